From an optimization exercise on the open Yosys and OpenROAD flow, aimed at small area and a short achievable clock period; shortcuts taken in it are not production practice.
Where RTL was checked, it was by simulation tests only, not by an equivalence proof against the original.
Runs are listed by start time; runs that overlapped did not see each other's results, and the first one shown may already differ from the original design.
The series may have gaps, and a smaller design here may also do less where the tests do not look.
For run 3, only the layout was checked, not whether the RTL still works.
No driver is modelled on the clock port, so clocking that relies on it looks cheaper here than on a real chip.
Power and IR drop assume default switching activity.

File: flow/run.sh
#!/bin/bash
# synth_recipe.tcl (not shown) runs the flow's synth.tcl, then flattens the netlist and writes it again
# the make line also repeats each setting of config.mk as NAME=value (left out here)
make -C /OpenROAD-flow-scripts/flow DESIGN_CONFIG=/design/flow/config.mk WORK_HOME=/design/flow/orfs CLKGATE_MAP_FILE= SYNTH_SCRIPT=/design/flow/synth_recipe.tcl finish
File: flow/design.v
package dlx_pkg;
   localparam int DATA_W   = 32;
   localparam int REG_AW   = 5;
   localparam int NUM_REGS = 32;
   localparam int OP_W     = 6;
   localparam logic [OP_W-1:0] OP_RTYPE = 6'h00;
   localparam logic [OP_W-1:0] OP_J     = 6'h02;
   localparam logic [OP_W-1:0] OP_JAL   = 6'h03;
   localparam logic [OP_W-1:0] OP_BEQZ  = 6'h04;
   localparam logic [OP_W-1:0] OP_BNEZ  = 6'h05;
   localparam logic [OP_W-1:0] OP_LW    = 6'h23;
   localparam logic [DATA_W-1:0] NOP      = 32'h0000_0000;
   localparam logic [REG_AW-1:0] LINK_REG = 5'd31;
   typedef struct packed {
      logic [DATA_W-1:0] pc_4;
      logic [DATA_W-1:0] instr;
      logic              valid;
   } ifid_t;
   typedef enum logic [1:0] {
      CLS_R = 2'd0,
      CLS_I = 2'd1,
      CLS_J = 2'd2
   } instr_class_e;
   function automatic logic [1:0] classify(input logic [OP_W-1:0] op);
      case (op)
         OP_RTYPE:      classify = CLS_R;
         OP_J, OP_JAL:  classify = CLS_J;
         default:       classify = CLS_I;
      endcase
   endfunction
   function automatic logic [DATA_W-1:0] sext16(input logic [15:0] v);
      sext16 = {{16{v[15]}}, v};
   endfunction
   function automatic logic [DATA_W-1:0] sext26(input logic [25:0] v);
      sext26 = {{6{v[25]}}, v};
   endfunction
endpackage
import dlx_pkg::*;
module reg_file
(
   input  logic              clk_i,
   input  logic              rst_i,
   input  logic              we_i,
   input  logic [REG_AW-1:0] waddr_i,
   input  logic [DATA_W-1:0] wdata_i,
   input  logic [REG_AW-1:0] raddr1_i,
   input  logic [REG_AW-1:0] raddr2_i,
   output logic [DATA_W-1:0] rdata1_o,
   output logic [DATA_W-1:0] rdata2_o
);
   logic [DATA_W-1:0] regs_q [NUM_REGS];
   always_ff @(posedge clk_i) begin
      if (rst_i) begin
         for (int i = 0; i < NUM_REGS; i++) begin
            regs_q[i] <= '0;
         end
      end else if (we_i && (waddr_i != '0)) begin
         regs_q[waddr_i] <= wdata_i;
      end
   end
   always_comb begin
      rdata1_o = (raddr1_i == '0) ? '0 : regs_q[raddr1_i];
      rdata2_o = (raddr2_i == '0) ? '0 : regs_q[raddr2_i];
   end
endmodule
import dlx_pkg::*;
module id_stage
(
   input  logic              clk,
   input  logic              reset,
   input  logic [DATA_W-1:0] add_pc_4_in,
   input  logic [DATA_W-1:0] instruction_in,
   input  logic              wb_reg_write,
   input  logic [REG_AW-1:0] wb_rd,
   input  logic [DATA_W-1:0] wb_data,
   input  logic              ex_mem_read,
   input  logic [REG_AW-1:0] ex_rd,
   output logic [DATA_W-1:0] add_out,
   output logic              mux_pcsrc_out,
   output logic              pc_write_en,
   output logic              id_valid,
   output logic [OP_W-1:0]   id_opcode,
   output logic [REG_AW-1:0] id_rs1,
   output logic [REG_AW-1:0] id_rs2,
   output logic [REG_AW-1:0] id_rd,
   output logic [DATA_W-1:0] id_pc_4,
   output logic [DATA_W-1:0] id_rs1_data,
   output logic [DATA_W-1:0] id_rs2_data,
   output logic [DATA_W-1:0] id_imm
);
   dlx_pkg::ifid_t ifid_q;
   dlx_pkg::ifid_t ifid_d;
   logic [1:0]        cls;
   logic [OP_W-1:0]   opcode;
   logic [REG_AW-1:0] rs1, rs2, rd_r;
   logic              uses_rs1, uses_rs2;
   logic              load_hazard, wb_hazard, stall;
   logic              cond_taken, taken;
   logic [DATA_W-1:0] rs1_data, rs2_data;
   logic [DATA_W-1:0] imm;
   always_ff @(posedge clk) begin
      if (reset) begin
         ifid_q.pc_4  <= '0;
         ifid_q.instr <= NOP;
         ifid_q.valid <= 1'b0;
      end else begin
         ifid_q <= ifid_d;
      end
   end
   always_comb begin
      ifid_d = ifid_q;
      if (stall) begin
         ifid_d = ifid_q;
      end else if (taken) begin
         ifid_d.pc_4  = add_pc_4_in;
         ifid_d.instr = NOP;
         ifid_d.valid = 1'b0;
      end else begin
         ifid_d.pc_4  = add_pc_4_in;
         ifid_d.instr = instruction_in;
         ifid_d.valid = 1'b1;
      end
   end
   assign opcode = ifid_q.instr[31:26];
   assign rs1    = ifid_q.instr[25:21];
   assign rs2    = ifid_q.instr[20:16];
   assign rd_r   = ifid_q.instr[15:11];
   assign cls    = dlx_pkg::classify(opcode);
   assign uses_rs1 = (cls != CLS_J);
   assign uses_rs2 = (cls == CLS_R);
   reg_file u_reg_file (
      .clk_i    (clk),
      .rst_i    (reset),
      .we_i     (wb_reg_write),
      .waddr_i  (wb_rd),
      .wdata_i  (wb_data),
      .raddr1_i (rs1),
      .raddr2_i (rs2),
      .rdata1_o (rs1_data),
      .rdata2_o (rs2_data)
   );
   assign load_hazard = ex_mem_read && (ex_rd != '0) &&
                        ((uses_rs1 && (ex_rd == rs1)) ||
                         (uses_rs2 && (ex_rd == rs2)));
   assign wb_hazard = wb_reg_write && (wb_rd != '0) &&
                      ((uses_rs1 && (wb_rd == rs1)) ||
                       (uses_rs2 && (wb_rd == rs2)));
   assign stall = ifid_q.valid && (load_hazard || wb_hazard);
   always_comb begin
      case (opcode)
         OP_BEQZ:      cond_taken = (rs1_data == '0);
         OP_BNEZ:      cond_taken = (rs1_data != '0);
         OP_J, OP_JAL: cond_taken = 1'b1;
         default:      cond_taken = 1'b0;
      endcase
   end
   assign taken = ifid_q.valid && !stall && cond_taken;
   always_comb begin
      case (opcode)
         OP_RTYPE:              id_rd = rd_r;
         OP_JAL:                id_rd = LINK_REG;
         OP_J, OP_BEQZ, OP_BNEZ: id_rd = '0;
         default:               id_rd = rs2;
      endcase
   end
   assign imm = (cls == CLS_J) ? dlx_pkg::sext26(ifid_q.instr[25:0])
                               : dlx_pkg::sext16(ifid_q.instr[15:0]);
   assign add_out       = ifid_q.pc_4 + imm;
   assign mux_pcsrc_out = taken;
   assign pc_write_en   = reset || !stall;
   assign id_valid      = ifid_q.valid && !stall;
   assign id_opcode     = opcode;
   assign id_rs1        = rs1;
   assign id_rs2        = rs2;
   assign id_pc_4       = ifid_q.pc_4;
   assign id_rs1_data   = rs1_data;
   assign id_rs2_data   = rs2_data;
   assign id_imm        = imm;
endmodule
File: flow/config.mk
export PLATFORM = sky130hd
export DESIGN_NAME = id_stage
export DESIGN_NICKNAME = id_stage
export VERILOG_FILES = /design/flow/design.v
export SDC_FILE = /design/flow/constraint.sdc
export NUM_CORES = 4
export LEC_CHECK = 0
export CAP_MARGIN = 20
export CORE_MARGIN = 2
export CORE_UTILIZATION = 40
export SETUP_SLACK_MARGIN = 0.15
export SLEW_MARGIN = 20
File: flow/constraint.sdc
create_clock -name core_clock -period 5.8 [get_ports {clk}]
set_input_delay 1.1600 -clock core_clock [delete_from_list [all_inputs] [get_ports {clk}]]
set_output_delay 1.1600 -clock core_clock [all_outputs]
set_load 0.01 [all_outputs]
==> results of run 1 <==
[flip-flops by register name, indices dropped and copies added (netlist names), named ones only]
| name | cells |
|---|---|
| u_reg_file.regs_q | 1024 |
| ifid_q | 65 |
[worst max path at each step]
stage | end | slack, ns | cells after the start
final | mux_pcsrc_out | 0.03 | 11
after global routing | mux_pcsrc_out | -0.09 | 14
after CTS | mux_pcsrc_out | 0.06 | 12
after detailed placement | mux_pcsrc_out | -0.15 | 11
after global placement | mux_pcsrc_out | -0.19 | 11
after floorplan | u_reg_file.regs_q[28][0] | 0.86 | 6
[layer usage]
layer	wire (um)	vias up	GRT usage [%]
met1	83400	20800	38.8
met3	27800	531	8.07
met4	10400	4	12.7
met2	108000	2905	48.1
li1	-	15900	-
met5	24	-	0
[power by group through the flow]
stage	combinational (mW)	clock [mW]	sequential [mW]
floorplan	3.73	0	9.46
global placement	6.60	0	9.66
detailed placement	6.61	0	9.69
CTS	6.80	8.06	9.52
global route	7.07	8.36	9.58
finish	6.86	8.00	9.54
[synth_stat cells, drive strengths merged, types with 18 or more instances]
cell / instances / area [sq um]
a21o: 36 / 270
a21oi: 69 / 357
a32oi: 18 / 158
and2: 997 / 6240
and3: 22 / 138
buf: 166 / 1080
clkbuf: 315 / 1180
dfxtp: 75 / 1500
edfxtp: 1024 / 30700
ha: 31 / 388
inv: 32 / 120
mux2i: 90 / 901
mux4: 573 / 12900
nand2: 123 / 462
nand3: 32 / 160
nor2: 129 / 484
o21ai: 55 / 275
o22ai: 35 / 219
xnor2: 29 / 254
[cells in the final DEF, fill, tap and decap left out, drive strengths merged, types with 9 or more instances in the layout]
cell type,Yosys,routed
mux4,573,573
a32oi,18,18
a21oi,69,69
xnor2,29,29
conb,1,32
inv,32,34
diode,0,30
or4,14,14
clkdlybuf4s50,0,276
nor2,129,129
nand2b,10,10
nor2b,11,11
clkinv,0,56
a211o,14,14
clkbuf,315,143
nand2,123,123
nand3b,9,9
xor2,17,17
nor4,14,14
o21ai,55,55
and2,997,997
o41ai,16,16
dfxtp,75,75
o22ai,35,35
bufinv,0,18
ha,31,31
nand3,32,32
a21o,36,36
edfxtp,1024,1024
and3,22,22
mux2i,90,90
buf,166,259
[worst min-delay path: stages, from the launching register on]
cell                      delay, ns
sky130_fd_sc_hd__dfxtp_1       0.33
sky130_fd_sc_hd__nand2_1       0.06
sky130_fd_sc_hd__a21oi_1       0.05
[timing repair]
item,CTS,global route
pin swaps,9,2
hold endpoints to repair,0,0
hold buffers,0,0
resized for setup,41,13
setup buffers,14,3
setup endpoints to repair,10,11
gates cloned,6,0
[metrics by stage]
step / TNS (ns) / worst slack (ns) / cell area, sq um / std cells
floorplan: 0 / 0.863 / 59700 / 4101
global route: -0.0924 / -0.0924 / 70400 / 6335
detailed placement: -0.148 / -0.148 / 65900 / 6077
global placement: -0.190 / -0.190 / 65900 / 6077
finish: 0 / 0.0280 / 70500 / 6356
CTS: 0 / 0.0649 / 70400 / 6323
[layout make-up]
| cell class | instances | area (sq um) |
|---|---|---|
| timing repair buffer | 550 | 5710 |
| fill | 12600 | 77400 |
| inverter | 32 | 126 |
| antenna | 30 | 75.1 |
| clock inverter | 84 | 927 |
| clock buffer | 142 | 3100 |
| sequential | 1099 | 32300 |
| tap | 1930 | 2410 |
| multi-input combinational | 2489 | 25800 |
[kinds of logic (layout without fill, tap and decap cells)]
kind of cell | after synthesis | after routing | share of synthesized area [%]
flops | 1099 | 1099 | 54.1
compound gates | 317 | 317 | 3.74
xor+xnor | 46 | 46 | 0.676
other cells | 1 | 62 | 0.00629
buf+inv | 513 | 808 | 4.00
mux | 665 | 665 | 23.2
simple gates | 1397 | 1397 | 13.6
fa+ha+maj | 32 | 32 | 0.684
==> impl_metrics.prom, run 1 <==
# TYPE chip_impl_metric gauge
chip_impl_info{name="cts_tree",value="built"} 1
chip_impl_metric{name="cp_slowest_stage_delay",unit="ns"} 0.85
chip_impl_metric{name="clock_power_share",unit="%"} 32.8
chip_impl_metric{name="dr.first_iter.drc_count",unit=""} 6121
chip_impl_info{name="grt_setup_unrepaired",value="yes"} 1
chip_impl_metric{name="maximum_frequency_from_static_timing_analysis",unit="MHz"} 173
chip_impl_metric{name="share_comb_of_total_power",unit="%"} 28.1
chip_impl_metric{name="die_width",unit="um"} 390
chip_impl_metric{name="via_count",unit=""} 40200
chip_impl_metric{name="final_util",unit="%"} 47.7
chip_impl_metric{name="post_synthesis_register_bit_count",unit=""} 1099
chip_impl_metric{name="placementRows",unit=""} 141
chip_impl_metric{name="place_hpwl",unit="um"} 145000
chip_impl_metric{name="drtPass1Iterations",unit=""} 6
chip_impl_metric{name="clock_tree.buffer_depth",unit=""} 3
chip_impl_metric{name="clkSlewWorstSetupHoldPaths",unit="ns"} 0.06
chip_impl_metric{name="netSwitchingPower",unit="mW"} 7.47
chip_impl_metric{name="avgRoutedWirePerCell",unit="um"} 36.2
chip_impl_metric{name="final_layout_size_suffix_gt1_share",unit="%"} 26.1
chip_impl_metric{name="worstSkewPairLatency",unit="ns"} 0.78
chip_impl_metric{name="standby_leakage_power",unit="nW"} 24.4
chip_impl_metric{name="critical_path_buf_inv_count",unit=""} 3
chip_impl_metric{name="first_global_vias",unit=""} 39900
chip_impl_metric{name="grt_first_pass_wirelength",unit="um"} 318000
chip_impl_info{name="crit-reg2reg-capture",value="ifid_q[6]"} 1
chip_impl_metric{name="cell_depth_of_the_worst_flop_to_flop_path",unit=""} 12
chip_impl_metric{name="routabilityCongestion",unit=""} 0.905
chip_impl_info{name="critical-path-top-delay-family",value="simple AND/OR/NAND/NOR gates"} 1
chip_impl_metric{name="syn_to_final_growth",unit="%"} 18.2
chip_impl_metric{name="instance_count_of_the_mapped_netlist",unit=""} 4070
chip_impl_metric{name="timing.hold.ws",unit="ns"} 0.482
chip_impl_metric{name="worst-endpoint-arrival",unit="ns"} 4.61
chip_impl_metric{name="synthesis.yosys.warnings",unit=""} 2
chip_impl_info{name="start_kind",value="flip-flop"} 1
chip_impl_metric{name="syn_area_per_cell",unit="sq um"} 14.6
chip_impl_metric{name="overflow",unit=""} 0
chip_impl_metric{name="layout.nets",unit=""} 4433
chip_impl_metric{name="h-tree-depth",unit=""} 3
chip_impl_info{name="critical_path.cell_chain",value="buf_4 -> or3b_2 -> o22ai_1 -> nor4_1 -> o21a_1 -> or4_4 -> nor4_2 -> buf_4 -> mux2i_2 -> a21oi_4 -> buf_2"} 1
chip_impl_info{name="min_path_type",value="reg -> reg"} 1
chip_impl_metric{name="ys_types",unit=""} 68
chip_impl_metric{name="internal_power",unit="mW"} 16.9
chip_impl_metric{name="min_tclk_post_route",unit="ns"} 5.77
chip_impl_metric{name="floorplan.io_pins",unit=""} 294
chip_impl_metric{name="largest_net_degree_at_the_start_of_global_routing",unit=""} 51
chip_impl_metric{name="net_sw_share",unit="%"} 30.6
chip_impl_metric{name="drt_drc_violations_left",unit=""} 0
chip_impl_metric{name="floorplan.core_area",unit="sq mm"} 0.148
chip_impl_metric{name="timing.hold.worst_path_depth",unit=""} 2
chip_impl_metric{name="die-area",unit="sq mm"} 0.152
chip_impl_metric{name="synth.yosys.seq_area_share",unit="%"} 54.1
chip_impl_metric{name="number_of_enable_flip_flop_cells_after_synthesis",unit=""} 1024
chip_impl_info{name="ys_flop_type",value="sky130_fd_sc_hd__edfxtp_1"} 1
chip_impl_metric{name="cts-buffers-inserted",unit=""} 119
chip_impl_metric{name="post-route-period-util",unit="%"} 99.5
chip_impl_metric{name="peakVddDrop",unit="V"} 0.000247
chip_impl_metric{name="antenna_violating_nets_post_route",unit=""} 0
chip_impl_metric{name="start_util",unit="%"} 40.3
chip_impl_info{name="crit_path_end_kind",value="output port"} 1
chip_impl_info{name="min_from",value="ifid_q[33]"} 1
chip_impl_metric{name="total_power",unit="mW"} 24.4
chip_impl_metric{name="cp_max_fo",unit=""} 14
chip_impl_metric{name="clock_tree_sinks",unit=""} 1099
chip_impl_metric{name="maxSlewHeadroom",unit="%"} 19.4
chip_impl_metric{name="timing.clock.skew",unit="ns"} 0.0421
chip_impl_metric{name="routed_wl",unit="um"} 230000
chip_impl_metric{name="grt_antenna_before_repair",unit=""} 41
chip_impl_metric{name="finalSetupViolCount",unit=""} 0
chip_impl_metric{name="drv_cap",unit=""} 0
chip_impl_metric{name="port_buffers",unit=""} 293
chip_impl_metric{name="timing_max_transition_violations_final",unit=""} 0
chip_impl_metric{name="pwr-share-seq",unit="%"} 39.1
chip_impl_metric{name="drt-vias-per-instance",unit=""} 6.32
chip_impl_metric{name="powerDensity",unit="mW/mm^2"} 346
chip_impl_metric{name="dieHeight",unit="um"} 390
chip_impl_metric{name="r2r_slack",unit="ns"} 1.39
chip_impl_info{name="cts_root_buf",value="sky130_fd_sc_hd__clkbuf_16"} 1
chip_impl_info{name="timing.critical_path.slowest_stage_cell",value="sky130_fd_sc_hd__nor4_1"} 1
chip_impl_metric{name="synthesis.area",unit="sq mm"} 0.0596
chip_impl_metric{name="worstPathRequired",unit="ns"} 4.64
chip_impl_metric{name="async_reset_ff_share",unit="%"} 0
chip_impl_info{name="critical-path-top-cell-by-count",value="sky130_fd_sc_hd__buf_4"} 1
chip_impl_metric{name="finalHoldViolations",unit=""} 0
chip_impl_metric{name="worstMarginPinSlew",unit="ns"} 1.21
chip_impl_info{name="timing.setup.critical_path_class",value="reg -> out"} 1
chip_impl_info{name="hold_path_end",value="ifid_q[33]"} 1
chip_impl_metric{name="grt_usage",unit="%"} 30.1
chip_impl_info{name="status",value="complete, no violations"} 1
==> run 2: changes to the inputs <==
--- a/flow/design.v
+++ b/flow/design.v
@@ -47,20 +47,42 @@
    input  logic [REG_AW-1:0] raddr2_i,
    output logic [DATA_W-1:0] rdata1_o,
-   output logic [DATA_W-1:0] rdata2_o
+   output logic [DATA_W-1:0] rdata2_o,
+   output logic              nz1_o
 );
-   logic [DATA_W-1:0] regs_q [NUM_REGS];
+   logic [DATA_W-1:0] regs_q [1:NUM_REGS-1];
+   logic [NUM_REGS-1:1] nz_q;
+   logic [NUM_REGS-1:1] wen, sel1, sel2;
+   logic                wdata_nz;
+   assign wdata_nz = |wdata_i;
+   always_comb begin
+      for (int i = 1; i < NUM_REGS; i++) begin
+         wen[i] = we_i && (waddr_i == i[REG_AW-1:0]);
+      end
+   end
+   always_ff @(posedge clk_i) begin
+      for (int i = 1; i < NUM_REGS; i++) begin
+         regs_q[i] <= (wdata_i & {DATA_W{wen[i]}}) | (regs_q[i] & {DATA_W{!wen[i]}});
+      end
+   end
    always_ff @(posedge clk_i) begin
       if (rst_i) begin
-         for (int i = 0; i < NUM_REGS; i++) begin
-            regs_q[i] <= '0;
+         nz_q <= '0;
+      end else begin
+         for (int i = 1; i < NUM_REGS; i++) begin
+            if (wen[i]) nz_q[i] <= wdata_nz;
          end
-      end else if (we_i && (waddr_i != '0)) begin
-         regs_q[waddr_i] <= wdata_i;
-      end
-   end
-   always_comb begin
-      rdata1_o = (raddr1_i == '0) ? '0 : regs_q[raddr1_i];
-      rdata2_o = (raddr2_i == '0) ? '0 : regs_q[raddr2_i];
-   end
+      end
+   end
+   always_comb begin
+      rdata1_o = '0;
+      rdata2_o = '0;
+      for (int i = 1; i < NUM_REGS; i++) begin
+         sel1[i] = nz_q[i] && (raddr1_i == i[REG_AW-1:0]);
+         sel2[i] = nz_q[i] && (raddr2_i == i[REG_AW-1:0]);
+         rdata1_o = rdata1_o | (regs_q[i] & {DATA_W{sel1[i]}});
+         rdata2_o = rdata2_o | (regs_q[i] & {DATA_W{sel2[i]}});
+      end
+   end
+   assign nz1_o = |sel1;
 endmodule
 import dlx_pkg::*;
@@ -98,4 +120,5 @@
    logic              cond_taken, taken;
    logic [DATA_W-1:0] rs1_data, rs2_data;
+   logic              rs1_nz;
    logic [DATA_W-1:0] imm;
    always_ff @(posedge clk) begin
@@ -138,5 +161,6 @@
       .raddr2_i (rs2),
       .rdata1_o (rs1_data),
-      .rdata2_o (rs2_data)
+      .rdata2_o (rs2_data),
+      .nz1_o    (rs1_nz)
    );
    assign load_hazard = ex_mem_read && (ex_rd != '0) &&
@@ -149,6 +173,6 @@
    always_comb begin
       case (opcode)
-         OP_BEQZ:      cond_taken = (rs1_data == '0);
-         OP_BNEZ:      cond_taken = (rs1_data != '0);
+         OP_BEQZ:      cond_taken = !rs1_nz;
+         OP_BNEZ:      cond_taken = rs1_nz;
          OP_J, OP_JAL: cond_taken = 1'b1;
          default:      cond_taken = 1'b0;
==> impl_metrics.prom, run 2 <==
# TYPE chip_impl_metric gauge
chip_impl_info{name="min_path_type",value="reg -> reg"} 1
chip_impl_metric{name="ys_types",unit=""} 62
chip_impl_metric{name="grt_antenna_before_repair",unit=""} 11
chip_impl_metric{name="die_width",unit="um"} 347
chip_impl_metric{name="total_power",unit="mW"} 17.3
chip_impl_metric{name="area_used_by_sequential_logic_in_the_layout",unit="sq mm"} 0.0317
chip_impl_metric{name="via_count",unit=""} 39700
chip_impl_metric{name="synth.yosys.seq_area_share",unit="%"} 67.4
chip_impl_metric{name="first_global_vias",unit=""} 36800
chip_impl_metric{name="largest_net_degree_at_the_start_of_global_routing",unit=""} 49
chip_impl_info{name="reg2reg_from",value="ifid_q[24]"} 1
chip_impl_metric{name="drv_cap",unit=""} 0
chip_impl_metric{name="layout.nets",unit=""} 3722
chip_impl_metric{name="start_util",unit="%"} 40.4
chip_impl_info{name="timing.setup.critical_path_class",value="reg -> out"} 1
chip_impl_info{name="ys_flop_type",value="sky130_fd_sc_hd__edfxtp_1"} 1
chip_impl_metric{name="cts_hold_buffers",unit=""} 0
chip_impl_metric{name="clock_tree_sinks",unit=""} 1088
chip_impl_metric{name="netlist.area_leader.share",unit="%"} 63.3
chip_impl_metric{name="clkSlewWorstSetupHoldPaths",unit="ns"} 0.07
chip_impl_metric{name="peakVddDrop",unit="V"} 0.000262
chip_impl_info{name="critical-path-top-cell-by-count",value="sky130_fd_sc_hd__buf_4"} 1
chip_impl_metric{name="placementRows",unit=""} 125
chip_impl_metric{name="worst-endpoint-arrival",unit="ns"} 4.52
chip_impl_info{name="status",value="complete, no violations"} 1
chip_impl_metric{name="antenna_violating_nets_post_route",unit=""} 0
chip_impl_metric{name="grt_usage",unit="%"} 36.3
chip_impl_metric{name="r2r_slack",unit="ns"} 2.00
chip_impl_metric{name="worstMarginPinSlew",unit="ns"} 1.36
chip_impl_metric{name="synthesis.area",unit="sq mm"} 0.0471
chip_impl_metric{name="worstPathRequired",unit="ns"} 4.64
chip_impl_info{name="min_from",value="ifid_q[30]"} 1
chip_impl_metric{name="grt_first_pass_wirelength",unit="um"} 303000
chip_impl_info{name="cts_root_buf",value="sky130_fd_sc_hd__clkbuf_16"} 1
chip_impl_metric{name="routed_wl",unit="um"} 227000
chip_impl_metric{name="final_layout_size_suffix_gt1_share",unit="%"} 12.8
chip_impl_info{name="yosysMostFrequentCell",value="sky130_fd_sc_hd__edfxtp_1"} 1
chip_impl_info{name="cts_tree",value="built"} 1
chip_impl_metric{name="syn_to_final_growth",unit="%"} 19.1
chip_impl_metric{name="powerDensity",unit="mW/mm^2"} 309
chip_impl_metric{name="setup_tns",unit="ns"} 0
chip_impl_metric{name="finalHoldViolations",unit=""} 0
chip_impl_metric{name="timing_max_transition_violations_final",unit=""} 0
chip_impl_metric{name="h-tree-depth",unit=""} 3
chip_impl_metric{name="cp_slowest_stage_delay",unit="ns"} 1.12
chip_impl_metric{name="timing.clock.skew",unit="ns"} 0.0124
chip_impl_metric{name="post_synthesis_register_bit_count",unit=""} 1088
chip_impl_metric{name="min_tclk_post_route",unit="ns"} 5.68
chip_impl_metric{name="async_reset_ff_share",unit="%"} 0
chip_impl_info{name="synth_top_area_cells",value="sky130_fd_sc_hd__edfxtp_1 63%, sky130_fd_sc_hd__a22oi_1 9.3%, sky130_fd_sc_hd__dfxtp_1 4.1%, sky130_fd_sc_hd__a22o_1 3.5%, sky130_fd_sc_hd__a221oi_1 2.9%"} 1
chip_impl_metric{name="floorplan.core_area",unit="sq mm"} 0.116
chip_impl_info{name="crit_path_end_kind",value="output port"} 1
chip_impl_metric{name="die-area",unit="sq mm"} 0.120
chip_impl_metric{name="floorplan.io_pins",unit=""} 294
chip_impl_metric{name="syn_area_per_cell",unit="sq um"} 14.1
chip_impl_metric{name="worstSkewPairLatency",unit="ns"} 0.72
chip_impl_metric{name="dr.first_iter.drc_count",unit=""} 10500
chip_impl_metric{name="timing.hold.ws",unit="ns"} 0.517
chip_impl_metric{name="place_hpwl",unit="um"} 127000
chip_impl_metric{name="fillCellCount",unit=""} 10000
chip_impl_metric{name="maximum_frequency_from_static_timing_analysis",unit="MHz"} 176
chip_impl_metric{name="avgRoutedWirePerCell",unit="um"} 43.6
chip_impl_metric{name="multi_input_area",unit="sq mm"} 0.0140
chip_impl_metric{name="routabilityCongestion",unit=""} 0.959
chip_impl_metric{name="drt-vias-per-instance",unit=""} 7.63
chip_impl_metric{name="port_buffers",unit=""} 293
chip_impl_metric{name="timing.final.ws_setup",unit="ns"} 0.121
chip_impl_metric{name="dp_worst_setup_slack",unit="ns"} 0.613
chip_impl_info{name="critical_path.cell_chain",value="buf_4 -> nor2_1 -> and3_2 -> buf_4 -> a22oi_1 -> nand3_1 -> or4_1 -> clkdlybuf4s50_1"} 1
chip_impl_metric{name="finalSetupViolCount",unit=""} 0
chip_impl_info{name="timing.critical_path.slowest_stage_cell",value="sky130_fd_sc_hd__and3_2"} 1
chip_impl_metric{name="overflow",unit=""} 0
chip_impl_metric{name="dieHeight",unit="um"} 347
chip_impl_metric{name="post-route-period-util",unit="%"} 97.9
chip_impl_metric{name="synthesis.yosys.warnings",unit=""} 3
chip_impl_info{name="grt_setup_unrepaired",value="yes"} 1
chip_impl_metric{name="maxSlewHeadroom",unit="%"} 9.40
chip_impl_info{name="mostFrequentLayoutCell",value="sky130_fd_sc_hd__edfxtp_1"} 1
chip_impl_metric{name="timing.hold.worst_path_depth",unit=""} 1
chip_impl_info{name="hold_path_end",value="ifid_q[30]"} 1
chip_impl_metric{name="standby_leakage_power",unit="nW"} 18.7
chip_impl_metric{name="drtPass1Iterations",unit=""} 12
chip_impl_metric{name="cts-buffers-inserted",unit=""} 113
chip_impl_metric{name="cell_depth_of_the_worst_flop_to_flop_path",unit=""} 8
chip_impl_info{name="synth_top_cells_by_count",value="992 x sky130_fd_sc_hd__edfxtp_1, 582 x sky130_fd_sc_hd__a22oi_1, 244 x sky130_fd_sc_hd__clkbuf_1, 233 x sky130_fd_sc_hd__nand3_1, 189 x sky130_fd_sc_hd__a22o_1"} 1
chip_impl_metric{name="clock_tree.buffer_depth",unit=""} 3
chip_impl_info{name="crit-reg2reg-capture",value="ifid_q[20]"} 1
chip_impl_metric{name="cp_max_fo",unit=""} 22
chip_impl_metric{name="instance_count_of_the_mapped_netlist",unit=""} 3348
chip_impl_info{name="synth.largest_area_cell",value="sky130_fd_sc_hd__edfxtp_1"} 1
chip_impl_info{name="final_cell_mix",value="992 x sky130_fd_sc_hd__edfxtp_1, 582 x sky130_fd_sc_hd__a22oi_1, 285 x sky130_fd_sc_hd__clkdlybuf4s50_1, 233 x sky130_fd_sc_hd__nand3_1, 189 x sky130_fd_sc_hd__a22o_1"} 1
chip_impl_metric{name="number_of_enable_flip_flop_cells_after_synthesis",unit=""} 992
chip_impl_metric{name="drt_drc_violations_left",unit=""} 0
chip_impl_info{name="start_kind",value="flip-flop"} 1
-- run 2: cell type report --
cell class | instances | area share (%)
timing repair buffer | 479 | 8.23
clock buffer | 129 | 5.17
clock inverter | 81 | 1.48
antenna | 8 | 0.0357
multi-input combinational | 1888 | 25.0
tap | 1524 | 3.40
sequential | 1088 | 56.6
inverter | 10 | 0.0670
-- run 2: kinds of logic (layout without fill, tap and decap cells) --
| kind of cell | after synthesis | in the layout | share of synthesized area, % |
|---|---|---|---|
| other cells | 0 | 8 | 0 |
| fa+ha+maj | 32 | 32 | 0.867 |
| xor+xnor | 46 | 46 | 0.856 |
| compound gates | 1134 | 1134 | 19.2 |
| simple gates | 643 | 643 | 7.41 |
| flops | 1088 | 1088 | 67.4 |
| mux | 33 | 33 | 0.705 |
| buf+inv | 372 | 699 | 3.61 |
-- run 2: how the worst max path moves through the flow --
| stage | endpoint | slack [ns] | from | depth (start not counted) |
|---|---|---|---|---|
| after floorplan | flip-flop | 1.29 | wb_rd[4] | 4 |
| after global placement | add_out[29] | 0.62 | ifid_q[29] | 14 |
| after detailed placement | add_out[31] | 0.61 | ifid_q[29] | 14 |
| after CTS | add_out[31] | 0.16 | ifid_q[29] | 14 |
| after global routing | add_out[25] | 0.15 | ifid_q[30] | 13 |
| final | id_rs2_data[16] | 0.12 | ifid_q[19] | 8 |
-- run 2: per-layer routing --
metal  vias up  share of wire (%)  global-route usage (%)
li1      14500                  -                       -
met1     19300                 33                    46.9
met2      4779                 41                    52.1
met3      1149                 18                    13.8
met4        14                7.5                    20.6
met5         -               0.11                   0.320
-- run 2: power by group --
group	leakage [nW]	switching, mW	internal (mW)
sequential	9.73	0.102	8.68
combinational	7.19	0.607	0.447
clock	1.82	3.26	4.22
-- run 2: stage by stage --
stage          std cells  cell area (sq um)  util [%]
5_1_grt             5204              56000      48.1
2_1_floorplan       3348              47100         -
3_5_place_dp        4989              52200      44.9
3_3_place_gp        4988              52200      44.9
6_report            5207              56000      48.1
4_1_cts             5199              56000      48.1
-- run 2: timing repair --
item | in CTS | in global routing
endpoints found under the setup margin | 5 | 14
pin swaps | 0 | 1
gates resized for setup | 7 | 13
setup buffers | 0 | 0
-- run 2: worst max-delay path: cells and delay by family (launching register included) --
| family | cells | cell delay, ns |
|---|---|---|
| simple gates | 4 | 2.04 |
| buf+inv | 3 | 1.28 |
| compound gates | 1 | 0.15 |
| flops | 1 | 0.30 |
==> run 3: changes to the inputs <==
--- a/flow/design.v
+++ b/flow/design.v
@@ -62,5 +62,5 @@
    always_ff @(posedge clk_i) begin
       for (int i = 1; i < NUM_REGS; i++) begin
-         regs_q[i] <= (wdata_i & {DATA_W{wen[i]}}) | (regs_q[i] & {DATA_W{!wen[i]}});
+         if (wen[i]) regs_q[i] <= wdata_i;
       end
    end
@@ -111,45 +111,58 @@
    output logic [DATA_W-1:0] id_imm
 );
-   dlx_pkg::ifid_t ifid_q;
-   dlx_pkg::ifid_t ifid_d;
-   logic [1:0]        cls;
+   logic [DATA_W-1:0] pc4_q, instr_q;
+   logic              valid_q;
+   logic [DATA_W-1:0] rs1_data_q, rs2_data_q, target_q;
+   logic              haz1_q, haz2_q;    
+   logic              br_q;              
+   logic              jfmt_q;            
+   logic [REG_AW-1:0] rd_q;              
    logic [OP_W-1:0]   opcode;
-   logic [REG_AW-1:0] rs1, rs2, rd_r;
-   logic              uses_rs1, uses_rs2;
-   logic              load_hazard, wb_hazard, stall;
-   logic              cond_taken, taken;
-   logic [DATA_W-1:0] rs1_data, rs2_data;
-   logic              rs1_nz;
-   logic [DATA_W-1:0] imm;
-   always_ff @(posedge clk) begin
-      if (reset) begin
-         ifid_q.pc_4  <= '0;
-         ifid_q.instr <= NOP;
-         ifid_q.valid <= 1'b0;
-      end else begin
-         ifid_q <= ifid_d;
-      end
-   end
+   logic [REG_AW-1:0] rs1, rs2;
+   logic              stall, taken;
+   logic [OP_W-1:0]   in_opcode;
+   logic [REG_AW-1:0] in_rs1, in_rs2, in_rd;
+   logic [1:0]        in_cls;
+   logic              in_jfmt, in_haz1, in_haz2;
+   logic [DATA_W-1:0] in_imm, in_target;
+   logic [DATA_W-1:0] rf_rdata1, rf_rdata2;
+   logic              rf_nz1;
+   logic              wb_en, wb_nz;
+   logic              fwd_in1, fwd_in2, fwd_q1, fwd_q2;
+   logic              in_nz1;
+   function automatic logic cond(input logic [OP_W-1:0] op, input logic nz);
+      case (op)
+         OP_BEQZ:      cond = !nz;
+         OP_BNEZ:      cond = nz;
+         OP_J, OP_JAL: cond = 1'b1;
+         default:      cond = 1'b0;
+      endcase
+   endfunction
+   assign opcode = instr_q[31:26];
+   assign rs1    = instr_q[25:21];
+   assign rs2    = instr_q[20:16];
+   assign stall = (ex_mem_read  && ((haz1_q && (ex_rd == rs1)) ||
+                                    (haz2_q && (ex_rd == rs2)))) ||
+                  (wb_reg_write && ((haz1_q && (wb_rd == rs1)) ||
+                                    (haz2_q && (wb_rd == rs2))));
+   assign taken = br_q && !stall;
+   assign in_opcode = instruction_in[31:26];
+   assign in_rs1    = instruction_in[25:21];
+   assign in_rs2    = instruction_in[20:16];
+   assign in_cls    = dlx_pkg::classify(in_opcode);
+   assign in_jfmt   = (in_cls == CLS_J);
+   assign in_haz1   = (in_cls != CLS_J) && (in_rs1 != '0);
+   assign in_haz2   = (in_cls == CLS_R) && (in_rs2 != '0);
+   assign in_imm    = in_jfmt ? dlx_pkg::sext26(instruction_in[25:0])
+                              : dlx_pkg::sext16(instruction_in[15:0]);
+   assign in_target = add_pc_4_in + in_imm;
    always_comb begin
-      ifid_d = ifid_q;
-      if (stall) begin
-         ifid_d = ifid_q;
-      end else if (taken) begin
-         ifid_d.pc_4  = add_pc_4_in;
-         ifid_d.instr = NOP;
-         ifid_d.valid = 1'b0;
-      end else begin
-         ifid_d.pc_4  = add_pc_4_in;
-         ifid_d.instr = instruction_in;
-         ifid_d.valid = 1'b1;
-      end
-   end
-   assign opcode = ifid_q.instr[31:26];
-   assign rs1    = ifid_q.instr[25:21];
-   assign rs2    = ifid_q.instr[20:16];
-   assign rd_r   = ifid_q.instr[15:11];
-   assign cls    = dlx_pkg::classify(opcode);
-   assign uses_rs1 = (cls != CLS_J);
-   assign uses_rs2 = (cls == CLS_R);
+      case (in_opcode)
+         OP_RTYPE:               in_rd = instruction_in[15:11];
+         OP_JAL:                 in_rd = LINK_REG;
+         OP_J, OP_BEQZ, OP_BNEZ: in_rd = '0;
+         default:                in_rd = in_rs2;
+      endcase
+   end
    reg_file u_reg_file (
       .clk_i    (clk),
@@ -158,46 +171,76 @@
       .waddr_i  (wb_rd),
       .wdata_i  (wb_data),
-      .raddr1_i (rs1),
-      .raddr2_i (rs2),
-      .rdata1_o (rs1_data),
-      .rdata2_o (rs2_data),
-      .nz1_o    (rs1_nz)
+      .raddr1_i (in_rs1),
+      .raddr2_i (in_rs2),
+      .rdata1_o (rf_rdata1),
+      .rdata2_o (rf_rdata2),
+      .nz1_o    (rf_nz1)
    );
-   assign load_hazard = ex_mem_read && (ex_rd != '0) &&
-                        ((uses_rs1 && (ex_rd == rs1)) ||
-                         (uses_rs2 && (ex_rd == rs2)));
-   assign wb_hazard = wb_reg_write && (wb_rd != '0) &&
-                      ((uses_rs1 && (wb_rd == rs1)) ||
-                       (uses_rs2 && (wb_rd == rs2)));
-   assign stall = ifid_q.valid && (load_hazard || wb_hazard);
-   always_comb begin
-      case (opcode)
-         OP_BEQZ:      cond_taken = !rs1_nz;
-         OP_BNEZ:      cond_taken = rs1_nz;
-         OP_J, OP_JAL: cond_taken = 1'b1;
-         default:      cond_taken = 1'b0;
-      endcase
-   end
-   assign taken = ifid_q.valid && !stall && cond_taken;
-   always_comb begin
-      case (opcode)
-         OP_RTYPE:              id_rd = rd_r;
-         OP_JAL:                id_rd = LINK_REG;
-         OP_J, OP_BEQZ, OP_BNEZ: id_rd = '0;
-         default:               id_rd = rs2;
-      endcase
-   end
-   assign imm = (cls == CLS_J) ? dlx_pkg::sext26(ifid_q.instr[25:0])
-                               : dlx_pkg::sext16(ifid_q.instr[15:0]);
-   assign add_out       = ifid_q.pc_4 + imm;
+   assign wb_en   = wb_reg_write && (wb_rd != '0);
+   assign wb_nz   = |wb_data;
+   assign fwd_in1 = wb_en && (wb_rd == in_rs1);
+   assign fwd_in2 = wb_en && (wb_rd == in_rs2);
+   assign fwd_q1  = wb_en && (wb_rd == rs1);
+   assign fwd_q2  = wb_en && (wb_rd == rs2);
+   assign in_nz1  = fwd_in1 ? wb_nz : rf_nz1;
+   always_ff @(posedge clk) begin
+      if (reset) begin
+         pc4_q      <= '0;
+         instr_q    <= NOP;
+         valid_q    <= 1'b0;
+         rs1_data_q <= '0;
+         rs2_data_q <= '0;
+         target_q   <= '0;
+         haz1_q     <= 1'b0;
+         haz2_q     <= 1'b0;
+         br_q       <= 1'b0;
+         jfmt_q     <= 1'b0;
+         rd_q       <= '0;
+      end else if (stall) begin
+         if (fwd_q1) begin
+            rs1_data_q <= wb_data;
+            br_q       <= cond(opcode, wb_nz);
+         end
+         if (fwd_q2) begin
+            rs2_data_q <= wb_data;
+         end
+      end else if (taken) begin
+         pc4_q      <= add_pc_4_in;
+         instr_q    <= NOP;
+         valid_q    <= 1'b0;
+         rs1_data_q <= '0;
+         rs2_data_q <= '0;
+         target_q   <= add_pc_4_in;
+         haz1_q     <= 1'b0;
+         haz2_q     <= 1'b0;
+         br_q       <= 1'b0;
+         jfmt_q     <= 1'b0;
+         rd_q       <= '0;
+      end else begin
+         pc4_q      <= add_pc_4_in;
+         instr_q    <= instruction_in;
+         valid_q    <= 1'b1;
+         rs1_data_q <= fwd_in1 ? wb_data : rf_rdata1;
+         rs2_data_q <= fwd_in2 ? wb_data : rf_rdata2;
+         target_q   <= in_target;
+         haz1_q     <= in_haz1;
+         haz2_q     <= in_haz2;
+         br_q       <= cond(in_opcode, in_nz1);
+         jfmt_q     <= in_jfmt;
+         rd_q       <= in_rd;
+      end
+   end
+   assign add_out       = target_q;
    assign mux_pcsrc_out = taken;
    assign pc_write_en   = reset || !stall;
-   assign id_valid      = ifid_q.valid && !stall;
+   assign id_valid      = valid_q && !stall;
    assign id_opcode     = opcode;
    assign id_rs1        = rs1;
    assign id_rs2        = rs2;
-   assign id_pc_4       = ifid_q.pc_4;
-   assign id_rs1_data   = rs1_data;
-   assign id_rs2_data   = rs2_data;
-   assign id_imm        = imm;
+   assign id_rd         = rd_q;
+   assign id_pc_4       = pc4_q;
+   assign id_rs1_data   = rs1_data_q;
+   assign id_rs2_data   = rs2_data_q;
+   assign id_imm        = jfmt_q ? dlx_pkg::sext26(instr_q[25:0])
+                                 : dlx_pkg::sext16(instr_q[15:0]);
 endmodule
==> flow/flow/run.sh (new file) <==
#!/bin/bash
# The standard layout (standard.sh, unchanged synthesis and steps),
# with one change: the port buffers that global placement inserts start as
# the smallest plain buffer instead of the tool's default pick
# (clkdlybuf4s50_1); timing repair still resizes any that are critical.
set -euo pipefail
bash standard.sh BUFFER_PORTS_ARGS="-buffer_cell sky130_fd_sc_hd__buf_1" finish > standard_finish.log 2>&1
==> flow/standard.sh (new file) <==
#!/bin/bash
# synth_recipe.tcl (not shown) runs the flow's synth.tcl, then flattens the netlist and writes it again
# the make line also repeats each setting of config.mk as NAME=value (left out here)
make -C /OpenROAD-flow-scripts/flow DESIGN_CONFIG=/design/flow/config.mk WORK_HOME=/design/flow/orfs CLKGATE_MAP_FILE= SYNTH_SCRIPT=/design/flow/synth_recipe.tcl "${@:-finish}"
--- a/flow/config.mk
+++ b/flow/config.mk
@@ -8,5 +8,6 @@
 export CAP_MARGIN = 20
 export CORE_MARGIN = 2
-export CORE_UTILIZATION = 40
-export SETUP_SLACK_MARGIN = 0.15
+export CORE_UTILIZATION = 45
+export CTS_BUF_LIST = sky130_fd_sc_hd__clkbuf_8
+export SETUP_SLACK_MARGIN = 2.5
 export SLEW_MARGIN = 20
removed: flow/run.sh
==> impl_metrics.prom, run 3 <==
# TYPE chip_impl_metric gauge
chip_impl_metric{name="synthSimpleGateAreaFrac",unit="%"} 8.37
chip_impl_metric{name="final_cells",unit=""} 5975
chip_impl_metric{name="placementRows",unit=""} 125
chip_impl_metric{name="total_power",unit="mW"} 17.9
chip_impl_info{name="final_cell_mix",value="992 x sky130_fd_sc_hd__edfxtp_1, 333 x sky130_fd_sc_hd__a22o_1, 289 x sky130_fd_sc_hd__a221oi_1, 270 x sky130_fd_sc_hd__buf_1, 260 x sky130_fd_sc_hd__a22oi_1"} 1
chip_impl_info{name="critical_path.cell_chain",value="buf_2 -> xor2_1 -> nor3_2 -> a22o_1 -> nand2_2 -> and2_4 -> nor2_4 -> inv_4 -> buf_6"} 1
chip_impl_metric{name="clkSlewWorstSetupHoldPaths",unit="ns"} 0.06
chip_impl_metric{name="powerDensity",unit="mW/mm^2"} 297
chip_impl_metric{name="setup_tns",unit="ns"} 0
chip_impl_metric{name="cell_depth_of_the_worst_flop_to_flop_path",unit=""} 10
chip_impl_metric{name="largest_net_degree_at_the_start_of_global_routing",unit=""} 79
chip_impl_metric{name="maxSlewHeadroom",unit="%"} 12.6
chip_impl_metric{name="finalHoldViolations",unit=""} 0
chip_impl_info{name="start_kind",value="input port"} 1
chip_impl_info{name="timing.critical_path.slowest_stage_cell",value="sky130_fd_sc_hd__nor3_2"} 1
chip_impl_metric{name="floorplan.core_area",unit="sq mm"} 0.116
chip_impl_metric{name="syn_area_per_cell",unit="sq um"} 13.4
chip_impl_metric{name="die-area",unit="sq mm"} 0.119
chip_impl_metric{name="timing.hold.worst_path_depth",unit=""} 2
chip_impl_info{name="ys_flop_type",value="sky130_fd_sc_hd__edfxtp_1"} 1
chip_impl_metric{name="drv_cap",unit=""} 0
chip_impl_metric{name="port_buffers",unit=""} 293
chip_impl_metric{name="timing_max_transition_violations_final",unit=""} 0
chip_impl_info{name="reg2reg_from",value="instr_q[16]"} 1
chip_impl_metric{name="start_util",unit="%"} 45.1
chip_impl_metric{name="peakVddDrop",unit="V"} 0.000245
chip_impl_metric{name="synth_xor_area_share",unit="%"} 0.972
chip_impl_info{name="yosysMostFrequentCell",value="sky130_fd_sc_hd__edfxtp_1"} 1
chip_impl_metric{name="routabilityCongestion",unit=""} 0.994
chip_impl_info{name="mostFrequentLayoutCell",value="sky130_fd_sc_hd__edfxtp_1"} 1
chip_impl_metric{name="number_of_enable_flip_flop_cells_after_synthesis",unit=""} 992
chip_impl_metric{name="post_synthesis_register_bit_count",unit=""} 1193
chip_impl_metric{name="avgRoutedWirePerCell",unit="um"} 44.2
chip_impl_metric{name="r2r_slack",unit="ns"} 2.81
chip_impl_metric{name="dr.first_iter.drc_count",unit=""} 11600
chip_impl_metric{name="synthesis.yosys.warnings",unit=""} 3
chip_impl_metric{name="maximum_frequency_from_static_timing_analysis",unit="MHz"} 274
chip_impl_info{name="cts_tree",value="built"} 1
chip_impl_metric{name="placed_cells_incl_taps",unit=""} 5577
chip_impl_metric{name="layout.nets",unit=""} 4422
chip_impl_info{name="synth_top_cells_by_count",value="992 x sky130_fd_sc_hd__edfxtp_1, 333 x sky130_fd_sc_hd__a22o_1, 291 x sky130_fd_sc_hd__a221oi_1, 261 x sky130_fd_sc_hd__a22oi_1, 246 x sky130_fd_sc_hd__nand2_1"} 1
chip_impl_metric{name="async_reset_ff_share",unit="%"} 0
chip_impl_info{name="synth_top_area_cells",value="sky130_fd_sc_hd__edfxtp_1 57%, sky130_fd_sc_hd__dfxtp_1 7.7%, sky130_fd_sc_hd__a22o_1 5.6%, sky130_fd_sc_hd__a221oi_1 4.9%, sky130_fd_sc_hd__a22oi_1 3.8%"} 1
chip_impl_metric{name="antenna_violating_nets_post_route",unit=""} 0
chip_impl_info{name="status",value="complete, no violations"} 1
chip_impl_metric{name="largest_reg_flops",unit=""} 992
chip_impl_metric{name="drt_drc_violations_left",unit=""} 0
chip_impl_metric{name="standby_leakage_power",unit="nW"} 20.5
chip_impl_metric{name="h-tree-depth",unit=""} 4
chip_impl_metric{name="synthesis.area",unit="sq mm"} 0.0522
chip_impl_info{name="grt_setup_unrepaired",value="yes"} 1
chip_impl_metric{name="netlist.area_leader.share",unit="%"} 57.0
chip_impl_metric{name="grt_usage",unit="%"} 42.9
chip_impl_info{name="regMostFlops",value="u_reg_file.regs_q"} 1
chip_impl_metric{name="final_util",unit="%"} 52.0
chip_impl_metric{name="worstSkewPairLatency",unit="ns"} 0.93
chip_impl_metric{name="post_synth_mux_area_share",unit="%"} 0.172
chip_impl_metric{name="post-route-period-util",unit="%"} 62.9
chip_impl_metric{name="worstMarginPinSlew",unit="ns"} 1.31
chip_impl_metric{name="first_global_vias",unit=""} 41900
chip_impl_metric{name="synth.yosys.seq_area_share",unit="%"} 64.7
chip_impl_info{name="crit_path_end_kind",value="output port"} 1
chip_impl_info{name="synth.largest_area_cell",value="sky130_fd_sc_hd__edfxtp_1"} 1
chip_impl_metric{name="drtPass1Iterations",unit=""} 15
chip_impl_metric{name="clock_tree.buffer_depth",unit=""} 3
chip_impl_metric{name="syn_to_final_growth",unit="%"} 15.1
chip_impl_metric{name="routed_wl",unit="um"} 264000
chip_impl_metric{name="cts-buffers-inserted",unit=""} 189
chip_impl_metric{name="via_count",unit=""} 46300
chip_impl_info{name="cts_root_buf",value="sky130_fd_sc_hd__clkbuf_8"} 1
chip_impl_metric{name="drt-vias-per-instance",unit=""} 7.74
chip_impl_info{name="hold_path_end",value="valid_q"} 1
chip_impl_metric{name="grt_first_pass_wirelength",unit="um"} 348000
chip_impl_metric{name="floorplan.io_pins",unit=""} 294
chip_impl_metric{name="fillCellCount",unit=""} 9939
chip_impl_metric{name="clock_tree_sinks",unit=""} 1193
chip_impl_info{name="min_from",value="valid_q"} 1
chip_impl_metric{name="ys_types",unit=""} 78
chip_impl_metric{name="cp_max_fo",unit=""} 8
chip_impl_metric{name="post_synth_fa_ha_maj_area_fraction",unit="%"} 0.781
chip_impl_metric{name="worstPathRequired",unit="ns"} 4.64
chip_impl_info{name="min_path_type",value="reg -> reg"} 1
chip_impl_metric{name="timing.clock.skew",unit="ns"} 0.0445
chip_impl_metric{name="synth_compound_area_share",unit="%"} 21.1
chip_impl_metric{name="final_layout_size_suffix_gt1_share",unit="%"} 16.8
chip_impl_metric{name="min_tclk_post_route",unit="ns"} 3.65
chip_impl_metric{name="finalSetupViolCount",unit=""} 0
chip_impl_metric{name="dieHeight",unit="um"} 345
chip_impl_metric{name="cp_slowest_stage_delay",unit="ns"} 0.24
chip_impl_info{name="crit-reg2reg-capture",value="rd_q[0]"} 1
chip_impl_metric{name="place_hpwl",unit="um"} 153000
chip_impl_info{name="timing.setup.critical_path_class",value="in -> out"} 1
chip_impl_metric{name="overflow",unit=""} 0
chip_impl_info{name="synth_comb_area_leader",value="compound AO/OA/AOI/OAI gates"} 1
chip_impl_metric{name="instance_count_of_the_mapped_netlist",unit=""} 3911
chip_impl_metric{name="die_width",unit="um"} 345
chip_impl_metric{name="worst-endpoint-arrival",unit="ns"} 2.49
chip_impl_metric{name="grt_antenna_before_repair",unit=""} 18
run 3: layout make-up:
| class | instances | area [sq um] | area share (%) |
|---|---|---|---|
| diodes | 13 | 32.5 | 0.0541 |
| clock buffers | 215 | 2960 | 4.92 |
| clock inverters | 134 | 810 | 1.35 |
| inverters | 15 | 58.8 | 0.0978 |
| multi-input cells | 2336 | 17100 | 28.4 |
| flip-flops and latches | 1193 | 33800 | 56.3 |
| well taps | 1524 | 1910 | 3.17 |
| repair buffers | 545 | 3430 | 5.70 |
run 3: power breakdown:
group          internal, mW  switching, mW
logic                 0.307          0.699
registers              9.44          0.127
clock network          3.71           3.60
run 3: layer usage:
metal | wire (um) | GRT usage, %
met5 | 121 | 0.641
met4 | 22300 | 26.0
met3 | 49500 | 22.5
met2 | 103000 | 58.3
met1 | 89000 | 53.7
run 3: how the worst max path moves through the flow:
stage	from	endpoint	slack, ns
floorplan	instruction_in[30]	target_q[31]	1.86
global placement	instruction_in[24]	rs1_data_q[12]	1.12
detailed placement	instruction_in[24]	rs1_data_q[27]	1.16
CTS	instr_q[18]	pc_write_en	2.17
global route	wb_rd[0]	pc_write_en	2.11
finish	wb_rd[0]	pc_write_en	2.15
run 3: kinds of logic (layout without fill, tap and decap cells):
kind of cell    Yosys count  in the layout
simple gates            887            887
other cells               0             13
fa+ha+maj                32             32
buf+inv                 382            909
compound gates         1350           1350
flops                  1193           1193
xor+xnor                 58             58
mux                       9              9
run 3: repair_timing:
item,4_1_cts,5_1_grt
cloned,1,1
hold buffers,0,0
pin swaps,12,18
resized for setup,71,32
setup buffers,16,16
hold endpoints to repair,0,0
setup endpoints to repair,85,41
run 3: worst max-delay path: cells and delay by family:
| kind | cells | cell delay, ns |
|---|---|---|
| and+or+nand+nor | 4 | 0.65 |
| buffers and inverters | 3 | 0.32 |
| AOI/OAI and AO/OA | 1 | 0.19 |
| xor gates and xnor gates | 1 | 0.17 |
run 3: stage by stage:
stage               instance area, sq um  worst slack (ns)  hold slack [ns]
finish                             60100              2.15            0.448
global route                       60100              2.11            0.457
CTS                                59800              2.17            0.442
detailed placement                 55600              1.16            0.434
global placement                   55600              1.12            0.424
floorplan                          52500              1.86            0.415
==> run 4: changes to the inputs <==
--- a/flow/design.v
+++ b/flow/design.v
@@ -37,54 +37,134 @@
 endpackage
 import dlx_pkg::*;
-module reg_file
+module rf_aoi222
 (
-   input  logic              clk_i,
-   input  logic              rst_i,
-   input  logic              we_i,
-   input  logic [REG_AW-1:0] waddr_i,
-   input  logic [DATA_W-1:0] wdata_i,
-   input  logic [REG_AW-1:0] raddr1_i,
-   input  logic [REG_AW-1:0] raddr2_i,
-   output logic [DATA_W-1:0] rdata1_o,
-   output logic [DATA_W-1:0] rdata2_o,
-   output logic              nz1_o
-);
-   logic [DATA_W-1:0] regs_q [1:NUM_REGS-1];
-   logic [NUM_REGS-1:1] nz_q;
-   logic [NUM_REGS-1:1] wen, sel1, sel2;
-   logic                wdata_nz;
-   assign wdata_nz = |wdata_i;
-   always_comb begin
-      for (int i = 1; i < NUM_REGS; i++) begin
-         wen[i] = we_i && (waddr_i == i[REG_AW-1:0]);
-      end
+   input  logic a1, a2, b1, b2, c1, c2,
+   output logic y
+);
+   assign y = !((a1 && a2) || (b1 && b2) || (c1 && c2));
+endmodule
+module rf_aoi22
+(
+   input  logic a1, a2, b1, b2,
+   output logic y
+);
+   assign y = !((a1 && a2) || (b1 && b2));
+endmodule
+module rf_nand11
+(
+   input  logic [10:0] a,
+   output logic        y
+);
+   assign y = !(&a);
+endmodule
+module rf_read_bit
+(
+   input  logic [NUM_REGS-1:1] sel,     
+   input  logic [NUM_REGS-1:1] d,       
+   input  logic                fw_sel,  
+   input  logic                fw_d,    
+   output logic                y
+);
+   logic [10:0] part;
+   for (genvar g = 0; g < 10; g++) begin : g_aoi
+      rf_aoi222 u_aoi (
+         .a1 (sel[3*g+1]), .a2 (d[3*g+1]),
+         .b1 (sel[3*g+2]), .b2 (d[3*g+2]),
+         .c1 (sel[3*g+3]), .c2 (d[3*g+3]),
+         .y  (part[g])
+      );
    end
-   always_ff @(posedge clk_i) begin
-      for (int i = 1; i < NUM_REGS; i++) begin
-         if (wen[i]) regs_q[i] <= wdata_i;
+   rf_aoi22 u_aoi_last (
+      .a1 (sel[31]), .a2 (d[31]),
+      .b1 (fw_sel),  .b2 (fw_d),
+      .y  (part[10])
+   );
+   rf_nand11 u_or (.a(part), .y(y));
+endmodule
+module rf_read_port
+(
+   input  logic [NUM_REGS-1:1] sel,
+   input  logic [(NUM_REGS-1)*DATA_W-1:0] regs,   
+   input  logic                fw_sel,
+   input  logic [DATA_W-1:0]   fw_data,
+   output logic [DATA_W-1:0]   rdata
+);
+   for (genvar b = 0; b < DATA_W; b++) begin : g_bit
+      logic [NUM_REGS-1:1] d;
+      for (genvar r = 1; r < NUM_REGS; r++) begin : g_r
+         assign d[r] = regs[(r-1)*DATA_W + b];
       end
+      rf_read_bit u_bit (
+         .sel    (sel),
+         .d      (d),
+         .fw_sel (fw_sel),
+         .fw_d   (fw_data[b]),
+         .y      (rdata[b])
+      );
    end
-   always_ff @(posedge clk_i) begin
-      if (rst_i) begin
-         nz_q <= '0;
-      end else begin
-         for (int i = 1; i < NUM_REGS; i++) begin
-            if (wen[i]) nz_q[i] <= wdata_nz;
-         end
+endmodule
+import dlx_pkg::*;
+module id_hazard
+(
+   input  logic              reset,
+   input  logic              valid,
+   input  logic              br,
+   input  logic              haz1,
+   input  logic              haz2,
+   input  logic [REG_AW-1:0] rs1,
+   input  logic [REG_AW-1:0] rs2,
+   input  logic              ex_mem_read,
+   input  logic [REG_AW-1:0] ex_rd,
+   input  logic              wb_reg_write,
+   input  logic [REG_AW-1:0] wb_rd,
+   output logic              stall,
+   output logic              taken,
+   output logic              pc_write_en,
+   output logic              id_valid
+);
+   assign stall = (ex_mem_read  && ((haz1 && (ex_rd == rs1)) ||
+                                    (haz2 && (ex_rd == rs2)))) ||
+                  (wb_reg_write && ((haz1 && (wb_rd == rs1)) ||
+                                    (haz2 && (wb_rd == rs2))));
+   assign taken       = br && !stall;
+   assign pc_write_en = reset || !stall;
+   assign id_valid    = valid && !stall;
+endmodule
+module id_target
+(
+   input  logic [DATA_W-1:0] pc4,
+   input  logic [DATA_W-1:0] instr,
+   output logic [DATA_W-1:0] target
+);
+   logic [DATA_W-1:0] imm;
+   assign imm    = (dlx_pkg::classify(instr[31:26]) == CLS_J)
+                   ? dlx_pkg::sext26(instr[25:0])
+                   : dlx_pkg::sext16(instr[15:0]);
+   assign target = pc4 + imm;
+endmodule
+module rf_wdec
+(
+   input  logic              we,
+   input  logic [REG_AW-1:0] waddr,
+   output logic [NUM_REGS-1:1] wen
+);
+   always_comb begin
+      for (int i = 1; i < NUM_REGS; i++) begin
+         wen[i] = we && (waddr == i[REG_AW-1:0]);
       end
    end
+endmodule
+module rf_rdec
+(
+   input  logic [REG_AW-1:0]   raddr,
+   input  logic [NUM_REGS-1:1] live,    
+   output logic [NUM_REGS-1:1] sel
+);
    always_comb begin
-      rdata1_o = '0;
-      rdata2_o = '0;
       for (int i = 1; i < NUM_REGS; i++) begin
-         sel1[i] = nz_q[i] && (raddr1_i == i[REG_AW-1:0]);
-         sel2[i] = nz_q[i] && (raddr2_i == i[REG_AW-1:0]);
-         rdata1_o = rdata1_o | (regs_q[i] & {DATA_W{sel1[i]}});
-         rdata2_o = rdata2_o | (regs_q[i] & {DATA_W{sel2[i]}});
+         sel[i] = live[i] && (raddr == i[REG_AW-1:0]);
       end
    end
-   assign nz1_o = |sel1;
 endmodule
-import dlx_pkg::*;
 module id_stage
 (
@@ -111,4 +191,6 @@
    output logic [DATA_W-1:0] id_imm
 );
+   logic [(NUM_REGS-1)*DATA_W-1:0] regs_q;    
+   logic [NUM_REGS-1:1]            nz_q;      
    logic [DATA_W-1:0] pc4_q, instr_q;
    logic              valid_q;
@@ -125,10 +207,10 @@
    logic [1:0]        in_cls;
    logic              in_jfmt, in_haz1, in_haz2;
-   logic [DATA_W-1:0] in_imm, in_target;
-   logic [DATA_W-1:0] rf_rdata1, rf_rdata2;
-   logic              rf_nz1;
-   logic              wb_en, wb_nz;
-   logic              fwd_in1, fwd_in2, fwd_q1, fwd_q2;
-   logic              in_nz1;
+   logic [DATA_W-1:0] in_target;
+   logic [NUM_REGS-1:1] wen, live, sel1, sel2;
+   logic                wb_en, wb_nz;
+   logic                fwd_in1, fwd_in2, fwd_q1, fwd_q2;
+   logic [DATA_W-1:0]   rd1, rd2;
+   logic                in_nz1;
    function automatic logic cond(input logic [OP_W-1:0] op, input logic nz);
       case (op)
@@ -142,9 +224,21 @@
    assign rs1    = instr_q[25:21];
    assign rs2    = instr_q[20:16];
-   assign stall = (ex_mem_read  && ((haz1_q && (ex_rd == rs1)) ||
-                                    (haz2_q && (ex_rd == rs2)))) ||
-                  (wb_reg_write && ((haz1_q && (wb_rd == rs1)) ||
-                                    (haz2_q && (wb_rd == rs2))));
-   assign taken = br_q && !stall;
+   id_hazard u_hazard (
+      .reset        (reset),
+      .valid        (valid_q),
+      .br           (br_q),
+      .haz1         (haz1_q),
+      .haz2         (haz2_q),
+      .rs1          (rs1),
+      .rs2          (rs2),
+      .ex_mem_read  (ex_mem_read),
+      .ex_rd        (ex_rd),
+      .wb_reg_write (wb_reg_write),
+      .wb_rd        (wb_rd),
+      .stall        (stall),
+      .taken        (taken),
+      .pc_write_en  (pc_write_en),
+      .id_valid     (id_valid)
+   );
    assign in_opcode = instruction_in[31:26];
    assign in_rs1    = instruction_in[25:21];
@@ -154,7 +248,9 @@
    assign in_haz1   = (in_cls != CLS_J) && (in_rs1 != '0);
    assign in_haz2   = (in_cls == CLS_R) && (in_rs2 != '0);
-   assign in_imm    = in_jfmt ? dlx_pkg::sext26(instruction_in[25:0])
-                              : dlx_pkg::sext16(instruction_in[15:0]);
-   assign in_target = add_pc_4_in + in_imm;
+   id_target u_target (
+      .pc4    (add_pc_4_in),
+      .instr  (instruction_in),
+      .target (in_target)
+   );
    always_comb begin
       case (in_opcode)
@@ -165,16 +261,4 @@
       endcase
    end
-   reg_file u_reg_file (
-      .clk_i    (clk),
-      .rst_i    (reset),
-      .we_i     (wb_reg_write),
-      .waddr_i  (wb_rd),
-      .wdata_i  (wb_data),
-      .raddr1_i (in_rs1),
-      .raddr2_i (in_rs2),
-      .rdata1_o (rf_rdata1),
-      .rdata2_o (rf_rdata2),
-      .nz1_o    (rf_nz1)
-   );
    assign wb_en   = wb_reg_write && (wb_rd != '0);
    assign wb_nz   = |wb_data;
@@ -183,5 +267,41 @@
    assign fwd_q1  = wb_en && (wb_rd == rs1);
    assign fwd_q2  = wb_en && (wb_rd == rs2);
-   assign in_nz1  = fwd_in1 ? wb_nz : rf_nz1;
+   rf_wdec u_wdec (
+      .we    (wb_reg_write),
+      .waddr (wb_rd),
+      .wen   (wen)
+   );
+   assign live = nz_q & ~wen;
+   rf_rdec u_rdec1 (.raddr(in_rs1), .live(live), .sel(sel1));
+   rf_rdec u_rdec2 (.raddr(in_rs2), .live(live), .sel(sel2));
+   always_ff @(posedge clk) begin
+      for (int i = 1; i < NUM_REGS; i++) begin
+         if (wen[i]) regs_q[(i-1)*DATA_W +: DATA_W] <= wb_data;
+      end
+   end
+   always_ff @(posedge clk) begin
+      if (reset) begin
+         nz_q <= '0;
+      end else begin
+         for (int i = 1; i < NUM_REGS; i++) begin
+            if (wen[i]) nz_q[i] <= wb_nz;
+         end
+      end
+   end
+   rf_read_port u_read1 (
+      .sel     (sel1),
+      .regs    (regs_q),
+      .fw_sel  (fwd_in1),
+      .fw_data (wb_data),
+      .rdata   (rd1)
+   );
+   rf_read_port u_read2 (
+      .sel     (sel2),
+      .regs    (regs_q),
+      .fw_sel  (fwd_in2),
+      .fw_data (wb_data),
+      .rdata   (rd2)
+   );
+   assign in_nz1 = (|sel1) || (fwd_in1 && wb_nz);
    always_ff @(posedge clk) begin
       if (reset) begin
@@ -221,6 +341,6 @@
          instr_q    <= instruction_in;
          valid_q    <= 1'b1;
-         rs1_data_q <= fwd_in1 ? wb_data : rf_rdata1;
-         rs2_data_q <= fwd_in2 ? wb_data : rf_rdata2;
+         rs1_data_q <= rd1;
+         rs2_data_q <= rd2;
          target_q   <= in_target;
          haz1_q     <= in_haz1;
@@ -233,6 +353,4 @@
    assign add_out       = target_q;
    assign mux_pcsrc_out = taken;
-   assign pc_write_en   = reset || !stall;
-   assign id_valid      = valid_q && !stall;
    assign id_opcode     = opcode;
    assign id_rs1        = rs1;
--- a/flow/config.mk
+++ b/flow/config.mk
@@ -8,6 +8,6 @@
 export CAP_MARGIN = 20
 export CORE_MARGIN = 2
-export CORE_UTILIZATION = 45
-export CTS_BUF_LIST = sky130_fd_sc_hd__clkbuf_8
-export SETUP_SLACK_MARGIN = 2.5
+export CORE_UTILIZATION = 40
+export SETUP_SLACK_MARGIN = 2.6
 export SLEW_MARGIN = 20
+export SYNTH_HIERARCHICAL = 1
==> impl_metrics.prom, run 4 <==
# TYPE chip_impl_metric gauge
chip_impl_info{name="yosysMostFrequentCell",value="sky130_fd_sc_hd__edfxtp_1"} 1
chip_impl_metric{name="timing_max_transition_violations_final",unit=""} 0
chip_impl_metric{name="via_count",unit=""} 41800
chip_impl_metric{name="netlist.area_leader.share",unit="%"} 59.4
chip_impl_metric{name="overflow",unit=""} 0
chip_impl_metric{name="clkSlewWorstSetupHoldPaths",unit="ns"} 0.06
chip_impl_metric{name="drtPass1Iterations",unit=""} 14
chip_impl_metric{name="layout.nets",unit=""} 4137
chip_impl_info{name="final_cell_mix",value="992 x sky130_fd_sc_hd__edfxtp_1, 640 x sky130_fd_sc_hd__a222oi_1, 255 x sky130_fd_sc_hd__buf_1, 250 x sky130_fd_sc_hd__nor2_1, 200 x sky130_fd_sc_hd__buf_4"} 1
chip_impl_metric{name="synthesis.yosys.warnings",unit=""} 10
chip_impl_metric{name="largest_net_degree_at_the_start_of_global_routing",unit=""} 85
chip_impl_info{name="status",value="complete, no violations"} 1
chip_impl_info{name="timing.setup.critical_path_class",value="in -> reg"} 1
chip_impl_metric{name="first_global_vias",unit=""} 38200
chip_impl_metric{name="worstSkewPairLatency",unit="ns"} 0.81
chip_impl_metric{name="cp_max_fo",unit=""} 8
chip_impl_metric{name="syn_area_per_cell",unit="sq um"} 14.9
chip_impl_metric{name="clock_tree_sinks",unit=""} 1193
chip_impl_metric{name="largest_reg_flops",unit=""} 992
chip_impl_info{name="grt_setup_unrepaired",value="yes"} 1
chip_impl_metric{name="syn_to_final_growth",unit="%"} 23.1
chip_impl_metric{name="timing.hold.worst_path_depth",unit=""} 2
chip_impl_metric{name="dr.first_iter.drc_count",unit=""} 10600
chip_impl_metric{name="cts-buffers-inserted",unit=""} 121
chip_impl_info{name="synth.largest_area_cell",value="sky130_fd_sc_hd__edfxtp_1"} 1
chip_impl_metric{name="peakVddDrop",unit="V"} 0.000283
chip_impl_metric{name="worstPathRequired",unit="ns"} 6.42
chip_impl_info{name="regMostFlops",value="regs_q"} 1
chip_impl_metric{name="floorplan.core_area",unit="sq mm"} 0.124
chip_impl_metric{name="standby_leakage_power",unit="nW"} 20.1
chip_impl_metric{name="cts_hold_buffers",unit=""} 0
chip_impl_metric{name="h-tree-depth",unit=""} 3
chip_impl_info{name="synth_top_area_cells",value="sky130_fd_sc_hd__edfxtp_1 59%, sky130_fd_sc_hd__a222oi_1 13%, sky130_fd_sc_hd__dfxtp_1 8.0%, sky130_fd_sc_hd__nor2_1 2.2%, sky130_fd_sc_hd__nand4_1 1.7%"} 1
chip_impl_metric{name="net_sw_share",unit="%"} 23.7
chip_impl_metric{name="maxSlewHeadroom",unit="%"} 25.7
chip_impl_metric{name="antenna_violating_nets_post_route",unit=""} 0
chip_impl_metric{name="timing.clock.skew",unit="ns"} 0.0900
chip_impl_metric{name="avgRoutedWirePerCell",unit="um"} 37.9
chip_impl_metric{name="dp_worst_setup_slack",unit="ns"} 0.802
chip_impl_metric{name="internal_power",unit="mW"} 14.2
chip_impl_metric{name="dieHeight",unit="um"} 358
chip_impl_metric{name="final_util",unit="%"} 49.8
chip_impl_metric{name="async_reset_ff_share",unit="%"} 0
chip_impl_metric{name="routabilityCongestion",unit=""} 0.905
chip_impl_metric{name="drt_drc_violations_left",unit=""} 0
chip_impl_info{name="crit_path_end_kind",value="flip-flop"} 1
chip_impl_info{name="cts_tree",value="built"} 1
chip_impl_metric{name="cell_depth_of_the_worst_flop_to_flop_path",unit=""} 9
chip_impl_metric{name="final_layout_size_suffix_gt1_share",unit="%"} 21.1
chip_impl_metric{name="share_comb_of_total_power",unit="%"} 6.6
chip_impl_metric{name="synth.yosys.seq_area_share",unit="%"} 67.5
chip_impl_metric{name="drv_cap",unit=""} 0
chip_impl_metric{name="worst-endpoint-arrival",unit="ns"} 4.07
chip_impl_metric{name="port_buffers",unit=""} 293
chip_impl_metric{name="setup_tns",unit="ns"} 0
chip_impl_metric{name="number_of_enable_flip_flop_cells_after_synthesis",unit=""} 992
chip_impl_metric{name="start_util",unit="%"} 40.4
chip_impl_metric{name="drt-vias-per-instance",unit=""} 7.29
chip_impl_metric{name="finalSetupViolCount",unit=""} 0
chip_impl_metric{name="instance_count_of_the_mapped_netlist",unit=""} 3357
chip_impl_metric{name="maximum_frequency_from_static_timing_analysis",unit="MHz"} 290
chip_impl_metric{name="netSwitchingPower",unit="mW"} 4.41
chip_impl_metric{name="post_synthesis_register_bit_count",unit=""} 1193
chip_impl_metric{name="clock_power_share",unit="%"} 42.1
chip_impl_metric{name="post-route-period-util",unit="%"} 59.4
chip_impl_info{name="cts_root_buf",value="sky130_fd_sc_hd__clkbuf_16"} 1
chip_impl_metric{name="worstMarginPinSlew",unit="ns"} 1.11
chip_impl_metric{name="floorplan.io_pins",unit=""} 294
chip_impl_info{name="ys_flop_type",value="sky130_fd_sc_hd__edfxtp_1"} 1
chip_impl_metric{name="placementRows",unit=""} 129
chip_impl_info{name="mostFrequentLayoutCell",value="sky130_fd_sc_hd__edfxtp_1"} 1
chip_impl_metric{name="grt_antenna_before_repair",unit=""} 10
chip_impl_metric{name="timing.final.ws_setup",unit="ns"} 2.36
chip_impl_metric{name="powerDensity",unit="mW/mm^2"} 301
chip_impl_metric{name="total_power",unit="mW"} 18.6
chip_impl_metric{name="timing.hold.ws",unit="ns"} 0.489
chip_impl_metric{name="pwr-share-seq",unit="%"} 51.4
chip_impl_metric{name="finalHoldViolations",unit=""} 0
chip_impl_metric{name="min_tclk_post_route",unit="ns"} 3.44
chip_impl_info{name="synth_top_cells_by_count",value="992 x sky130_fd_sc_hd__edfxtp_1, 640 x sky130_fd_sc_hd__a222oi_1, 290 x sky130_fd_sc_hd__nor2_1, 201 x sky130_fd_sc_hd__dfxtp_1, 138 x sky130_fd_sc_hd__nand4_1"} 1
chip_impl_metric{name="grt_usage",unit="%"} 30.4
chip_impl_metric{name="grt_first_pass_wirelength",unit="um"} 278000
chip_impl_metric{name="ys_types",unit=""} 79
chip_impl_metric{name="clock_tree.buffer_depth",unit=""} 3
chip_impl_metric{name="die_width",unit="um"} 358
chip_impl_info{name="start_kind",value="input port"} 1
chip_impl_metric{name="place_hpwl",unit="um"} 113000
chip_impl_metric{name="routed_wl",unit="um"} 217000
chip_impl_metric{name="die-area",unit="sq mm"} 0.128
chip_impl_info{name="min_path_type",value="reg -> reg"} 1
chip_impl_metric{name="synthesis.area",unit="sq mm"} 0.0501
## run 4: cell types whose count changed in the layout (fill, tap and decap cells not counted), moves of 120 or more
cell,before,now
sky130_fd_sc_hd__a22o_1,333,0
sky130_fd_sc_hd__a22oi_1,260,75
sky130_fd_sc_hd__a221oi_1,289,0
sky130_fd_sc_hd__clkbuf_16,2,122
sky130_fd_sc_hd__nand2_1,243,46
sky130_fd_sc_hd__clkbuf_8,215,3
sky130_fd_sc_hd__a222oi_1,94,640
## run 4: critical path: stages
cell and delay, ns:
sky130_fd_sc_hd__buf_12 0.10, sky130_fd_sc_hd__buf_8 0.12, sky130_fd_sc_hd__or4b_4 0.59, sky130_fd_sc_hd__nor2_4 0.15
sky130_fd_sc_hd__nor2b_4 0.07, sky130_fd_sc_hd__buf_12 0.15, sky130_fd_sc_hd__and3_4 0.27, sky130_fd_sc_hd__a222oi_1 0.39
sky130_fd_sc_hd__nand4_1 0.32, sky130_fd_sc_hd__or3_1 0.47, sky130_fd_sc_hd__a22oi_2 0.18, sky130_fd_sc_hd__a211oi_2 0.09
## run 4: worst paths after layout
| kind | slack (ns) | to | start |
|---|---|---|---|
| min reg2reg | 0.49 | rd_q[4] | rd_q[4] |
| max | 2.36 | rs2_data_q[28] | wb_rd[4] |
| max reg2reg | 2.87 | br_q | instr_q[25] |
| min | 0.49 | rd_q[4] | rd_q[4] |
## run 4: final cells by class
type,count,area (sq um)
repair buffers,569,3950
clock buffers,149,3160
multi-input cells,2092,17900
flip-flops and latches,1193,33800
fillers,10600,62300
inverters,17,63.8
clock inverters,75,756
diodes,7,17.5
well taps,1637,2050
## run 4: kinds of logic after synthesis
kind of cell             Yosys count  synth area share (%)
XOR/XNOR                          70                  1.22
adder cells (fa/ha/maj)           33                 0.839
AO/OA/AOI/OAI                   1064                  19.6
flip-flops                      1193                  67.5
AND/OR/NAND/NOR                  816                  8.55
multiplexers                      65                  1.30
buffers and inverters            116                 0.989
## run 4: repair_timing
| action | CTS | global route |
|---|---|---|
| pin swaps | 108 | 272 |
| gates cloned | 18 | 27 |
| endpoints found under the hold margin | 0 | 0 |
| setup endpoints to repair | 119 | 87 |
| setup buffers | 46 | 106 |
| gates resized for setup | 149 | 205 |
## run 4: power groups by stage
stage	clock (mW)	sequential [mW]	combinational [mW]
final	7.82	9.55	1.22
after global routing	8.20	9.56	1.30
after floorplan	0	9.73	0.532
after global placement	0	9.72	1.02
after detailed placement	0	9.72	1.03
after CTS	7.86	9.54	1.10
## run 4: Yosys stat by module, one instance, submodules excluded, excerpt
module	cell area, sq um	cells	flops+latches
id_stage	38300	1957	1193
id_target	1900	264	0
rf_rdec	318	47	0
id_hazard	283	36	0
rf_wdec	230	46	0
rf_nand11	23.8	4	0
rf_aoi22	12.5	1	0
rf_aoi222	10.0	1	0
## run 4: per-stage QoR
stage               std cells  area, sq um
detailed placement       5311        54500
floorplan                3357        50800
CTS                      5599        59600
global route             5735        61700
global placement         5311        54500
finish                   5739        61700
## run 4: per-layer routing
| layer | share of wire [%] | GRT usage [%] | routed length [um] | vias to the layer above |
|---|---|---|---|---|
| met2 | 41 | 44.1 | 88600 | 4028 |
| met3 | 18 | 10.4 | 38000 | 754 |
| met1 | 35 | 40.1 | 75600 | 20500 |
| li1 | - | - | - | 16600 |
| met5 | 0.25 | 0 | 552 | - |
| met4 | 6.6 | 16.2 | 14400 | 15 |
==> run 5: changes to the inputs <==
--- a/flow/design.v
+++ b/flow/design.v
@@ -82,4 +82,14 @@
    rf_nand11 u_or (.a(part), .y(y));
 endmodule
+module rf_hold
+(
+   input  logic              we,      
+   input  logic              we_n,    
+   input  logic [DATA_W-1:0] wdata,
+   input  logic [DATA_W-1:0] q,
+   output logic [DATA_W-1:0] d
+);
+   assign d = ({DATA_W{we}} & wdata) | ({DATA_W{we_n}} & q);
+endmodule
 module rf_read_port
 (
@@ -224,4 +234,22 @@
    assign rs1    = instr_q[25:21];
    assign rs2    = instr_q[20:16];
+   logic stall_o, taken_o;
+   id_hazard u_hazard_out (
+      .reset        (reset),
+      .valid        (valid_q),
+      .br           (br_q),
+      .haz1         (haz1_q),
+      .haz2         (haz2_q),
+      .rs1          (rs1),
+      .rs2          (rs2),
+      .ex_mem_read  (ex_mem_read),
+      .ex_rd        (ex_rd),
+      .wb_reg_write (wb_reg_write),
+      .wb_rd        (wb_rd),
+      .stall        (stall_o),
+      .taken        (taken_o),
+      .pc_write_en  (pc_write_en),
+      .id_valid     (id_valid)
+   );
    id_hazard u_hazard (
       .reset        (reset),
@@ -238,6 +266,6 @@
       .stall        (stall),
       .taken        (taken),
-      .pc_write_en  (pc_write_en),
-      .id_valid     (id_valid)
+      .pc_write_en  (),
+      .id_valid     ()
    );
    assign in_opcode = instruction_in[31:26];
@@ -275,8 +303,16 @@
    rf_rdec u_rdec1 (.raddr(in_rs1), .live(live), .sel(sel1));
    rf_rdec u_rdec2 (.raddr(in_rs2), .live(live), .sel(sel2));
+   logic [(NUM_REGS-1)*DATA_W-1:0] regs_d;
+   for (genvar r = 1; r < NUM_REGS; r++) begin : g_hold
+      rf_hold u_hold (
+         .we    (wen[r]),
+         .we_n  (!wen[r]),
+         .wdata (wb_data),
+         .q     (regs_q[(r-1)*DATA_W +: DATA_W]),
+         .d     (regs_d[(r-1)*DATA_W +: DATA_W])
+      );
+   end
    always_ff @(posedge clk) begin
-      for (int i = 1; i < NUM_REGS; i++) begin
-         if (wen[i]) regs_q[(i-1)*DATA_W +: DATA_W] <= wb_data;
-      end
+      regs_q <= regs_d;
    end
    always_ff @(posedge clk) begin
@@ -352,5 +388,5 @@
    end
    assign add_out       = target_q;
-   assign mux_pcsrc_out = taken;
+   assign mux_pcsrc_out = taken_o;
    assign id_opcode     = opcode;
    assign id_rs1        = rs1;
--- a/flow/config.mk
+++ b/flow/config.mk
@@ -9,4 +9,7 @@
 export CORE_MARGIN = 2
 export CORE_UTILIZATION = 40
+export CTS_BUF_LIST = sky130_fd_sc_hd__clkbuf_8
+export CTS_CLUSTER_DIAMETER = 50
+export CTS_CLUSTER_SIZE = 14
 export SETUP_SLACK_MARGIN = 2.6
 export SLEW_MARGIN = 20
==> impl_metrics.prom, run 5 <==
# TYPE chip_impl_metric gauge
chip_impl_metric{name="finalSetupViolCount",unit=""} 0
chip_impl_metric{name="clock_tree_sinks",unit=""} 1193
chip_impl_metric{name="via_count",unit=""} 50700
chip_impl_metric{name="powerDensity",unit="mW/mm^2"} 329
chip_impl_metric{name="worstMarginPinSlew",unit="ns"} 1.22
chip_impl_metric{name="final_cells",unit=""} 6765
chip_impl_info{name="hold_path_end",value="target_q[24]"} 1
chip_impl_info{name="final_cell_mix",value="1182 x sky130_fd_sc_hd__dfxtp_1, 930 x sky130_fd_sc_hd__a22o_1, 640 x sky130_fd_sc_hd__a222oi_1, 254 x sky130_fd_sc_hd__nor2_1, 232 x sky130_fd_sc_hd__buf_1"} 1
chip_impl_metric{name="fillCellCount",unit=""} 11900
chip_impl_metric{name="min_tclk_post_route",unit="ns"} 3.60
chip_impl_metric{name="placementRows",unit=""} 131
chip_impl_metric{name="drv_cap",unit=""} 0
chip_impl_metric{name="worst-endpoint-arrival",unit="ns"} 4.30
chip_impl_info{name="timing.setup.critical_path_class",value="in -> reg"} 1
chip_impl_metric{name="die-area",unit="sq mm"} 0.131
chip_impl_metric{name="cp_slowest_stage_delay",unit="ns"} 0.63
chip_impl_metric{name="area_used_by_sequential_logic_in_the_layout",unit="sq mm"} 0.0239
chip_impl_metric{name="placed_cells_incl_taps",unit=""} 6420
chip_impl_info{name="status",value="complete, no violations"} 1
chip_impl_metric{name="timing_max_transition_violations_final",unit=""} 0
chip_impl_metric{name="start_util",unit="%"} 40.3
chip_impl_info{name="regMostFlops",value="regs_q"} 1
chip_impl_info{name="min_path_type",value="reg -> reg"} 1
chip_impl_metric{name="floorplan.io_pins",unit=""} 294
chip_impl_info{name="min_from",value="target_q[24]"} 1
chip_impl_metric{name="syn_area_per_cell",unit="sq um"} 11.2
chip_impl_metric{name="clock_tree.buffer_depth",unit=""} 3
chip_impl_metric{name="cts_hold_buffers",unit=""} 0
chip_impl_metric{name="dieHeight",unit="um"} 363
chip_impl_metric{name="antenna_violating_nets_post_route",unit=""} 0
chip_impl_metric{name="final_layout_size_suffix_gt1_share",unit="%"} 17.6
chip_impl_metric{name="grt_first_pass_wirelength",unit="um"} 331000
chip_impl_metric{name="synthesis.yosys.warnings",unit=""} 10
chip_impl_metric{name="finalHoldViolations",unit=""} 0
chip_impl_metric{name="cell_depth_of_the_worst_flop_to_flop_path",unit=""} 10
chip_impl_metric{name="routed_wl",unit="um"} 245000
chip_impl_info{name="cts_tree",value="built"} 1
chip_impl_metric{name="floorplan.core_area",unit="sq mm"} 0.128
chip_impl_metric{name="post-route-period-util",unit="%"} 62.1
chip_impl_metric{name="drt_drc_violations_left",unit=""} 0
chip_impl_metric{name="instance_count_of_the_mapped_netlist",unit=""} 4598
chip_impl_metric{name="syn_to_final_growth",unit="%"} 14.5
chip_impl_metric{name="r2r_slack",unit="ns"} 2.83
chip_impl_info{name="crit_path_end_kind",value="flip-flop"} 1
chip_impl_metric{name="first_global_vias",unit=""} 46200
chip_impl_metric{name="h-tree-depth",unit=""} 3
chip_impl_metric{name="overflow",unit=""} 0
chip_impl_metric{name="worstPathRequired",unit="ns"} 6.49
chip_impl_metric{name="avgRoutedWirePerCell",unit="um"} 36.3
chip_impl_metric{name="timing.hold.worst_path_depth",unit=""} 2
chip_impl_metric{name="port_buffers",unit=""} 293
chip_impl_info{name="mostFrequentLayoutCell",value="sky130_fd_sc_hd__dfxtp_1"} 1
chip_impl_metric{name="maxSlewHeadroom",unit="%"} 18.5
chip_impl_metric{name="multi_input_area",unit="sq mm"} 0.0263
chip_impl_metric{name="peakVddDrop",unit="V"} 0.000208
chip_impl_metric{name="maximum_frequency_from_static_timing_analysis",unit="MHz"} 277
chip_impl_metric{name="grt_antenna_before_repair",unit=""} 13
chip_impl_info{name="cts_root_buf",value="sky130_fd_sc_hd__clkbuf_8"} 1
chip_impl_metric{name="standby_leakage_power",unit="nW"} 23.0
chip_impl_metric{name="worstSkewPairLatency",unit="ns"} 0.92
chip_impl_metric{name="setup_tns",unit="ns"} 0
chip_impl_metric{name="timing.clock.skew",unit="ns"} 0.0761
chip_impl_info{name="start_kind",value="input port"} 1
chip_impl_metric{name="drtPass1Iterations",unit=""} 14
chip_impl_metric{name="final_util",unit="%"} 46.2
chip_impl_metric{name="routabilityCongestion",unit=""} 0.949
chip_impl_info{name="reg2reg_from",value="instr_q[25]"} 1
chip_impl_metric{name="dr.first_iter.drc_count",unit=""} 12400
chip_impl_info{name="timing.critical_path.slowest_stage_cell",value="sky130_fd_sc_hd__a222oi_1"} 1
chip_impl_info{name="crit-reg2reg-capture",value="br_q"} 1
chip_impl_metric{name="place_hpwl",unit="um"} 141000
chip_impl_metric{name="cts-buffers-inserted",unit=""} 121
chip_impl_metric{name="largest_net_degree_at_the_start_of_global_routing",unit=""} 204
chip_impl_metric{name="clkSlewWorstSetupHoldPaths",unit="ns"} 0.08
chip_impl_metric{name="drt-vias-per-instance",unit=""} 7.49
chip_impl_metric{name="die_width",unit="um"} 363
chip_impl_metric{name="largest_reg_flops",unit=""} 992
chip_impl_metric{name="synthesis.area",unit="sq mm"} 0.0514
chip_impl_info{name="grt_setup_unrepaired",value="yes"} 1
chip_impl_info{name="critical_path.cell_chain",value="buf_12 -> buf_8 -> or4b_4 -> nor2_4 -> nor2b_4 -> and3_4 -> a222oi_1 -> nand4_1 -> or3_4 -> a22oi_2 -> a211oi_1"} 1
chip_impl_metric{name="grt_usage",unit="%"} 33.6
chip_impl_metric{name="cp_max_fo",unit=""} 5
chip_impl_metric{name="layout.nets",unit=""} 5150
-- run 5: cell type report --
| class | count | share of cell area [%] |
|---|---|---|
| multi-input combinational | 3100 | 44.7 |
| inverter | 49 | 0.312 |
| clock inverter | 75 | 1.35 |
| timing repair buffer | 542 | 6.24 |
| antenna | 9 | 0.0383 |
| sequential | 1193 | 40.6 |
| tap | 1662 | 3.53 |
| clock buffer | 135 | 3.16 |
-- run 5: how the worst max path moves through the flow --
stage,start,end,slack (ns),cells after the start
2_1_floorplan,wb_rd[2],rs2_data_q[28],2.19,9
3_3_place_gp,wb_rd[2],rs2_data_q[25],0.94,11
3_5_place_dp,wb_rd[2],rs1_data_q[2],0.93,11
4_1_cts,wb_rd[0],pc_write_en,2.35,7
5_1_grt,wb_rd[4],rs1_data_q[30],2.28,11
6_report,wb_rd[4],rs1_data_q[30],2.20,11
-- run 5: what timing repair did --
action,CTS,global route
gates cloned,11,27
pin swaps,90,164
setup buffers,44,44
resized for setup,139,133
endpoints found under the setup margin,327,85
endpoints found under the hold margin,0,0
-- run 5: routing by layer --
| metal | global-route usage, % | up-vias | part of all wire (%) |
|---|---|---|---|
| li1 | - | 20600 | - |
| met1 | 43.5 | 24700 | 36 |
| met2 | 48.8 | 4456 | 41 |
| met3 | 8.63 | 979 | 14 |
| met4 | 23.1 | 14 | 8.6 |
| met5 | 0.407 | - | 0.10 |
-- run 5: worst max-delay path, delay by kind of cell --
kind | cells | cell delay, ns
AO/OA/AOI/OAI | 3 | 0.85
AND/OR/NAND/NOR | 6 | 2.05
buffers and inverters | 2 | 0.23
-- run 5: per-stage QoR --
stage / hold WS [ns] / power [mW] / setup WS (ns) / instance area [sq um]
floorplan: 0.452 / 12.3 / 2.19 / 52200
global placement: 0.465 / 13.1 / 0.936 / 54000
detailed placement: 0.471 / 13.2 / 0.931 / 54100
CTS: 0.480 / 19.2 / 2.35 / 57500
global route: 0.500 / 20.0 / 2.28 / 58900
finish: 0.496 / 19.3 / 2.20 / 58900
-- run 5: power breakdown --
group	internal, mW	total, mW	switching, mW	leakage [nW]
registers	9.63	10.9	1.28	9.91
logic	1.27	2.39	1.12	11.7
clock network	2.70	6.05	3.35	1.37
total	13.6	19.3	5.75	23.0
==> run 6: changes to the inputs <==
--- a/flow/design.v
+++ b/flow/design.v
@@ -147,9 +147,26 @@
    output logic [DATA_W-1:0] target
 );
-   logic [DATA_W-1:0] imm;
-   assign imm    = (dlx_pkg::classify(instr[31:26]) == CLS_J)
-                   ? dlx_pkg::sext26(instr[25:0])
-                   : dlx_pkg::sext16(instr[15:0]);
-   assign target = pc4 + imm;
+   logic [DATA_W-1:0] imm, g, p, c;
+   assign imm = (dlx_pkg::classify(instr[31:26]) == CLS_J)
+                ? dlx_pkg::sext26(instr[25:0])
+                : dlx_pkg::sext16(instr[15:0]);
+   always_comb begin
+      g = pc4 & imm;
+      p = pc4 ^ imm;
+      for (int d = 1; d < DATA_W; d = d * 2) begin
+         for (int i = 2*d - 1; i < DATA_W; i = i + 2*d) begin
+            g[i] = g[i] | (p[i] & g[i-d]);
+            p[i] = p[i] & p[i-d];
+         end
+      end
+      for (int d = DATA_W / 4; d >= 1; d = d / 2) begin
+         for (int i = 3*d - 1; i < DATA_W; i = i + 2*d) begin
+            g[i] = g[i] | (p[i] & g[i-d]);
+            p[i] = p[i] & p[i-d];
+         end
+      end
+      c = {g[DATA_W-2:0], 1'b0};
+   end
+   assign target = pc4 ^ imm ^ c;
 endmodule
 module rf_wdec
==> flow/flow/run.sh (replaced) <==
#!/bin/bash
# The standard layout (standard.sh: unchanged synthesis and steps),
# with two changes passed to ORFS as make variables:
#  - the port buffers that global placement inserts start as the smallest
#    plain buffer instead of the tool's default pick (clkdlybuf4s50_1);
#    timing repair still resizes the critical ones;
#  - clock tree synthesis without dummy loads (the clock tree's buffer list
#    and clustering are the same as in config.mk).
set -euo pipefail
bash standard.sh \
  BUFFER_PORTS_ARGS="-buffer_cell sky130_fd_sc_hd__buf_1" \
  CTS_ARGS="-sink_clustering_enable -repair_clock_nets -buf_list sky130_fd_sc_hd__clkbuf_8 -sink_clustering_size 14 -sink_clustering_max_diameter 50 -dont_use_dummy_load" \
  finish > standard_finish.log 2>&1
--- a/flow/config.mk
+++ b/flow/config.mk
@@ -8,5 +8,5 @@
 export CAP_MARGIN = 20
 export CORE_MARGIN = 2
-export CORE_UTILIZATION = 40
+export CORE_UTILIZATION = 45
 export CTS_BUF_LIST = sky130_fd_sc_hd__clkbuf_8
 export CTS_CLUSTER_DIAMETER = 50
==> impl_metrics.prom, run 6 <==
# TYPE chip_impl_metric gauge
chip_impl_metric{name="powerDensity",unit="mW/mm^2"} 309
chip_impl_metric{name="die-area",unit="sq mm"} 0.116
chip_impl_metric{name="largest_net_degree_at_the_start_of_global_routing",unit=""} 84
chip_impl_metric{name="syn_area_per_cell",unit="sq um"} 11.3
chip_impl_info{name="status",value="complete, no violations"} 1
chip_impl_metric{name="via_count",unit=""} 50600
chip_impl_metric{name="cts-buffers-inserted",unit=""} 133
chip_impl_metric{name="min_tclk_post_route",unit="ns"} 3.60
chip_impl_info{name="regMostFlops",value="regs_q"} 1
chip_impl_metric{name="total_power",unit="mW"} 18.1
chip_impl_metric{name="dr.first_iter.drc_count",unit=""} 13100
chip_impl_metric{name="standby_leakage_power",unit="nW"} 22.9
chip_impl_metric{name="routed_wl",unit="um"} 248000
chip_impl_metric{name="synthesis.yosys.warnings",unit=""} 10
chip_impl_metric{name="floorplan.io_pins",unit=""} 294
chip_impl_info{name="timing.setup.critical_path_class",value="in -> reg"} 1
chip_impl_metric{name="setup_tns",unit="ns"} 0
chip_impl_metric{name="finalHoldViolations",unit=""} 0
chip_impl_metric{name="routabilityCongestion",unit=""} 0.950
chip_impl_metric{name="antenna_violating_nets_post_route",unit=""} 0
chip_impl_metric{name="finalSetupViolCount",unit=""} 0
chip_impl_metric{name="instance_count_of_the_mapped_netlist",unit=""} 4501
chip_impl_metric{name="final_layout_size_suffix_gt1_share",unit="%"} 19.1
chip_impl_metric{name="dieHeight",unit="um"} 341
chip_impl_metric{name="maximum_frequency_from_static_timing_analysis",unit="MHz"} 278
chip_impl_metric{name="clock_tree_sinks",unit=""} 1193
chip_impl_info{name="cts_tree",value="built"} 1
chip_impl_metric{name="post-route-period-util",unit="%"} 62.0
chip_impl_metric{name="synthesis.area",unit="sq mm"} 0.0510
chip_impl_metric{name="drt_drc_violations_left",unit=""} 0
chip_impl_metric{name="worstMarginPinSlew",unit="ns"} 1.20
chip_impl_metric{name="grt_antenna_before_repair",unit=""} 16
chip_impl_metric{name="placementRows",unit=""} 123
chip_impl_metric{name="grt_usage",unit="%"} 38.3
chip_impl_metric{name="largest_reg_flops",unit=""} 992
chip_impl_metric{name="r2r_slack",unit="ns"} 2.99
chip_impl_info{name="start_kind",value="input port"} 1
chip_impl_metric{name="drt-vias-per-instance",unit=""} 7.79
chip_impl_info{name="crit_path_end_kind",value="flip-flop"} 1
chip_impl_metric{name="timing.clock.skew",unit="ns"} 0.0923
chip_impl_metric{name="timing_max_transition_violations_final",unit=""} 0
chip_impl_metric{name="layout.nets",unit=""} 5132
chip_impl_metric{name="h-tree-depth",unit=""} 4
chip_impl_info{name="min_path_type",value="reg -> reg"} 1
chip_impl_metric{name="clock_tree.buffer_depth",unit=""} 3
chip_impl_metric{name="worstSkewPairLatency",unit="ns"} 0.90
chip_impl_metric{name="placed_cells_incl_taps",unit=""} 6164
chip_impl_metric{name="final_cells",unit=""} 6495
chip_impl_metric{name="die_width",unit="um"} 341
chip_impl_metric{name="peakVddDrop",unit="V"} 0.000185
chip_impl_info{name="grt_setup_unrepaired",value="yes"} 1
chip_impl_metric{name="maxSlewHeadroom",unit="%"} 19.6
chip_impl_metric{name="drtPass1Iterations",unit=""} 17
chip_impl_metric{name="overflow",unit=""} 0
chip_impl_metric{name="avgRoutedWirePerCell",unit="um"} 38.1
chip_impl_metric{name="place_hpwl",unit="um"} 133000
chip_impl_metric{name="grt_first_pass_wirelength",unit="um"} 329000
chip_impl_metric{name="worstPathRequired",unit="ns"} 6.56
chip_impl_info{name="mostFrequentLayoutCell",value="sky130_fd_sc_hd__dfxtp_1"} 1
chip_impl_metric{name="start_util",unit="%"} 45.3
chip_impl_metric{name="drv_cap",unit=""} 0
chip_impl_metric{name="first_global_vias",unit=""} 46000
chip_impl_metric{name="clkSlewWorstSetupHoldPaths",unit="ns"} 0.09
chip_impl_info{name="final_cell_mix",value="1182 x sky130_fd_sc_hd__dfxtp_1, 930 x sky130_fd_sc_hd__a22o_1, 640 x sky130_fd_sc_hd__a222oi_1, 236 x sky130_fd_sc_hd__nor2_1, 227 x sky130_fd_sc_hd__buf_1"} 1
chip_impl_metric{name="syn_to_final_growth",unit="%"} 14.8
chip_impl_metric{name="worst-endpoint-arrival",unit="ns"} 4.35
chip_impl_metric{name="floorplan.core_area",unit="sq mm"} 0.112
chip_impl_metric{name="cp_max_fo",unit=""} 33
chip_impl_metric{name="port_buffers",unit=""} 293
chip_impl_info{name="cts_root_buf",value="sky130_fd_sc_hd__clkbuf_8"} 1
[run 6: per-stage QoR]
stage	hold WS (ns)	worst slack, ns	instance area, sq um	utilization (%)
4_1_cts	0.488	2.47	56500	50.2
2_1_floorplan	0.452	1.99	51700	-
3_5_place_dp	0.474	1.04	53400	47.5
3_3_place_gp	0.469	1.03	53400	47.5
6_report	0.488	2.20	58600	52.1
5_1_grt	0.505	2.29	58500	52.0
[run 6: power by group]
part           switching, mW  internal, mW
sequential              1.18          9.63
clock                   2.94          2.04
combinational           1.07          1.24
total                   5.20          12.9
[run 6: repair_timing]
action / 4_1_cts / 5_1_grt
setup buffers: 58 / 84
pin swaps: 100 / 223
cloned: 14 / 22
hold buffers: 0 / 0
gates resized for setup: 194 / 206
setup endpoints to repair: 169 / 124
[run 6: area by class of cell]
type | count | area [sq um]
Antenna cell | 20 | 50.0
Clock buffer | 133 | 1830
Fill cell | 10100 | 53900
Inverter | 63 | 236
Multi-Input combinational cell | 2990 | 26200
Sequential cell | 1193 | 23900
Tap cell | 1500 | 1880
Timing Repair Buffer | 596 | 4440
[run 6: worst paths after layout]
path                                          from        endpoint  cells past startpoint
worst min register to register         target_q[6]     target_q[6]                      2
worst max-delay path            instruction_in[25]  rs1_data_q[30]                      8
worst max register to register            nz_q[16]  rs1_data_q[30]                      7
worst min-delay path                   target_q[6]     target_q[6]                      2
[run 6: critical path: stages]
cell and delay, ns:
sky130_fd_sc_hd__buf_2 0.34, sky130_fd_sc_hd__nor2b_2 0.82, sky130_fd_sc_hd__and3_4 0.74, sky130_fd_sc_hd__a222oi_1 0.24, sky130_fd_sc_hd__nand4_1 0.46, sky130_fd_sc_hd__or3_4 0.26
sky130_fd_sc_hd__a22oi_1 0.06, sky130_fd_sc_hd__a211oi_1 0.24
[run 6: per-layer routing]
metal	part of all wire, %	track usage [%]	wire (um)	up-vias
met5	0.10	0	252	-
li1	-	-	-	20300
met3	16	13.4	39200	1106
met4	8.9	26.5	22000	12
met2	40	53.9	98200	4724
met1	36	48.9	87900	24500
==> run 7: changes to the inputs <==
--- a/flow/design.v
+++ b/flow/design.v
@@ -44,10 +44,10 @@
    assign y = !((a1 && a2) || (b1 && b2) || (c1 && c2));
 endmodule
-module rf_aoi22
+module rf_nand2
 (
-   input  logic a1, a2, b1, b2,
+   input  logic a, b,
    output logic y
 );
-   assign y = !((a1 && a2) || (b1 && b2));
+   assign y = !(a && b);
 endmodule
 module rf_nand11
@@ -62,6 +62,4 @@
    input  logic [NUM_REGS-1:1] sel,     
    input  logic [NUM_REGS-1:1] d,       
-   input  logic                fw_sel,  
-   input  logic                fw_d,    
    output logic                y
 );
@@ -75,9 +73,5 @@
       );
    end
-   rf_aoi22 u_aoi_last (
-      .a1 (sel[31]), .a2 (d[31]),
-      .b1 (fw_sel),  .b2 (fw_d),
-      .y  (part[10])
-   );
+   rf_nand2 u_nand_last (.a(sel[31]), .b(d[31]), .y(part[10]));
    rf_nand11 u_or (.a(part), .y(y));
 endmodule
@@ -92,11 +86,31 @@
    assign d = ({DATA_W{we}} & wdata) | ({DATA_W{we_n}} & q);
 endmodule
+module pick3
+(
+   input  logic              sa,
+   input  logic [DATA_W-1:0] a,
+   input  logic              sb,
+   input  logic [DATA_W-1:0] b,
+   input  logic              sc,
+   input  logic [DATA_W-1:0] c,
+   output logic [DATA_W-1:0] y
+);
+   assign y = ({DATA_W{sa}} & a) | ({DATA_W{sb}} & b) | ({DATA_W{sc}} & c);
+endmodule
+module pick2
+(
+   input  logic              sa,
+   input  logic [DATA_W-1:0] a,
+   input  logic              sb,
+   input  logic [DATA_W-1:0] b,
+   output logic [DATA_W-1:0] y
+);
+   assign y = ({DATA_W{sa}} & a) | ({DATA_W{sb}} & b);
+endmodule
 module rf_read_port
 (
-   input  logic [NUM_REGS-1:1] sel,
+   input  logic [NUM_REGS-1:1]            sel,
    input  logic [(NUM_REGS-1)*DATA_W-1:0] regs,   
-   input  logic                fw_sel,
-   input  logic [DATA_W-1:0]   fw_data,
-   output logic [DATA_W-1:0]   rdata
+   output logic [DATA_W-1:0]              rdata
 );
    for (genvar b = 0; b < DATA_W; b++) begin : g_bit
@@ -106,9 +120,7 @@
       end
       rf_read_bit u_bit (
-         .sel    (sel),
-         .d      (d),
-         .fw_sel (fw_sel),
-         .fw_d   (fw_data[b]),
-         .y      (rdata[b])
+         .sel (sel),
+         .d   (d),
+         .y   (rdata[b])
       );
    end
@@ -317,5 +329,5 @@
       .wen   (wen)
    );
-   assign live = nz_q & ~wen;
+   assign live = nz_q;
    rf_rdec u_rdec1 (.raddr(in_rs1), .live(live), .sel(sel1));
    rf_rdec u_rdec2 (.raddr(in_rs2), .live(live), .sel(sel2));
@@ -342,27 +354,53 @@
       end
    end
-   rf_read_port u_read1 (
-      .sel     (sel1),
-      .regs    (regs_q),
-      .fw_sel  (fwd_in1),
-      .fw_data (wb_data),
-      .rdata   (rd1)
+   rf_read_port u_read1 (.sel(sel1), .regs(regs_q), .rdata(rd1));
+   rf_read_port u_read2 (.sel(sel2), .regs(regs_q), .rdata(rd2));
+   assign in_nz1 = fwd_in1 ? wb_nz : (|sel1);
+   logic load, hold, upd1, hold1, upd2, hold2;
+   logic [DATA_W-1:0] pc4_d, instr_d, target_d, rs1_data_d, rs2_data_d;
+   assign load  = !reset && !stall && !taken;    
+   assign hold  = !reset && stall;               
+   assign upd1  = hold && fwd_q1;                
+   assign hold1 = hold && !fwd_q1;
+   assign upd2  = hold && fwd_q2;
+   assign hold2 = hold && !fwd_q2;
+   pick2 u_pc4_d (
+      .sa (!reset && !stall), .a (add_pc_4_in),
+      .sb (hold),             .b (pc4_q),
+      .y  (pc4_d)
    );
-   rf_read_port u_read2 (
-      .sel     (sel2),
-      .regs    (regs_q),
-      .fw_sel  (fwd_in2),
-      .fw_data (wb_data),
-      .rdata   (rd2)
+   pick2 u_instr_d (
+      .sa (load), .a (instruction_in),
+      .sb (hold), .b (instr_q),
+      .y  (instr_d)
+   );
+   pick3 u_target_d (
+      .sa (load),                      .a (in_target),
+      .sb (!reset && !stall && taken), .b (add_pc_4_in),
+      .sc (hold),                      .c (target_q),
+      .y  (target_d)
+   );
+   pick3 u_rs1_data_d (
+      .sa (load && !fwd_in1),         .a (rd1),
+      .sb ((load && fwd_in1) || upd1), .b (wb_data),
+      .sc (hold1),                     .c (rs1_data_q),
+      .y  (rs1_data_d)
+   );
+   pick3 u_rs2_data_d (
+      .sa (load && !fwd_in2),         .a (rd2),
+      .sb ((load && fwd_in2) || upd2), .b (wb_data),
+      .sc (hold2),                     .c (rs2_data_q),
+      .y  (rs2_data_d)
    );
-   assign in_nz1 = (|sel1) || (fwd_in1 && wb_nz);
+   always_ff @(posedge clk) begin
+      pc4_q      <= pc4_d;
+      instr_q    <= instr_d;
+      target_q   <= target_d;
+      rs1_data_q <= rs1_data_d;
+      rs2_data_q <= rs2_data_d;
+   end
    always_ff @(posedge clk) begin
       if (reset) begin
-         pc4_q      <= '0;
-         instr_q    <= NOP;
          valid_q    <= 1'b0;
-         rs1_data_q <= '0;
-         rs2_data_q <= '0;
-         target_q   <= '0;
          haz1_q     <= 1'b0;
          haz2_q     <= 1'b0;
@@ -372,17 +410,8 @@
       end else if (stall) begin
          if (fwd_q1) begin
-            rs1_data_q <= wb_data;
             br_q       <= cond(opcode, wb_nz);
          end
-         if (fwd_q2) begin
-            rs2_data_q <= wb_data;
-         end
       end else if (taken) begin
-         pc4_q      <= add_pc_4_in;
-         instr_q    <= NOP;
          valid_q    <= 1'b0;
-         rs1_data_q <= '0;
-         rs2_data_q <= '0;
-         target_q   <= add_pc_4_in;
          haz1_q     <= 1'b0;
          haz2_q     <= 1'b0;
@@ -391,10 +420,5 @@
          rd_q       <= '0;
       end else begin
-         pc4_q      <= add_pc_4_in;
-         instr_q    <= instruction_in;
          valid_q    <= 1'b1;
-         rs1_data_q <= rd1;
-         rs2_data_q <= rd2;
-         target_q   <= in_target;
          haz1_q     <= in_haz1;
          haz2_q     <= in_haz2;
==> impl_metrics.prom, run 7 <==
# TYPE chip_impl_metric gauge
chip_impl_metric{name="maximum_frequency_from_static_timing_analysis",unit="MHz"} 293
chip_impl_metric{name="r2r_slack",unit="ns"} 2.77
chip_impl_metric{name="worstSkewPairLatency",unit="ns"} 0.87
chip_impl_metric{name="syn_area_per_cell",unit="sq um"} 11.6
chip_impl_metric{name="placementRows",unit=""} 121
chip_impl_metric{name="standby_leakage_power",unit="nW"} 22.3
chip_impl_metric{name="antenna_violating_nets_post_route",unit=""} 0
chip_impl_metric{name="floorplan.core_area",unit="sq mm"} 0.109
chip_impl_metric{name="first_global_vias",unit=""} 44200
chip_impl_metric{name="dr.first_iter.drc_count",unit=""} 12300
chip_impl_info{name="min_from",value="rd_q[4]"} 1
chip_impl_metric{name="clkSlewWorstSetupHoldPaths",unit="ns"} 0.09
chip_impl_metric{name="port_buffers",unit=""} 293
chip_impl_metric{name="avgRoutedWirePerCell",unit="um"} 37.6
chip_impl_metric{name="largest_net_degree_at_the_start_of_global_routing",unit=""} 106
chip_impl_metric{name="place_hpwl",unit="um"} 125000
chip_impl_metric{name="grt_first_pass_wirelength",unit="um"} 312000
chip_impl_metric{name="drv_cap",unit=""} 0
chip_impl_metric{name="worstMarginPinSlew",unit="ns"} 1.22
chip_impl_info{name="reg2reg_from",value="instr_q[21]"} 1
chip_impl_metric{name="grt_usage",unit="%"} 37.5
chip_impl_metric{name="routed_wl",unit="um"} 228000
chip_impl_metric{name="h-tree-depth",unit=""} 4
chip_impl_metric{name="total_power",unit="mW"} 17.9
chip_impl_info{name="min_path_type",value="reg -> reg"} 1
chip_impl_metric{name="routabilityCongestion",unit=""} 0.963
chip_impl_metric{name="net_sw_share",unit="%"} 28.1
chip_impl_metric{name="netSwitchingPower",unit="mW"} 5.05
chip_impl_info{name="crit-reg2reg-capture",value="rs2_data_q[10]"} 1
chip_impl_info{name="grt_setup_unrepaired",value="yes"} 1
chip_impl_metric{name="stdcell_area",unit="sq mm"} 0.0546
chip_impl_metric{name="overflow",unit=""} 0
chip_impl_metric{name="via_count",unit=""} 47400
chip_impl_metric{name="floorplan.io_pins",unit=""} 294
chip_impl_info{name="cts_tree",value="built"} 1
chip_impl_metric{name="drt-vias-per-instance",unit=""} 7.82
chip_impl_metric{name="powerDensity",unit="mW/mm^2"} 329
chip_impl_metric{name="drtPass1Iterations",unit=""} 14
chip_impl_metric{name="final_util",unit="%"} 50.2
chip_impl_info{name="hold_path_end",value="rd_q[4]"} 1
chip_impl_metric{name="final_layout_size_suffix_gt1_share",unit="%"} 14.5
chip_impl_metric{name="timing.hold.worst_path_depth",unit=""} 2
chip_impl_metric{name="cts_hold_buffers",unit=""} 0
chip_impl_info{name="final_cell_mix",value="1182 x sky130_fd_sc_hd__dfxtp_1, 991 x sky130_fd_sc_hd__a22o_1, 736 x sky130_fd_sc_hd__a222oi_1, 230 x sky130_fd_sc_hd__buf_1, 189 x sky130_fd_sc_hd__buf_4"} 1
chip_impl_metric{name="clock_power_share",unit="%"} 28.0
chip_impl_metric{name="timing.clock.skew",unit="ns"} 0.0773
chip_impl_metric{name="synthesis.area",unit="sq mm"} 0.0494
chip_impl_metric{name="syn_to_final_growth",unit="%"} 10.5
chip_impl_metric{name="pwr-share-seq",unit="%"} 60.2
chip_impl_metric{name="finalHoldViolations",unit=""} 0
chip_impl_metric{name="worst-endpoint-arrival",unit="ns"} 4.16
chip_impl_metric{name="die-area",unit="sq mm"} 0.112
chip_impl_metric{name="worstPathRequired",unit="ns"} 6.55
chip_impl_metric{name="clock_tree.buffer_depth",unit=""} 3
chip_impl_metric{name="cts-buffers-inserted",unit=""} 136
chip_impl_metric{name="maxSlewHeadroom",unit="%"} 18.4
chip_impl_info{name="crit_path_end_kind",value="flip-flop"} 1
chip_impl_metric{name="largest_reg_flops",unit=""} 992
chip_impl_metric{name="cp_max_fo",unit=""} 8
chip_impl_metric{name="setup_tns",unit="ns"} 0
chip_impl_info{name="start_kind",value="input port"} 1
chip_impl_metric{name="grt_antenna_before_repair",unit=""} 13
chip_impl_metric{name="clock_tree_sinks",unit=""} 1193
chip_impl_metric{name="instance_count_of_the_mapped_netlist",unit=""} 4255
chip_impl_info{name="status",value="complete, no violations"} 1
chip_impl_metric{name="start_util",unit="%"} 45.4
chip_impl_metric{name="die_width",unit="um"} 335
chip_impl_info{name="regMostFlops",value="regs_q"} 1
chip_impl_metric{name="synthesis.yosys.warnings",unit=""} 10
chip_impl_metric{name="layout.nets",unit=""} 4803
chip_impl_info{name="mostFrequentLayoutCell",value="sky130_fd_sc_hd__dfxtp_1"} 1
chip_impl_info{name="cts_root_buf",value="sky130_fd_sc_hd__clkbuf_8"} 1
chip_impl_metric{name="share_comb_of_total_power",unit="%"} 11.8
chip_impl_metric{name="finalSetupViolCount",unit=""} 0
chip_impl_metric{name="post-route-period-util",unit="%"} 58.8
chip_impl_metric{name="drt_drc_violations_left",unit=""} 0
chip_impl_info{name="timing.setup.critical_path_class",value="in -> reg"} 1
chip_impl_metric{name="min_tclk_post_route",unit="ns"} 3.41
chip_impl_metric{name="post_dp_cell_area",unit="sq mm"} 0.0513
chip_impl_metric{name="dieHeight",unit="um"} 335
chip_impl_metric{name="internal_power",unit="mW"} 12.9
chip_impl_metric{name="cell_depth_of_the_worst_flop_to_flop_path",unit=""} 12
chip_impl_metric{name="peakVddDrop",unit="V"} 0.000163
chip_impl_metric{name="timing_max_transition_violations_final",unit=""} 0
-- run 7: layer usage --
layer  wire length [um]  vias up  global-route usage [%]
met3              37100      876                    11.1
met1              82900    22700                    49.8
met2              90900     4723                    52.2
li1                   -    19100                       -
met4              17300       10                    25.6
met5                186        -                       0
-- run 7: worst max-delay path: stages --
cell,delay [ns]
sky130_fd_sc_hd__buf_2,0.15
sky130_fd_sc_hd__inv_1,0.09
sky130_fd_sc_hd__a31oi_4,0.26
sky130_fd_sc_hd__a41o_1,0.20
sky130_fd_sc_hd__ha_1,0.20
sky130_fd_sc_hd__a21oi_2,0.07
sky130_fd_sc_hd__o21bai_1,0.16
sky130_fd_sc_hd__a21oi_2,0.09
sky130_fd_sc_hd__o221a_2,0.28
sky130_fd_sc_hd__a22oi_2,0.28
sky130_fd_sc_hd__buf_4,0.17
sky130_fd_sc_hd__a31oi_2,0.10
sky130_fd_sc_hd__fa_2,0.54
sky130_fd_sc_hd__inv_1,0.04
sky130_fd_sc_hd__a222oi_1,0.29
sky130_fd_sc_hd__inv_1,0.07
-- run 7: worst max-delay path by stage --
stage | startpoint | endpoint | slack [ns] | cells after the start
floorplan | instruction_in[31] | target_q[31] | 1.85 | 15
global placement | instruction_in[28] | target_q[31] | 1.21 | 16
detailed placement | instruction_in[28] | target_q[31] | 1.19 | 16
CTS | instruction_in[28] | target_q[28] | 2.47 | 16
global route | instruction_in[31] | target_q[30] | 2.29 | 15
finish | instruction_in[15] | target_q[28] | 2.39 | 16
-- run 7: repair_timing --
action,4_1_cts,5_1_grt
gates cloned,1,7
endpoints found under the setup margin,453,95
pin swaps,32,85
gates resized for setup,131,105
setup buffers,26,38
-- run 7: cell type report --
| cell class | count | area, sq um |
|---|---|---|
| sequential | 1193 | 23900 |
| multi-input combinational | 2654 | 23300 |
| clock buffer | 136 | 1870 |
| antenna | 7 | 17.5 |
| fill | 9750 | 54200 |
| tap | 1414 | 1770 |
| inverter | 162 | 613 |
| timing repair buffer | 501 | 3080 |
-- run 7: per-stage QoR --
stage | setup slack (ns) | hold slack, ns | std cells
2_1_floorplan | 1.85 | 0.422 | 4255
3_3_place_gp | 1.21 | 0.431 | 5851
3_5_place_dp | 1.19 | 0.434 | 5851
4_1_cts | 2.47 | 0.448 | 6014
5_1_grt | 2.29 | 0.460 | 6063
6_report | 2.39 | 0.446 | 6067
-- run 7: power groups by stage --
stage          clock (mW)  combinational (mW)  sequential, mW
2_1_floorplan           0                1.43            10.6
3_3_place_gp            0                1.91            10.9
3_5_place_dp            0                1.98            10.9
4_1_cts              5.03                2.03            10.7
5_1_grt              5.32                2.28            10.9
6_report             5.03                2.12            10.8
==> run 8: changes to the inputs <==
--- a/flow/design.v
+++ b/flow/design.v
@@ -51,10 +51,10 @@
    assign y = !(a && b);
 endmodule
-module rf_nand11
+module rf_and11
 (
    input  logic [10:0] a,
    output logic        y
 );
-   assign y = !(&a);
+   assign y = &a;
 endmodule
 module rf_read_bit
@@ -62,5 +62,5 @@
    input  logic [NUM_REGS-1:1] sel,     
    input  logic [NUM_REGS-1:1] d,       
-   output logic                y
+   output logic                y_n      
 );
    logic [10:0] part;
@@ -74,5 +74,5 @@
    end
    rf_nand2 u_nand_last (.a(sel[31]), .b(d[31]), .y(part[10]));
-   rf_nand11 u_or (.a(part), .y(y));
+   rf_and11 u_or (.a(part), .y(y_n));
 endmodule
 module rf_hold
@@ -98,4 +98,16 @@
    assign y = ({DATA_W{sa}} & a) | ({DATA_W{sb}} & b) | ({DATA_W{sc}} & c);
 endmodule
+module pick3n
+(
+   input  logic              sa,
+   input  logic [DATA_W-1:0] a_n,
+   input  logic              sb,
+   input  logic [DATA_W-1:0] b,
+   input  logic              sc,
+   input  logic [DATA_W-1:0] c,
+   output logic [DATA_W-1:0] y
+);
+   assign y = ({DATA_W{sa}} & ~a_n) | ({DATA_W{sb}} & b) | ({DATA_W{sc}} & c);
+endmodule
 module pick2
 (
@@ -112,5 +124,5 @@
    input  logic [NUM_REGS-1:1]            sel,
    input  logic [(NUM_REGS-1)*DATA_W-1:0] regs,   
-   output logic [DATA_W-1:0]              rdata
+   output logic [DATA_W-1:0]              rdata_n    
 );
    for (genvar b = 0; b < DATA_W; b++) begin : g_bit
@@ -122,5 +134,5 @@
          .sel (sel),
          .d   (d),
-         .y   (rdata[b])
+         .y_n (rdata_n[b])
       );
    end
@@ -159,26 +171,8 @@
    output logic [DATA_W-1:0] target
 );
-   logic [DATA_W-1:0] imm, g, p, c;
-   assign imm = (dlx_pkg::classify(instr[31:26]) == CLS_J)
-                ? dlx_pkg::sext26(instr[25:0])
-                : dlx_pkg::sext16(instr[15:0]);
-   always_comb begin
-      g = pc4 & imm;
-      p = pc4 ^ imm;
-      for (int d = 1; d < DATA_W; d = d * 2) begin
-         for (int i = 2*d - 1; i < DATA_W; i = i + 2*d) begin
-            g[i] = g[i] | (p[i] & g[i-d]);
-            p[i] = p[i] & p[i-d];
-         end
-      end
-      for (int d = DATA_W / 4; d >= 1; d = d / 2) begin
-         for (int i = 3*d - 1; i < DATA_W; i = i + 2*d) begin
-            g[i] = g[i] | (p[i] & g[i-d]);
-            p[i] = p[i] & p[i-d];
-         end
-      end
-      c = {g[DATA_W-2:0], 1'b0};
-   end
-   assign target = pc4 ^ imm ^ c;
+   logic [DATA_W-1:0] t16, t26;
+   assign t16    = pc4 + dlx_pkg::sext16(instr[15:0]);
+   assign t26    = pc4 + dlx_pkg::sext26(instr[25:0]);
+   assign target = (dlx_pkg::classify(instr[31:26]) == CLS_J) ? t26 : t16;
 endmodule
 module rf_wdec
@@ -200,10 +194,32 @@
    output logic [NUM_REGS-1:1] sel
 );
+   logic [3:0] lo;    
+   logic [7:0] hi;    
+   rf_dec2 u_lo (.a(raddr[1:0]), .y(lo));
+   rf_dec3 u_hi (.a(raddr[4:2]), .y(hi));
    always_comb begin
       for (int i = 1; i < NUM_REGS; i++) begin
-         sel[i] = live[i] && (raddr == i[REG_AW-1:0]);
+         sel[i] = live[i] && lo[i % 4] && hi[i / 4];
       end
    end
 endmodule
+module rf_dec2
+(
+   input  logic [1:0] a,
+   output logic [3:0] y
+);
+   always_comb begin
+      for (int k = 0; k < 4; k++) y[k] = (a == k[1:0]);
+   end
+endmodule
+module rf_dec3
+(
+   input  logic [2:0] a,
+   output logic [7:0] y
+);
+   always_comb begin
+      for (int k = 0; k < 8; k++) y[k] = (a == k[2:0]);
+   end
+endmodule
 module id_stage
 (
@@ -250,5 +266,5 @@
    logic                wb_en, wb_nz;
    logic                fwd_in1, fwd_in2, fwd_q1, fwd_q2;
-   logic [DATA_W-1:0]   rd1, rd2;
+   logic [DATA_W-1:0]   rd1_n, rd2_n;
    logic                in_nz1;
    function automatic logic cond(input logic [OP_W-1:0] op, input logic nz);
@@ -354,6 +370,6 @@
       end
    end
-   rf_read_port u_read1 (.sel(sel1), .regs(regs_q), .rdata(rd1));
-   rf_read_port u_read2 (.sel(sel2), .regs(regs_q), .rdata(rd2));
+   rf_read_port u_read1 (.sel(sel1), .regs(regs_q), .rdata_n(rd1_n));
+   rf_read_port u_read2 (.sel(sel2), .regs(regs_q), .rdata_n(rd2_n));
    assign in_nz1 = fwd_in1 ? wb_nz : (|sel1);
    logic load, hold, upd1, hold1, upd2, hold2;
@@ -381,14 +397,14 @@
       .y  (target_d)
    );
-   pick3 u_rs1_data_d (
-      .sa (load && !fwd_in1),         .a (rd1),
-      .sb ((load && fwd_in1) || upd1), .b (wb_data),
-      .sc (hold1),                     .c (rs1_data_q),
+   pick3n u_rs1_data_d (
+      .sa (load && !fwd_in1),         .a_n (rd1_n),
+      .sb ((load && fwd_in1) || upd1), .b   (wb_data),
+      .sc (hold1),                     .c   (rs1_data_q),
       .y  (rs1_data_d)
    );
-   pick3 u_rs2_data_d (
-      .sa (load && !fwd_in2),         .a (rd2),
-      .sb ((load && fwd_in2) || upd2), .b (wb_data),
-      .sc (hold2),                     .c (rs2_data_q),
+   pick3n u_rs2_data_d (
+      .sa (load && !fwd_in2),         .a_n (rd2_n),
+      .sb ((load && fwd_in2) || upd2), .b   (wb_data),
+      .sc (hold2),                     .c   (rs2_data_q),
       .y  (rs2_data_d)
    );
==> impl_metrics.prom, run 8 <==
# TYPE chip_impl_metric gauge
chip_impl_info{name="status",value="complete, no violations"} 1
chip_impl_metric{name="instance_count_of_the_mapped_netlist",unit=""} 4345
chip_impl_metric{name="dr.first_iter.drc_count",unit=""} 9623
chip_impl_metric{name="post_dp_cell_area",unit="sq mm"} 0.0521
chip_impl_metric{name="clkSlewWorstSetupHoldPaths",unit="ns"} 0.08
chip_impl_info{name="cts_root_buf",value="sky130_fd_sc_hd__clkbuf_8"} 1
chip_impl_metric{name="floorplan.io_pins",unit=""} 294
chip_impl_metric{name="syn_to_final_growth",unit="%"} 8.85
chip_impl_metric{name="placementRows",unit=""} 122
chip_impl_metric{name="layout.nets",unit=""} 4821
chip_impl_metric{name="timing.hold.worst_path_depth",unit=""} 2
chip_impl_metric{name="via_count",unit=""} 46700
chip_impl_metric{name="peakVddDrop",unit="V"} 0.000186
chip_impl_metric{name="post-route-period-util",unit="%"} 56.3
chip_impl_metric{name="synthesis.area",unit="sq mm"} 0.0501
chip_impl_info{name="cts_tree",value="built"} 1
chip_impl_metric{name="clock_tree.buffer_depth",unit=""} 3
chip_impl_metric{name="total_power",unit="mW"} 17.6
chip_impl_metric{name="stdcell_area",unit="sq mm"} 0.0545
chip_impl_metric{name="setup_tns",unit="ns"} 0
chip_impl_metric{name="routed_wl",unit="um"} 219000
chip_impl_metric{name="h-tree-depth",unit=""} 3
chip_impl_metric{name="grt_antenna_before_repair",unit=""} 3
chip_impl_metric{name="grt_first_pass_wirelength",unit="um"} 308000
chip_impl_info{name="regMostFlops",value="regs_q"} 1
chip_impl_metric{name="dieHeight",unit="um"} 338
chip_impl_metric{name="worst-endpoint-arrival",unit="ns"} 3.99
chip_impl_metric{name="worstPathRequired",unit="ns"} 6.52
chip_impl_metric{name="placed_cells_incl_taps",unit=""} 6012
chip_impl_metric{name="min_tclk_post_route",unit="ns"} 3.27
chip_impl_metric{name="synthesis.yosys.warnings",unit=""} 12
chip_impl_metric{name="worstSkewPairLatency",unit="ns"} 0.86
chip_impl_metric{name="largest_reg_flops",unit=""} 992
chip_impl_metric{name="die_width",unit="um"} 338
chip_impl_metric{name="fillCellCount",unit=""} 10100
chip_impl_metric{name="drt-vias-per-instance",unit=""} 7.58
chip_impl_metric{name="antenna_violating_nets_post_route",unit=""} 0
chip_impl_metric{name="multi_input_area",unit="sq mm"} 0.0240
chip_impl_metric{name="routabilityCongestion",unit=""} 0.940
chip_impl_metric{name="drt_drc_violations_left",unit=""} 0
chip_impl_metric{name="die-area",unit="sq mm"} 0.114
chip_impl_info{name="min_path_type",value="reg -> reg"} 1
chip_impl_metric{name="maximum_frequency_from_static_timing_analysis",unit="MHz"} 306
chip_impl_metric{name="syn_area_per_cell",unit="sq um"} 11.5
chip_impl_info{name="timing.setup.critical_path_class",value="in -> reg"} 1
chip_impl_metric{name="worstMarginPinSlew",unit="ns"} 1.29
chip_impl_metric{name="timing.clock.skew",unit="ns"} 0.0801
chip_impl_metric{name="avgRoutedWirePerCell",unit="um"} 35.4
chip_impl_metric{name="start_util",unit="%"} 45.3
chip_impl_metric{name="place_hpwl",unit="um"} 126000
chip_impl_metric{name="largest_net_degree_at_the_start_of_global_routing",unit=""} 70
chip_impl_info{name="start_kind",value="input port"} 1
chip_impl_info{name="final_cell_mix",value="1182 x sky130_fd_sc_hd__dfxtp_1, 991 x sky130_fd_sc_hd__a22o_1, 672 x sky130_fd_sc_hd__a222oi_1, 230 x sky130_fd_sc_hd__buf_1, 172 x sky130_fd_sc_hd__buf_4"} 1
chip_impl_metric{name="cp_max_fo",unit=""} 6
chip_impl_metric{name="timing.hold.ws",unit="ns"} 0.450
chip_impl_metric{name="powerDensity",unit="mW/mm^2"} 323
chip_impl_metric{name="floorplan.core_area",unit="sq mm"} 0.111
chip_impl_info{name="mostFrequentLayoutCell",value="sky130_fd_sc_hd__dfxtp_1"} 1
chip_impl_metric{name="drtPass1Iterations",unit=""} 14
chip_impl_metric{name="final_cells",unit=""} 6166
chip_impl_metric{name="cell_depth_of_the_worst_flop_to_flop_path",unit=""} 10
chip_impl_metric{name="first_global_vias",unit=""} 43800
chip_impl_metric{name="area_used_by_sequential_logic_in_the_layout",unit="sq mm"} 0.0239
chip_impl_metric{name="standby_leakage_power",unit="nW"} 21.2
chip_impl_metric{name="clock_tree_sinks",unit=""} 1193
chip_impl_info{name="crit_path_end_kind",value="flip-flop"} 1
chip_impl_metric{name="overflow",unit=""} 0
chip_impl_metric{name="grt_usage",unit="%"} 36.5
chip_impl_metric{name="cts_hold_buffers",unit=""} 0
chip_impl_metric{name="finalSetupViolCount",unit=""} 0
chip_impl_metric{name="finalHoldViolations",unit=""} 0
chip_impl_metric{name="maxSlewHeadroom",unit="%"} 14.1
chip_impl_metric{name="drv_cap",unit=""} 0
chip_impl_metric{name="final_layout_size_suffix_gt1_share",unit="%"} 14.4
chip_impl_metric{name="cts-buffers-inserted",unit=""} 120
chip_impl_info{name="grt_setup_unrepaired",value="yes"} 1
chip_impl_metric{name="timing_max_transition_violations_final",unit=""} 0
chip_impl_metric{name="port_buffers",unit=""} 293
==> run 8: cell count changes in the layout (fill, tap and decap cells not counted), sizes merged, moves of 13 or more <==
| cell | previous run | this run |
|---|---|---|
| a21oi | 9 | 31 |
| a222oi | 736 | 672 |
| a22oi | 1 | 65 |
| buf | 461 | 428 |
| clkbuf | 176 | 163 |
| fa | 16 | 1 |
| inv | 160 | 82 |
| nor2 | 79 | 94 |
| nor3 | 9 | 74 |
| o21ai | 9 | 80 |
| or3 | 66 | 2 |
==> run 8: worst max-delay path, cell delays in order <==
cell                       delay (ns)
sky130_fd_sc_hd__buf_8           0.10
sky130_fd_sc_hd__nor2_4          0.17
sky130_fd_sc_hd__a31oi_4         0.14
sky130_fd_sc_hd__buf_6           0.14
sky130_fd_sc_hd__a41o_4          0.27
sky130_fd_sc_hd__ha_4            0.26
sky130_fd_sc_hd__a21o_1          0.19
sky130_fd_sc_hd__a31oi_1         0.17
sky130_fd_sc_hd__o221ai_1        0.14
sky130_fd_sc_hd__o21bai_4        0.20
sky130_fd_sc_hd__a221o_2         0.40
sky130_fd_sc_hd__a21oi_2         0.15
sky130_fd_sc_hd__xnor2_1         0.08
sky130_fd_sc_hd__a222oi_1        0.33
sky130_fd_sc_hd__inv_1           0.07
==> run 8: path summary, 6_finish.rpt <==
kind	startpoint	to	slack [ns]
worst min register to register	rd_q[4]	rd_q[4]	0.45
worst max register to register	instr_q[20]	rs2_data_q[10]	2.81
worst max-delay path	instruction_in[30]	target_q[29]	2.53
worst min-delay path	rd_q[4]	rd_q[4]	0.45
==> run 8: area by class of cell <==
cell class,count,share of cell area (%)
Multi-Input combinational cell,2809,44.1
Antenna cell,2,0.00918
Timing Repair Buffer,471,4.98
Sequential cell,1193,43.9
Tap cell,1488,3.42
Inverter,83,0.574
Clock buffer,120,3.03
==> run 8: report_power, final <==
group | internal (mW) | switching [mW]
logic | 1.22 | 0.959
clock network | 1.82 | 2.85
registers | 9.63 | 1.13
==> run 8: per-stage QoR <==
| stage | worst slack (ns) | util, % |
|---|---|---|
| floorplan | 2.18 | - |
| global placement | 1.46 | 47.1 |
| detailed placement | 1.37 | 47.1 |
| CTS | 2.57 | 48.8 |
| global route | 2.46 | 49.3 |
| finish | 2.53 | 49.3 |
==> run 8: routing by layer <==
metal / track usage (%) / up-vias / routed length (um) / share of wire [%]
met4: 23.6 / 0 / 16000 / 7.3
met2: 51.3 / 4014 / 88700 / 41
met3: 11.7 / 749 / 31100 / 14
met1: 47.8 / 22600 / 82800 / 38
met5: 0 / - / 0 / 0
li1: - / 19400 / - / -
==> run 8: what timing repair did <==
item / in CTS / in global routing
setup buffers: 5 / 25
gates resized for setup: 59 / 100
pin swaps: 3 / 30
setup endpoints to repair: 258 / 95
hold endpoints to repair: 0 / 0
==> run 9: changes to the inputs <==
--- a/flow/design.v
+++ b/flow/design.v
@@ -122,6 +122,7 @@
 module rf_read_port
 (
-   input  logic [NUM_REGS-1:1]            sel,
-   input  logic [(NUM_REGS-1)*DATA_W-1:0] regs,   
+   input  logic [NUM_REGS-1:1]            sel_lo,    
+   input  logic [NUM_REGS-1:1]            sel_hi,    
+   input  logic [(NUM_REGS-1)*DATA_W-1:0] regs,      
    output logic [DATA_W-1:0]              rdata_n    
 );
@@ -132,5 +133,5 @@
       end
       rf_read_bit u_bit (
-         .sel (sel),
+         .sel (b < DATA_W/2 ? sel_lo : sel_hi),
          .d   (d),
          .y_n (rdata_n[b])
@@ -263,5 +264,5 @@
    logic              in_jfmt, in_haz1, in_haz2;
    logic [DATA_W-1:0] in_target;
-   logic [NUM_REGS-1:1] wen, live, sel1, sel2;
+   logic [NUM_REGS-1:1] wen, live, sel1, sel2, sel1_hi, sel2_hi;
    logic                wb_en, wb_nz;
    logic                fwd_in1, fwd_in2, fwd_q1, fwd_q2;
@@ -346,6 +347,8 @@
    );
    assign live = nz_q;
-   rf_rdec u_rdec1 (.raddr(in_rs1), .live(live), .sel(sel1));
-   rf_rdec u_rdec2 (.raddr(in_rs2), .live(live), .sel(sel2));
+   rf_rdec u_rdec1    (.raddr(in_rs1), .live(live), .sel(sel1));
+   rf_rdec u_rdec1_hi (.raddr(in_rs1), .live(live), .sel(sel1_hi));
+   rf_rdec u_rdec2    (.raddr(in_rs2), .live(live), .sel(sel2));
+   rf_rdec u_rdec2_hi (.raddr(in_rs2), .live(live), .sel(sel2_hi));
    logic [(NUM_REGS-1)*DATA_W-1:0] regs_d;
    for (genvar r = 1; r < NUM_REGS; r++) begin : g_hold
@@ -370,6 +373,6 @@
       end
    end
-   rf_read_port u_read1 (.sel(sel1), .regs(regs_q), .rdata_n(rd1_n));
-   rf_read_port u_read2 (.sel(sel2), .regs(regs_q), .rdata_n(rd2_n));
+   rf_read_port u_read1 (.sel_lo(sel1), .sel_hi(sel1_hi), .regs(regs_q), .rdata_n(rd1_n));
+   rf_read_port u_read2 (.sel_lo(sel2), .sel_hi(sel2_hi), .regs(regs_q), .rdata_n(rd2_n));
    assign in_nz1 = fwd_in1 ? wb_nz : (|sel1);
    logic load, hold, upd1, hold1, upd2, hold2;
==> impl_metrics.prom, run 9 <==
# TYPE chip_impl_metric gauge
chip_impl_metric{name="h-tree-depth",unit=""} 4
chip_impl_metric{name="critical_path_buf_inv_count",unit=""} 2
chip_impl_metric{name="cts_hold_buffers",unit=""} 0
chip_impl_metric{name="drt-vias-per-instance",unit=""} 7.52
chip_impl_metric{name="instance_count_of_the_mapped_netlist",unit=""} 4431
chip_impl_metric{name="drv_cap",unit=""} 0
chip_impl_metric{name="first_global_vias",unit=""} 43800
chip_impl_metric{name="die-area",unit="sq mm"} 0.115
chip_impl_metric{name="finalSetupViolCount",unit=""} 0
chip_impl_metric{name="worstMarginPinSlew",unit="ns"} 1.20
chip_impl_info{name="min_path_type",value="reg -> reg"} 1
chip_impl_metric{name="worstSkewPairLatency",unit="ns"} 0.85
chip_impl_metric{name="standby_leakage_power",unit="nW"} 21.5
chip_impl_metric{name="routed_wl",unit="um"} 212000
chip_impl_metric{name="cell_depth_of_the_worst_flop_to_flop_path",unit=""} 9
chip_impl_info{name="final_cell_mix",value="1182 x sky130_fd_sc_hd__dfxtp_1, 991 x sky130_fd_sc_hd__a22o_1, 672 x sky130_fd_sc_hd__a222oi_1, 230 x sky130_fd_sc_hd__buf_1"} 1
chip_impl_metric{name="worst-endpoint-arrival",unit="ns"} 4.11
chip_impl_metric{name="cts-buffers-inserted",unit=""} 133
chip_impl_metric{name="timing.final.ws_setup",unit="ns"} 2.42
chip_impl_metric{name="cp_max_fo",unit=""} 16
chip_impl_info{name="crit-reg2reg-capture",value="rs1_data_q[4]"} 1
chip_impl_info{name="timing.setup.critical_path_class",value="in -> reg"} 1
chip_impl_metric{name="via_count",unit=""} 47000
chip_impl_metric{name="finalHoldViolations",unit=""} 0
chip_impl_metric{name="layout.nets",unit=""} 4893
chip_impl_metric{name="largest_reg_flops",unit=""} 992
chip_impl_metric{name="final_layout_size_suffix_gt1_share",unit="%"} 14.8
chip_impl_metric{name="start_util",unit="%"} 45.2
chip_impl_metric{name="r2r_slack",unit="ns"} 2.85
chip_impl_info{name="reg2reg_from",value="instr_q[22]"} 1
chip_impl_metric{name="overflow",unit=""} 0
chip_impl_metric{name="total_power",unit="mW"} 17.9
chip_impl_metric{name="die_width",unit="um"} 339
chip_impl_metric{name="avgRoutedWirePerCell",unit="um"} 34.0
chip_impl_metric{name="synthesis.area",unit="sq mm"} 0.0506
chip_impl_metric{name="clkSlewWorstSetupHoldPaths",unit="ns"} 0.09
chip_impl_metric{name="worstPathRequired",unit="ns"} 6.53
chip_impl_info{name="grt_setup_unrepaired",value="yes"} 1
chip_impl_metric{name="grt_first_pass_wirelength",unit="um"} 303000
chip_impl_metric{name="timing.hold.worst_path_depth",unit=""} 2
chip_impl_metric{name="setup_tns",unit="ns"} 0
chip_impl_metric{name="drt_drc_violations_left",unit=""} 0
chip_impl_metric{name="place_hpwl",unit="um"} 133000
chip_impl_metric{name="timing_max_transition_violations_final",unit=""} 0
chip_impl_info{name="start_kind",value="input port"} 1
chip_impl_info{name="crit_path_end_kind",value="flip-flop"} 1
chip_impl_info{name="cts_root_buf",value="sky130_fd_sc_hd__clkbuf_8"} 1
chip_impl_metric{name="powerDensity",unit="mW/mm^2"} 326
chip_impl_metric{name="placementRows",unit=""} 123
chip_impl_metric{name="clock_tree_sinks",unit=""} 1193
chip_impl_metric{name="post-route-period-util",unit="%"} 58.2
chip_impl_metric{name="min_tclk_post_route",unit="ns"} 3.38
chip_impl_metric{name="floorplan.io_pins",unit=""} 294
chip_impl_metric{name="timing.clock.skew",unit="ns"} 0.0777
chip_impl_metric{name="grt_antenna_before_repair",unit=""} 6
chip_impl_metric{name="peakVddDrop",unit="V"} 0.000188
chip_impl_info{name="cts_tree",value="built"} 1
chip_impl_metric{name="timing.hold.ws",unit="ns"} 0.445
chip_impl_info{name="critical-path-top-delay-family",value="simple AND/OR/NAND/NOR gates"} 1
chip_impl_metric{name="synthesis.yosys.warnings",unit=""} 12
chip_impl_info{name="critical_path.cell_chain",value="buf_1 -> buf_4 -> nor2_1 -> and3_1 -> a222oi_1 -> nand4_1 -> nor3_2 -> o21ai_1"} 1
chip_impl_metric{name="cp_slowest_stage_delay",unit="ns"} 0.65
chip_impl_metric{name="dr.first_iter.drc_count",unit=""} 10300
chip_impl_info{name="regMostFlops",value="regs_q"} 1
chip_impl_metric{name="dp_worst_setup_slack",unit="ns"} 1.13
chip_impl_metric{name="syn_to_final_growth",unit="%"} 8.46
chip_impl_metric{name="maximum_frequency_from_static_timing_analysis",unit="MHz"} 296
chip_impl_metric{name="syn_area_per_cell",unit="sq um"} 11.4
chip_impl_info{name="status",value="complete, no violations"} 1
chip_impl_metric{name="port_buffers",unit=""} 293
chip_impl_metric{name="routabilityCongestion",unit=""} 0.969
chip_impl_info{name="mostFrequentLayoutCell",value="sky130_fd_sc_hd__dfxtp_1"} 1
chip_impl_metric{name="largest_net_degree_at_the_start_of_global_routing",unit=""} 71
chip_impl_info{name="hold_path_end",value="rd_q[3]"} 1
chip_impl_metric{name="maxSlewHeadroom",unit="%"} 20.0
chip_impl_metric{name="dieHeight",unit="um"} 339
chip_impl_metric{name="fillCellCount",unit=""} 10500
chip_impl_metric{name="antenna_violating_nets_post_route",unit=""} 0
chip_impl_metric{name="drtPass1Iterations",unit=""} 13
chip_impl_metric{name="clock_tree.buffer_depth",unit=""} 3
chip_impl_info{name="min_from",value="rd_q[3]"} 1
chip_impl_metric{name="grt_usage",unit="%"} 34.7
chip_impl_info{name="timing.critical_path.slowest_stage_cell",value="sky130_fd_sc_hd__a222oi_1"} 1
chip_impl_metric{name="floorplan.core_area",unit="sq mm"} 0.112
[run 9: power breakdown]
group | internal, mW | total, mW | leakage [nW] | switching [mW]
sequential | 9.63 | 10.8 | 9.91 | 1.16
clock | 2.04 | 4.93 | 0.956 | 2.89
combinational | 1.21 | 2.18 | 10.7 | 0.975
[run 9: tightest hold or removal path: cells and delay by family (launching register included)]
family,cells,cell delay [ns]
AND/OR/NAND/NOR,2,0.09
flip-flops,1,0.31
[run 9: final cells by class]
class	instances	area, sq um	area share, %
Clock buffer	133	1830	3.33
Multi-Input combinational cell	2896	24500	44.7
Inverter	83	322	0.586
Timing Repair Buffer	442	2420	4.41
Antenna cell	1	2.50	0.00456
Timing Repair inverter	1	5.00	0.00911
Tap cell	1500	1880	3.42
Sequential cell	1193	23900	43.5
[run 9: worst max-delay path by stage]
| stage | start | cells after the start | endpoint | slack, ns |
|---|---|---|---|---|
| after floorplan | instruction_in[30] | 13 | target_q[29] | 2.18 |
| final | instruction_in[16] | 8 | rs2_data_q[8] | 2.42 |
| after global routing | instr_q[22] | 5 | pc_write_en | 2.44 |
| after CTS | instr_q[17] | 5 | pc_write_en | 2.49 |
| after global placement | wb_rd[3] | 10 | rs1_data_q[7] | 1.20 |
| after detailed placement | wb_rd[4] | 10 | rs1_data_q[7] | 1.13 |
[run 9: per-layer routing]
| layer | vias to the layer above | GRT usage, % | routed length (um) |
|---|---|---|---|
| li1 | 19700 | - | - |
| met1 | 22900 | 45.9 | 83100 |
| met2 | 3745 | 51.5 | 90500 |
| met3 | 641 | 11.4 | 29000 |
| met4 | 4 | 15.1 | 9720 |
| met5 | - | 0.163 | 23 |
[run 9: repair_timing]
| action | 4_1_cts | 5_1_grt |
|---|---|---|
| gates resized for setup | 70 | 118 |
| hold endpoints to repair | 0 | 0 |
| cloned | 0 | 2 |
| setup endpoints to repair | 200 | 235 |
| pin swaps | 4 | 26 |
| setup buffers | 8 | 15 |
[run 9: metrics by stage]
| stage | area (sq um) | util (%) | cells |
|---|---|---|---|
| detailed placement | 52500 | 46.8 | 6089 |
| floorplan | 50900 | - | 4431 |
| finish | 54900 | 49.0 | 6249 |
| global route | 54900 | 49.0 | 6249 |
| global placement | 52400 | 46.8 | 6088 |
| CTS | 54500 | 48.7 | 6230 |
==> run 10: changes to the inputs <==
--- a/flow/design.v
+++ b/flow/design.v
@@ -122,7 +122,6 @@
 module rf_read_port
 (
-   input  logic [NUM_REGS-1:1]            sel_lo,    
-   input  logic [NUM_REGS-1:1]            sel_hi,    
-   input  logic [(NUM_REGS-1)*DATA_W-1:0] regs,      
+   input  logic [NUM_REGS-1:1]            sel,
+   input  logic [(NUM_REGS-1)*DATA_W-1:0] regs,   
    output logic [DATA_W-1:0]              rdata_n    
 );
@@ -133,5 +132,5 @@
       end
       rf_read_bit u_bit (
-         .sel (b < DATA_W/2 ? sel_lo : sel_hi),
+         .sel (sel),
          .d   (d),
          .y_n (rdata_n[b])
@@ -264,5 +263,5 @@
    logic              in_jfmt, in_haz1, in_haz2;
    logic [DATA_W-1:0] in_target;
-   logic [NUM_REGS-1:1] wen, live, sel1, sel2, sel1_hi, sel2_hi;
+   logic [NUM_REGS-1:1] wen, live, sel1, sel2;
    logic                wb_en, wb_nz;
    logic                fwd_in1, fwd_in2, fwd_q1, fwd_q2;
@@ -280,22 +279,4 @@
    assign rs1    = instr_q[25:21];
    assign rs2    = instr_q[20:16];
-   logic stall_o, taken_o;
-   id_hazard u_hazard_out (
-      .reset        (reset),
-      .valid        (valid_q),
-      .br           (br_q),
-      .haz1         (haz1_q),
-      .haz2         (haz2_q),
-      .rs1          (rs1),
-      .rs2          (rs2),
-      .ex_mem_read  (ex_mem_read),
-      .ex_rd        (ex_rd),
-      .wb_reg_write (wb_reg_write),
-      .wb_rd        (wb_rd),
-      .stall        (stall_o),
-      .taken        (taken_o),
-      .pc_write_en  (pc_write_en),
-      .id_valid     (id_valid)
-   );
    id_hazard u_hazard (
       .reset        (reset),
@@ -312,6 +293,6 @@
       .stall        (stall),
       .taken        (taken),
-      .pc_write_en  (),
-      .id_valid     ()
+      .pc_write_en  (pc_write_en),
+      .id_valid     (id_valid)
    );
    assign in_opcode = instruction_in[31:26];
@@ -347,8 +328,6 @@
    );
    assign live = nz_q;
-   rf_rdec u_rdec1    (.raddr(in_rs1), .live(live), .sel(sel1));
-   rf_rdec u_rdec1_hi (.raddr(in_rs1), .live(live), .sel(sel1_hi));
-   rf_rdec u_rdec2    (.raddr(in_rs2), .live(live), .sel(sel2));
-   rf_rdec u_rdec2_hi (.raddr(in_rs2), .live(live), .sel(sel2_hi));
+   rf_rdec u_rdec1 (.raddr(in_rs1), .live(live), .sel(sel1));
+   rf_rdec u_rdec2 (.raddr(in_rs2), .live(live), .sel(sel2));
    logic [(NUM_REGS-1)*DATA_W-1:0] regs_d;
    for (genvar r = 1; r < NUM_REGS; r++) begin : g_hold
@@ -373,6 +352,6 @@
       end
    end
-   rf_read_port u_read1 (.sel_lo(sel1), .sel_hi(sel1_hi), .regs(regs_q), .rdata_n(rd1_n));
-   rf_read_port u_read2 (.sel_lo(sel2), .sel_hi(sel2_hi), .regs(regs_q), .rdata_n(rd2_n));
+   rf_read_port u_read1 (.sel(sel1), .regs(regs_q), .rdata_n(rd1_n));
+   rf_read_port u_read2 (.sel(sel2), .regs(regs_q), .rdata_n(rd2_n));
    assign in_nz1 = fwd_in1 ? wb_nz : (|sel1);
    logic load, hold, upd1, hold1, upd2, hold2;
@@ -448,5 +427,5 @@
    end
    assign add_out       = target_q;
-   assign mux_pcsrc_out = taken_o;
+   assign mux_pcsrc_out = taken;
    assign id_opcode     = opcode;
    assign id_rs1        = rs1;
==> impl_metrics.prom, run 10 <==
# TYPE chip_impl_metric gauge
chip_impl_info{name="status",value="complete, no violations"} 1
chip_impl_metric{name="maxSlewHeadroom",unit="%"} 20.8
chip_impl_metric{name="first_global_vias",unit=""} 44100
chip_impl_info{name="synth_top_cells_by_count",value="1193 x sky130_fd_sc_hd__dfxtp_1, 992 x sky130_fd_sc_hd__a22o_1, 672 x sky130_fd_sc_hd__a222oi_1, 215 x sky130_fd_sc_hd__buf_6, 142 x sky130_fd_sc_hd__nand4_1"} 1
chip_impl_metric{name="cp_slowest_stage_delay",unit="ns"} 0.45
chip_impl_metric{name="drv_cap",unit=""} 0
chip_impl_metric{name="powerDensity",unit="mW/mm^2"} 323
chip_impl_metric{name="final_cells",unit=""} 6166
chip_impl_metric{name="ys_types",unit=""} 79
chip_impl_metric{name="largest_reg_flops",unit=""} 992
chip_impl_metric{name="worstMarginPinSlew",unit="ns"} 1.19
chip_impl_metric{name="final_util",unit="%"} 49.5
chip_impl_metric{name="grt_usage",unit="%"} 36.3
chip_impl_metric{name="placementRows",unit=""} 122
chip_impl_metric{name="peakVddDrop",unit="V"} 0.000193
chip_impl_metric{name="post-route-period-util",unit="%"} 56.3
chip_impl_metric{name="async_reset_ff_share",unit="%"} 0
chip_impl_info{name="synth.largest_area_cell",value="sky130_fd_sc_hd__dfxtp_1"} 1
chip_impl_metric{name="pwr-share-seq",unit="%"} 61.2
chip_impl_metric{name="stdcell_area",unit="sq mm"} 0.0546
chip_impl_info{name="mostFrequentLayoutCell",value="sky130_fd_sc_hd__dfxtp_1"} 1
chip_impl_metric{name="syn_to_final_growth",unit="%"} 9.61
chip_impl_metric{name="grt_first_pass_wirelength",unit="um"} 306000
chip_impl_metric{name="min_tclk_post_route",unit="ns"} 3.27
chip_impl_metric{name="standby_leakage_power",unit="nW"} 21.3
chip_impl_metric{name="share_comb_of_total_power",unit="%"} 12.4
chip_impl_metric{name="placed_cells_incl_taps",unit=""} 6008
chip_impl_metric{name="synth.yosys.seq_area_share",unit="%"} 48.0
chip_impl_metric{name="post_synthesis_register_bit_count",unit=""} 1193
chip_impl_info{name="crit_path_end_kind",value="flip-flop"} 1
chip_impl_metric{name="netlist.area_leader.share",unit="%"} 48.0
chip_impl_metric{name="antenna_violating_nets_post_route",unit=""} 0
chip_impl_metric{name="internal_power",unit="mW"} 12.7
chip_impl_metric{name="maximum_frequency_from_static_timing_analysis",unit="MHz"} 306
chip_impl_metric{name="avgRoutedWirePerCell",unit="um"} 35.2
chip_impl_metric{name="cp_max_fo",unit=""} 21
chip_impl_metric{name="instance_count_of_the_mapped_netlist",unit=""} 4313
chip_impl_metric{name="routabilityCongestion",unit=""} 0.921
chip_impl_metric{name="timing.clock.skew",unit="ns"} 0.121
chip_impl_info{name="regMostFlops",value="regs_q"} 1
chip_impl_metric{name="syn_area_per_cell",unit="sq um"} 11.5
chip_impl_info{name="timing.setup.critical_path_class",value="in -> reg"} 1
chip_impl_info{name="final_cell_mix",value="1182 x sky130_fd_sc_hd__dfxtp_1, 991 x sky130_fd_sc_hd__a22o_1, 672 x sky130_fd_sc_hd__a222oi_1, 238 x sky130_fd_sc_hd__buf_1, 205 x sky130_fd_sc_hd__buf_4"} 1
chip_impl_metric{name="floorplan.io_pins",unit=""} 294
chip_impl_metric{name="post_dp_cell_area",unit="sq mm"} 0.0520
chip_impl_metric{name="largest_net_degree_at_the_start_of_global_routing",unit=""} 106
chip_impl_metric{name="dr.first_iter.drc_count",unit=""} 10900
chip_impl_info{name="ys_flop_type",value="sky130_fd_sc_hd__dfxtp_1"} 1
chip_impl_metric{name="finalHoldViolations",unit=""} 0
chip_impl_info{name="cts_tree",value="built"} 1
chip_impl_info{name="yosysMostFrequentCell",value="sky130_fd_sc_hd__dfxtp_1"} 1
chip_impl_metric{name="grt_antenna_before_repair",unit=""} 4
chip_impl_metric{name="cts_hold_buffers",unit=""} 0
chip_impl_metric{name="routed_wl",unit="um"} 217000
chip_impl_metric{name="die_width",unit="um"} 337
chip_impl_metric{name="dieHeight",unit="um"} 337
chip_impl_metric{name="cts-buffers-inserted",unit=""} 120
chip_impl_metric{name="setup_tns",unit="ns"} 0
chip_impl_metric{name="net_sw_share",unit="%"} 28.1
chip_impl_metric{name="finalSetupViolCount",unit=""} 0
chip_impl_metric{name="clkSlewWorstSetupHoldPaths",unit="ns"} 0.09
chip_impl_info{name="min_path_type",value="reg -> reg"} 1
chip_impl_metric{name="drt-vias-per-instance",unit=""} 7.57
chip_impl_metric{name="netSwitchingPower",unit="mW"} 4.96
chip_impl_metric{name="drtPass1Iterations",unit=""} 13
chip_impl_metric{name="worstSkewPairLatency",unit="ns"} 0.84
chip_impl_metric{name="clock_tree.buffer_depth",unit=""} 3
chip_impl_info{name="timing.critical_path.slowest_stage_cell",value="sky130_fd_sc_hd__a222oi_1"} 1
chip_impl_info{name="synth_top_area_cells",value="sky130_fd_sc_hd__dfxtp_1 48%, sky130_fd_sc_hd__a22o_1 17%, sky130_fd_sc_hd__a222oi_1 14%, sky130_fd_sc_hd__buf_6 4.9%, sky130_fd_sc_hd__nand4_1 1.8%"} 1
chip_impl_metric{name="drt_drc_violations_left",unit=""} 0
chip_impl_metric{name="clock_power_share",unit="%"} 26.5
chip_impl_metric{name="floorplan.core_area",unit="sq mm"} 0.110
chip_impl_metric{name="timing.final.ws_setup",unit="ns"} 2.53
chip_impl_metric{name="clock_tree_sinks",unit=""} 1193
chip_impl_metric{name="start_util",unit="%"} 45.2
chip_impl_metric{name="layout.nets",unit=""} 4822
chip_impl_metric{name="timing.hold.ws",unit="ns"} 0.452
chip_impl_metric{name="synthesis.yosys.warnings",unit=""} 12
chip_impl_metric{name="worst-endpoint-arrival",unit="ns"} 4.01
chip_impl_metric{name="worstPathRequired",unit="ns"} 6.54
chip_impl_info{name="cts_root_buf",value="sky130_fd_sc_hd__clkbuf_8"} 1
chip_impl_info{name="start_kind",value="input port"} 1
chip_impl_metric{name="dp_worst_setup_slack",unit="ns"} 1.36
chip_impl_metric{name="h-tree-depth",unit=""} 3
chip_impl_info{name="critical_path.cell_chain",value="buf_1 -> and2b_2 -> and3_1 -> buf_4 -> a222oi_1 -> nand4_1 -> nor3_2 -> o21ai_1"} 1
chip_impl_metric{name="synthesis.area",unit="sq mm"} 0.0498
chip_impl_metric{name="via_count",unit=""} 46700
chip_impl_metric{name="number_of_enable_flip_flop_cells_after_synthesis",unit=""} 0
chip_impl_metric{name="total_power",unit="mW"} 17.6
chip_impl_metric{name="port_buffers",unit=""} 293
chip_impl_metric{name="overflow",unit=""} 0
chip_impl_metric{name="timing_max_transition_violations_final",unit=""} 0
chip_impl_metric{name="die-area",unit="sq mm"} 0.113
chip_impl_metric{name="final_layout_size_suffix_gt1_share",unit="%"} 14.9
chip_impl_info{name="grt_setup_unrepaired",value="yes"} 1
chip_impl_metric{name="place_hpwl",unit="um"} 129000
-- run 10: modules after synthesis, one instance, submodules excluded, excerpt --
module,flops+latches,copies in the design
id_hazard,0,1
id_stage,1193,1
id_target,0,1
pick2,0,2
pick3,0,1
pick3n,0,2
rf_and11,0,64
rf_aoi222,0,640
rf_dec2,0,2
rf_dec3,0,2
rf_hold,0,31
rf_nand2,0,64
rf_rdec,0,2
rf_wdec,0,1
-- run 10: layout make-up --
class	instances	area [sq um]
flip-flops and latches	1193	23900
well taps	1488	1860
fillers	10000	55600
multi-input cells	2778	23900
inverters	82	309
diodes	1	2.50
repair buffers	504	2940
clock buffers	120	1650
-- run 10: repair_timing --
item | in CTS | in global routing
resized for setup | 68 | 88
pin swaps | 22 | 38
endpoints found under the setup margin | 131 | 79
gates cloned | 0 | 0
setup buffers | 15 | 22
-- run 10: worst max-delay path, delay by kind of cell --
family / cells / cell delay, ns
buffers and inverters: 2 / 0.73
AO/OA/AOI/OAI: 2 / 0.53
AND/OR/NAND/NOR: 4 / 1.59
-- run 10: worst paths after layout --
path / slack, ns / cells after the start / from / end
worst max-delay path: 2.53 / 8 / instruction_in[16] / rs2_data_q[26]
worst min-delay path: 0.45 / 2 / valid_q / valid_q
worst max register to register: 2.84 / 9 / instr_q[18] / rs1_data_q[22]
worst min register to register: 0.45 / 2 / valid_q / valid_q
-- run 10: kinds of logic (layout without fill, tap and decap cells) --
family	count (synthesis)	after routing	share of synthesized area (%)
AOI/OAI and AO/OA	2019	2019	36.4
xor gates and xnor gates	69	69	1.21
adders and majority gates	33	33	0.844
buffers and inverters	342	706	5.91
DFF	1193	1193	48.0
muxes	4	4	0.0804
other	0	1	0
and+or+nand+nor	653	653	7.58
-- run 10: power groups by stage --
stage	registers (mW)	clock network, mW	logic (mW)
final	10.8	4.66	2.18
after global routing	10.9	4.99	2.35
after CTS	10.7	4.68	2.09
after detailed placement	10.9	0	2.06
after global placement	10.8	0	2.00
after floorplan	10.6	0	1.51
-- run 10: layer usage --
| layer | GRT usage [%] | share of wire (%) |
|---|---|---|
| met2 | 51.9 | 41 |
| met4 | 23.7 | 7.2 |
| met1 | 47.7 | 38 |
| met3 | 10.1 | 14 |
| met5 | 0 | 0.017 |
==> run 11: changes to the inputs <==
--- a/flow/design.v
+++ b/flow/design.v
@@ -279,4 +279,22 @@
    assign rs1    = instr_q[25:21];
    assign rs2    = instr_q[20:16];
+   logic stall_o, taken_o;
+   id_hazard u_hazard_out (
+      .reset        (reset),
+      .valid        (valid_q),
+      .br           (br_q),
+      .haz1         (haz1_q),
+      .haz2         (haz2_q),
+      .rs1          (rs1),
+      .rs2          (rs2),
+      .ex_mem_read  (ex_mem_read),
+      .ex_rd        (ex_rd),
+      .wb_reg_write (wb_reg_write),
+      .wb_rd        (wb_rd),
+      .stall        (stall_o),
+      .taken        (taken_o),
+      .pc_write_en  (pc_write_en),
+      .id_valid     (id_valid)
+   );
    id_hazard u_hazard (
       .reset        (reset),
@@ -293,6 +311,6 @@
       .stall        (stall),
       .taken        (taken),
-      .pc_write_en  (pc_write_en),
-      .id_valid     (id_valid)
+      .pc_write_en  (),
+      .id_valid     ()
    );
    assign in_opcode = instruction_in[31:26];
@@ -427,5 +445,5 @@
    end
    assign add_out       = target_q;
-   assign mux_pcsrc_out = taken;
+   assign mux_pcsrc_out = taken_o;
    assign id_opcode     = opcode;
    assign id_rs1        = rs1;
--- a/flow/config.mk
+++ b/flow/config.mk
@@ -12,4 +12,5 @@
 export CTS_CLUSTER_DIAMETER = 50
 export CTS_CLUSTER_SIZE = 14
+export PLACE_DENSITY = 0.75
 export SETUP_SLACK_MARGIN = 2.6
 export SLEW_MARGIN = 20
==> impl_metrics.prom, run 11 <==
# TYPE chip_impl_metric gauge
chip_impl_metric{name="placementRows",unit=""} 122
chip_impl_metric{name="total_power",unit="mW"} 17.5
chip_impl_info{name="final_cell_mix",value="1182 x sky130_fd_sc_hd__dfxtp_1, 992 x sky130_fd_sc_hd__a22o_1, 672 x sky130_fd_sc_hd__a222oi_1, 230 x sky130_fd_sc_hd__buf_1, 200 x sky130_fd_sc_hd__buf_4"} 1
chip_impl_metric{name="antenna_violating_nets_post_route",unit=""} 0
chip_impl_metric{name="timing.hold.ws",unit="ns"} 0.449
chip_impl_metric{name="start_util",unit="%"} 45.3
chip_impl_metric{name="netSwitchingPower",unit="mW"} 4.92
chip_impl_metric{name="floorplan.core_area",unit="sq mm"} 0.111
chip_impl_metric{name="grt_usage",unit="%"} 34.3
chip_impl_metric{name="timing_max_transition_violations_final",unit=""} 0
chip_impl_metric{name="timing.clock.skew",unit="ns"} 0.149
chip_impl_metric{name="share_comb_of_total_power",unit="%"} 12.7
chip_impl_metric{name="standby_leakage_power",unit="nW"} 21.4
chip_impl_metric{name="worst-endpoint-arrival",unit="ns"} 4.00
chip_impl_metric{name="drv_cap",unit=""} 0
chip_impl_metric{name="cp_max_fo",unit=""} 18
chip_impl_metric{name="final_cells",unit=""} 6189
chip_impl_metric{name="largest_net_degree_at_the_start_of_global_routing",unit=""} 106
chip_impl_metric{name="min_tclk_post_route",unit="ns"} 3.36
chip_impl_metric{name="synthesis.yosys.warnings",unit=""} 12
chip_impl_metric{name="drt-vias-per-instance",unit=""} 7.80
chip_impl_metric{name="cts_hold_buffers",unit=""} 0
chip_impl_metric{name="fillCellCount",unit=""} 9876
chip_impl_metric{name="avgRoutedWirePerCell",unit="um"} 33.5
chip_impl_info{name="grt_setup_unrepaired",value="yes"} 1
chip_impl_metric{name="dieHeight",unit="um"} 338
chip_impl_metric{name="maxSlewHeadroom",unit="%"} 15.4
chip_impl_metric{name="cell_depth_of_the_worst_flop_to_flop_path",unit=""} 8
chip_impl_metric{name="final_layout_size_suffix_gt1_share",unit="%"} 14.4
chip_impl_metric{name="syn_to_final_growth",unit="%"} 9.08
chip_impl_metric{name="clock_tree_sinks",unit=""} 1193
chip_impl_metric{name="internal_power",unit="mW"} 12.5
chip_impl_info{name="cts_root_buf",value="sky130_fd_sc_hd__clkbuf_8"} 1
chip_impl_metric{name="maximum_frequency_from_static_timing_analysis",unit="MHz"} 297
chip_impl_metric{name="overflow",unit=""} 0
chip_impl_metric{name="floorplan.io_pins",unit=""} 294
chip_impl_metric{name="drt_drc_violations_left",unit=""} 0
chip_impl_metric{name="port_buffers",unit=""} 293
chip_impl_metric{name="via_count",unit=""} 48300
chip_impl_metric{name="pwr-share-seq",unit="%"} 61.7
chip_impl_metric{name="grt_antenna_before_repair",unit=""} 6
chip_impl_metric{name="placed_cells_incl_taps",unit=""} 6041
chip_impl_metric{name="grt_first_pass_wirelength",unit="um"} 297000
chip_impl_metric{name="instance_count_of_the_mapped_netlist",unit=""} 4345
chip_impl_metric{name="worstMarginPinSlew",unit="ns"} 1.27
chip_impl_metric{name="final_util",unit="%"} 49.4
chip_impl_metric{name="clock_power_share",unit="%"} 25.6
chip_impl_info{name="status",value="complete, no violations"} 1
chip_impl_metric{name="cts-buffers-inserted",unit=""} 111
chip_impl_metric{name="dr.first_iter.drc_count",unit=""} 12300
chip_impl_info{name="regMostFlops",value="regs_q"} 1
chip_impl_info{name="crit_path_end_kind",value="flip-flop"} 1
chip_impl_metric{name="die_width",unit="um"} 338
chip_impl_metric{name="drtPass1Iterations",unit=""} 17
chip_impl_metric{name="routabilityCongestion",unit=""} 0.964
chip_impl_metric{name="finalSetupViolCount",unit=""} 0
chip_impl_metric{name="worstPathRequired",unit="ns"} 6.44
chip_impl_metric{name="synthesis.area",unit="sq mm"} 0.0501
chip_impl_metric{name="timing.hold.worst_path_depth",unit=""} 2
chip_impl_metric{name="powerDensity",unit="mW/mm^2"} 320
chip_impl_metric{name="post-route-period-util",unit="%"} 58.0
chip_impl_metric{name="die-area",unit="sq mm"} 0.114
chip_impl_info{name="cts_tree",value="built"} 1
chip_impl_metric{name="net_sw_share",unit="%"} 28.2
chip_impl_metric{name="clkSlewWorstSetupHoldPaths",unit="ns"} 0.08
chip_impl_metric{name="finalHoldViolations",unit=""} 0
chip_impl_metric{name="first_global_vias",unit=""} 46000
chip_impl_metric{name="place_hpwl",unit="um"} 121000
chip_impl_metric{name="peakVddDrop",unit="V"} 0.000209
chip_impl_metric{name="worstSkewPairLatency",unit="ns"} 0.88
chip_impl_info{name="timing.setup.critical_path_class",value="in -> reg"} 1
chip_impl_metric{name="syn_area_per_cell",unit="sq um"} 11.5
chip_impl_metric{name="layout.nets",unit=""} 4839
chip_impl_metric{name="clock_tree.buffer_depth",unit=""} 3
chip_impl_info{name="mostFrequentLayoutCell",value="sky130_fd_sc_hd__dfxtp_1"} 1
chip_impl_info{name="min_path_type",value="reg -> reg"} 1
chip_impl_metric{name="routed_wl",unit="um"} 207000
chip_impl_metric{name="largest_reg_flops",unit=""} 992
chip_impl_metric{name="setup_tns",unit="ns"} 0
chip_impl_info{name="start_kind",value="input port"} 1
chip_impl_metric{name="h-tree-depth",unit=""} 3
run 11: cell count changes in the layout (fill, tap and decap cells not counted), moves of 5 or more:
cell	before	now
sky130_fd_sc_hd__diode_2	1	7
sky130_fd_sc_hd__clkbuf_8	120	111
sky130_fd_sc_hd__buf_4	205	200
sky130_fd_sc_hd__and3_1	42	59
sky130_fd_sc_hd__and3_4	14	0
sky130_fd_sc_hd__xnor2_1	35	50
sky130_fd_sc_hd__clkbuf_2	34	39
sky130_fd_sc_hd__xnor2_2	13	19
sky130_fd_sc_hd__buf_1	238	230
run 11: through the flow:
stage	instance area (sq um)	setup WS, ns
after global routing	54600	2.51
after CTS	54200	2.57
after detailed placement	52200	1.37
after floorplan	50300	2.18
final	54600	2.44
after global placement	52200	1.41
run 11: layout make-up:
class,count,area [sq um],area share (%)
multi-input cells,2809,24000,44.0
flip-flops and latches,1193,23900,43.8
repair buffers,498,2940,5.38
well taps,1488,1860,3.41
clock buffers,111,1530,2.80
inverters,83,317,0.580
diodes,7,17.5,0.0321
run 11: what timing repair did:
action | in CTS | in global routing
setup endpoints to repair | 373 | 44
gates resized for setup | 113 | 52
pin swaps | 30 | 41
setup buffers | 16 | 11
run 11: worst max-delay path, cell delays in order:
cell and delay (ns):
sky130_fd_sc_hd__buf_2 0.19, sky130_fd_sc_hd__nor2_1 0.54, sky130_fd_sc_hd__and3_1 1.02, sky130_fd_sc_hd__buf_4 0.44, sky130_fd_sc_hd__a222oi_1 0.18, sky130_fd_sc_hd__nand4_1 0.23, sky130_fd_sc_hd__nor3_2 0.09, sky130_fd_sc_hd__o21ai_1 0.13
run 11: path summary, 6_finish.rpt:
kind,from,end,slack [ns]
max reg2reg,instr_q[18],rs2_data_q[27],2.84
max,instruction_in[21],rs1_data_q[24],2.44
min reg2reg,rd_q[2],rd_q[2],0.45
min,rd_q[2],rd_q[2],0.45
run 11: power by group through the flow:
stage / registers [mW] / clock network [mW] / logic (mW)
floorplan: 10.6 / 0 / 1.53
global placement: 10.8 / 0 / 2.00
finish: 10.8 / 4.47 / 2.21
CTS: 10.7 / 4.45 / 2.12
global route: 10.9 / 4.75 / 2.36
detailed placement: 10.8 / 0 / 2.08
run 11: routing by layer:
metal	track usage, %	vias up	share of wire [%]	wire length [um]
li1	-	19400	-	-
met5	0.511	-	0.035	72
met2	48.2	4818	40	83700
met3	13.3	947	17	34900
met1	42.5	23100	35	72400
met4	24.6	2	7.9	16400
==> run 12: changes to the inputs <==
--- a/flow/design.v
+++ b/flow/design.v
@@ -165,4 +165,11 @@
    assign id_valid    = valid && !stall;
 endmodule
+module tg_jfmt
+(
+   input  logic [OP_W-1:0] op,
+   output logic            j
+);
+   assign j = (dlx_pkg::classify(op) == CLS_J);
+endmodule
 module id_target
 (
@@ -171,8 +178,10 @@
    output logic [DATA_W-1:0] target
 );
-   logic [DATA_W-1:0] t16, t26;
-   assign t16    = pc4 + dlx_pkg::sext16(instr[15:0]);
-   assign t26    = pc4 + dlx_pkg::sext26(instr[25:0]);
-   assign target = (dlx_pkg::classify(instr[31:26]) == CLS_J) ? t26 : t16;
+   logic              jfmt;
+   logic [DATA_W-1:0] imm;
+   tg_jfmt u_jfmt (.op(instr[31:26]), .j(jfmt));
+   assign imm    = jfmt ? dlx_pkg::sext26(instr[25:0])
+                        : dlx_pkg::sext16(instr[15:0]);
+   assign target = pc4 + imm;
 endmodule
 module rf_wdec
--- a/flow/config.mk
+++ b/flow/config.mk
@@ -12,5 +12,4 @@
 export CTS_CLUSTER_DIAMETER = 50
 export CTS_CLUSTER_SIZE = 14
-export PLACE_DENSITY = 0.75
 export SETUP_SLACK_MARGIN = 2.6
 export SLEW_MARGIN = 20
==> impl_metrics.prom, run 12 <==
# TYPE chip_impl_metric gauge
chip_impl_info{name="status",value="complete, no violations"} 1
chip_impl_metric{name="area_used_by_sequential_logic_in_the_layout",unit="sq mm"} 0.0239
chip_impl_metric{name="clkSlewWorstSetupHoldPaths",unit="ns"} 0.08
chip_impl_metric{name="worstMarginPinSlew",unit="ns"} 1.22
chip_impl_metric{name="final_util",unit="%"} 49.5
chip_impl_metric{name="timing.clock.skew",unit="ns"} 0.0860
chip_impl_metric{name="setup_tns",unit="ns"} 0
chip_impl_metric{name="die_width",unit="um"} 337
chip_impl_info{name="timing.critical_path.slowest_stage_cell",value="sky130_fd_sc_hd__a222oi_1"} 1
chip_impl_metric{name="die-area",unit="sq mm"} 0.114
chip_impl_info{name="final_cell_mix",value="1182 x sky130_fd_sc_hd__dfxtp_1, 991 x sky130_fd_sc_hd__a22o_1, 672 x sky130_fd_sc_hd__a222oi_1, 234 x sky130_fd_sc_hd__buf_1, 187 x sky130_fd_sc_hd__buf_4"} 1
chip_impl_metric{name="dieHeight",unit="um"} 337
chip_impl_metric{name="antenna_violating_nets_post_route",unit=""} 0
chip_impl_info{name="crit_path_end_kind",value="flip-flop"} 1
chip_impl_metric{name="grt_antenna_before_repair",unit=""} 9
chip_impl_metric{name="port_buffers",unit=""} 293
chip_impl_metric{name="cts_hold_buffers",unit=""} 0
chip_impl_metric{name="timing_max_transition_violations_final",unit=""} 0
chip_impl_metric{name="start_util",unit="%"} 45.3
chip_impl_metric{name="synthesis.area",unit="sq mm"} 0.0500
chip_impl_metric{name="grt_first_pass_wirelength",unit="um"} 308000
chip_impl_info{name="min_path_type",value="reg -> reg"} 1
chip_impl_metric{name="maximum_frequency_from_static_timing_analysis",unit="MHz"} 300
chip_impl_metric{name="routabilityCongestion",unit=""} 0.948
chip_impl_metric{name="standby_leakage_power",unit="nW"} 21.3
chip_impl_info{name="critical-path-top-delay-family",value="simple AND/OR/NAND/NOR gates"} 1
chip_impl_metric{name="overflow",unit=""} 0
chip_impl_info{name="cts_tree",value="built"} 1
chip_impl_metric{name="drtPass1Iterations",unit=""} 12
chip_impl_metric{name="dr.first_iter.drc_count",unit=""} 10900
chip_impl_metric{name="floorplan.io_pins",unit=""} 294
chip_impl_metric{name="largest_reg_flops",unit=""} 992
chip_impl_metric{name="syn_area_per_cell",unit="sq um"} 11.5
chip_impl_metric{name="layout.nets",unit=""} 4854
chip_impl_metric{name="worstPathRequired",unit="ns"} 6.43
chip_impl_metric{name="critical_path_buf_inv_count",unit=""} 2
chip_impl_info{name="cts_root_buf",value="sky130_fd_sc_hd__clkbuf_8"} 1
chip_impl_metric{name="fillCellCount",unit=""} 10100
chip_impl_metric{name="placementRows",unit=""} 122
chip_impl_metric{name="drt-vias-per-instance",unit=""} 7.62
chip_impl_metric{name="multi_input_area",unit="sq mm"} 0.0241
chip_impl_metric{name="floorplan.core_area",unit="sq mm"} 0.110
chip_impl_metric{name="powerDensity",unit="mW/mm^2"} 322
chip_impl_info{name="start_kind",value="input port"} 1
chip_impl_metric{name="place_hpwl",unit="um"} 131000
chip_impl_metric{name="clock_tree_sinks",unit=""} 1193
chip_impl_info{name="critical_path.cell_chain",value="buf_2 -> and2b_2 -> and3_1 -> buf_4 -> a222oi_1 -> nand4_1 -> nor3_4 -> o21ai_1"} 1
chip_impl_metric{name="drt_drc_violations_left",unit=""} 0
chip_impl_metric{name="worstSkewPairLatency",unit="ns"} 0.83
chip_impl_metric{name="peakVddDrop",unit="V"} 0.000200
chip_impl_metric{name="largest_net_degree_at_the_start_of_global_routing",unit=""} 73
chip_impl_metric{name="syn_to_final_growth",unit="%"} 9.31
chip_impl_metric{name="final_layout_size_suffix_gt1_share",unit="%"} 14.6
chip_impl_metric{name="maxSlewHeadroom",unit="%"} 18.8
chip_impl_info{name="timing.setup.critical_path_class",value="in -> reg"} 1
chip_impl_metric{name="cts-buffers-inserted",unit=""} 121
chip_impl_info{name="mostFrequentLayoutCell",value="sky130_fd_sc_hd__dfxtp_1"} 1
chip_impl_metric{name="finalHoldViolations",unit=""} 0
chip_impl_metric{name="finalSetupViolCount",unit=""} 0
chip_impl_metric{name="cp_slowest_stage_delay",unit="ns"} 0.47
chip_impl_metric{name="cp_max_fo",unit=""} 16
chip_impl_metric{name="h-tree-depth",unit=""} 3
chip_impl_metric{name="drv_cap",unit=""} 0
chip_impl_metric{name="r2r_slack",unit="ns"} 2.78
chip_impl_metric{name="clock_tree.buffer_depth",unit=""} 3
chip_impl_metric{name="grt_usage",unit="%"} 36.3
chip_impl_info{name="grt_setup_unrepaired",value="yes"} 1
chip_impl_metric{name="instance_count_of_the_mapped_netlist",unit=""} 4365
chip_impl_metric{name="post-route-period-util",unit="%"} 57.6
chip_impl_metric{name="avgRoutedWirePerCell",unit="um"} 35.2
chip_impl_metric{name="first_global_vias",unit=""} 44100
chip_impl_metric{name="routed_wl",unit="um"} 218000
chip_impl_metric{name="via_count",unit=""} 47200
chip_impl_metric{name="worst-endpoint-arrival",unit="ns"} 3.96
chip_impl_metric{name="synthesis.yosys.warnings",unit=""} 13
chip_impl_metric{name="min_tclk_post_route",unit="ns"} 3.34
chip_impl_info{name="regMostFlops",value="regs_q"} 1
==> run 12: worst min-delay path, cell delays in order, from the launching register on <==
cell and delay (ns):
sky130_fd_sc_hd__dfxtp_1 0.32, sky130_fd_sc_hd__nand2_1 0.05, sky130_fd_sc_hd__nand2_1 0.04
==> run 12: path summary, 6_finish.rpt <==
path	startpoint	to	cells after the start
min	rd_q[2]	rd_q[2]	2
max	instruction_in[16]	rs2_data_q[29]	8
min reg2reg	rd_q[2]	rd_q[2]	2
max reg2reg	instr_q[19]	rs2_data_q[29]	10
==> run 12: repair_timing <==
item	CTS	global route
gates cloned	1	0
gates resized for setup	80	104
endpoints found under the setup margin	243	74
pin swaps	9	31
setup buffers	3	15
==> run 12: layout make-up <==
type	count	share of cell area (%)
Timing Repair Buffer	484	5.12
Sequential cell	1193	43.8
Multi-Input combinational cell	2834	44.1
Antenna cell	3	0.0137
Tap cell	1488	3.41
Clock buffer	121	3.05
Inverter	78	0.540
==> run 12: per-stage QoR <==
step	hold slack (ns)	total power, mW	instance area (sq um)	instances	setup WS (ns)
2_1_floorplan	0.422	12.1	50200	4365	2.03
3_3_place_gp	0.432	12.8	52100	6054	1.25
3_5_place_dp	0.440	12.9	52200	6056	1.22
4_1_cts	0.452	17.5	54100	6181	2.56
5_1_grt	0.469	18.2	54600	6199	2.45
6_report	0.448	17.6	54600	6201	2.46
==> run 12: metal layers <==
metal  vias to the layer above  routed length, um  track usage [%]
met5                         -                 38                0
met4                         6              13800             21.6
met3                       641              30600             10.3
met2                      3986              89900             51.6
met1                     23100              83900             48.7
li1                      19500                  -                -
==> run 12: power by group <==
group | switching (mW) | internal [mW]
clock | 2.84 | 1.84
combinational | 0.964 | 1.21
sequential | 1.14 | 9.63
==> run 13: changes to the inputs <==
--- a/flow/design.v
+++ b/flow/design.v
@@ -165,11 +165,4 @@
    assign id_valid    = valid && !stall;
 endmodule
-module tg_jfmt
-(
-   input  logic [OP_W-1:0] op,
-   output logic            j
-);
-   assign j = (dlx_pkg::classify(op) == CLS_J);
-endmodule
 module id_target
 (
@@ -178,10 +171,8 @@
    output logic [DATA_W-1:0] target
 );
-   logic              jfmt;
-   logic [DATA_W-1:0] imm;
-   tg_jfmt u_jfmt (.op(instr[31:26]), .j(jfmt));
-   assign imm    = jfmt ? dlx_pkg::sext26(instr[25:0])
-                        : dlx_pkg::sext16(instr[15:0]);
-   assign target = pc4 + imm;
+   logic [DATA_W-1:0] t16, t26;
+   assign t16    = pc4 + dlx_pkg::sext16(instr[15:0]);
+   assign t26    = pc4 + dlx_pkg::sext26(instr[25:0]);
+   assign target = (dlx_pkg::classify(instr[31:26]) == CLS_J) ? t26 : t16;
 endmodule
 module rf_wdec
--- a/flow/config.mk
+++ b/flow/config.mk
@@ -12,5 +12,5 @@
 export CTS_CLUSTER_DIAMETER = 50
 export CTS_CLUSTER_SIZE = 14
-export SETUP_SLACK_MARGIN = 2.6
+export SETUP_SLACK_MARGIN = 2.5
 export SLEW_MARGIN = 20
 export SYNTH_HIERARCHICAL = 1
==> impl_metrics.prom, run 13 <==
# TYPE chip_impl_metric gauge
chip_impl_metric{name="standby_leakage_power",unit="nW"} 20.9
chip_impl_metric{name="placementRows",unit=""} 122
chip_impl_metric{name="die-area",unit="sq mm"} 0.114
chip_impl_metric{name="finalHoldViolations",unit=""} 0
chip_impl_info{name="cts_root_buf",value="sky130_fd_sc_hd__clkbuf_8"} 1
chip_impl_metric{name="place_hpwl",unit="um"} 128000
chip_impl_metric{name="cts-buffers-inserted",unit=""} 119
chip_impl_metric{name="h-tree-depth",unit=""} 3
chip_impl_metric{name="setup_tns",unit="ns"} 0
chip_impl_metric{name="synthesis.area",unit="sq mm"} 0.0501
chip_impl_metric{name="largest_net_degree_at_the_start_of_global_routing",unit=""} 93
chip_impl_metric{name="instance_count_of_the_mapped_netlist",unit=""} 4345
chip_impl_metric{name="routabilityCongestion",unit=""} 0.926
chip_impl_metric{name="final_layout_size_suffix_gt1_share",unit="%"} 13.2
chip_impl_info{name="grt_setup_unrepaired",value="no"} 1
chip_impl_metric{name="synthesis.yosys.warnings",unit=""} 12
chip_impl_metric{name="first_global_vias",unit=""} 44100
chip_impl_metric{name="peakVddDrop",unit="V"} 0.000216
chip_impl_metric{name="floorplan.io_pins",unit=""} 294
chip_impl_metric{name="start_util",unit="%"} 45.3
chip_impl_info{name="timing.setup.critical_path_class",value="in -> reg"} 1
chip_impl_info{name="status",value="complete, no violations"} 1
chip_impl_metric{name="grt_antenna_before_repair",unit=""} 2
chip_impl_info{name="reg2reg_from",value="instr_q[17]"} 1
chip_impl_metric{name="dieHeight",unit="um"} 338
chip_impl_metric{name="clock_tree_sinks",unit=""} 1193
chip_impl_metric{name="post-route-period-util",unit="%"} 60.2
chip_impl_metric{name="min_tclk_post_route",unit="ns"} 3.49
chip_impl_info{name="min_from",value="rd_q[4]"} 1
chip_impl_info{name="grt-busiest-layer",value="met2"} 1
chip_impl_info{name="mostFrequentLayoutCell",value="sky130_fd_sc_hd__dfxtp_1"} 1
chip_impl_metric{name="port_buffers",unit=""} 293
chip_impl_metric{name="m3_gr_usage",unit="%"} 9.99
chip_impl_info{name="start_kind",value="input port"} 1
chip_impl_metric{name="worstMarginPinSlew",unit="ns"} 1.28
chip_impl_info{name="min_path_type",value="reg -> reg"} 1
chip_impl_info{name="regMostFlops",value="regs_q"} 1
chip_impl_metric{name="worstSkewPairLatency",unit="ns"} 0.86
chip_impl_metric{name="maximum_frequency_from_static_timing_analysis",unit="MHz"} 287
chip_impl_metric{name="grt_usage",unit="%"} 36.5
chip_impl_metric{name="cell_depth_of_the_worst_flop_to_flop_path",unit=""} 9
chip_impl_info{name="cp-endpoint",value="rs2_data_q[3]"} 1
chip_impl_metric{name="cts_hold_buffers",unit=""} 0
chip_impl_metric{name="die_width",unit="um"} 338
chip_impl_metric{name="drt-vias-per-instance",unit=""} 7.66
chip_impl_metric{name="worstPathRequired",unit="ns"} 6.56
chip_impl_metric{name="drt_drc_violations_left",unit=""} 0
chip_impl_metric{name="grt_first_pass_wirelength",unit="um"} 309000
chip_impl_metric{name="drv_cap",unit=""} 0
chip_impl_metric{name="multi_input_area",unit="sq mm"} 0.0238
chip_impl_metric{name="r2r_slack",unit="ns"} 2.95
chip_impl_metric{name="groute.layer.met2.usage",unit="%"} 51.7
chip_impl_metric{name="syn_to_final_growth",unit="%"} 7.83
chip_impl_metric{name="clock_tree.buffer_depth",unit=""} 3
chip_impl_metric{name="antenna_violating_nets_post_route",unit=""} 0
chip_impl_info{name="crit-reg2reg-capture",value="target_q[2]"} 1
chip_impl_metric{name="largest_reg_flops",unit=""} 992
chip_impl_metric{name="avgRoutedWirePerCell",unit="um"} 35.6
chip_impl_metric{name="clkSlewWorstSetupHoldPaths",unit="ns"} 0.07
chip_impl_metric{name="floorplan.core_area",unit="sq mm"} 0.111
chip_impl_metric{name="maxSlewHeadroom",unit="%"} 14.5
chip_impl_metric{name="syn_area_per_cell",unit="sq um"} 11.5
chip_impl_metric{name="fillCellCount",unit=""} 10200
chip_impl_info{name="worst_setup_sp",value="instruction_in[16]"} 1
chip_impl_info{name="final_cell_mix",value="1182 x sky130_fd_sc_hd__dfxtp_1, 991 x sky130_fd_sc_hd__a22o_1, 672 x sky130_fd_sc_hd__a222oi_1, 242 x sky130_fd_sc_hd__buf_1"} 1
chip_impl_metric{name="timing.clock.skew",unit="ns"} 0.0971
chip_impl_metric{name="cp_max_fo",unit=""} 32
chip_impl_metric{name="drtPass1Iterations",unit=""} 14
chip_impl_metric{name="via_count",unit=""} 47000
chip_impl_metric{name="final_util",unit="%"} 48.8
chip_impl_metric{name="worst-endpoint-arrival",unit="ns"} 4.24
chip_impl_metric{name="timing_max_transition_violations_final",unit=""} 0
chip_impl_metric{name="finalSetupViolCount",unit=""} 0
chip_impl_metric{name="use_met1",unit="%"} 48.9
chip_impl_metric{name="overflow",unit=""} 0
chip_impl_metric{name="routed_wl",unit="um"} 219000
chip_impl_metric{name="powerDensity",unit="mW/mm^2"} 325
chip_impl_metric{name="layout.nets",unit=""} 4793
chip_impl_info{name="crit_path_end_kind",value="flip-flop"} 1
chip_impl_info{name="cts_tree",value="built"} 1
chip_impl_metric{name="area_used_by_sequential_logic_in_the_layout",unit="sq mm"} 0.0239
chip_impl_metric{name="dr.first_iter.drc_count",unit=""} 10400
==> run 13: cell types whose count changed in the layout (fill, tap and decap cells not counted), moves of 8 or more <==
cell,change
sky130_fd_sc_hd__nand2_1,-19
sky130_fd_sc_hd__a21o_1,+12
sky130_fd_sc_hd__and3_2,+11
sky130_fd_sc_hd__xnor2_2,-15
sky130_fd_sc_hd__xnor2_1,+17
sky130_fd_sc_hd__and3_1,-16
sky130_fd_sc_hd__nor2_1,+9
sky130_fd_sc_hd__buf_1,+8
sky130_fd_sc_hd__buf_4,-42
==> run 13: worst min path at each step <==
stage	endpoint	depth (start not counted)
finish	rd_q[4]	2
CTS	rd_q[4]	2
global route	rd_q[2]	2
floorplan	valid_q	2
detailed placement	rd_q[4]	2
global placement	valid_q	2
==> run 13: final cells by class <==
cell class | count | share of cell area, %
tap | 1488 | 3.45
clock buffer | 119 | 3.03
multi-input combinational | 2809 | 44.2
sequential | 1193 | 44.3
antenna | 2 | 0.00927
inverter | 83 | 0.579
timing repair buffer | 444 | 4.49
==> run 13: metrics by stage <==
stage	hold slack, ns	instances	cell area [sq um]	setup WS (ns)	total power, mW
after floorplan	0.422	4345	50300	2.18	12.1
after global placement	0.435	6005	52000	1.45	12.9
after detailed placement	0.438	6008	52100	1.35	12.9
after CTS	0.455	6129	53800	2.49	17.5
after global routing	0.472	6138	54000	2.48	18.2
final	0.455	6138	54000	2.31	17.6
==> run 13: worst max-delay path, stage by stage <==
cell                       delay (ns)
sky130_fd_sc_hd__buf_1           0.44
sky130_fd_sc_hd__nor2b_1         0.64
sky130_fd_sc_hd__and3_2          1.19
sky130_fd_sc_hd__a222oi_1        0.22
sky130_fd_sc_hd__nand4_1         0.34
sky130_fd_sc_hd__nor3_2          0.08
sky130_fd_sc_hd__o21ai_1         0.12
==> run 13: where the power goes <==
part	total, mW	internal [mW]	switching (mW)
clock	4.66	1.81	2.85
sequential	10.8	9.63	1.15
combinational	2.12	1.18	0.941
==> run 13: routing by layer <==
metal,part of all wire [%],vias to the layer above
li1,-,19300
met4,7.2,0
met3,14,807
met2,41,4236
met5,0,-
met1,38,22700
==> run 13: repair_timing <==
item	CTS	global route
pin swaps	2	2
setup buffers	2	5
gates resized for setup	38	33
endpoints found under the setup margin	139	60
==> run 14: changes to the inputs <==
==> flow/flow/run.sh (replaced) <==
#!/bin/bash
# The standard layout (standard.sh: unchanged synthesis and steps),
# with these changes passed to ORFS as make variables:
#  - the port buffers that global placement inserts start as the smallest
#    plain buffer instead of the tool's default pick (clkdlybuf4s50_1);
#    timing repair still resizes the critical ones;
#  - clock tree synthesis without dummy loads (the clock tree's buffer list
#    and clustering are the same as in config.mk);
#  - a max-fanout design rule (16) for the resizer, set before placement,
#    resizing, clock tree synthesis and global routing (flow/max_fanout.tcl),
#    so that the long one-hot select and enable nets get buffer trees.
set -euo pipefail
HOOK="$(pwd)/flow/max_fanout.tcl"
bash standard.sh \
  BUFFER_PORTS_ARGS="-buffer_cell sky130_fd_sc_hd__buf_1" \
  CTS_ARGS="-sink_clustering_enable -repair_clock_nets -buf_list sky130_fd_sc_hd__clkbuf_8 -sink_clustering_size 14 -sink_clustering_max_diameter 50 -dont_use_dummy_load" \
  PRE_GLOBAL_PLACE_TCL="$HOOK" PRE_RESIZE_TCL="$HOOK" PRE_CTS_TCL="$HOOK" PRE_GLOBAL_ROUTE_TCL="$HOOK" \
  finish > standard_finish.log 2>&1
==> flow/flow/max_fanout.tcl (new file) <==
# Design-rule directive for the resizer: buffer nets with more than 16 loads.
set_max_fanout 16 [current_design]
--- a/flow/config.mk
+++ b/flow/config.mk
@@ -12,5 +12,5 @@
 export CTS_CLUSTER_DIAMETER = 50
 export CTS_CLUSTER_SIZE = 14
-export SETUP_SLACK_MARGIN = 2.5
+export SETUP_SLACK_MARGIN = 2.6
 export SLEW_MARGIN = 20
 export SYNTH_HIERARCHICAL = 1
==> impl_metrics.prom, run 14 <==
# TYPE chip_impl_metric gauge
chip_impl_info{name="crit_path_end_kind",value="flip-flop"} 1
chip_impl_metric{name="avgRoutedWirePerCell",unit="um"} 31.9
chip_impl_metric{name="drt_drc_violations_left",unit=""} 0
chip_impl_metric{name="final_layout_size_suffix_gt1_share",unit="%"} 16.6
chip_impl_metric{name="overflow",unit=""} 0
chip_impl_metric{name="post-route-period-util",unit="%"} 56.4
chip_impl_metric{name="clkSlewWorstSetupHoldPaths",unit="ns"} 0.09
chip_impl_metric{name="dieHeight",unit="um"} 338
chip_impl_info{name="grt_setup_unrepaired",value="yes"} 1
chip_impl_metric{name="multi_input_area",unit="sq mm"} 0.0236
chip_impl_metric{name="routabilityCongestion",unit=""} 1.02
chip_impl_metric{name="drt-vias-per-instance",unit=""} 7.35
chip_impl_metric{name="largest_reg_flops",unit=""} 992
chip_impl_metric{name="layout.nets",unit=""} 5080
chip_impl_metric{name="floorplan.io_pins",unit=""} 294
chip_impl_info{name="cts_tree",value="built"} 1
chip_impl_metric{name="cts-buffers-inserted",unit=""} 130
chip_impl_metric{name="r2r_slack",unit="ns"} 2.86
chip_impl_metric{name="peakVddDrop",unit="V"} 0.000210
chip_impl_metric{name="drv_cap",unit=""} 0
chip_impl_metric{name="routed_wl",unit="um"} 205000
chip_impl_info{name="reg2reg_from",value="instr_q[18]"} 1
chip_impl_metric{name="final_cells",unit=""} 6426
chip_impl_metric{name="powerDensity",unit="mW/mm^2"} 319
chip_impl_metric{name="largest_net_degree_at_the_start_of_global_routing",unit=""} 17
chip_impl_info{name="min_path_type",value="reg -> reg"} 1
chip_impl_metric{name="total_power",unit="mW"} 17.9
chip_impl_metric{name="syn_area_per_cell",unit="sq um"} 11.5
chip_impl_info{name="start_kind",value="input port"} 1
chip_impl_metric{name="synthesis.area",unit="sq mm"} 0.0501
chip_impl_metric{name="placed_cells_incl_taps",unit=""} 6264
chip_impl_info{name="status",value="complete, no violations"} 1
chip_impl_metric{name="first_global_vias",unit=""} 43200
chip_impl_metric{name="antenna_violating_nets_post_route",unit=""} 0
chip_impl_metric{name="min_tclk_post_route",unit="ns"} 3.27
chip_impl_metric{name="place_hpwl",unit="um"} 146000
chip_impl_metric{name="worstPathRequired",unit="ns"} 6.54
chip_impl_metric{name="grt_antenna_before_repair",unit=""} 3
chip_impl_metric{name="port_buffers",unit=""} 293
chip_impl_info{name="timing.setup.critical_path_class",value="in -> reg"} 1
chip_impl_metric{name="post_dp_cell_area",unit="sq mm"} 0.0536
chip_impl_metric{name="timing.hold.worst_path_depth",unit=""} 2
chip_impl_metric{name="standby_leakage_power",unit="nW"} 22.4
chip_impl_metric{name="grt_first_pass_wirelength",unit="um"} 296000
chip_impl_metric{name="clock_tree_sinks",unit=""} 1193
chip_impl_metric{name="fillCellCount",unit=""} 10100
chip_impl_info{name="hold_path_end",value="rd_q[0]"} 1
chip_impl_metric{name="final_util",unit="%"} 50.7
chip_impl_metric{name="drtPass1Iterations",unit=""} 12
chip_impl_metric{name="via_count",unit=""} 47200
chip_impl_metric{name="setup_tns",unit="ns"} 0
chip_impl_metric{name="grt_usage",unit="%"} 34.3
chip_impl_metric{name="worstSkewPairLatency",unit="ns"} 0.90
chip_impl_metric{name="dr.first_iter.drc_count",unit=""} 10600
chip_impl_info{name="crit-reg2reg-capture",value="rs2_data_q[20]"} 1
chip_impl_metric{name="dp_worst_setup_slack",unit="ns"} 1.30
chip_impl_metric{name="finalSetupViolCount",unit=""} 0
chip_impl_metric{name="worst-endpoint-arrival",unit="ns"} 4.01
chip_impl_metric{name="timing.clock.skew",unit="ns"} 0.127
chip_impl_metric{name="cell_depth_of_the_worst_flop_to_flop_path",unit=""} 12
chip_impl_metric{name="maximum_frequency_from_static_timing_analysis",unit="MHz"} 306
chip_impl_metric{name="die_width",unit="um"} 338
chip_impl_metric{name="timing.hold.ws",unit="ns"} 0.448
chip_impl_metric{name="start_util",unit="%"} 45.3
chip_impl_metric{name="cp_max_fo",unit=""} 13
chip_impl_metric{name="placementRows",unit=""} 122
chip_impl_info{name="final_cell_mix",value="1182 x sky130_fd_sc_hd__dfxtp_1, 991 x sky130_fd_sc_hd__a22o_1, 672 x sky130_fd_sc_hd__a222oi_1, 421 x sky130_fd_sc_hd__buf_4, 268 x sky130_fd_sc_hd__buf_1"} 1
chip_impl_metric{name="timing.final.ws_setup",unit="ns"} 2.53
chip_impl_metric{name="worstMarginPinSlew",unit="ns"} 1.06
chip_impl_metric{name="maxSlewHeadroom",unit="%"} 29.6
chip_impl_metric{name="cts_hold_buffers",unit=""} 0
chip_impl_metric{name="die-area",unit="sq mm"} 0.114
chip_impl_metric{name="floorplan.core_area",unit="sq mm"} 0.111
chip_impl_metric{name="finalHoldViolations",unit=""} 0
chip_impl_metric{name="timing_max_transition_violations_final",unit=""} 0
chip_impl_metric{name="instance_count_of_the_mapped_netlist",unit=""} 4345
chip_impl_info{name="regMostFlops",value="regs_q"} 1
chip_impl_metric{name="area_used_by_sequential_logic_in_the_layout",unit="sq mm"} 0.0239
chip_impl_metric{name="stdcell_area",unit="sq mm"} 0.0560
chip_impl_metric{name="synthesis.yosys.warnings",unit=""} 12
chip_impl_metric{name="syn_to_final_growth",unit="%"} 11.9
chip_impl_info{name="min_from",value="rd_q[0]"} 1
chip_impl_info{name="mostFrequentLayoutCell",value="sky130_fd_sc_hd__dfxtp_1"} 1
run 14: timing repair:
| item | 4_1_cts | 5_1_grt |
|---|---|---|
| endpoints found under the setup margin | 122 | 60 |
| pin swaps | 16 | 29 |
| gates resized for setup | 72 | 49 |
| cloned | 0 | 1 |
| setup buffers | 12 | 16 |
run 14: critical path, cell delays in order:
cell                       delay (ns)
sky130_fd_sc_hd__buf_1           0.35
sky130_fd_sc_hd__and3b_2         0.32
sky130_fd_sc_hd__and3_1          0.38
sky130_fd_sc_hd__buf_4           0.30
sky130_fd_sc_hd__buf_4           0.21
sky130_fd_sc_hd__a222oi_1        0.56
sky130_fd_sc_hd__nand4_1         0.30
sky130_fd_sc_hd__nor3_2          0.31
sky130_fd_sc_hd__o21ai_1         0.08
run 14: metal layers:
metal  up-vias  wire (um)  global-route usage (%)  part of all wire, %
met3       568      22800                    6.77                   11
met4         2      13300                    19.6                  6.5
met5         -         13                       0               0.0063
li1      19900          -                       -                    -
met1     23200      79900                    45.5                   39
met2      3529      89200                    51.8                   43
run 14: power breakdown:
part / internal (mW) / switching, mW
clock: 1.99 / 2.85
combinational: 1.24 / 0.959
sequential: 9.63 / 1.19
run 14: layout make-up:
| class | instances | area share (%) |
|---|---|---|
| clock buffer | 130 | 3.19 |
| sequential | 1193 | 42.7 |
| timing repair buffer | 719 | 8.00 |
| tap | 1488 | 3.32 |
| inverter | 83 | 0.563 |
| multi-input combinational | 2810 | 42.2 |
| antenna | 3 | 0.0134 |
run 14: worst max-delay path by stage:
stage                  startpoint              to  slack, ns  depth (start not counted)
2_1_floorplan  instruction_in[30]    target_q[29]       2.18                         13
3_3_place_gp             wb_rd[0]   rs2_data_q[2]       1.36                         12
3_5_place_dp             wb_rd[0]   rs2_data_q[2]       1.30                         12
4_1_cts                  wb_rd[2]   mux_pcsrc_out       2.56                          7
5_1_grt                  ex_rd[4]     pc_write_en       2.51                          6
6_report       instruction_in[20]  rs2_data_q[14]       2.53                          9
==> run 15: changes to the inputs <==
--- a/flow/flow/run.sh
+++ b/flow/flow/run.sh
@@ -7,5 +7,5 @@
 #  - clock tree synthesis without dummy loads (the clock tree's buffer list
 #    and clustering are the same as in config.mk);
-#  - a max-fanout design rule (16) for the resizer, set before placement,
+#  - a max-fanout design rule (24) for the resizer, set before placement,
 #    resizing, clock tree synthesis and global routing (flow/max_fanout.tcl),
 #    so that the long one-hot select and enable nets get buffer trees.
==> flow/flow/max_fanout.tcl (replaced) <==
# Design-rule directive for the resizer: buffer nets with more than 24 loads.
set_max_fanout 24 [current_design]
==> impl_metrics.prom, run 15 <==
# TYPE chip_impl_metric gauge
chip_impl_metric{name="routabilityCongestion",unit=""} 0.983
chip_impl_metric{name="internal_power",unit="mW"} 12.7
chip_impl_metric{name="port_buffers",unit=""} 293
chip_impl_metric{name="dp_worst_setup_slack",unit="ns"} 1.20
chip_impl_metric{name="pwr-share-seq",unit="%"} 61.3
chip_impl_info{name="crit_path_end_kind",value="flip-flop"} 1
chip_impl_info{name="regMostFlops",value="regs_q"} 1
chip_impl_metric{name="start_util",unit="%"} 45.3
chip_impl_metric{name="clock_tree_sinks",unit=""} 1193
chip_impl_info{name="crit-reg2reg-capture",value="rs1_data_q[23]"} 1
chip_impl_metric{name="maxSlewHeadroom",unit="%"} 22.1
chip_impl_info{name="reg2reg_from",value="instr_q[22]"} 1
chip_impl_metric{name="post-route-period-util",unit="%"} 57.4
chip_impl_metric{name="largest_reg_flops",unit=""} 992
chip_impl_metric{name="largest_net_degree_at_the_start_of_global_routing",unit=""} 25
chip_impl_metric{name="layout.nets",unit=""} 4926
chip_impl_info{name="grt_setup_unrepaired",value="yes"} 1
chip_impl_metric{name="setup_tns",unit="ns"} 0
chip_impl_metric{name="clkSlewWorstSetupHoldPaths",unit="ns"} 0.06
chip_impl_metric{name="placed_cells_incl_taps",unit=""} 6127
chip_impl_metric{name="netSwitchingPower",unit="mW"} 4.93
chip_impl_metric{name="die-area",unit="sq mm"} 0.114
chip_impl_metric{name="syn_area_per_cell",unit="sq um"} 11.5
chip_impl_metric{name="total_power",unit="mW"} 17.6
chip_impl_metric{name="worst-endpoint-arrival",unit="ns"} 3.99
chip_impl_metric{name="drv_cap",unit=""} 0
chip_impl_metric{name="r2r_slack",unit="ns"} 2.87
chip_impl_metric{name="grt_antenna_before_repair",unit=""} 1
chip_impl_metric{name="drtPass1Iterations",unit=""} 21
chip_impl_metric{name="synthesis.yosys.warnings",unit=""} 12
chip_impl_info{name="worst_setup_sp",value="instruction_in[20]"} 1
chip_impl_metric{name="avgRoutedWirePerCell",unit="um"} 33.5
chip_impl_metric{name="syn_to_final_growth",unit="%"} 9.30
chip_impl_metric{name="min_tclk_post_route",unit="ns"} 3.33
chip_impl_metric{name="routed_wl",unit="um"} 210000
chip_impl_metric{name="standby_leakage_power",unit="nW"} 21.6
chip_impl_info{name="cp-endpoint",value="rs2_data_q[31]"} 1
chip_impl_metric{name="timing.clock.skew",unit="ns"} 0.104
chip_impl_metric{name="place_hpwl",unit="um"} 141000
chip_impl_info{name="min_path_type",value="reg -> reg"} 1
chip_impl_metric{name="grt_usage",unit="%"} 35.1
chip_impl_metric{name="antenna_violating_nets_post_route",unit=""} 0
chip_impl_metric{name="finalSetupViolCount",unit=""} 0
chip_impl_metric{name="first_global_vias",unit=""} 43300
chip_impl_metric{name="cp_max_fo",unit=""} 22
chip_impl_metric{name="post_dp_cell_area",unit="sq mm"} 0.0526
chip_impl_metric{name="final_cells",unit=""} 6270
chip_impl_metric{name="finalHoldViolations",unit=""} 0
chip_impl_metric{name="cts-buffers-inserted",unit=""} 121
chip_impl_metric{name="powerDensity",unit="mW/mm^2"} 322
chip_impl_metric{name="share_comb_of_total_power",unit="%"} 12.2
chip_impl_metric{name="dr.first_iter.drc_count",unit=""} 10500
chip_impl_metric{name="cell_depth_of_the_worst_flop_to_flop_path",unit=""} 10
chip_impl_metric{name="peakVddDrop",unit="V"} 0.000183
chip_impl_metric{name="worstMarginPinSlew",unit="ns"} 1.17
chip_impl_info{name="final_cell_mix",value="1182 x sky130_fd_sc_hd__dfxtp_1, 991 x sky130_fd_sc_hd__a22o_1, 672 x sky130_fd_sc_hd__a222oi_1, 277 x sky130_fd_sc_hd__buf_4, 265 x sky130_fd_sc_hd__buf_1"} 1
chip_impl_metric{name="dieHeight",unit="um"} 338
chip_impl_metric{name="maximum_frequency_from_static_timing_analysis",unit="MHz"} 300
chip_impl_metric{name="drt_drc_violations_left",unit=""} 0
chip_impl_metric{name="timing_max_transition_violations_final",unit=""} 0
chip_impl_info{name="cts_tree",value="built"} 1
chip_impl_metric{name="net_sw_share",unit="%"} 28.0
chip_impl_metric{name="placementRows",unit=""} 122
chip_impl_metric{name="final_util",unit="%"} 49.5
chip_impl_metric{name="instance_count_of_the_mapped_netlist",unit=""} 4345
chip_impl_metric{name="via_count",unit=""} 47000
chip_impl_metric{name="timing.hold.ws",unit="ns"} 0.452
chip_impl_metric{name="stdcell_area",unit="sq mm"} 0.0547
chip_impl_info{name="start_kind",value="input port"} 1
chip_impl_metric{name="synthesis.area",unit="sq mm"} 0.0501
chip_impl_info{name="status",value="complete, no violations"} 1
chip_impl_metric{name="overflow",unit=""} 0
chip_impl_info{name="mostFrequentLayoutCell",value="sky130_fd_sc_hd__dfxtp_1"} 1
chip_impl_metric{name="worstPathRequired",unit="ns"} 6.46
chip_impl_metric{name="final_layout_size_suffix_gt1_share",unit="%"} 14.3
chip_impl_metric{name="floorplan.io_pins",unit=""} 294
chip_impl_metric{name="timing.final.ws_setup",unit="ns"} 2.47
chip_impl_info{name="timing.setup.critical_path_class",value="in -> reg"} 1
chip_impl_metric{name="die_width",unit="um"} 338
chip_impl_metric{name="worstSkewPairLatency",unit="ns"} 0.84
chip_impl_metric{name="drt-vias-per-instance",unit=""} 7.50
chip_impl_metric{name="floorplan.core_area",unit="sq mm"} 0.111
chip_impl_metric{name="clock_power_share",unit="%"} 26.5
chip_impl_metric{name="grt_first_pass_wirelength",unit="um"} 301000
==> run 15: power by group through the flow <==
stage / Clock [mW] / Combinational (mW) / Sequential, mW
global route: 5.01 / 2.32 / 10.9
global placement: 0 / 2.02 / 10.9
detailed placement: 0 / 2.09 / 10.9
finish: 4.66 / 2.15 / 10.8
CTS: 4.72 / 2.10 / 10.7
floorplan: 0 / 1.53 / 10.6
==> run 15: worst min-delay path by stage <==
stage            start       to  depth (start not counted)
4_1_cts        rd_q[4]  rd_q[4]                          2
3_5_place_dp   rd_q[3]  rd_q[3]                          2
2_1_floorplan  valid_q  valid_q                          2
6_report       rd_q[3]  rd_q[3]                          2
5_1_grt        rd_q[0]  rd_q[0]                          2
3_3_place_gp   rd_q[3]  rd_q[3]                          2
==> run 15: repair_timing <==
| action | CTS | global route |
|---|---|---|
| hold buffers | 0 | 0 |
| gates resized for setup | 73 | 52 |
| setup buffers | 11 | 10 |
| pin swaps | 12 | 19 |
| endpoints found under the setup margin | 142 | 63 |
==> run 15: layout make-up <==
cell class,count,area [sq um]
repair buffers,575,3370
well taps,1488,1860
inverters,83,318
multi-input cells,2809,23600
clock buffers,121,1670
diodes,1,2.50
flip-flops and latches,1193,23900
fillers,10300,55800
==> run 15: critical path: stages <==
cell,delay [ns]
sky130_fd_sc_hd__clkbuf_2,0.20
sky130_fd_sc_hd__buf_4,0.21
sky130_fd_sc_hd__and3b_2,0.27
sky130_fd_sc_hd__and3_1,0.38
sky130_fd_sc_hd__buf_4,0.34
sky130_fd_sc_hd__a222oi_1,0.66
sky130_fd_sc_hd__nand4_1,0.26
sky130_fd_sc_hd__nor3_2,0.37
sky130_fd_sc_hd__o21ai_0,0.13
==> run 15: layer usage <==
metal	vias to the layer above	GRT usage (%)	routed length (um)
li1	19600	-	-
met1	23100	48.0	82400
met2	3743	51.0	87500
met3	625	6.28	24600
met4	0	22.5	15500
met5	-	0	0
==> run 16: changes to the inputs <==
--- a/flow/design.v
+++ b/flow/design.v
@@ -122,6 +122,7 @@
 module rf_read_port
 (
-   input  logic [NUM_REGS-1:1]            sel,
-   input  logic [(NUM_REGS-1)*DATA_W-1:0] regs,   
+   input  logic [NUM_REGS-1:1]            sel_lo,    
+   input  logic [NUM_REGS-1:1]            sel_hi,    
+   input  logic [(NUM_REGS-1)*DATA_W-1:0] regs,      
    output logic [DATA_W-1:0]              rdata_n    
 );
@@ -132,5 +133,5 @@
       end
       rf_read_bit u_bit (
-         .sel (sel),
+         .sel (b < DATA_W/2 ? sel_lo : sel_hi),
          .d   (d),
          .y_n (rdata_n[b])
@@ -191,6 +192,7 @@
 (
    input  logic [REG_AW-1:0]   raddr,
-   input  logic [NUM_REGS-1:1] live,    
-   output logic [NUM_REGS-1:1] sel
+   input  logic [NUM_REGS-1:1] live,      
+   output logic [NUM_REGS-1:1] sel_lo,    
+   output logic [NUM_REGS-1:1] sel_hi     
 );
    logic [3:0] lo;    
@@ -198,10 +200,16 @@
    rf_dec2 u_lo (.a(raddr[1:0]), .y(lo));
    rf_dec3 u_hi (.a(raddr[4:2]), .y(hi));
-   always_comb begin
-      for (int i = 1; i < NUM_REGS; i++) begin
-         sel[i] = live[i] && lo[i % 4] && hi[i / 4];
-      end
+   for (genvar i = 1; i < NUM_REGS; i++) begin : g_sel
+      rf_and3 u_sel_lo (.a(live[i]), .b(lo[i % 4]), .c(hi[i / 4]), .y(sel_lo[i]));
+      rf_and3 u_sel_hi (.a(live[i]), .b(lo[i % 4]), .c(hi[i / 4]), .y(sel_hi[i]));
    end
 endmodule
+module rf_and3
+(
+   input  logic a, b, c,
+   output logic y
+);
+   assign y = a && b && c;
+endmodule
 module rf_dec2
 (
@@ -263,5 +271,5 @@
    logic              in_jfmt, in_haz1, in_haz2;
    logic [DATA_W-1:0] in_target;
-   logic [NUM_REGS-1:1] wen, live, sel1, sel2;
+   logic [NUM_REGS-1:1] wen, live, sel1, sel2, sel1_hi, sel2_hi;
    logic                wb_en, wb_nz;
    logic                fwd_in1, fwd_in2, fwd_q1, fwd_q2;
@@ -346,6 +354,6 @@
    );
    assign live = nz_q;
-   rf_rdec u_rdec1 (.raddr(in_rs1), .live(live), .sel(sel1));
-   rf_rdec u_rdec2 (.raddr(in_rs2), .live(live), .sel(sel2));
+   rf_rdec u_rdec1 (.raddr(in_rs1), .live(live), .sel_lo(sel1), .sel_hi(sel1_hi));
+   rf_rdec u_rdec2 (.raddr(in_rs2), .live(live), .sel_lo(sel2), .sel_hi(sel2_hi));
    logic [(NUM_REGS-1)*DATA_W-1:0] regs_d;
    for (genvar r = 1; r < NUM_REGS; r++) begin : g_hold
@@ -370,6 +378,6 @@
       end
    end
-   rf_read_port u_read1 (.sel(sel1), .regs(regs_q), .rdata_n(rd1_n));
-   rf_read_port u_read2 (.sel(sel2), .regs(regs_q), .rdata_n(rd2_n));
+   rf_read_port u_read1 (.sel_lo(sel1), .sel_hi(sel1_hi), .regs(regs_q), .rdata_n(rd1_n));
+   rf_read_port u_read2 (.sel_lo(sel2), .sel_hi(sel2_hi), .regs(regs_q), .rdata_n(rd2_n));
    assign in_nz1 = fwd_in1 ? wb_nz : (|sel1);
    logic load, hold, upd1, hold1, upd2, hold2;
==> flow/flow/run.sh (replaced) <==
#!/bin/bash
# The standard layout (standard.sh: unchanged synthesis and steps),
# with two changes passed to ORFS as make variables:
#  - the port buffers that global placement inserts start as the smallest
#    plain buffer instead of the tool's default pick (clkdlybuf4s50_1);
#    timing repair still resizes the critical ones;
#  - clock tree synthesis without dummy loads (the clock tree's buffer list
#    and clustering are the same as in config.mk).
set -euo pipefail
bash standard.sh \
  BUFFER_PORTS_ARGS="-buffer_cell sky130_fd_sc_hd__buf_1" \
  CTS_ARGS="-sink_clustering_enable -repair_clock_nets -buf_list sky130_fd_sc_hd__clkbuf_8 -sink_clustering_size 14 -sink_clustering_max_diameter 50 -dont_use_dummy_load" \
  finish > standard_finish.log 2>&1
removed: flow/flow/max_fanout.tcl
==> impl_metrics.prom, run 16 <==
# TYPE chip_impl_metric gauge
chip_impl_info{name="cts_root_buf",value="sky130_fd_sc_hd__clkbuf_8"} 1
chip_impl_metric{name="start_util",unit="%"} 45.4
chip_impl_metric{name="floorplan.core_area",unit="sq mm"} 0.111
chip_impl_metric{name="die-area",unit="sq mm"} 0.115
chip_impl_metric{name="peakVddDrop",unit="V"} 0.000168
chip_impl_metric{name="synthesis.area",unit="sq mm"} 0.0504
chip_impl_metric{name="min_tclk_post_route",unit="ns"} 3.34
chip_impl_metric{name="worstSkewPairLatency",unit="ns"} 0.87
chip_impl_metric{name="syn_area_per_cell",unit="sq um"} 11.4
chip_impl_metric{name="via_count",unit=""} 47000
chip_impl_metric{name="die_width",unit="um"} 339
chip_impl_metric{name="worstMarginPinSlew",unit="ns"} 1.21
chip_impl_metric{name="final_cells",unit=""} 6229
chip_impl_metric{name="drt-vias-per-instance",unit=""} 7.54
chip_impl_metric{name="drv_cap",unit=""} 0
chip_impl_info{name="start_kind",value="input port"} 1
chip_impl_info{name="worst_setup_sp",value="instruction_in[20]"} 1
chip_impl_info{name="min_from",value="rd_q[1]"} 1
chip_impl_metric{name="syn_to_final_growth",unit="%"} 8.41
chip_impl_metric{name="worst-endpoint-arrival",unit="ns"} 4.05
chip_impl_metric{name="cts-buffers-inserted",unit=""} 132
chip_impl_metric{name="clock_tree.buffer_depth",unit=""} 3
chip_impl_metric{name="setup_tns",unit="ns"} 0
chip_impl_metric{name="timing.hold.ws",unit="ns"} 0.440
chip_impl_metric{name="routed_wl",unit="um"} 215000
chip_impl_metric{name="dp_worst_setup_slack",unit="ns"} 1.31
chip_impl_metric{name="clock_tree_sinks",unit=""} 1193
chip_impl_metric{name="total_power",unit="mW"} 17.8
chip_impl_metric{name="dr.first_iter.drc_count",unit=""} 9777
chip_impl_metric{name="avgRoutedWirePerCell",unit="um"} 34.5
chip_impl_metric{name="floorplan.io_pins",unit=""} 294
chip_impl_metric{name="stdcell_area",unit="sq mm"} 0.0547
chip_impl_metric{name="post_dp_cell_area",unit="sq mm"} 0.0523
chip_impl_info{name="cts_tree",value="built"} 1
chip_impl_metric{name="instance_count_of_the_mapped_netlist",unit=""} 4413
chip_impl_metric{name="largest_net_degree_at_the_start_of_global_routing",unit=""} 68
chip_impl_metric{name="clkSlewWorstSetupHoldPaths",unit="ns"} 0.07
chip_impl_metric{name="h-tree-depth",unit=""} 4
chip_impl_metric{name="finalHoldViolations",unit=""} 0
chip_impl_metric{name="final_layout_size_suffix_gt1_share",unit="%"} 14.1
chip_impl_metric{name="synthesis.yosys.warnings",unit=""} 11
chip_impl_metric{name="timing.clock.skew",unit="ns"} 0.0762
chip_impl_info{name="crit_path_end_kind",value="flip-flop"} 1
chip_impl_metric{name="final_util",unit="%"} 49.3
chip_impl_info{name="status",value="complete, no violations"} 1
chip_impl_metric{name="timing.final.ws_setup",unit="ns"} 2.46
chip_impl_info{name="reg2reg_from",value="instr_q[20]"} 1
chip_impl_metric{name="placed_cells_incl_taps",unit=""} 6074
chip_impl_metric{name="port_buffers",unit=""} 293
chip_impl_metric{name="antenna_violating_nets_post_route",unit=""} 0
chip_impl_info{name="final_cell_mix",value="1182 x sky130_fd_sc_hd__dfxtp_1, 991 x sky130_fd_sc_hd__a22o_1, 672 x sky130_fd_sc_hd__a222oi_1, 233 x sky130_fd_sc_hd__buf_1, 152 x sky130_fd_sc_hd__buf_4"} 1
chip_impl_info{name="mostFrequentLayoutCell",value="sky130_fd_sc_hd__dfxtp_1"} 1
chip_impl_info{name="grt_setup_unrepaired",value="yes"} 1
chip_impl_metric{name="placementRows",unit=""} 122
chip_impl_info{name="min_path_type",value="reg -> reg"} 1
chip_impl_metric{name="drtPass1Iterations",unit=""} 13
chip_impl_info{name="regMostFlops",value="regs_q"} 1
chip_impl_info{name="timing.setup.critical_path_class",value="in -> reg"} 1
chip_impl_metric{name="grt_antenna_before_repair",unit=""} 2
chip_impl_metric{name="standby_leakage_power",unit="nW"} 21.5
chip_impl_metric{name="place_hpwl",unit="um"} 129000
chip_impl_metric{name="largest_reg_flops",unit=""} 992
chip_impl_metric{name="cp_max_fo",unit=""} 16
chip_impl_metric{name="drt_drc_violations_left",unit=""} 0
chip_impl_metric{name="powerDensity",unit="mW/mm^2"} 326
chip_impl_metric{name="layout.nets",unit=""} 4884
chip_impl_metric{name="maxSlewHeadroom",unit="%"} 19.2
chip_impl_metric{name="timing_max_transition_violations_final",unit=""} 0
chip_impl_metric{name="finalSetupViolCount",unit=""} 0
chip_impl_metric{name="post-route-period-util",unit="%"} 57.6
chip_impl_metric{name="grt_usage",unit="%"} 35.4
chip_impl_metric{name="overflow",unit=""} 0
chip_impl_metric{name="worstPathRequired",unit="ns"} 6.51
chip_impl_metric{name="routabilityCongestion",unit=""} 0.937
chip_impl_metric{name="maximum_frequency_from_static_timing_analysis",unit="MHz"} 299
chip_impl_metric{name="dieHeight",unit="um"} 339
chip_impl_metric{name="first_global_vias",unit=""} 43500
chip_impl_metric{name="grt_first_pass_wirelength",unit="um"} 306000
==> run 16: where the power goes <==
part / total (mW) / switching (mW) / internal [mW]
clock: 4.91 / 2.89 / 2.02
sequential: 10.8 / 1.14 / 9.63
combinational: 2.16 / 0.959 / 1.20
total: 17.8 / 4.99 / 12.9
==> run 16: final timing paths <==
kind / slack, ns / end / depth (start not counted)
setup / recovery: 2.46 / rs2_data_q[10] / 8
hold / removal: 0.44 / rd_q[1] / 2
setup reg to reg: 3.01 / target_q[9] / 9
hold reg to reg: 0.44 / rd_q[1] / 2
==> run 16: metal layers <==
metal | wire, um | track usage, %
met5 | 28 | 0
met4 | 13800 | 20.6
met3 | 30000 | 10.2
met2 | 88500 | 50.2
met1 | 82800 | 47.6
==> run 16: final cells by class <==
class,count,area (sq um)
Antenna cell,2,5.00
Inverter,85,324
Tap cell,1488,1860
Fill cell,10200,56300
Sequential cell,1193,23900
Multi-Input combinational cell,2879,24200
Clock buffer,132,1820
Timing Repair Buffer,450,2520
==> run 16: what timing repair did <==
item,CTS,global route
resized for setup,81,84
gates cloned,0,1
pin swaps,11,22
setup buffers,9,10
setup endpoints to repair,248,237
hold buffers,0,0
==> run 16: critical path: stages <==
cell and delay, ns:
sky130_fd_sc_hd__buf_1 0.41, sky130_fd_sc_hd__nor3b_1 0.22, sky130_fd_sc_hd__buf_4 0.21, sky130_fd_sc_hd__and3_1 0.47
sky130_fd_sc_hd__a222oi_1 0.83, sky130_fd_sc_hd__nand4_1 0.38, sky130_fd_sc_hd__nor3_2 0.26, sky130_fd_sc_hd__o21ai_0 0.09
==> run 17: changes to the inputs <==
--- a/flow/design.v
+++ b/flow/design.v
@@ -287,22 +287,4 @@
    assign rs1    = instr_q[25:21];
    assign rs2    = instr_q[20:16];
-   logic stall_o, taken_o;
-   id_hazard u_hazard_out (
-      .reset        (reset),
-      .valid        (valid_q),
-      .br           (br_q),
-      .haz1         (haz1_q),
-      .haz2         (haz2_q),
-      .rs1          (rs1),
-      .rs2          (rs2),
-      .ex_mem_read  (ex_mem_read),
-      .ex_rd        (ex_rd),
-      .wb_reg_write (wb_reg_write),
-      .wb_rd        (wb_rd),
-      .stall        (stall_o),
-      .taken        (taken_o),
-      .pc_write_en  (pc_write_en),
-      .id_valid     (id_valid)
-   );
    id_hazard u_hazard (
       .reset        (reset),
@@ -319,6 +301,6 @@
       .stall        (stall),
       .taken        (taken),
-      .pc_write_en  (),
-      .id_valid     ()
+      .pc_write_en  (pc_write_en),
+      .id_valid     (id_valid)
    );
    assign in_opcode = instruction_in[31:26];
@@ -453,5 +435,5 @@
    end
    assign add_out       = target_q;
-   assign mux_pcsrc_out = taken_o;
+   assign mux_pcsrc_out = taken;
    assign id_opcode     = opcode;
    assign id_rs1        = rs1;
==> impl_metrics.prom, run 17 <==
# TYPE chip_impl_metric gauge
chip_impl_metric{name="finalHoldViolations",unit=""} 0
chip_impl_metric{name="drtPass1Iterations",unit=""} 12
chip_impl_info{name="yosysMostFrequentCell",value="sky130_fd_sc_hd__dfxtp_1"} 1
chip_impl_metric{name="post_synthesis_register_bit_count",unit=""} 1193
chip_impl_metric{name="cts-buffers-inserted",unit=""} 131
chip_impl_info{name="synth_top_area_cells",value="sky130_fd_sc_hd__dfxtp_1 48%, sky130_fd_sc_hd__a22o_1 17%, sky130_fd_sc_hd__a222oi_1 13%, sky130_fd_sc_hd__buf_6 4.8%, sky130_fd_sc_hd__nand4_1 1.7%"} 1
chip_impl_metric{name="instance_count_of_the_mapped_netlist",unit=""} 4381
chip_impl_metric{name="timing_max_transition_violations_final",unit=""} 0
chip_impl_metric{name="largest_net_degree_at_the_start_of_global_routing",unit=""} 68
chip_impl_metric{name="clock_tree.buffer_depth",unit=""} 3
chip_impl_metric{name="worstPathRequired",unit="ns"} 6.54
chip_impl_metric{name="h-tree-depth",unit=""} 4
chip_impl_info{name="regMostFlops",value="regs_q"} 1
chip_impl_metric{name="cp_max_fo",unit=""} 17
chip_impl_metric{name="first_global_vias",unit=""} 43200
chip_impl_metric{name="place_hpwl",unit="um"} 130000
chip_impl_info{name="min_path_type",value="reg -> reg"} 1
chip_impl_info{name="cts_root_buf",value="sky130_fd_sc_hd__clkbuf_8"} 1
chip_impl_metric{name="min_tclk_post_route",unit="ns"} 3.33
chip_impl_metric{name="grt_usage",unit="%"} 36.0
chip_impl_metric{name="synthesis.area",unit="sq mm"} 0.0502
chip_impl_metric{name="async_reset_ff_share",unit="%"} 0
chip_impl_metric{name="ys_types",unit=""} 77
chip_impl_metric{name="die_width",unit="um"} 338
chip_impl_metric{name="setup_tns",unit="ns"} 0
chip_impl_info{name="start_kind",value="input port"} 1
chip_impl_metric{name="antenna_violating_nets_post_route",unit=""} 0
chip_impl_metric{name="maximum_frequency_from_static_timing_analysis",unit="MHz"} 301
chip_impl_metric{name="number_of_enable_flip_flop_cells_after_synthesis",unit=""} 0
chip_impl_metric{name="dr.first_iter.drc_count",unit=""} 10300
chip_impl_metric{name="drv_cap",unit=""} 0
chip_impl_metric{name="dp_worst_setup_slack",unit="ns"} 1.13
chip_impl_metric{name="post-route-period-util",unit="%"} 57.4
chip_impl_info{name="synth_top_cells_by_count",value="1193 x sky130_fd_sc_hd__dfxtp_1, 992 x sky130_fd_sc_hd__a22o_1, 672 x sky130_fd_sc_hd__a222oi_1, 215 x sky130_fd_sc_hd__buf_6, 139 x sky130_fd_sc_hd__nand4_1"} 1
chip_impl_metric{name="grt_antenna_before_repair",unit=""} 4
chip_impl_info{name="grt_setup_unrepaired",value="yes"} 1
chip_impl_metric{name="synthesis.yosys.warnings",unit=""} 11
chip_impl_metric{name="avgRoutedWirePerCell",unit="um"} 34.7
chip_impl_metric{name="standby_leakage_power",unit="nW"} 21.4
chip_impl_metric{name="port_buffers",unit=""} 293
chip_impl_metric{name="largest_reg_flops",unit=""} 992
chip_impl_info{name="cts_tree",value="built"} 1
chip_impl_metric{name="grt_first_pass_wirelength",unit="um"} 306000
chip_impl_metric{name="syn_to_final_growth",unit="%"} 8.19
chip_impl_metric{name="die-area",unit="sq mm"} 0.114
chip_impl_metric{name="worstMarginPinSlew",unit="ns"} 1.23
chip_impl_metric{name="final_layout_size_suffix_gt1_share",unit="%"} 13.1
chip_impl_info{name="crit_path_end_kind",value="flip-flop"} 1
chip_impl_metric{name="peakVddDrop",unit="V"} 0.000179
chip_impl_metric{name="finalSetupViolCount",unit=""} 0
chip_impl_metric{name="routed_wl",unit="um"} 215000
chip_impl_metric{name="drt_drc_violations_left",unit=""} 0
chip_impl_info{name="mostFrequentLayoutCell",value="sky130_fd_sc_hd__dfxtp_1"} 1
chip_impl_metric{name="worst-endpoint-arrival",unit="ns"} 4.07
chip_impl_metric{name="worstSkewPairLatency",unit="ns"} 0.87
chip_impl_metric{name="clock_tree_sinks",unit=""} 1193
chip_impl_metric{name="start_util",unit="%"} 45.3
chip_impl_info{name="status",value="complete, no violations"} 1
chip_impl_metric{name="synth.yosys.seq_area_share",unit="%"} 47.6
chip_impl_info{name="final_cell_mix",value="1182 x sky130_fd_sc_hd__dfxtp_1, 991 x sky130_fd_sc_hd__a22o_1, 672 x sky130_fd_sc_hd__a222oi_1, 236 x sky130_fd_sc_hd__buf_1, 143 x sky130_fd_sc_hd__buf_4"} 1
chip_impl_metric{name="clkSlewWorstSetupHoldPaths",unit="ns"} 0.08
chip_impl_metric{name="netlist.area_leader.share",unit="%"} 47.6
chip_impl_metric{name="fillCellCount",unit=""} 10100
chip_impl_metric{name="overflow",unit=""} 0
chip_impl_metric{name="floorplan.core_area",unit="sq mm"} 0.111
chip_impl_metric{name="routabilityCongestion",unit=""} 0.946
chip_impl_metric{name="placementRows",unit=""} 122
chip_impl_info{name="ys_flop_type",value="sky130_fd_sc_hd__dfxtp_1"} 1
chip_impl_metric{name="drt-vias-per-instance",unit=""} 7.59
chip_impl_metric{name="timing.clock.skew",unit="ns"} 0.0887
chip_impl_metric{name="syn_area_per_cell",unit="sq um"} 11.5
chip_impl_metric{name="layout.nets",unit=""} 4841
chip_impl_metric{name="floorplan.io_pins",unit=""} 294
chip_impl_metric{name="powerDensity",unit="mW/mm^2"} 328
chip_impl_info{name="synth.largest_area_cell",value="sky130_fd_sc_hd__dfxtp_1"} 1
chip_impl_metric{name="dieHeight",unit="um"} 338
chip_impl_info{name="timing.setup.critical_path_class",value="in -> reg"} 1
chip_impl_metric{name="maxSlewHeadroom",unit="%"} 17.7
chip_impl_metric{name="timing.final.ws_setup",unit="ns"} 2.47
chip_impl_metric{name="via_count",unit=""} 47000
run 17: final cells by class:
type                    count  area [sq um]  area share (%)
multi-input cells        2847         23900            44.1
flip-flops and latches   1193         23900            44.1
repair buffers            441          2430            4.47
well taps                1488          1860            3.43
clock buffers             131          1800            3.32
inverters                  84           318           0.585
diodes                      3          7.51          0.0138
run 17: cells by family (layout without fill, tap and decap cells):
| kind of cell | Yosys count | in the layout | synth area share, % |
|---|---|---|---|
| other | 0 | 3 | 0 |
| muxes | 4 | 4 | 0.0798 |
| xor gates and xnor gates | 70 | 70 | 1.22 |
| DFF | 1193 | 1193 | 47.6 |
| and+or+nand+nor | 720 | 720 | 8.37 |
| buffers and inverters | 341 | 656 | 5.86 |
| adders and majority gates | 33 | 33 | 0.838 |
| AOI/OAI and AO/OA | 2020 | 2020 | 36.0 |
run 17: routing by layer:
| layer | global-route usage, % | routed length (um) | vias up |
|---|---|---|---|
| met2 | 50.8 | 88200 | 3904 |
| met5 | 0 | 11 | - |
| met3 | 9.76 | 29200 | 652 |
| li1 | - | - | 19500 |
| met1 | 49.0 | 84200 | 22900 |
| met4 | 21.0 | 12900 | 2 |
run 17: where the power goes:
part / internal, mW / switching (mW)
logic: 1.19 / 0.965
clock network: 2.01 / 2.89
registers: 9.63 / 1.14
run 17: path summary, 6_finish.rpt:
kind / from / to / slack (ns) / cells past startpoint
worst min-delay path: rd_q[3] / rd_q[3] / 0.45 / 2
worst max-delay path: instruction_in[21] / br_q / 2.47 / 10
worst max register to register: instr_q[23] / rs1_data_q[19] / 2.87 / 9
worst min register to register: rd_q[3] / rd_q[3] / 0.45 / 2
run 17: what timing repair did:
| item | in CTS | in global routing |
|---|---|---|
| hold buffers | 0 | 0 |
| endpoints found under the setup margin | 179 | 82 |
| cloned | 0 | 0 |
| setup buffers | 11 | 8 |
| resized for setup | 62 | 53 |
| pin swaps | 9 | 17 |
run 17: worst max-delay path: stages:
cell	delay [ns]
sky130_fd_sc_hd__buf_1	0.10
sky130_fd_sc_hd__buf_4	0.22
sky130_fd_sc_hd__and2b_2	0.41
sky130_fd_sc_hd__and3_1	0.57
sky130_fd_sc_hd__nor4_2	0.56
sky130_fd_sc_hd__nand4_1	0.16
sky130_fd_sc_hd__nor2_1	0.39
sky130_fd_sc_hd__mux2i_1	0.21
sky130_fd_sc_hd__mux2i_1	0.20
sky130_fd_sc_hd__a21oi_1	0.07
run 17: modules after synthesis (local to each module, per instance), a selection:
module | area (sq um) | times used
id_stage | 25300 | 1
pick2 | 350 | 2
rf_wdec | 230 | 1
rf_and3 | 6.26 | 124
id_hazard | 283 | 1
rf_and11 | 27.5 | 64
id_target | 1900 | 1
rf_nand2 | 3.75 | 64
pick3n | 497 | 2
rf_dec2 | 26.3 | 2
run 17: stage by stage:
stage	hold slack, ns	std cells	utilization, %	cell area, sq um	power [mW]
after global routing	0.468	6186	49.0	54300	18.5
after global placement	0.431	6031	46.9	51900	12.8
after detailed placement	0.442	6034	47.0	52000	12.9
after floorplan	0.422	4381	-	50400	12.1
after CTS	0.453	6176	48.8	54100	17.7
final	0.450	6187	49.0	54300	17.8

-- what the ideal ports hide --
No port has a modelled driver above. Below, the same layouts with a new extraction and two added sets of constraints. Step 1 assumes that a clkbuf_16 drives the clock port and a buf_2 every other input. Step 2 adds t to the input delays and takes it off the output delays; t is the mean of the earliest and latest rising clock arrival at the registers after step 1. Input paths then give back, and output paths get back, about the clock's delay inside the block. Slacks: no drivers / after step 1 / after step 2; pairs: no drivers / after step 1.
run | shift t [ns] | slack for setup (ns) | latest minus earliest clock arrival (ns) | slew at the worst register clock pin (ns) | worst data-port slew with drivers (ns)
run 1 | 0.841 | 0.028 / -0.058 / 0.705 | 0.045 / 0.045 | 0.07 / 0.07 | 0.22
run 2 | 0.794 | 0.121 / 0.044 / 0.735 | 0.036 / 0.035 | 0.07 / 0.07 | 0.12
run 3 | 0.983 | 2.149 / 2.094 / 1.460 | 0.058 / 0.058 | 0.08 / 0.08 | 0.10
run 4 | 0.842 | 2.357 / 2.366 / 1.525 | 0.102 / 0.101 | 0.07 / 0.07 | 0.09
run 5 | 0.969 | 2.196 / 2.218 / 1.249 | 0.077 / 0.078 | 0.10 / 0.10 | 0.09
run 6 | 0.924 | 2.203 / 2.259 / 1.335 | 0.095 / 0.095 | 0.10 / 0.10 | 0.09
run 7 | 0.917 | 2.388 / 2.431 / 1.514 | 0.078 / 0.078 | 0.10 / 0.10 | 0.12
run 8 | 0.895 | 2.535 / 2.535 / 1.674 | 0.083 / 0.083 | 0.10 / 0.10 | 0.09
run 9 | 0.900 | 2.423 / 2.416 / 1.570 | 0.096 / 0.096 | 0.10 / 0.10 | 0.08
run 10 | 0.866 | 2.533 / 2.498 / 1.711 | 0.143 / 0.143 | 0.09 / 0.09 | 0.07
run 11 | 0.871 | 2.436 / 2.489 / 1.618 | 0.174 / 0.174 | 0.10 / 0.10 | 0.16
run 12 | 0.877 | 2.462 / 2.490 / 1.626 | 0.105 / 0.105 | 0.10 / 0.10 | 0.08
run 13 | 0.893 | 2.311 / 2.362 / 1.469 | 0.098 / 0.097 | 0.10 / 0.10 | 0.05
run 14 | 0.911 | 2.529 / 2.504 / 1.662 | 0.133 / 0.133 | 0.10 / 0.10 | 0.07
run 15 | 0.873 | 2.470 / 2.527 / 1.653 | 0.108 / 0.109 | 0.10 / 0.10 | 0.05
run 16 | 0.904 | 2.459 / 2.466 / 1.562 | 0.079 / 0.079 | 0.09 / 0.09 | 0.08
run 17 | 0.903 | 2.473 / 2.443 / 1.619 | 0.089 / 0.090 | 0.10 / 0.10 | 0.09
After both steps setup and hold are still met in every run listed. The setup slack of run 5, which loses most, moves by +0.022 ns with the drivers and by -0.947 ns with both steps.
